This design comes from an exercise in tuning for small area, a short achievable clock period and few clock cycles per item on the open sky130 flow, not from production work. At most, simulation tests tie the RTL to the original design; equivalence was not proved. The runs stand in the order in which they began. Some may have run side by side, so a run need not build on the results above it, and the first need not be the original design. Not every run is shown, and edits may drop behaviour that the tests do not exercise. Function not checked in runs 2 to 7 and 9 to 11: the RTL went through the layout flow alone. Power figures rest on the tool's default switching activity, not on a simulated workload.

--- design/flow/design.v ---
`timescale 1ns / 1ps
package ssc_pkg;
  localparam int ArgDigits = 4;
  localparam int StickW = 15;    
  localparam int AccumW = 14;    
  localparam int CountW = 17;    
  localparam int ChanW  = 12;    
  localparam logic [ChanW-1:0]    CenterReset   = 12'd1502;
  localparam logic [StickW-1:0]   FloorReset    = 15'd1700;
  localparam logic [StickW-1:0]   ThrottleReset = 15'd1100;
  localparam logic [AccumW-1:0]   AccumMax      = 14'd9999;
  localparam logic [CountW-1:0]   CountMax      = '1;
  localparam logic [9:0]  AdjustmentReset  = 10'd100;
  localparam logic [15:0] HoldLimitReset   = 16'd100;
  localparam logic [11:0] ArmThrottleReset = 12'd1100;
  localparam logic [7:0] ChArm    = 8'h61;   
  localparam logic [7:0] ChClear  = 8'h71;   
  localparam logic [7:0] ChCenter = 8'h73;   
  localparam logic [7:0] ChThr    = 8'h74;   
  localparam logic [7:0] ChRoll   = 8'h72;   
  localparam logic [7:0] ChPitch  = 8'h70;   
  localparam logic [7:0] ChFloor  = 8'h6D;   
  localparam logic [7:0] ChNorth  = 8'h78;   
  localparam logic [7:0] ChEast   = 8'h7A;   
  localparam logic [7:0] ChSouth  = 8'h79;   
  localparam logic [7:0] ChWest   = 8'h75;   
  localparam logic [7:0] ChSpace  = 8'h20;
  localparam logic [7:0] ChTab    = 8'h09;
  localparam logic [7:0] ChCr     = 8'h0D;
  localparam logic [7:0] ChPlus   = 8'h2B;
  localparam logic [7:0] ChMinus  = 8'h2D;
  localparam logic [7:0] ChZero   = 8'h30;
  localparam logic [7:0] ChNine   = 8'h39;
  localparam logic [1:0] RegAdjustment  = 2'd0;
  localparam logic [1:0] RegHoldLimit   = 2'd1;
  localparam logic [1:0] RegArmThrottle = 2'd2;
  typedef enum logic [2:0] {
    TGT_NONE     = 3'd0,
    TGT_THROTTLE = 3'd1,
    TGT_ROLL     = 3'd2,
    TGT_PITCH    = 3'd3,
    TGT_FLOOR    = 3'd4
  } target_t;
  typedef enum logic [2:0] {
    PH_SKIP   = 3'b001,
    PH_DIGITS = 3'b010,
    PH_DONE   = 3'b100
  } phase_t;
  typedef struct packed {
    phase_t            phase;
    logic              negative;
    logic [AccumW-1:0] accum;
  } arg_state_t;
  typedef struct packed {
    logic [9:0]  adjustment;
    logic [15:0] hold_limit;
    logic [11:0] arm_throttle;
  } cfg_t;
  typedef struct packed {
    logic signed [StickW-1:0] pitch;
    logic signed [StickW-1:0] roll;
    logic [3:0]               dir_flags;
    logic [CountW-1:0]        hold_count;
  } tick_t;
endpackage
`timescale 1ns / 1ps
import ssc_pkg::*;
module ssc_arg_parse (
  input  ssc_pkg::arg_state_t cur,
  input  logic [7:0]          ch,
  output ssc_pkg::arg_state_t nxt
);
  logic              is_digit;
  logic              is_white;
  logic [3:0]        digit;
  logic [CountW-1:0] acc_wide;
  assign is_digit = (ch >= ChZero) && (ch <= ChNine);
  assign is_white = (ch == ChSpace) || ((ch >= ChTab) && (ch <= ChCr));
  assign digit    = 4'(ch - ChZero);
  assign acc_wide = (CountW'(cur.accum) << 3) + (CountW'(cur.accum) << 1)
                  + CountW'(digit);
  always_comb begin
    nxt = cur;
    case (cur.phase)
      PH_SKIP: begin
        if (is_white) begin
          nxt = cur;
        end else if ((ch == ChPlus) || (ch == ChMinus)) begin
          nxt.negative = (ch == ChMinus);
          nxt.phase    = PH_DIGITS;
        end else if (is_digit) begin
          nxt.accum = AccumW'(digit);
          nxt.phase = PH_DIGITS;
        end else begin
          nxt.phase = PH_DONE;
        end
      end
      PH_DIGITS: begin
        if (is_digit) begin
          nxt.accum = (acc_wide > CountW'(AccumMax)) ? AccumMax : acc_wide[AccumW-1:0];
        end else begin
          nxt.phase = PH_DONE;
        end
      end
      default: nxt = cur;
    endcase
  end
endmodule
`timescale 1ns / 1ps
import ssc_pkg::*;
module ssc_tick (
  input  logic [11:0]              center_pitch,
  input  logic [11:0]              center_roll,
  input  logic [3:0]               dir_flags,
  input  logic [16:0]              hold_count,
  input  ssc_pkg::cfg_t            cfg,
  output ssc_pkg::tick_t           res
);
  logic signed [StickW-1:0] adj;
  logic signed [StickW-1:0] cp;
  logic signed [StickW-1:0] cr;
  logic                     expired;
  assign adj = signed'(StickW'(cfg.adjustment));
  assign cp  = signed'(StickW'(center_pitch));
  assign cr  = signed'(StickW'(center_roll));
  assign expired = hold_count > CountW'(cfg.hold_limit);
  always_comb begin
    res.pitch = cp + (dir_flags[2] ? adj : '0) - (dir_flags[0] ? adj : '0);
    res.roll  = cr + (dir_flags[3] ? adj : '0) - (dir_flags[1] ? adj : '0);
    if (expired) begin
      res.dir_flags  = 4'd0;
      res.hold_count = CountW'(1);
    end else begin
      res.dir_flags  = dir_flags;
      res.hold_count = (hold_count == CountMax) ? hold_count : hold_count + 1'b1;
    end
  end
endmodule
`timescale 1ns / 1ps
import ssc_pkg::*;
module ssc_cfg_regs (
  input  logic         clk,
  input  logic         rst,
  input  logic         psel,
  input  logic         penable,
  input  logic         pwrite,
  input  logic [3:0]   paddr,
  input  logic [31:0]  pwdata,
  output logic [31:0]  prdata,
  output logic         pready,
  output ssc_pkg::cfg_t cfg
);
  logic       wr_en;
  logic [1:0] reg_idx;
  assign pready  = 1'b1;
  assign wr_en   = psel && penable && pwrite && pready;
  assign reg_idx = paddr[3:2];
  always_ff @(posedge clk) begin
    if (rst) begin
      cfg.adjustment   <= AdjustmentReset;
      cfg.hold_limit   <= HoldLimitReset;
      cfg.arm_throttle <= ArmThrottleReset;
    end else if (wr_en) begin
      case (reg_idx)
        RegAdjustment:  cfg.adjustment   <= pwdata[9:0];
        RegHoldLimit:   cfg.hold_limit   <= pwdata[15:0];
        RegArmThrottle: cfg.arm_throttle <= pwdata[11:0];
        default: ;
      endcase
    end
  end
  always_comb begin
    case (reg_idx)
      RegAdjustment:  prdata = {22'd0, cfg.adjustment};
      RegHoldLimit:   prdata = {16'd0, cfg.hold_limit};
      RegArmThrottle: prdata = {20'd0, cfg.arm_throttle};
      default:        prdata = 32'd0;
    endcase
  end
endmodule
`timescale 1ns / 1ps
import ssc_pkg::*;
module serial_stick_command_decoder_top (
  input  logic        clk,
  input  logic        rst,
  input  logic        cmd_valid,
  output logic        cmd_ready,
  input  logic        cmd_mode,
  input  logic [7:0]  cmd_rx_byte,
  input  logic [11:0] cmd_rc_pitch,
  input  logic [11:0] cmd_rc_roll,
  output logic        stick_valid,
  input  logic        stick_ready,
  output logic        stick_armed,
  output logic [14:0] stick_throttle,
  output logic [14:0] stick_pitch,
  output logic [14:0] stick_roll,
  output logic        stick_clear_store,
  output logic [3:0]  stick_directions,
  input  logic        psel,
  input  logic        penable,
  input  logic        pwrite,
  input  logic [3:0]  paddr,
  input  logic [31:0] pwdata,
  output logic [31:0] prdata,
  output logic        pready
);
  ssc_pkg::cfg_t cfg;
  ssc_cfg_regs u_cfg (
    .clk     (clk),
    .rst     (rst),
    .psel    (psel),
    .penable (penable),
    .pwrite  (pwrite),
    .paddr   (paddr),
    .pwdata  (pwdata),
    .prdata  (prdata),
    .pready  (pready),
    .cfg     (cfg)
  );
  logic        in_valid;
  logic        in_mode;
  logic [7:0]  in_byte;
  logic [11:0] in_pitch;
  logic [11:0] in_roll;
  logic        advance;
  assign advance   = in_valid && (!stick_valid || stick_ready);
  assign cmd_ready = !in_valid || advance;
  always_ff @(posedge clk) begin
    if (rst) begin
      in_valid <= 1'b0;
    end else if (cmd_ready) begin
      in_valid <= cmd_valid;
    end
  end
  always_ff @(posedge clk) begin
    if (cmd_ready && cmd_valid) begin
      in_mode  <= cmd_mode;
      in_byte  <= cmd_rx_byte;
      in_pitch <= cmd_rc_pitch;
      in_roll  <= cmd_rc_roll;
    end
  end
  logic                     armed_flag,     armed_flag_next;
  ssc_pkg::target_t                  pending_target, pending_target_next;
  logic [2:0]               bytes_left,     bytes_left_next;
  ssc_pkg::arg_state_t               arg,            arg_next;
  logic [3:0]               dir_flags,      dir_flags_next;
  logic [CountW-1:0]        hold_count,     hold_count_next;
  logic [ChanW-1:0]         center_pitch,   center_pitch_next;
  logic [ChanW-1:0]         center_roll,    center_roll_next;
  logic signed [StickW-1:0] floor_throttle, floor_throttle_next;
  logic signed [StickW-1:0] throttle_reg,   throttle_reg_next;
  logic signed [StickW-1:0] pitch_reg,      pitch_reg_next;
  logic signed [StickW-1:0] roll_reg,       roll_reg_next;
  logic                     clear_next;
  ssc_pkg::arg_state_t               arg_parsed;
  ssc_pkg::tick_t                    tick_res;
  logic signed [StickW-1:0] arg_value;
  logic [2:0]               bytes_dec;
  ssc_arg_parse u_parse (
    .cur (arg),
    .ch  (in_byte),
    .nxt (arg_parsed)
  );
  ssc_tick u_tick (
    .center_pitch (center_pitch),
    .center_roll  (center_roll),
    .dir_flags    (dir_flags),
    .hold_count   (hold_count),
    .cfg          (cfg),
    .res          (tick_res)
  );
  assign bytes_dec = bytes_left - 3'd1;
  assign arg_value = arg_parsed.negative ? -signed'(StickW'(arg_parsed.accum))
                                         :  signed'(StickW'(arg_parsed.accum));
  always_comb begin
    armed_flag_next     = armed_flag;
    pending_target_next = pending_target;
    bytes_left_next     = bytes_left;
    arg_next            = arg;
    dir_flags_next      = dir_flags;
    hold_count_next     = hold_count;
    center_pitch_next   = center_pitch;
    center_roll_next    = center_roll;
    floor_throttle_next = floor_throttle;
    throttle_reg_next   = throttle_reg;
    pitch_reg_next      = pitch_reg;
    roll_reg_next       = roll_reg;
    clear_next          = 1'b0;
    if (!in_mode) begin
      if ((pending_target != TGT_NONE) && (bytes_left != 3'd0)) begin
        arg_next        = arg_parsed;
        bytes_left_next = bytes_dec;
        if (bytes_dec == 3'd0) begin
          case (pending_target)
            TGT_THROTTLE: throttle_reg_next = (arg_value > floor_throttle) ? arg_value
                                                                         : floor_throttle;
            TGT_ROLL:     roll_reg_next       = arg_value;
            TGT_PITCH:    pitch_reg_next      = arg_value;
            TGT_FLOOR:    floor_throttle_next = arg_value;
            default: ;
          endcase
          pending_target_next = TGT_NONE;
        end
      end else begin
        case (in_byte)
          ChArm: begin
            armed_flag_next   = !armed_flag;
            throttle_reg_next = signed'(StickW'(cfg.arm_throttle));
          end
          ChClear: clear_next = 1'b1;
          ChCenter: begin
            center_pitch_next = in_pitch;
            center_roll_next  = in_roll;
            pitch_reg_next    = signed'(StickW'(in_pitch));
            roll_reg_next     = signed'(StickW'(in_roll));
          end
          ChThr, ChRoll, ChPitch, ChFloor: begin
            if (armed_flag) begin
              case (in_byte)
                ChThr:   pending_target_next = TGT_THROTTLE;
                ChRoll:  pending_target_next = TGT_ROLL;
                ChPitch: pending_target_next = TGT_PITCH;
                default: pending_target_next = TGT_FLOOR;
              endcase
              bytes_left_next   = 3'(ArgDigits);
              arg_next.phase    = PH_SKIP;
              arg_next.negative = 1'b0;
              arg_next.accum    = '0;
            end
          end
          ChNorth: begin
            dir_flags_next  = dir_flags | 4'b0001;
            hold_count_next = '0;
          end
          ChEast: begin
            dir_flags_next  = dir_flags | 4'b0010;
            hold_count_next = '0;
          end
          ChSouth: begin
            dir_flags_next  = dir_flags | 4'b0100;
            hold_count_next = '0;
          end
          ChWest: begin
            dir_flags_next  = dir_flags | 4'b1000;
            hold_count_next = '0;
          end
          default: ;
        endcase
      end
    end else begin
      pitch_reg_next  = tick_res.pitch;
      roll_reg_next   = tick_res.roll;
      dir_flags_next  = tick_res.dir_flags;
      hold_count_next = tick_res.hold_count;
    end
  end
  always_ff @(posedge clk) begin
    if (rst) begin
      armed_flag     <= 1'b0;
      pending_target <= TGT_NONE;
      bytes_left     <= 3'd0;
      arg.phase      <= PH_SKIP;
      arg.negative   <= 1'b0;
      arg.accum      <= '0;
      dir_flags      <= 4'd0;
      hold_count     <= '0;
      center_pitch   <= CenterReset;
      center_roll    <= CenterReset;
      floor_throttle <= FloorReset;
      throttle_reg   <= ThrottleReset;
      pitch_reg      <= StickW'(CenterReset);
      roll_reg       <= StickW'(CenterReset);
    end else if (advance) begin
      armed_flag     <= armed_flag_next;
      pending_target <= pending_target_next;
      bytes_left     <= bytes_left_next;
      arg            <= arg_next;
      dir_flags      <= dir_flags_next;
      hold_count     <= hold_count_next;
      center_pitch   <= center_pitch_next;
      center_roll    <= center_roll_next;
      floor_throttle <= floor_throttle_next;
      throttle_reg   <= throttle_reg_next;
      pitch_reg      <= pitch_reg_next;
      roll_reg       <= roll_reg_next;
    end
  end
  always_ff @(posedge clk) begin
    if (rst) begin
      stick_valid <= 1'b0;
    end else if (advance) begin
      stick_valid <= 1'b1;
    end else if (stick_ready) begin
      stick_valid <= 1'b0;
    end
  end
  always_ff @(posedge clk) begin
    if (advance) begin
      stick_armed       <= armed_flag_next;
      stick_throttle    <= throttle_reg_next;
      stick_pitch       <= pitch_reg_next;
      stick_roll        <= roll_reg_next;
      stick_clear_store <= clear_next;
      stick_directions  <= dir_flags_next;
    end
  end
endmodule
--- design/flow/run.sh ---
#!/bin/bash
# synth_recipe.tcl (not shown) runs the flow's synth.tcl, then flattens the netlist and writes it again
# the make line also repeats each setting of config.mk as NAME=value (left out here)
make -C /OpenROAD-flow-scripts/flow DESIGN_CONFIG=/design/flow/config.mk WORK_HOME=/design/flow/orfs CLKGATE_MAP_FILE= SYNTH_SCRIPT=/design/flow/synth_recipe.tcl finish
--- design/flow/config.mk ---
export PLATFORM = sky130hd
export DESIGN_NAME = serial_stick_command_decoder_top
export DESIGN_NICKNAME = serial_stick_command_decoder_top
export VERILOG_FILES = /design/flow/design.v
export SDC_FILE = /design/flow/constraint.sdc
export NUM_CORES = 4
export LEC_CHECK = 0
export CAP_MARGIN = 20
export CORE_MARGIN = 2
export CORE_UTILIZATION = 40
export SLEW_MARGIN = 20
--- design/flow/constraint.sdc ---
create_clock -name core_clock -period 7.0 [get_ports {clk}]
set_input_delay 1.4000 -clock core_clock [delete_from_list [all_inputs] [get_ports {clk}]]
set_output_delay 1.4000 -clock core_clock [all_outputs]
set_load 0.01 [all_outputs]
==> results.txt, run 1 <==
height of the die = 202.1 µm
startpoint of the tightest hold check path = throttle_reg[4]
full die area = 40850 µm²
worst setup path category = register to register
type of element launching the critical path = register
RePlAce Congestion = 0.9008
internal power consumption = 2.643 mW
Std-Cell Rows = 72
Post-CTS Hold Buffers = 0
Comb pwr share = 0.068
final setup skew = 0.01581 ns
number of synthesized register bits = 254
adder-cell share of the synthesized area = 0.1014
minimum period implied by the final worst setup slack = 6.531 ns
per-cell via count in the routed design = 5.623
transition time at the pin with the least slew margin = 1.014 ns
Iter 0 DRT Violations = 1222
xor and xnor area share after synthesis = 0.02734
largest stage delay on the critical path = 0.49 ns
final instance area = 18720 µm²
clock buffer count from CTS = 31
switching power of the nets = 828.2 µW
number of nets with antenna violations after routing = 0
maximum buffer depth of the clock tree = 3
Nets = 2178
total core area = 38740 µm²
vias in the first global route = 13.45k
Detail Placement HPWL = 36.04 mm
area fraction in and, or, nand and nor cells after synthesis = 0.1969
fill cell count = 3766
FF-to-FF Start = in_byte[3]
total routed wirelength = 48.66 mm
setup TNS = 0 ns
endpoints failing hold = 0
share of synthesized area occupied by flip-flops and latches = 0.3774
sequential cell fraction of total power = 0.459
post-synthesis area per instance = 8.423 µm²
maximum number of pins on one net before global-route repair = 78
critical path endpoint category = register
distinct cell type count of the synthesized netlist = 92
power per standard cell area = 185.4 nW/µm²
Remaining Overflow, GRT = 0
max-cap viol count = 0
Synth area leaders = sky130_fd_sc_hd__dfxtp_1 22%, sky130_fd_sc_hd__edfxtp_1 16%, sky130_fd_sc_hd__ha_1 7.3%, sky130_fd_sc_hd__nand2_1 7.2%, sky130_fd_sc_hd__a21oi_1 4.2%
cell area after technology mapping = 15700 µm²
max-slew violation count = 0
sw frac = 0.2386
relative slew slack = 0.3219
library cell contributing the largest single delay on the critical path = sky130_fd_sc_hd__fa_1
complex-gate fraction of the synthesized area = 0.2220
area occupied by multi-input gates = 8925 µm²
Post-route DRC = 0
reported leakage power = 7.448 nW
Worst Path Required = 7.47 ns
number of buffers and inverters on the critical path = 6
Primary FF master, synth = sky130_fd_sc_hd__dfxtp_1
Non-Filler Instances = 2531
Synth top cells by count = 302 x sky130_fd_sc_hd__nand2_1, 170 x sky130_fd_sc_hd__dfxtp_1, 135 x sky130_fd_sc_hd__nor2_1, 134 x sky130_fd_sc_hd__inv_1, 132 x sky130_fd_sc_hd__a21oi_1
CTS Root Cell = sky130_fd_sc_hd__clkbuf_16
final cycle utilization of the critical path = 0.9330
DIE WIDTH = 202.1 µm
number of warning messages in the yosys log = 4
kind of path behind the tightest hold check = register to register
post-route worst hold slack = 0.4499 ns
Synth area leader = sky130_fd_sc_hd__dfxtp_1
proportion of synthesized area in mux cells = 0.01219
setup-violating endpoint count in the final report = 0
maximum clock frequency = 153.1 MHz
clock latency on the worst-skew pair = 0.58 ns
count leader, synth = sky130_fd_sc_hd__nand2_1
worst voltage drop across the vdd grid = 0.1884 mV
CP Launch Point = in_byte[3]
gate count after technology mapping = 1864
data arrival at the endpoint of the critical path = 7.00 ns
average detailed-routed wire length per instance = 19.23 µm
TritonCTS clock tree = built
Max H-tree Level = 1
starting density of the core = 0.4053
TritonCTS sink count = 254
Top reg by flops = u_cfg.cfg
share of async-settable or async-resettable flops after synthesis = 0
number of antenna violations at the first check in global routing = 1
dominant combinational cell family by area after synthesis = compound AO/OA/AOI/OAI gates
number of cells in the design after placement = 2471
maximum fanout count along the critical path = 8
Port Buf Inserts = 126
Syn-to-layout area delta = 19.21%
biggest regs = u_cfg.cfg (38), arg (18), hold_count (17)
first-pass GRT wire length = 75.67 mm
outcome = timing/DRC/antenna clean
clock edge transition at the registers on the reported setup and hold paths = 0.06 ns
total area of sequential cells = 5927 µm²
area share of the largest cell type after synthesis = 0.2168
number of iterations in the first detailed-routing pass = 5
post-detailed-placement cell area = 17600 µm²
Total Routing Usage GR = 0.2322
Ports = 162
count of flip-flops with a built-in enable after synthesis = 84
final design utilization = 0.4832
Clk pwr share = 0.474
flip-flop count of the largest register, all copies and words added = 38
family of cells with the greatest summed delay on the critical path = compound AO/OA/AOI/OAI gates
total vias in the final route = 14.23k
fraction of layout cells with a size suffix above 1 = 0.07505
-- placed cells by master, fill, tap and decap left out, types with 10 or more instances in the layout --
cell / netlist / routed
sky130_fd_sc_hd__a31oi_1: 23 / 23
sky130_fd_sc_hd__inv_1: 134 / 133
sky130_fd_sc_hd__dfxtp_1: 170 / 169
sky130_fd_sc_hd__nand2b_1: 22 / 21
sky130_fd_sc_hd__nand3_1: 43 / 43
sky130_fd_sc_hd__a22oi_1: 19 / 19
sky130_fd_sc_hd__a211oi_1: 12 / 12
sky130_fd_sc_hd__o21ai_1: 11 / 15
sky130_fd_sc_hd__nand4_1: 18 / 18
sky130_fd_sc_hd__o211ai_1: 38 / 38
sky130_fd_sc_hd__conb_1: 2 / 17
sky130_fd_sc_hd__and2_1: 36 / 35
sky130_fd_sc_hd__ha_1: 92 / 92
sky130_fd_sc_hd__o21ai_0: 101 / 96
sky130_fd_sc_hd__o31ai_1: 12 / 12
sky130_fd_sc_hd__clkinv_2: 0 / 10
sky130_fd_sc_hd__nand2_1: 302 / 302
sky130_fd_sc_hd__mux2i_1: 18 / 18
sky130_fd_sc_hd__edfxtp_1: 84 / 84
sky130_fd_sc_hd__nor2b_1: 15 / 15
sky130_fd_sc_hd__buf_4: 19 / 53
sky130_fd_sc_hd__and3_1: 12 / 12
sky130_fd_sc_hd__clkdlybuf4s50_1: 0 / 125
sky130_fd_sc_hd__xnor2_1: 28 / 28
sky130_fd_sc_hd__nor3_1: 30 / 29
sky130_fd_sc_hd__o21a_1: 21 / 21
sky130_fd_sc_hd__clkbuf_16: 0 / 32
sky130_fd_sc_hd__fa_1: 22 / 22
sky130_fd_sc_hd__or3_1: 16 / 15
sky130_fd_sc_hd__a21oi_1: 132 / 131
sky130_fd_sc_hd__a32oi_1: 18 / 18
sky130_fd_sc_hd__nor2_1: 135 / 134
sky130_fd_sc_hd__xor2_1: 21 / 20
sky130_fd_sc_hd__a21o_1: 24 / 23
-- layout make-up --
type | count | share of cell area
Antenna cell | 1 | 0.0001337
Clock buffer | 39 | 0.04633
Clock inverter | 18 | 0.009359
Inverter | 136 | 0.02734
Multi-Input combinational cell | 1386 | 0.4768
Sequential cell | 254 | 0.3167
Tap cell | 518 | 0.03463
Timing Repair Buffer | 179 | 0.08871
-- layer usage --
layer  track usage  share of wire
met5             0              0
met4       0.08681          0.040
met3       0.03483          0.068
met2        0.3644           0.45
met1        0.3238           0.45
-- logic make-up after synthesis --
family / after synthesis
mux: 19
flops: 254
fa+ha+maj: 114
compound gates: 516
other cells: 2
xor+xnor: 49
simple gates: 671
buf+inv: 239
-- worst min-delay path, stage by stage (launching register included) --
cell and delay, ns:
sky130_fd_sc_hd__dfxtp_1 0.31, sky130_fd_sc_hd__nand3_1 0.06, sky130_fd_sc_hd__nand2_1 0.04
-- worst paths after layout --
path / to / slack (ns) / depth (start not counted)
worst max-delay path: throttle_reg[6] / 0.47 / 30
worst min-delay path: throttle_reg[4] / 0.45 / 2
worst max register to register: throttle_reg[6] / 0.47 / 30
worst min register to register: throttle_reg[4] / 0.45 / 2
-- power groups by stage --
stage | logic [mW] | clock network (mW) | registers, mW
after floorplan | 0.123 | 0 | 1.62
after global placement | 0.228 | 0 | 1.62
after detailed placement | 0.231 | 0 | 1.62
after CTS | 0.232 | 1.67 | 1.59
after global routing | 0.254 | 1.73 | 1.59
final | 0.234 | 1.64 | 1.59
-- stage by stage --
stage | power [mW] | setup WS [ns]
5_1_grt | 3.574 | -0.02290
3_5_place_dp | 1.853 | 0.2500
2_1_floorplan | 1.739 | 0.2635
3_3_place_gp | 1.851 | 0.2442
6_report | 3.471 | 0.4690
4_1_cts | 3.492 | 0.1939
-- repair_timing --
| action | in CTS | in global routing |
|---|---|---|
| hold endpoints to repair | 0 | 0 |
| gates resized for setup | 0 | 17 |
| endpoints found under the setup margin | 0 | 27 |
| setup buffers | 0 | 2 |
Testbench counts, summed over its fixed seeds: cycles 12,042, items 12,026.
==> inputs of run 2 (changes only) <==
==> design/flow/design.v (replaced) <==
`timescale 1ns / 1ps
package ssc_pkg;
  localparam int ArgDigits = 4;
  localparam int StickW = 15;    
  localparam int AccumW = 14;    
  localparam int CountW = 17;    
  localparam int ChanW  = 12;    
  localparam logic [ChanW-1:0]    CenterReset   = 12'd1502;
  localparam logic [StickW-1:0]   FloorReset    = 15'd1700;
  localparam logic [StickW-1:0]   ThrottleReset = 15'd1100;
  localparam logic [AccumW-1:0]   AccumMax      = 14'd9999;
  localparam logic [CountW-1:0]   CountMax      = '1;
  localparam logic [9:0]  AdjustmentReset  = 10'd100;
  localparam logic [15:0] HoldLimitReset   = 16'd100;
  localparam logic [11:0] ArmThrottleReset = 12'd1100;
  localparam logic [7:0] ChArm    = 8'h61;   
  localparam logic [7:0] ChClear  = 8'h71;   
  localparam logic [7:0] ChCenter = 8'h73;   
  localparam logic [7:0] ChThr    = 8'h74;   
  localparam logic [7:0] ChRoll   = 8'h72;   
  localparam logic [7:0] ChPitch  = 8'h70;   
  localparam logic [7:0] ChFloor  = 8'h6D;   
  localparam logic [7:0] ChNorth  = 8'h78;   
  localparam logic [7:0] ChEast   = 8'h7A;   
  localparam logic [7:0] ChSouth  = 8'h79;   
  localparam logic [7:0] ChWest   = 8'h75;   
  localparam logic [7:0] ChSpace  = 8'h20;
  localparam logic [7:0] ChTab    = 8'h09;
  localparam logic [7:0] ChCr     = 8'h0D;
  localparam logic [7:0] ChPlus   = 8'h2B;
  localparam logic [7:0] ChMinus  = 8'h2D;
  localparam logic [7:0] ChZero   = 8'h30;
  localparam logic [7:0] ChNine   = 8'h39;
  localparam logic [1:0] RegAdjustment  = 2'd0;
  localparam logic [1:0] RegHoldLimit   = 2'd1;
  localparam logic [1:0] RegArmThrottle = 2'd2;
  localparam logic [1:0] PH_SKIP   = 2'd0;
  localparam logic [1:0] PH_DIGITS = 2'd1;
  localparam logic [1:0] PH_DONE   = 2'd2;
  localparam logic [1:0] TGT_THROTTLE = 2'd0;
  localparam logic [1:0] TGT_ROLL     = 2'd1;
  localparam logic [1:0] TGT_PITCH    = 2'd2;
  localparam logic [1:0] TGT_FLOOR    = 2'd3;
  typedef struct packed {
    logic [9:0]  adjustment;
    logic [15:0] hold_limit;
    logic [11:0] arm_throttle;
  } cfg_t;
endpackage
`timescale 1ns / 1ps
import ssc_pkg::*;
module ssc_arg_parse (
  input  logic [1:0]               phase,      
  input  logic                     negative,
  input  logic signed [StickW-1:0] sacc,       
  input  logic signed [StickW-1:0] floor_thr,
  input  logic [7:0]               ch,
  output logic [1:0]               phase_nxt,
  output logic                     negative_nxt,
  output logic signed [StickW-1:0] value,      
  output logic                     above_floor  
);
  logic       is_digit;
  logic       is_white;
  logic       is_sign;
  logic       take;                           
  logic [3:0] digit;
  assign is_digit = (ch[7:4] == 4'h3) && (ch[3:0] <= 4'd9);
  assign is_white = (ch == ChSpace) || ((ch >= ChTab) && (ch <= ChCr));
  assign is_sign  = (ch == ChPlus) || (ch == ChMinus);
  assign digit    = ch[3:0];
  assign take     = is_digit && (phase != PH_DONE);
  always_comb begin
    phase_nxt    = phase;
    negative_nxt = negative;
    case (phase)
      PH_SKIP: begin
        if (is_sign) begin
          negative_nxt = ch[2];               
          phase_nxt    = PH_DIGITS;
        end else if (is_digit) begin
          phase_nxt = PH_DIGITS;
        end else if (!is_white) begin
          phase_nxt = PH_DONE;
        end
      end
      PH_DIGITS: if (!is_digit) phase_nxt = PH_DONE;
      default: ;
    endcase
  end
  logic signed [StickW-1:0] s10;
  logic [StickW-5:0]        hi, hi_p1, hi_m1;
  logic signed [16:0]       kdiff;
  logic signed [4:0]        kc;
  logic                     gt_keep;
  assign s10   = (sacc <<< 3) + (sacc <<< 1);
  assign hi    = s10[StickW-1:4];
  assign hi_p1 = hi + 1'b1;
  assign hi_m1 = hi - 1'b1;
  assign kdiff = 17'(floor_thr) - 17'(s10);
  assign kc    = (kdiff > 17'sd9)   ? 5'sd9 :
                 (kdiff < -17'sd10) ? -5'sd10 : kdiff[4:0];
  assign gt_keep = sacc > floor_thr;
  logic signed [4:0] sd;
  logic signed [5:0] low;
  logic [StickW-5:0] hi_sel;
  assign sd  = negative ? -signed'({1'b0, digit}) : signed'({1'b0, digit});
  assign low = signed'({2'b00, s10[3:0]}) + signed'({sd[4], sd});
  always_comb begin
    case (low[5:4])
      2'b01:   hi_sel = hi_p1;
      2'b11:   hi_sel = hi_m1;
      default: hi_sel = hi;
    endcase
  end
  assign value       = take ? signed'({hi_sel, low[3:0]}) : sacc;
  assign above_floor = take ? (sd > kc) : gt_keep;
endmodule
`timescale 1ns / 1ps
import ssc_pkg::*;
module ssc_tick (
  input  logic [ChanW-1:0]         center_pitch,
  input  logic [ChanW-1:0]         center_roll,
  input  logic [3:0]               dir_flags,
  input  logic [CountW-1:0]        hold_count,
  input  ssc_pkg::cfg_t            cfg,
  output logic signed [StickW-1:0] pitch,
  output logic signed [StickW-1:0] roll,
  output logic [3:0]               dir_flags_nxt,
  output logic [CountW-1:0]        hold_count_nxt
);
  logic expired;
  logic [StickW-1:0] adj_p, adj_r;
  assign adj_p = (dir_flags[2] ^ dir_flags[0]) ? StickW'(cfg.adjustment) : '0;
  assign adj_r = (dir_flags[3] ^ dir_flags[1]) ? StickW'(cfg.adjustment) : '0;
  assign pitch = dir_flags[0] ? StickW'(center_pitch) - adj_p : StickW'(center_pitch) + adj_p;
  assign roll  = dir_flags[1] ? StickW'(center_roll)  - adj_r : StickW'(center_roll)  + adj_r;
  assign expired = hold_count > CountW'(cfg.hold_limit);
  assign dir_flags_nxt  = expired ? 4'd0 : dir_flags;
  assign hold_count_nxt = expired ? CountW'(1) : hold_count + 1'b1;
endmodule
`timescale 1ns / 1ps
import ssc_pkg::*;
module ssc_cfg_regs (
  input  logic         clk,
  input  logic         rst,
  input  logic         psel,
  input  logic         penable,
  input  logic         pwrite,
  input  logic [3:0]   paddr,
  input  logic [31:0]  pwdata,
  output logic [31:0]  prdata,
  output logic         pready,
  output ssc_pkg::cfg_t cfg
);
  logic       wr_en;
  logic [1:0] reg_idx;
  assign pready  = 1'b1;
  assign wr_en   = psel && penable && pwrite;
  assign reg_idx = paddr[3:2];
  always_ff @(posedge clk) begin
    if (rst) begin
      cfg.adjustment   <= AdjustmentReset;
      cfg.hold_limit   <= HoldLimitReset;
      cfg.arm_throttle <= ArmThrottleReset;
    end else if (wr_en) begin
      case (reg_idx)
        RegAdjustment:  cfg.adjustment   <= pwdata[9:0];
        RegHoldLimit:   cfg.hold_limit   <= pwdata[15:0];
        RegArmThrottle: cfg.arm_throttle <= pwdata[11:0];
        default: ;
      endcase
    end
  end
  always_comb begin
    case (reg_idx)
      RegAdjustment:  prdata = {22'd0, cfg.adjustment};
      RegHoldLimit:   prdata = {16'd0, cfg.hold_limit};
      RegArmThrottle: prdata = {20'd0, cfg.arm_throttle};
      default:        prdata = 32'd0;
    endcase
  end
endmodule
`timescale 1ns / 1ps
import ssc_pkg::*;
module serial_stick_command_decoder_top (
  input  logic        clk,
  input  logic        rst,
  input  logic        cmd_valid,
  output logic        cmd_ready,
  input  logic        cmd_mode,
  input  logic [7:0]  cmd_rx_byte,
  input  logic [11:0] cmd_rc_pitch,
  input  logic [11:0] cmd_rc_roll,
  output logic        stick_valid,
  input  logic        stick_ready,
  output logic        stick_armed,
  output logic [14:0] stick_throttle,
  output logic [14:0] stick_pitch,
  output logic [14:0] stick_roll,
  output logic        stick_clear_store,
  output logic [3:0]  stick_directions,
  input  logic        psel,
  input  logic        penable,
  input  logic        pwrite,
  input  logic [3:0]  paddr,
  input  logic [31:0] pwdata,
  output logic [31:0] prdata,
  output logic        pready
);
  ssc_pkg::cfg_t cfg;
  ssc_cfg_regs u_cfg (
    .clk     (clk),
    .rst     (rst),
    .psel    (psel),
    .penable (penable),
    .pwrite  (pwrite),
    .paddr   (paddr),
    .pwdata  (pwdata),
    .prdata  (prdata),
    .pready  (pready),
    .cfg     (cfg)
  );
  logic advance;
  assign cmd_ready = !stick_valid || stick_ready;
  assign advance   = cmd_valid && cmd_ready;
  logic                     armed_flag;
  logic                     pending;         
  logic [1:0]               chars_left;      
  logic [1:0]               target;
  logic [1:0]               phase;
  logic                     negative;
  logic signed [StickW-1:0] sacc;
  logic [3:0]               dir_flags;
  logic [CountW-1:0]        hold_count;
  logic [ChanW-1:0]         center_pitch;
  logic [ChanW-1:0]         center_roll;
  logic signed [StickW-1:0] floor_throttle;
  logic signed [StickW-1:0] throttle_reg;
  logic signed [StickW-1:0] pitch_reg;
  logic signed [StickW-1:0] roll_reg;
  logic                     clear_reg;
  logic [1:0]               phase_nxt;
  logic                     negative_nxt;
  logic signed [StickW-1:0] arg_value;
  logic                     arg_above_floor;
  ssc_arg_parse u_parse (
    .phase        (phase),
    .negative     (negative),
    .sacc         (sacc),
    .floor_thr    (floor_throttle),
    .ch           (cmd_rx_byte),
    .phase_nxt    (phase_nxt),
    .negative_nxt (negative_nxt),
    .value        (arg_value),
    .above_floor  (arg_above_floor)
  );
  logic signed [StickW-1:0] tick_pitch;
  logic signed [StickW-1:0] tick_roll;
  logic [3:0]               tick_dirs;
  logic [CountW-1:0]        tick_hold;
  ssc_tick u_tick (
    .center_pitch   (center_pitch),
    .center_roll    (center_roll),
    .dir_flags      (dir_flags),
    .hold_count     (hold_count),
    .cfg            (cfg),
    .pitch          (tick_pitch),
    .roll           (tick_roll),
    .dir_flags_nxt  (tick_dirs),
    .hold_count_nxt (tick_hold)
  );
  logic is_tick, is_arg, is_cmd, is_last;
  logic do_arm, do_clear, do_center, do_open, do_dir;
  logic [3:0] dir_bit;
  logic [1:0] open_target;
  assign is_tick  = cmd_mode;
  assign is_arg   = !cmd_mode && pending;
  assign is_cmd   = !cmd_mode && !pending;
  assign is_last  = is_arg && (chars_left == 2'd0);
  assign do_arm    = is_cmd && (cmd_rx_byte == ChArm);
  assign do_clear  = is_cmd && (cmd_rx_byte == ChClear);
  assign do_center = is_cmd && (cmd_rx_byte == ChCenter);
  always_comb begin
    open_target = TGT_THROTTLE;
    dir_bit     = 4'd0;
    do_open     = 1'b0;
    case (cmd_rx_byte)
      ChThr:   begin do_open = 1'b1; open_target = TGT_THROTTLE; end
      ChRoll:  begin do_open = 1'b1; open_target = TGT_ROLL;     end
      ChPitch: begin do_open = 1'b1; open_target = TGT_PITCH;    end
      ChFloor: begin do_open = 1'b1; open_target = TGT_FLOOR;    end
      ChNorth: dir_bit = 4'b0001;
      ChEast:  dir_bit = 4'b0010;
      ChSouth: dir_bit = 4'b0100;
      ChWest:  dir_bit = 4'b1000;
      default: ;
    endcase
  end
  assign do_dir = is_cmd && (dir_bit != 4'd0);
  always_ff @(posedge clk) begin
    if (rst) begin
      armed_flag     <= 1'b0;
      pending        <= 1'b0;
      dir_flags      <= 4'd0;
      hold_count     <= '0;
      center_pitch   <= CenterReset;
      center_roll    <= CenterReset;
      floor_throttle <= FloorReset;
      throttle_reg   <= ThrottleReset;
      pitch_reg      <= StickW'(CenterReset);
      roll_reg       <= StickW'(CenterReset);
    end else if (advance) begin
      if (do_arm) begin
        armed_flag   <= !armed_flag;
        throttle_reg <= signed'(StickW'(cfg.arm_throttle));
      end
      if (do_center) begin
        center_pitch <= cmd_rc_pitch;
        center_roll  <= cmd_rc_roll;
        pitch_reg    <= signed'(StickW'(cmd_rc_pitch));
        roll_reg     <= signed'(StickW'(cmd_rc_roll));
      end
      if (is_cmd && do_open && armed_flag) pending <= 1'b1;
      if (is_last) pending <= 1'b0;
      if (do_dir) begin
        dir_flags  <= dir_flags | dir_bit;
        hold_count <= '0;
      end
      if (is_tick) begin
        pitch_reg  <= tick_pitch;
        roll_reg   <= tick_roll;
        dir_flags  <= tick_dirs;
        hold_count <= tick_hold;
      end
      if (is_last) begin
        case (target)
          TGT_THROTTLE: throttle_reg   <= arg_above_floor ? arg_value : floor_throttle;
          TGT_ROLL:     roll_reg       <= arg_value;
          TGT_PITCH:    pitch_reg      <= arg_value;
          default:      floor_throttle <= arg_value;
        endcase
      end
    end
  end
  always_ff @(posedge clk) begin
    if (advance) begin
      if (is_cmd) begin
        chars_left <= 2'd3;
        target     <= open_target;
        phase      <= PH_SKIP;
        negative   <= 1'b0;
        sacc       <= '0;
      end else if (is_arg) begin
        chars_left <= chars_left - 2'd1;
        phase      <= phase_nxt;
        negative   <= negative_nxt;
        sacc       <= arg_value;
      end
    end
  end
  always_ff @(posedge clk) begin
    if (rst) begin
      stick_valid <= 1'b0;
    end else if (advance) begin
      stick_valid <= 1'b1;
    end else if (stick_ready) begin
      stick_valid <= 1'b0;
    end
  end
  always_ff @(posedge clk) begin
    if (advance) clear_reg <= do_clear;
  end
  assign stick_armed       = armed_flag;
  assign stick_throttle    = throttle_reg;
  assign stick_pitch       = pitch_reg;
  assign stick_roll        = roll_reg;
  assign stick_clear_store = clear_reg;
  assign stick_directions  = dir_flags;
endmodule
==> results.txt, run 2 <==
outcome = timing/DRC/antenna clean
Max H-tree Level = 4
maximum clock frequency = 147.6 MHz
relative slew slack = 0.2645
Worst Reg-to-Reg Cells = 27
reg-to-reg setup timing slack = 0.22 ns
CTS Root Cell = sky130_fd_sc_hd__clkbuf_16
post-detailed-placement cell area = 14460 µm²
Primary FF master, synth = sky130_fd_sc_hd__dfxtp_1
max-cap viol count = 0
cell area after technology mapping = 12640 µm²
final instance area = 15140 µm²
post-route worst hold slack = 0.4715 ns
family of cells with the greatest summed delay on the critical path = adder cells
power per standard cell area = 168.1 nW/µm²
total vias in the final route = 12.23k
Ports = 162
share of synthesized area occupied by flip-flops and latches = 0.2859
number of buffers and inverters on the critical path = 2
vias in the first global route = 11.56k
number of warning messages in the yosys log = 3
post-synthesis area per instance = 7.716 µm²
number of cells in the design after placement = 2141
type of element launching the critical path = register
transition time at the pin with the least slew margin = 1.099 ns
Detail Placement HPWL = 31.83 mm
Iter 0 DRT Violations = 940
share of async-settable or async-resettable flops after synthesis = 0
clock edge transition at the registers on the reported setup and hold paths = 0.07 ns
Top reg by flops = u_cfg.cfg
count of inserted antenna diode cells = 0
max-slew violation count = 0
number of nets with antenna violations after routing = 0
Post-route DRC = 0
worst setup path category = register to register
total design power = 2.544 mW
fraction of layout cells with a size suffix above 1 = 0.07449
clock buffer count from CTS = 17
endpoints failing hold = 0
full die area = 33040 µm²
distinct cell type count of the synthesized netlist = 76
FF-to-FF Start = sacc[0]
largest stage delay on the critical path = 0.46 ns
total core area = 31310 µm²
setup-violating endpoint count in the final report = 0
Synth area leaders = sky130_fd_sc_hd__dfxtp_1 23%, sky130_fd_sc_hd__ha_1 10%, sky130_fd_sc_hd__nand2_1 6.9%, sky130_fd_sc_hd__a21oi_1 6.2%, sky130_fd_sc_hd__edfxtp_1 5.5%
total routed wirelength = 41.26 mm
number of antenna violations at the first check in global routing = 0
data arrival at the endpoint of the critical path = 7.11 ns
Nets = 1948
Worst Path Required = 7.34 ns
Total Routing Usage GR = 0.2473
minimum period implied by the final worst setup slack = 6.776 ns
logic depth of the worst setup path including buffers = 27
CP Launch Point = sacc[0]
Synth area leader = sky130_fd_sc_hd__dfxtp_1
height of the die = 181.8 µm
flip-flop count of the largest register, all copies and words added = 38
TritonCTS sink count = 169
final setup skew = 0.007193 ns
Port Buf Inserts = 126
maximum fanout count along the critical path = 11
count of flip-flops with a built-in enable after synthesis = 23
worst voltage drop across the vdd grid = 0.1820 mV
final cycle utilization of the critical path = 0.9681
TritonCTS clock tree = built
critical path endpoint category = register
Std-Cell Rows = 65
commonest non-fill, non-tap cell in the layout = sky130_fd_sc_hd__nand2_1
RePlAce Congestion = 0.9213
number of synthesized register bits = 169
Non-Filler Instances = 2174
gate count after technology mapping = 1638
top library cells by usage in the layout, fill and taps aside = 232 x sky130_fd_sc_hd__nand2_1, 157 x sky130_fd_sc_hd__a21oi_1, 146 x sky130_fd_sc_hd__dfxtp_1, 124 x sky130_fd_sc_hd__clkdlybuf4s50_1, 121 x sky130_fd_sc_hd__inv_1
area share of the largest cell type after synthesis = 0.2312
maximum buffer depth of the clock tree = 2
number of cells on the worst hold path = 2
count leader, synth = sky130_fd_sc_hd__nand2_1
per-cell via count in the routed design = 5.627
cell mode on critical path = sky130_fd_sc_hd__maj3_2
maximum number of pins on one net before global-route repair = 89
clock latency on the worst-skew pair = 0.44 ns
first-pass GRT wire length = 64.05 mm
biggest regs = u_cfg.cfg (38), hold_count (17)
library cell contributing the largest single delay on the critical path = sky130_fd_sc_hd__o41a_1
Synth top cells by count = 233 x sky130_fd_sc_hd__nand2_1, 157 x sky130_fd_sc_hd__a21oi_1, 146 x sky130_fd_sc_hd__dfxtp_1, 121 x sky130_fd_sc_hd__inv_1, 120 x sky130_fd_sc_hd__nor2_1
number of iterations in the first detailed-routing pass = 5
kind of path behind the tightest hold check = register to register
average detailed-routed wire length per instance = 18.98 µm
reported leakage power = 6.147 nW
starting density of the core = 0.4037
DIE WIDTH = 181.8 µm
Syn-to-layout area delta = 19.76%
Remaining Overflow, GRT = 0
setup TNS = 0 ns
startpoint of the tightest hold check path = u_cfg.cfg[24]
## run 2: routing by layer
metal | share of wire | track usage
met1 | 0.45 | 0.3373
met2 | 0.46 | 0.4014
met3 | 0.062 | 0.03670
met4 | 0.029 | 0.08130
met5 | 0 | 0
## run 2: area by class of cell
type,count,area [µm²]
Timing Repair Buffer,181,1670
Sequential cell,169,3613
Clock inverter,9,111.4
Multi-Input combinational cell,1267,8298
Clock buffer,23,479.2
Fill cell,3123,16170
Tap cell,402,503.0
Inverter,123,461.7
## run 2: cell families (layout without fill, tap and decap cells)
logic type / count (synthesis) / count (layout) / share of synthesized area
other: 2 / 17 / 0.0005942
muxes: 42 / 42 / 0.03366
adders and majority gates: 117 / 117 / 0.1202
and+or+nand+nor: 581 / 581 / 0.2179
DFF: 169 / 169 / 0.2859
AOI/OAI and AO/OA: 452 / 452 / 0.2313
xor gates and xnor gates: 58 / 58 / 0.04019
buffers and inverters: 217 / 336 / 0.07028
## run 2: repair_timing
| action | in CTS | in global routing |
|---|---|---|
| setup buffers | 0 | 1 |
| setup endpoints to repair | 13 | 16 |
| pin swaps | 1 | 4 |
| resized for setup | 7 | 14 |
| hold buffers | 0 | 0 |
| gates cloned | 0 | 0 |
## run 2: worst paths after layout
path / to
worst min register to register: u_cfg.cfg[24]
worst min-delay path: u_cfg.cfg[24]
worst max-delay path: throttle_reg[14]
worst max register to register: throttle_reg[14]
## run 2: worst register-to-register path: cells and delay by family (launching register included)
| family | cells | cell delay, ns |
|---|---|---|
| flip-flops | 1 | 0.39 |
| adder cells (fa/ha/maj) | 8 | 2.54 |
| XOR/XNOR | 2 | 0.27 |
| buffers and inverters | 2 | 0.32 |
| AND/OR/NAND/NOR | 3 | 0.59 |
| multiplexers | 1 | 0.34 |
| AO/OA/AOI/OAI | 11 | 2.24 |
## run 2: through the flow
stage / utilization / setup WS (ns)
2_1_floorplan: - / 0.1534
3_3_place_gp: 0.4619 / -0.1167
3_5_place_dp: 0.4619 / -0.2346
4_1_cts: 0.4815 / 0.02106
5_1_grt: 0.4834 / -0.05131
6_report: 0.4834 / 0.2236
## run 2: report_power, final
| group | leakage, nW | total [mW] | internal, mW | switching, mW |
|---|---|---|---|---|
| logic | 4.46 | 0.540 | 0.245 | 0.295 |
| clock network | 0.283 | 0.975 | 0.559 | 0.416 |
| registers | 1.40 | 1.03 | 1.01 | 0.0238 |
==> inputs of run 3 (changes only) <==
--- a/design/flow/design.v
+++ b/design/flow/design.v
@@ -131,10 +131,13 @@
 );
   logic expired;
   logic [StickW-1:0] adj_p, adj_r;
-  assign adj_p = (dir_flags[2] ^ dir_flags[0]) ? StickW'(cfg.adjustment) : '0;
-  assign adj_r = (dir_flags[3] ^ dir_flags[1]) ? StickW'(cfg.adjustment) : '0;
-  assign pitch = dir_flags[0] ? StickW'(center_pitch) - adj_p : StickW'(center_pitch) + adj_p;
-  assign roll  = dir_flags[1] ? StickW'(center_roll)  - adj_r : StickW'(center_roll)  + adj_r;
+  logic              sub_p, sub_r;
+  assign sub_p = dir_flags[0] && !dir_flags[2];
+  assign sub_r = dir_flags[1] && !dir_flags[3];
+  assign adj_p = ((dir_flags[2] ^ dir_flags[0]) ? StickW'(cfg.adjustment) : '0) ^ {StickW{sub_p}};
+  assign adj_r = ((dir_flags[3] ^ dir_flags[1]) ? StickW'(cfg.adjustment) : '0) ^ {StickW{sub_r}};
+  assign pitch = StickW'(center_pitch) + adj_p + StickW'(sub_p);
+  assign roll  = StickW'(center_roll)  + adj_r + StickW'(sub_r);
   assign expired = hold_count > CountW'(cfg.hold_limit);
   assign dir_flags_nxt  = expired ? 4'd0 : dir_flags;
   assign hold_count_nxt = expired ? CountW'(1) : hold_count + 1'b1;
--- a/design/flow/config.mk
+++ b/design/flow/config.mk
@@ -8,4 +8,5 @@
 export CAP_MARGIN = 20
 export CORE_MARGIN = 2
 export CORE_UTILIZATION = 40
+export SETUP_SLACK_MARGIN = 3.6
 export SLEW_MARGIN = 20
==> results.txt, run 3 <==
setup repair after global routing missed its margin = true
Worst Path Required = 7.35 ns
Synth area leaders = sky130_fd_sc_hd__dfxtp_1 24%, sky130_fd_sc_hd__ha_1 9.2%, sky130_fd_sc_hd__nand2_1 7.6%, sky130_fd_sc_hd__edfxtp_1 5.6%, sky130_fd_sc_hd__a21oi_1 5.1%
full die area = 32270 µm²
TritonCTS clock tree = built
commonest non-fill, non-tap cell in the layout = sky130_fd_sc_hd__nand2_1
setup-violating endpoint count in the final report = 0
power per standard cell area = 169.2 nW/µm²
maximum number of pins on one net before global-route repair = 63
routing usage on met2 = 0.4077
data arrival at the endpoint of the critical path = 6.26 ns
count of flip-flops with a built-in enable after synthesis = 23
maximum fanout count along the critical path = 5
share of synthesized area occupied by flip-flops and latches = 0.2929
minimum period implied by the final worst setup slack = 5.905 ns
maximum clock frequency = 169.4 MHz
starting density of the core = 0.4044
setup ws final = 1.095 ns
first-pass GRT wire length = 63.71 mm
Post-route DRC = 0
gate count after technology mapping = 1586
post-synthesis area per instance = 7.779 µm²
Remaining Overflow, GRT = 0
GRT busiest layer = met2
Synth top cells by count = 249 x sky130_fd_sc_hd__nand2_1, 146 x sky130_fd_sc_hd__dfxtp_1, 125 x sky130_fd_sc_hd__a21oi_1, 116 x sky130_fd_sc_hd__nor2_1, 91 x sky130_fd_sc_hd__ha_1
distinct cell type count of the synthesized netlist = 85
Primary FF master, synth = sky130_fd_sc_hd__dfxtp_1
Port Buf Inserts = 126
flip-flop count of the largest register, all copies and words added = 38
vias in the first global route = 11.61k
number of synthesized register bits = 169
biggest regs = u_cfg.cfg (38), hold_count (17)
endpoints failing hold = 0
top library cells by usage in the layout, fill and taps aside = 232 x sky130_fd_sc_hd__nand2_1, 146 x sky130_fd_sc_hd__dfxtp_1, 107 x sky130_fd_sc_hd__nor2_1, 105 x sky130_fd_sc_hd__a21oi_1, 96 x sky130_fd_sc_hd__clkdlybuf4s50_1
total core area = 30510 µm²
Detail Placement HPWL = 29.21 mm
per-cell via count in the routed design = 5.659
cell mode on critical path = sky130_fd_sc_hd__buf_4
clock buffer count from CTS = 17
relative slew slack = 0.2770
minimum setup slack after placement = 0.3074 ns
Max H-tree Level = 4
share of async-settable or async-resettable flops after synthesis = 0
Iter 0 DRT Violations = 835
count of inserted antenna diode cells = 0
final design utilization = 0.5422
max-cap viol count = 0
Syn-to-layout area delta = 34.06%
outcome = timing/DRC/antenna clean
Top reg by flops = u_cfg.cfg
critical path endpoint category = register
number of antenna violations at the first check in global routing = 0
transition time at the pin with the least slew margin = 1.080 ns
total vias in the final route = 12.28k
Total Routing Usage GR = 0.2455
cell area after technology mapping = 12340 µm²
average detailed-routed wire length per instance = 19.17 µm
number of warning messages in the yosys log = 3
M3 GR Usage = 0.03647
RePlAce Congestion = 0.8682
DIE WIDTH = 179.6 µm
kind of path behind the tightest hold check = register to register
type of element launching the critical path = register
number of nets with antenna violations after routing = 0
area share of the largest cell type after synthesis = 0.2369
M1 GR Usage = 0.3272
total design power = 2.799 mW
Std-Cell Rows = 64
worst setup path category = register to register
clock latency on the worst-skew pair = 0.43 ns
Nets = 1934
count leader, synth = sky130_fd_sc_hd__nand2_1
post-route worst hold slack = 0.4685 ns
library cell contributing the largest single delay on the critical path = sky130_fd_sc_hd__edfxtp_1
setup TNS = 0 ns
clock edge transition at the registers on the reported setup and hold paths = 0.07 ns
number of iterations in the first detailed-routing pass = 5
Synth area leader = sky130_fd_sc_hd__dfxtp_1
max-slew violation count = 0
height of the die = 179.6 µm
final cycle utilization of the critical path = 0.8435
TritonCTS sink count = 169
largest stage delay on the critical path = 0.45 ns
Ports = 162
Post-CTS Hold Buffers = 0
fraction of layout cells with a size suffix above 1 = 0.2029
CTS Root Cell = sky130_fd_sc_hd__clkbuf_16
reported leakage power = 6.697 nW
total routed wirelength = 41.59 mm
final setup skew = 0.01127 ns
worst voltage drop across the vdd grid = 0.1863 mV
maximum buffer depth of the clock tree = 2
==> run 3: cell count changes after synthesis, moves of 12 or more <==
cell,change
sky130_fd_sc_hd__inv_1,-40
sky130_fd_sc_hd__a21oi_1,-32
sky130_fd_sc_hd__nand3b_1,-29
sky130_fd_sc_hd__nand3_1,+27
sky130_fd_sc_hd__nand2_1,+16
sky130_fd_sc_hd__ha_1,-14
sky130_fd_sc_hd__xnor2_1,+14
sky130_fd_sc_hd__or2_2,-13
sky130_fd_sc_hd__a211o_1,-12
sky130_fd_sc_hd__and2_1,-12
sky130_fd_sc_hd__nand4_1,+12
sky130_fd_sc_hd__xor2_1,+12
==> run 3: what timing repair did <==
action                     CTS  global route
setup buffers               62            26
pin swaps                   67            47
resized for setup          255            96
setup endpoints to repair  158           118
gates cloned                 2             0
==> run 3: critical path, delay by kind of cell (launching register included) <==
family                     cells  cell delay (ns)
AOI/OAI and AO/OA             14             2.30
adders and majority gates      5             1.42
and+or+nand+nor                4             0.70
buffers and inverters          3             0.50
DFF                            1             0.45
muxes                          1             0.23
xor gates and xnor gates       1             0.21
==> run 3: report_power, final <==
part,switching [mW],internal [mW],leakage [nW]
clock,0.437,0.556,0.296
combinational,0.415,0.363,5.00
sequential,0.0244,1.00,1.40
==> run 3: path summary, 6_finish.rpt <==
path | slack (ns) | depth (start not counted) | start | end
max | 1.10 | 28 | sacc[2] | throttle_reg[4]
min | 0.47 | 2 | center_roll[5] | center_roll[5]
max reg2reg | 1.10 | 28 | sacc[2] | throttle_reg[4]
min reg2reg | 0.47 | 2 | center_roll[5] | center_roll[5]
==> run 3: cell type report <==
cell class	count	area, µm²
Multi-Input combinational cell	1249	9163
Inverter	84	340.3
Clock inverter	14	157.7
Clock buffer	18	450.4
Fill cell	2785	13970
Tap cell	396	495.5
Timing Repair Buffer	240	2321
Sequential cell	169	3613
==> run 3: per-stage QoR <==
| step | cells | instance area, µm² |
|---|---|---|
| floorplan | 1601 | 12720 |
| global placement | 2048 | 14160 |
| detailed placement | 2048 | 14160 |
| CTS | 2144 | 15950 |
| global route | 2170 | 16540 |
| finish | 2170 | 16540 |
==> run 3: metal layers <==
layer  vias up  part of all wire
li1       5959                 -
met1      5848              0.44
met2       417              0.47
met3        55             0.060
met4         0             0.025
met5         -                 0
==> run 3: cells by family (layout without fill, tap and decap cells) <==
| kind of cell | count (synthesis) | in the layout | synth area share |
|---|---|---|---|
| adders and majority gates | 98 | 98 | 0.1029 |
| AOI/OAI and AO/OA | 411 | 412 | 0.2196 |
| buffers and inverters | 184 | 356 | 0.06196 |
| other | 2 | 17 | 0.0006087 |
| xor gates and xnor gates | 85 | 85 | 0.06095 |
| muxes | 52 | 52 | 0.04381 |
| DFF | 169 | 169 | 0.2929 |
| and+or+nand+nor | 585 | 585 | 0.2173 |
==> inputs of run 4 (changes only) <==
--- a/design/flow/config.mk
+++ b/design/flow/config.mk
@@ -8,5 +8,4 @@
 export CAP_MARGIN = 20
 export CORE_MARGIN = 2
 export CORE_UTILIZATION = 40
-export SETUP_SLACK_MARGIN = 3.6
 export SLEW_MARGIN = 20
==> results.txt, run 4 <==
outcome = timing/DRC/antenna clean
clock latency on the worst-skew pair = 0.44 ns
final design utilization = 0.4778
number of nets with antenna violations after routing = 0
area share of the largest cell type after synthesis = 0.2369
top library cells by usage in the layout, fill and taps aside = 249 x sky130_fd_sc_hd__nand2_1, 146 x sky130_fd_sc_hd__dfxtp_1, 125 x sky130_fd_sc_hd__a21oi_1, 124 x sky130_fd_sc_hd__clkdlybuf4s50_1, 115 x sky130_fd_sc_hd__nor2_1
minimum period implied by the final worst setup slack = 6.585 ns
area occupied by multi-input gates = 8043 µm²
M3 GR Usage = 0.02593
setup-violating endpoint count in the final report = 0
total core area = 30510 µm²
maximum fanout count along the critical path = 10
post-synthesis area per instance = 7.779 µm²
clock edge transition at the registers on the reported setup and hold paths = 0.07 ns
minimum setup slack after placement = 0.1776 ns
Total Routing Usage GR = 0.2416
distinct cell type count of the synthesized netlist = 85
Post-CTS Hold Buffers = 0
Post-route DRC = 0
post-route worst hold slack = 0.4656 ns
cell area after technology mapping = 12340 µm²
number of buffers and inverters on the critical path = 1
worst voltage drop across the vdd grid = 0.1921 mV
starting density of the core = 0.4044
setup TNS = 0 ns
total vias in the final route = 11.88k
Detail Placement HPWL = 29.83 mm
gate count after technology mapping = 1586
average detailed-routed wire length per instance = 19.20 µm
number of iterations in the first detailed-routing pass = 6
Synth area leaders = sky130_fd_sc_hd__dfxtp_1 24%, sky130_fd_sc_hd__ha_1 9.2%, sky130_fd_sc_hd__nand2_1 7.6%, sky130_fd_sc_hd__edfxtp_1 5.6%, sky130_fd_sc_hd__a21oi_1 5.1%
count of inserted antenna diode cells = 0
Syn-to-layout area delta = 18.14%
Top reg by flops = u_cfg.cfg
endpoints failing hold = 0
full die area = 32270 µm²
final cycle utilization of the critical path = 0.9407
DIE WIDTH = 179.6 µm
biggest regs = u_cfg.cfg (38), hold_count (17)
Synth top cells by count = 249 x sky130_fd_sc_hd__nand2_1, 146 x sky130_fd_sc_hd__dfxtp_1, 125 x sky130_fd_sc_hd__a21oi_1, 116 x sky130_fd_sc_hd__nor2_1, 91 x sky130_fd_sc_hd__ha_1
first-pass GRT wire length = 62.05 mm
Primary FF master, synth = sky130_fd_sc_hd__dfxtp_1
Remaining Overflow, GRT = 0
GRT busiest layer = met2
total routed wirelength = 40.14 mm
fraction of layout cells with a size suffix above 1 = 0.06136
per-cell via count in the routed design = 5.681
M1 GR Usage = 0.3332
routing usage on met2 = 0.3911
reported leakage power = 5.833 nW
data arrival at the endpoint of the critical path = 6.86 ns
library cell contributing the largest single delay on the critical path = sky130_fd_sc_hd__edfxtp_1
kind of path behind the tightest hold check = register to register
TritonCTS sink count = 169
relative slew slack = 0.2865
number of warning messages in the yosys log = 3
flip-flop count of the largest register, all copies and words added = 38
max-slew violation count = 0
critical path endpoint category = register
Std-Cell Rows = 64
number of antenna violations at the first check in global routing = 0
count leader, synth = sky130_fd_sc_hd__nand2_1
Port Buf Inserts = 126
RePlAce Congestion = 0.8853
family of cells with the greatest summed delay on the critical path = compound AO/OA/AOI/OAI gates
transition time at the pin with the least slew margin = 1.070 ns
Worst Path Required = 7.28 ns
maximum number of pins on one net before global-route repair = 88
commonest non-fill, non-tap cell in the layout = sky130_fd_sc_hd__nand2_1
TritonCTS clock tree = built
number of synthesized register bits = 169
max-cap viol count = 0
maximum buffer depth of the clock tree = 2
CTS Root Cell = sky130_fd_sc_hd__clkbuf_16
type of element launching the critical path = register
Synth area leader = sky130_fd_sc_hd__dfxtp_1
cell mode on critical path = sky130_fd_sc_hd__ha_1
clock buffer count from CTS = 17
share of synthesized area occupied by flip-flops and latches = 0.2929
Iter 0 DRT Violations = 1019
largest stage delay on the critical path = 0.51 ns
share of async-settable or async-resettable flops after synthesis = 0
fill cell count = 3009
Nets = 1855
height of the die = 179.6 µm
Max H-tree Level = 4
worst setup path category = register to register
final setup skew = 0.01113 ns
count of flip-flops with a built-in enable after synthesis = 23
setup ws final = 0.4153 ns
Ports = 162
power per standard cell area = 173.1 nW/µm²
total area of sequential cells = 3613 µm²
maximum clock frequency = 151.9 MHz
setup repair after global routing missed its margin = false
vias in the first global route = 11.04k
==> run 4: cell counts after synthesis <==
Identical to the previous run, type by type.
==> run 4: cell type report <==
type | count | share of cell area
Timing Repair Buffer | 162 | 0.1045
Clock inverter | 14 | 0.009270
Clock buffer | 18 | 0.03090
Inverter | 84 | 0.02163
Multi-Input combinational cell | 1248 | 0.5518
Tap cell | 396 | 0.03399
Sequential cell | 169 | 0.2479
==> run 4: worst register-to-register path: cells and delay by family, from the launching register on <==
family,cells,cell delay [ns]
AO/OA/AOI/OAI,13,2.43
adder cells (fa/ha/maj),5,1.75
AND/OR/NAND/NOR,4,0.68
flip-flops,1,0.51
XOR/XNOR,2,0.49
multiplexers,1,0.43
buffers and inverters,1,0.15
==> run 4: repair_timing <==
item / in CTS / in global routing
gates resized for setup: 0 / 1
setup buffers: 0 / 0
endpoints found under the setup margin: 0 / 15
==> run 4: cells by family after synthesis <==
group,after synthesis,synth area share
xor gates and xnor gates,85,0.06095
DFF,169,0.2929
AOI/OAI and AO/OA,411,0.2196
adders and majority gates,98,0.1029
other,2,0.0006087
and+or+nand+nor,585,0.2173
muxes,52,0.04381
buffers and inverters,184,0.06196
==> run 4: worst paths after layout <==
path         slack, ns  cells past startpoint           start               to
min               0.47                      2  center_roll[5]   center_roll[5]
max               0.42                     26         sacc[2]  throttle_reg[7]
max reg2reg       0.42                     26         sacc[2]  throttle_reg[7]
min reg2reg       0.47                      2  center_roll[5]   center_roll[5]
==> run 4: per-layer routing <==
metal | vias up | wire length, µm
met2 | 371 | 18550
met3 | 64 | 1971
met4 | 0 | 1148
met1 | 5649 | 18480
met5 | - | 0
li1 | 5796 | -
==> run 4: where the power goes <==
part	switching (mW)	internal, mW	total (mW)	leakage [nW]
sequential	0.0225	1.00	1.03	1.40
combinational	0.314	0.229	0.543	4.15
clock	0.436	0.519	0.955	0.283
==> run 4: metrics by stage <==
step | area (µm²) | instances | power, mW
after detailed placement | 13980 | 2059 | 1.582
after global placement | 13980 | 2059 | 1.573
final | 14580 | 2091 | 2.523
after CTS | 14570 | 2091 | 2.533
after global routing | 14580 | 2091 | 2.626
after floorplan | 12390 | 1601 | 1.398
==> inputs of run 5 (changes only) <==
--- a/design/flow/design.v
+++ b/design/flow/design.v
@@ -50,22 +50,23 @@
 `timescale 1ns / 1ps
 import ssc_pkg::*;
 module ssc_arg_parse (
-  input  logic [1:0]               phase,      
+  input  logic [1:0]               phase,        
   input  logic                     negative,
-  input  logic signed [StickW-1:0] sacc,       
+  input  logic signed [StickW-1:0] sacc,         
+  input  logic                     sacc_above,   
   input  logic signed [StickW-1:0] floor_thr,
   input  logic [7:0]               ch,
   output logic [1:0]               phase_nxt,
   output logic                     negative_nxt,
-  output logic signed [StickW-1:0] value,      
-  output logic                     above_floor  
+  output logic signed [StickW-1:0] value,        
+  output logic                     above_floor   
 );
   logic       is_digit;
   logic       is_white;
   logic       is_sign;
-  logic       take;                           
+  logic       take;                             
   logic [3:0] digit;
-  assign is_digit = (ch[7:4] == 4'h3) && (ch[3:0] <= 4'd9);
+  assign is_digit = (ch[7:4] == 4'h3) && ((ch[3:0] <= 4'd9));
   assign is_white = (ch == ChSpace) || ((ch >= ChTab) && (ch <= ChCr));
   assign is_sign  = (ch == ChPlus) || (ch == ChMinus);
   assign digit    = ch[3:0];
@@ -76,7 +77,7 @@
     case (phase)
       PH_SKIP: begin
         if (is_sign) begin
-          negative_nxt = ch[2];               
+          negative_nxt = ch[2];                 
           phase_nxt    = PH_DIGITS;
         end else if (is_digit) begin
           phase_nxt = PH_DIGITS;
@@ -88,33 +89,52 @@
       default: ;
     endcase
   end
+  localparam int HiW = StickW - 4;
   logic signed [StickW-1:0] s10;
-  logic [StickW-5:0]        hi, hi_p1, hi_m1;
-  logic signed [16:0]       kdiff;
-  logic signed [4:0]        kc;
-  logic                     gt_keep;
-  assign s10   = (sacc <<< 3) + (sacc <<< 1);
-  assign hi    = s10[StickW-1:4];
-  assign hi_p1 = hi + 1'b1;
-  assign hi_m1 = hi - 1'b1;
-  assign kdiff = 17'(floor_thr) - 17'(s10);
-  assign kc    = (kdiff > 17'sd9)   ? 5'sd9 :
-                 (kdiff < -17'sd10) ? -5'sd10 : kdiff[4:0];
-  assign gt_keep = sacc > floor_thr;
-  logic signed [4:0] sd;
-  logic signed [5:0] low;
-  logic [StickW-5:0] hi_sel;
-  assign sd  = negative ? -signed'({1'b0, digit}) : signed'({1'b0, digit});
-  assign low = signed'({2'b00, s10[3:0]}) + signed'({sd[4], sd});
+  logic [HiW-1:0]           hi;
+  logic [HiW-1:0]           ones_below, zeros_below;
+  assign s10 = (sacc <<< 3) + (sacc <<< 1);
+  assign hi  = s10[StickW-1:4];
+  for (genvar i = 0; i < HiW; i++) begin : g_pre
+    if (i == 0) begin : g_first
+      assign ones_below[i]  = 1'b1;
+      assign zeros_below[i] = 1'b1;
+    end else begin : g_rest
+      assign ones_below[i]  = &hi[i-1:0];
+      assign zeros_below[i] = ~|hi[i-1:0];
+    end
+  end
+  localparam int QW = 16;
+  logic [QW-1:0] qa, qb, qc, qs, qk, q;
+  logic [QW-5:0] qh;
+  logic          q_neg, q_m1, q_z;
+  assign qa = {sacc[StickW-1], sacc} << 3;
+  assign qb = {sacc[StickW-1], sacc} << 1;
+  assign qc = ~{floor_thr[StickW-1], floor_thr};
+  assign qs = qa ^ qb ^ qc;
+  assign qk = {(qa[QW-2:0] & qb[QW-2:0]) | (qa[QW-2:0] & qc[QW-2:0]) | (qb[QW-2:0] & qc[QW-2:0]), 1'b0};
+  assign q  = qs + qk;
+  assign qh    = q[QW-1:4];
+  assign q_neg = qh[QW-5];
+  assign q_m1  = &qh;
+  assign q_z   = ~|qh;
+  logic [3:0]     low_v, low_q;
+  logic           up, down, q_up, q_down;
+  logic [HiW-1:0] hi_sel;
+  logic           sum_neg;
+  assign low_v  = negative ? s10[3:0] - digit : s10[3:0] + digit;
+  assign up     = !negative && (digit > ~s10[3:0]);
+  assign down   =  negative && (digit >  s10[3:0]);
+  assign hi_sel = hi ^ ({HiW{up}} & ones_below) ^ ({HiW{down}} & zeros_below);
+  assign q_up   = !negative && (digit > ~q[3:0]);
+  assign q_down =  negative && (digit >  q[3:0]);
   always_comb begin
-    case (low[5:4])
-      2'b01:   hi_sel = hi_p1;
-      2'b11:   hi_sel = hi_m1;
-      default: hi_sel = hi;
-    endcase
+    if (q_up)        sum_neg = q_neg && !q_m1;    
+    else if (q_down) sum_neg = q_neg || q_z;      
+    else             sum_neg = q_neg;
   end
-  assign value       = take ? signed'({hi_sel, low[3:0]}) : sacc;
-  assign above_floor = take ? (sd > kc) : gt_keep;
+  assign value       = take ? signed'({hi_sel, low_v}) : sacc;
+  assign above_floor = take ? !sum_neg : sacc_above;
 endmodule
 `timescale 1ns / 1ps
 import ssc_pkg::*;
@@ -234,6 +254,7 @@
   logic [1:0]               phase;
   logic                     negative;
   logic signed [StickW-1:0] sacc;
+  logic                     sacc_above;      
   logic [3:0]               dir_flags;
   logic [CountW-1:0]        hold_count;
   logic [ChanW-1:0]         center_pitch;
@@ -251,6 +272,7 @@
     .phase        (phase),
     .negative     (negative),
     .sacc         (sacc),
+    .sacc_above   (sacc_above),
     .floor_thr    (floor_throttle),
     .ch           (cmd_rx_byte),
     .phase_nxt    (phase_nxt),
@@ -354,11 +376,13 @@
         phase      <= PH_SKIP;
         negative   <= 1'b0;
         sacc       <= '0;
+        sacc_above <= floor_throttle[StickW-1];    
       end else if (is_arg) begin
         chars_left <= chars_left - 2'd1;
         phase      <= phase_nxt;
         negative   <= negative_nxt;
         sacc       <= arg_value;
+        sacc_above <= arg_above_floor;
       end
     end
   end
--- a/design/flow/config.mk
+++ b/design/flow/config.mk
@@ -8,4 +8,5 @@
 export CAP_MARGIN = 20
 export CORE_MARGIN = 2
 export CORE_UTILIZATION = 40
+export SETUP_SLACK_MARGIN = 2.5
 export SLEW_MARGIN = 20
==> results.txt, run 5 <==
outcome = timing/DRC/antenna clean
distinct cell type count of the synthesized netlist = 77
clock latency on the worst-skew pair = 0.44 ns
Iter 0 DRT Violations = 874
total core area = 30590 µm²
share of async-settable or async-resettable flops after synthesis = 0
maximum fanout count along the critical path = 16
Worst Path Required = 5.60 ns
final instance area = 14910 µm²
share of synthesized area occupied by flip-flops and latches = 0.2929
RePlAce Congestion = 0.8774
count of inserted antenna diode cells = 0
critical path endpoint category = output port
capture point of the critical path = prdata[1]
power per standard cell area = 164.4 nW/µm²
Std-Cell Rows = 64
maximum buffer depth of the clock tree = 2
maximum number of pins on one net before global-route repair = 56
data arrival at the endpoint of the critical path = 3.03 ns
per-cell via count in the routed design = 5.754
CP Launch Point = paddr[3]
DIE WIDTH = 180.3 µm
max-slew violation count = 0
Worst Reg-to-Reg Cells = 14
cell area after technology mapping = 12440 µm²
type of element launching the critical path = primary input
Port Buf Inserts = 126
height of the die = 180.3 µm
TritonCTS clock tree = built
vias in the first global route = 11.41k
sw frac = 0.2921
Total Routing Usage GR = 0.2410
Synth area leaders = sky130_fd_sc_hd__dfxtp_1 23%, sky130_fd_sc_hd__ha_1 8.8%, sky130_fd_sc_hd__nand2_1 6.5%, sky130_fd_sc_hd__edfxtp_1 5.8%, sky130_fd_sc_hd__a21oi_1 4.4%
Primary FF master, synth = sky130_fd_sc_hd__dfxtp_1
clock buffer count from CTS = 17
maximum clock frequency = 225.8 MHz
FF-to-FF Start = sacc[2]
switching power of the nets = 715.9 µW
Remaining Overflow, GRT = 0
end of the worst register-to-register path = throttle_reg[1]
Clk pwr share = 0.389
final cycle utilization of the critical path = 0.6328
Post-route DRC = 0
top library cells by usage in the layout, fill and taps aside = 216 x sky130_fd_sc_hd__nand2_1, 146 x sky130_fd_sc_hd__dfxtp_1, 120 x sky130_fd_sc_hd__clkdlybuf4s50_1, 114 x sky130_fd_sc_hd__nor2_1, 108 x sky130_fd_sc_hd__a21oi_1
Max H-tree Level = 4
clock edge transition at the registers on the reported setup and hold paths = 0.06 ns
starting density of the core = 0.4067
full die area = 32520 µm²
number of nets with antenna violations after routing = 0
Ports = 162
total vias in the final route = 11.93k
setup-violating endpoint count in the final report = 0
Post-CTS Hold Buffers = 0
Top reg by flops = u_cfg.cfg
biggest regs = u_cfg.cfg (38), hold_count (17)
number of iterations in the first detailed-routing pass = 7
endpoints failing hold = 0
internal power consumption = 1.735 mW
setup repair after global routing missed its margin = false
Synth area leader = sky130_fd_sc_hd__dfxtp_1
first-pass GRT wire length = 62.82 mm
post-synthesis area per instance = 7.964 µm²
Non-Filler Instances = 2074
Synth top cells by count = 216 x sky130_fd_sc_hd__nand2_1, 146 x sky130_fd_sc_hd__dfxtp_1, 115 x sky130_fd_sc_hd__nor2_1, 109 x sky130_fd_sc_hd__a21oi_1, 94 x sky130_fd_sc_hd__inv_1
number of antenna violations at the first check in global routing = 0
minimum period implied by the final worst setup slack = 4.429 ns
commonest non-fill, non-tap cell in the layout = sky130_fd_sc_hd__nand2_1
post-detailed-placement cell area = 14010 µm²
worst setup path category = primary input to output port
average detailed-routed wire length per instance = 19.32 µm
kind of path behind the tightest hold check = register to register
CTS Root Cell = sky130_fd_sc_hd__clkbuf_16
area share of the largest cell type after synthesis = 0.2350
count of flip-flops with a built-in enable after synthesis = 24
post-route worst hold slack = 0.4660 ns
count leader, synth = sky130_fd_sc_hd__nand2_1
final setup skew = 0.007971 ns
Comb pwr share = 0.189
Syn-to-layout area delta = 19.84%
number of synthesized register bits = 170
transition time at the pin with the least slew margin = 1.010 ns
total routed wirelength = 40.07 mm
max-cap viol count = 0
reported leakage power = 5.796 nW
gate count after technology mapping = 1562
number of warning messages in the yosys log = 3
flip-flop count of the largest register, all copies and words added = 38
Detail Placement HPWL = 29.15 mm
Nets = 1847
TritonCTS sink count = 170
sequential cell fraction of total power = 0.422
number of cells in the design after placement = 2028
reg-to-reg setup timing slack = 2.64 ns
fill cell count = 3031
setup TNS = 0 ns
relative slew slack = 0.3193
worst voltage drop across the vdd grid = 0.1728 mV
fraction of layout cells with a size suffix above 1 = 0.07390
==> run 5: changes by cell type in the layout (fill, tap and decap cells not counted), moves of 12 or more <==
cell	previous run	this run
sky130_fd_sc_hd__fa_1	6	19
sky130_fd_sc_hd__a41oi_1	12	0
sky130_fd_sc_hd__nand2_1	249	216
sky130_fd_sc_hd__nor3_1	28	44
sky130_fd_sc_hd__a21oi_1	125	108
sky130_fd_sc_hd__o21ai_0	79	59
==> run 5: worst min path at each step <==
stage,startpoint,endpoint,slack [ns],depth (start not counted)
2_1_floorplan,center_pitch[5],center_pitch[5],0.44,2
3_3_place_gp,center_roll[9],center_roll[9],0.45,2
4_1_cts,center_pitch[5],center_pitch[5],0.46,2
3_5_place_dp,center_pitch[5],center_pitch[5],0.46,2
6_report,center_pitch[5],center_pitch[5],0.47,2
5_1_grt,center_roll[5],center_roll[5],0.50,2
==> run 5: worst max-delay path: stages <==
cell and delay, ns:
sky130_fd_sc_hd__clkdlybuf4s15_2 0.40, sky130_fd_sc_hd__nor2b_1 0.18, sky130_fd_sc_hd__buf_4 0.22, sky130_fd_sc_hd__nand2_1 0.07, sky130_fd_sc_hd__o21ai_0 0.15, sky130_fd_sc_hd__clkdlybuf4s50_1 0.61
==> run 5: metal layers <==
| layer | vias to the layer above | GRT usage | share of wire |
|---|---|---|---|
| met5 | - | 0 | 0 |
| met4 | 0 | 0.08903 | 0.032 |
| met3 | 73 | 0.02688 | 0.049 |
| met2 | 396 | 0.3963 | 0.47 |
| met1 | 5697 | 0.3262 | 0.45 |
| li1 | 5767 | - | - |
==> run 5: area by class of cell <==
class | count | area, µm² | share of cell area
inverter | 94 | 356.6 | 0.02392
timing repair buffer | 165 | 1559 | 0.1046
multi-input combinational | 1217 | 8275 | 0.5551
clock buffer | 19 | 432.9 | 0.02904
tap | 396 | 495.5 | 0.03324
clock inverter | 13 | 145.1 | 0.009736
sequential | 170 | 3643 | 0.2444
==> run 5: what timing repair did <==
item,4_1_cts,5_1_grt
setup buffers,5,8
endpoints found under the setup margin,64,36
gates resized for setup,30,23
pin swaps,1,5
==> run 5: per-stage QoR <==
step | utilization | worst slack (ns) | total power [mW]
2_1_floorplan | - | 2.577 | 1.340
3_3_place_gp | 0.4581 | 1.341 | 1.483
3_5_place_dp | 0.4581 | 1.305 | 1.487
4_1_cts | 0.4817 | 2.500 | 2.445
5_1_grt | 0.4874 | 2.413 | 2.552
6_report | 0.4874 | 2.571 | 2.451
==> run 5: power by group through the flow <==
stage               sequential (mW)  clock [mW]  combinational, mW
CTS                            1.03       0.964              0.447
global placement               1.06           0              0.427
global route                   1.04        1.01              0.509
floorplan                      1.05           0              0.287
detailed placement             1.06           0              0.431
finish                         1.03       0.954              0.463
==> run 5: cell families after synthesis <==
kind of cell,share of synthesized area
compound gates,0.2057
xor+xnor,0.04999
fa+ha+maj,0.1181
buf+inv,0.06377
flops,0.2929
mux,0.04436
other cells,0.0006037
simple gates,0.2246
==> inputs of run 6 (changes only) <==
--- a/design/flow/config.mk
+++ b/design/flow/config.mk
@@ -8,5 +8,4 @@
 export CAP_MARGIN = 20
 export CORE_MARGIN = 2
 export CORE_UTILIZATION = 40
-export SETUP_SLACK_MARGIN = 2.5
 export SLEW_MARGIN = 20
==> results.txt, run 6 <==
outcome = timing/DRC/antenna clean
maximum number of pins on one net before global-route repair = 56
number of synthesized register bits = 170
number of nets with antenna violations after routing = 0
flip-flop count of the largest register, all copies and words added = 38
max-slew violation count = 0
area share of the largest cell type after synthesis = 0.2350
Top reg by flops = u_cfg.cfg
number of iterations in the first detailed-routing pass = 5
relative slew slack = 0.2417
per-cell via count in the routed design = 5.720
Worst Path Required = 7.32 ns
type of element launching the critical path = primary input
number of cells on the worst hold path = 2
Iter 0 DRT Violations = 975
complex-gate fraction of the synthesized area = 0.2057
maximum fanout count along the critical path = 11
clock latency on the worst-skew pair = 0.44 ns
fraction of layout cells with a size suffix above 1 = 0.05222
reported leakage power = 5.693 nW
Total Routing Usage GR = 0.2394
Worst Reg-to-Reg Cells = 15
kind of path behind the tightest hold check = register to register
biggest regs = u_cfg.cfg (38), hold_count (17)
FF-to-FF Start = sacc[0]
TritonCTS clock tree = built
share of synthesized area occupied by flip-flops and latches = 0.2929
share of async-settable or async-resettable flops after synthesis = 0
Post-CTS Hold Buffers = 0
data arrival at the endpoint of the critical path = 5.75 ns
Synth area leaders = sky130_fd_sc_hd__dfxtp_1 23%, sky130_fd_sc_hd__ha_1 8.8%, sky130_fd_sc_hd__nand2_1 6.5%, sky130_fd_sc_hd__edfxtp_1 5.8%, sky130_fd_sc_hd__a21oi_1 4.4%
maximum clock frequency = 184.1 MHz
setup repair after global routing missed its margin = false
Syn-to-layout area delta = 17.54%
total core area = 30590 µm²
Port Buf Inserts = 126
Synth area leader = sky130_fd_sc_hd__dfxtp_1
number of warning messages in the yosys log = 3
Remaining Overflow, GRT = 0
endpoint with the worst hold slack = center_roll[5]
commonest non-fill, non-tap cell in the layout = sky130_fd_sc_hd__nand2_1
xor and xnor area share after synthesis = 0.04999
worst setup path category = primary input to register
average detailed-routed wire length per instance = 19.15 µm
max-cap viol count = 0
clock buffer count from CTS = 17
Post-route DRC = 0
Resized Gates After CTS = 0
setup TNS = 0 ns
transition time at the pin with the least slew margin = 1.126 ns
count leader, synth = sky130_fd_sc_hd__nand2_1
starting density of the core = 0.4067
end of the worst register-to-register path = throttle_reg[9]
reg-to-reg setup timing slack = 1.87 ns
TritonCTS sink count = 170
number of buffers inserted by post-CTS setup repair = 0
number of cells in the design after placement = 2029
full die area = 32520 µm²
power per standard cell area = 166.8 nW/µm²
area fraction in and, or, nand and nor cells after synthesis = 0.2246
total vias in the final route = 11.80k
endpoints failing hold = 0
number of antenna violations at the first check in global routing = 0
distinct cell type count of the synthesized netlist = 77
clock edge transition at the registers on the reported setup and hold paths = 0.06 ns
Max H-tree Level = 4
count of flip-flops with a built-in enable after synthesis = 24
maximum buffer depth of the clock tree = 2
top library cells by usage in the layout, fill and taps aside = 216 x sky130_fd_sc_hd__nand2_1, 146 x sky130_fd_sc_hd__dfxtp_1, 124 x sky130_fd_sc_hd__clkdlybuf4s50_1, 113 x sky130_fd_sc_hd__nor2_1, 109 x sky130_fd_sc_hd__a21oi_1
Std-Cell Rows = 64
Primary FF master, synth = sky130_fd_sc_hd__dfxtp_1
Nets = 1835
total routed wirelength = 39.49 mm
dominant combinational cell family by area after synthesis = simple AND/OR/NAND/NOR gates
DIE WIDTH = 180.3 µm
Ports = 162
final setup skew = 0.009003 ns
cell area after technology mapping = 12440 µm²
adder-cell share of the synthesized area = 0.1181
proportion of synthesized area in mux cells = 0.04436
post-synthesis area per instance = 7.964 µm²
vias in the first global route = 11.09k
gate count after technology mapping = 1562
Synth top cells by count = 216 x sky130_fd_sc_hd__nand2_1, 146 x sky130_fd_sc_hd__dfxtp_1, 115 x sky130_fd_sc_hd__nor2_1, 109 x sky130_fd_sc_hd__a21oi_1, 94 x sky130_fd_sc_hd__inv_1
Detail Placement HPWL = 29.01 mm
RePlAce Congestion = 0.8710
setup-violating endpoint count in the final report = 0
first-pass GRT wire length = 61.88 mm
final cycle utilization of the critical path = 0.7758
CTS Root Cell = sky130_fd_sc_hd__clkbuf_16
minimum period implied by the final worst setup slack = 5.431 ns
height of the die = 180.3 µm
Non-Filler Instances = 2062
count of inserted antenna diode cells = 0
worst voltage drop across the vdd grid = 0.1749 mV
critical path endpoint category = register
startpoint of the tightest hold check path = center_roll[5]
[run 6: worst max-delay path, cell delays in order]
cell                              delay, ns
sky130_fd_sc_hd__clkdlybuf4s50_1       0.74
sky130_fd_sc_hd__inv_1                 0.27
sky130_fd_sc_hd__ha_1                  0.36
sky130_fd_sc_hd__or4b_2                0.21
sky130_fd_sc_hd__nand3_1               0.07
sky130_fd_sc_hd__a2111oi_0             0.52
sky130_fd_sc_hd__o221a_1               0.28
sky130_fd_sc_hd__and4b_1               0.22
sky130_fd_sc_hd__or4b_1                0.48
sky130_fd_sc_hd__o221ai_2              0.25
sky130_fd_sc_hd__buf_4                 0.27
sky130_fd_sc_hd__mux2_2                0.33
sky130_fd_sc_hd__a2111oi_0             0.35
[run 6: worst max-delay path by stage]
stage / start / to / cells after the start
5_1_grt: cmd_rx_byte[0] / throttle_reg[9] / 13
6_report: cmd_rx_byte[0] / throttle_reg[9] / 13
3_3_place_gp: cmd_rx_byte[0] / throttle_reg[9] / 13
2_1_floorplan: cmd_rx_byte[0] / throttle_reg[1] / 13
3_5_place_dp: cmd_rx_byte[0] / throttle_reg[9] / 13
4_1_cts: cmd_rx_byte[0] / throttle_reg[9] / 13
[run 6: cells by family after synthesis]
group,Yosys count
simple gates,586
compound gates,383
buf+inv,190
flops,170
fa+ha+maj,106
xor+xnor,71
mux,54
other cells,2
[run 6: metal layers]
| metal | wire length [µm] | track usage |
|---|---|---|
| met1 | 18170 | 0.3278 |
| met2 | 17940 | 0.3837 |
| met3 | 2014 | 0.02789 |
| met4 | 1369 | 0.09742 |
| met5 | 0 | 0 |
[run 6: area by class of cell]
cell class              count  area, µm²
repair buffers            153       1461
inverters                  94      352.8
flip-flops and latches    170       3643
well taps                 396      495.5
clock inverters            13      151.4
fillers                  3018      15970
multi-input cells        1217       8084
clock buffers              19      432.9
[run 6: through the flow]
step,power [mW],utilization,cell area (µm²),worst slack (ns),hold WS [ns]
2_1_floorplan,1.339,-,12500,2.448,0.4406
3_3_place_gp,1.484,0.4583,14020,1.066,0.4494
3_5_place_dp,1.488,0.4584,14020,1.133,0.4639
4_1_cts,2.446,0.4775,14610,1.553,0.4723
5_1_grt,2.541,0.4780,14620,1.209,0.4948
6_report,2.438,0.4780,14620,1.569,0.4667
[run 6: where the power goes]
group          switching, mW  internal (mW)
Clock                  0.408          0.557
Sequential            0.0239           1.01
Combinational          0.253          0.185
Total                  0.685           1.75
==> inputs of run 7 (changes only) <==
--- a/design/flow/design.v
+++ b/design/flow/design.v
@@ -150,14 +150,19 @@
   output logic [CountW-1:0]        hold_count_nxt
 );
   logic expired;
-  logic [StickW-1:0] adj_p, adj_r;
-  logic              sub_p, sub_r;
-  assign sub_p = dir_flags[0] && !dir_flags[2];
-  assign sub_r = dir_flags[1] && !dir_flags[3];
-  assign adj_p = ((dir_flags[2] ^ dir_flags[0]) ? StickW'(cfg.adjustment) : '0) ^ {StickW{sub_p}};
-  assign adj_r = ((dir_flags[3] ^ dir_flags[1]) ? StickW'(cfg.adjustment) : '0) ^ {StickW{sub_r}};
-  assign pitch = StickW'(center_pitch) + adj_p + StickW'(sub_p);
-  assign roll  = StickW'(center_roll)  + adj_r + StickW'(sub_r);
+  function automatic logic [StickW-1:0] deflect(input logic [ChanW-1:0] c,
+                                                input logic up, input logic dn,
+                                                input logic [9:0] adj);
+    logic [12:0] a;
+    logic [13:0] r;
+    logic        sub;
+    sub = dn && !up;
+    a   = (up ^ dn) ? {3'b000, adj} : 13'd0;
+    r   = {2'b00, c} + {1'b0, a ^ {13{sub}}} + 14'(sub);
+    deflect = {{2{sub && !r[13]}}, r[12:0]};
+  endfunction
+  assign pitch = deflect(center_pitch, dir_flags[2], dir_flags[0], cfg.adjustment);
+  assign roll  = deflect(center_roll,  dir_flags[3], dir_flags[1], cfg.adjustment);
   assign expired = hold_count > CountW'(cfg.hold_limit);
   assign dir_flags_nxt  = expired ? 4'd0 : dir_flags;
   assign hold_count_nxt = expired ? CountW'(1) : hold_count + 1'b1;
@@ -244,9 +249,29 @@
     .pready  (pready),
     .cfg     (cfg)
   );
-  logic advance;
-  assign cmd_ready = !stick_valid || stick_ready;
-  assign advance   = cmd_valid && cmd_ready;
+  logic        in_valid;
+  logic        in_mode;
+  logic [7:0]  in_byte;
+  logic [11:0] in_pitch;
+  logic [11:0] in_roll;
+  logic        advance;
+  assign advance   = in_valid && (!stick_valid || stick_ready);
+  assign cmd_ready = !in_valid || advance;
+  always_ff @(posedge clk) begin
+    if (rst) begin
+      in_valid <= 1'b0;
+    end else if (cmd_ready) begin
+      in_valid <= cmd_valid;
+    end
+  end
+  always_ff @(posedge clk) begin
+    if (cmd_ready && cmd_valid) begin
+      in_mode  <= cmd_mode;
+      in_byte  <= cmd_rx_byte;
+      in_pitch <= cmd_rc_pitch;
+      in_roll  <= cmd_rc_roll;
+    end
+  end
   logic                     armed_flag;
   logic                     pending;         
   logic [1:0]               chars_left;      
@@ -274,7 +299,7 @@
     .sacc         (sacc),
     .sacc_above   (sacc_above),
     .floor_thr    (floor_throttle),
-    .ch           (cmd_rx_byte),
+    .ch           (in_byte),
     .phase_nxt    (phase_nxt),
     .negative_nxt (negative_nxt),
     .value        (arg_value),
@@ -299,18 +324,18 @@
   logic do_arm, do_clear, do_center, do_open, do_dir;
   logic [3:0] dir_bit;
   logic [1:0] open_target;
-  assign is_tick  = cmd_mode;
-  assign is_arg   = !cmd_mode && pending;
-  assign is_cmd   = !cmd_mode && !pending;
+  assign is_tick  = in_mode;
+  assign is_arg   = !in_mode && pending;
+  assign is_cmd   = !in_mode && !pending;
   assign is_last  = is_arg && (chars_left == 2'd0);
-  assign do_arm    = is_cmd && (cmd_rx_byte == ChArm);
-  assign do_clear  = is_cmd && (cmd_rx_byte == ChClear);
-  assign do_center = is_cmd && (cmd_rx_byte == ChCenter);
+  assign do_arm    = is_cmd && (in_byte == ChArm);
+  assign do_clear  = is_cmd && (in_byte == ChClear);
+  assign do_center = is_cmd && (in_byte == ChCenter);
   always_comb begin
     open_target = TGT_THROTTLE;
     dir_bit     = 4'd0;
     do_open     = 1'b0;
-    case (cmd_rx_byte)
+    case (in_byte)
       ChThr:   begin do_open = 1'b1; open_target = TGT_THROTTLE; end
       ChRoll:  begin do_open = 1'b1; open_target = TGT_ROLL;     end
       ChPitch: begin do_open = 1'b1; open_target = TGT_PITCH;    end
@@ -341,10 +366,10 @@
         throttle_reg <= signed'(StickW'(cfg.arm_throttle));
       end
       if (do_center) begin
-        center_pitch <= cmd_rc_pitch;
-        center_roll  <= cmd_rc_roll;
-        pitch_reg    <= signed'(StickW'(cmd_rc_pitch));
-        roll_reg     <= signed'(StickW'(cmd_rc_roll));
+        center_pitch <= in_pitch;
+        center_roll  <= in_roll;
+        pitch_reg    <= signed'(StickW'(in_pitch));
+        roll_reg     <= signed'(StickW'(in_roll));
       end
       if (is_cmd && do_open && armed_flag) pending <= 1'b1;
       if (is_last) pending <= 1'b0;
--- a/design/flow/config.mk
+++ b/design/flow/config.mk
@@ -8,4 +8,5 @@
 export CAP_MARGIN = 20
 export CORE_MARGIN = 2
 export CORE_UTILIZATION = 40
+export SETUP_SLACK_MARGIN = 3.5
 export SLEW_MARGIN = 20
==> results.txt, run 7 <==
final instance area = 17670 µm²
height of the die = 188.8 µm
count leader, synth = sky130_fd_sc_hd__nand2_1
minimum setup slack after placement = 1.484 ns
count of inserted antenna diode cells = 0
outcome = timing/DRC/antenna clean
Std-Cell Rows = 67
critical path endpoint category = register
Worst Path Required = 7.41 ns
worst setup path category = register to register
area occupied by multi-input gates = 9029 µm²
type of element launching the critical path = register
area share of the largest cell type after synthesis = 0.2155
number of synthesized register bits = 204
Worst Reg-to-Reg Cells = 13
Remaining Overflow, GRT = 0
gate count after technology mapping = 1627
total routed wirelength = 44.64 mm
share of synthesized area occupied by flip-flops and latches = 0.3409
clock edge transition at the registers on the reported setup and hold paths = 0.06 ns
first-pass GRT wire length = 68.70 mm
setup repair after global routing missed its margin = true
flip-flop count of the largest register, all copies and words added = 38
Port Buf Inserts = 126
fill cell count = 3091
power per standard cell area = 171.0 nW/µm²
top library cells by usage in the layout, fill and taps aside = 196 x sky130_fd_sc_hd__nand2_1, 147 x sky130_fd_sc_hd__dfxtp_1, 123 x sky130_fd_sc_hd__nor2_1, 109 x sky130_fd_sc_hd__a21oi_1, 105 x sky130_fd_sc_hd__clkdlybuf4s50_1
fraction of layout cells with a size suffix above 1 = 0.1689
Nets = 1995
final setup skew = 0.02712 ns
vias in the first global route = 12.29k
reg-to-reg setup timing slack = 3.20 ns
maximum buffer depth of the clock tree = 3
worst voltage drop across the vdd grid = 0.1913 mV
TritonCTS clock tree = built
full die area = 35630 µm²
number of warning messages in the yosys log = 4
total core area = 33620 µm²
CP Launch Point = sacc[0]
reported leakage power = 7.079 nW
minimum period implied by the final worst setup slack = 3.799 ns
endpoints failing hold = 0
max-cap viol count = 0
cell area after technology mapping = 13650 µm²
number of cells on the worst hold path = 2
setup TNS = 0 ns
setup-violating endpoint count in the final report = 0
maximum number of pins on one net before global-route repair = 55
post-route worst hold slack = 0.4640 ns
Top reg by flops = u_cfg.cfg
final cycle utilization of the critical path = 0.5427
endpoint with the worst hold slack = center_pitch[9]
count of flip-flops with a built-in enable after synthesis = 57
number of iterations in the first detailed-routing pass = 5
setup ws final = 3.201 ns
commonest non-fill, non-tap cell in the layout = sky130_fd_sc_hd__nand2_1
Synth top cells by count = 205 x sky130_fd_sc_hd__nand2_1, 147 x sky130_fd_sc_hd__dfxtp_1, 126 x sky130_fd_sc_hd__nor2_1, 112 x sky130_fd_sc_hd__a21oi_1, 89 x sky130_fd_sc_hd__ha_1
Synth area leaders = sky130_fd_sc_hd__dfxtp_1 22%, sky130_fd_sc_hd__edfxtp_1 13%, sky130_fd_sc_hd__ha_1 8.2%, sky130_fd_sc_hd__nand2_1 5.6%, sky130_fd_sc_hd__a21oi_1 4.1%
clock latency on the worst-skew pair = 0.54 ns
Iter 0 DRT Violations = 833
startpoint of the tightest hold check path = center_pitch[9]
number of nets with antenna violations after routing = 0
post-detailed-placement cell area = 15400 µm²
Post-route DRC = 0
DIE WIDTH = 188.8 µm
maximum clock frequency = 263.3 MHz
post-synthesis area per instance = 8.392 µm²
maximum fanout count along the critical path = 7
max-slew violation count = 0
TritonCTS sink count = 204
starting density of the core = 0.4062
Detail Placement HPWL = 30.86 mm
total vias in the final route = 12.75k
Synth area leader = sky130_fd_sc_hd__dfxtp_1
Post-CTS Hold Buffers = 0
number of antenna violations at the first check in global routing = 1
CTS Root Cell = sky130_fd_sc_hd__clkbuf_16
distinct cell type count of the synthesized netlist = 77
RePlAce Congestion = 0.8891
Ports = 162
Primary FF master, synth = sky130_fd_sc_hd__dfxtp_1
FF-to-FF Start = sacc[0]
relative slew slack = 0.3177
transition time at the pin with the least slew margin = 0.9949 ns
total area of sequential cells = 4654 µm²
end of the worst register-to-register path = roll_reg[13]
clock buffer count from CTS = 25
Max H-tree Level = 1
share of async-settable or async-resettable flops after synthesis = 0
data arrival at the endpoint of the critical path = 4.21 ns
per-cell via count in the routed design = 5.599
kind of path behind the tightest hold check = register to register
Syn-to-layout area delta = 29.41%
Total Routing Usage GR = 0.2443
average detailed-routed wire length per instance = 19.60 µm
biggest regs = u_cfg.cfg (38), hold_count (17)
[run 7: critical path, cell delays in order (launching register included)]
cell and delay (ns):
sky130_fd_sc_hd__edfxtp_1 0.44, sky130_fd_sc_hd__buf_4 0.17, sky130_fd_sc_hd__buf_6 0.11, sky130_fd_sc_hd__ha_4 0.16
sky130_fd_sc_hd__fa_2 0.38, sky130_fd_sc_hd__a211o_1 0.31, sky130_fd_sc_hd__nand3_1 0.08, sky130_fd_sc_hd__nand3b_1 0.15
sky130_fd_sc_hd__or4b_4 0.56, sky130_fd_sc_hd__or4_4 0.43, sky130_fd_sc_hd__o2111a_1 0.16, sky130_fd_sc_hd__a221o_2 0.42
sky130_fd_sc_hd__o2111ai_2 0.20, sky130_fd_sc_hd__nand3_1 0.09
[run 7: power breakdown]
part	switching (mW)	total [mW]	internal, mW
clock network	0.523	1.32	0.794
registers	0.0263	1.27	1.24
logic	0.242	0.435	0.192
total	0.792	3.02	2.23
[run 7: final cells by class]
type                    instances  area share
flip-flops and latches        204      0.2634
well taps                     448     0.03172
clock inverters                 9    0.005098
multi-input cells            1255      0.5109
inverters                      88     0.01891
repair buffers                237      0.1268
clock buffers                  37     0.04312
[run 7: stage by stage]
step	utilization	cells	power [mW]
after CTS	0.5190	2261	3.024
final	0.5257	2278	3.022
after global placement	0.4578	2139	1.643
after floorplan	-	1642	1.522
after global routing	0.5257	2278	3.128
after detailed placement	0.4580	2139	1.649
[run 7: layer usage]
metal | global-route usage | vias up | wire (µm)
met1 | 0.3229 | 6101 | 19690
met3 | 0.03110 | 81 | 2444
li1 | - | 6203 | -
met2 | 0.4002 | 369 | 20640
met4 | 0.1079 | 0 | 1861
met5 | 0 | - | 0
[run 7: kinds of logic (layout without fill, tap and decap cells)]
group | after synthesis | after routing | share of synthesized area
mux | 48 | 48 | 0.03601
compound gates | 406 | 408 | 0.2023
flops | 204 | 204 | 0.3409
buf+inv | 185 | 371 | 0.05562
other cells | 2 | 17 | 0.0005500
simple gates | 601 | 601 | 0.2084
xor+xnor | 73 | 73 | 0.04682
fa+ha+maj | 108 | 108 | 0.1094
[run 7: what timing repair did]
item	4_1_cts	5_1_grt
cloned	5	0
gates resized for setup	200	27
setup endpoints to repair	148	73
pin swaps	36	14
setup buffers	71	16
[run 7: worst max-delay path by stage]
stage	to	cells past startpoint	slack (ns)
6_report	roll_reg[13]	13	3.20
3_5_place_dp	prdata[6]	5	1.48
2_1_floorplan	throttle_reg[2]	14	3.41
3_3_place_gp	prdata[5]	5	1.56
5_1_grt	throttle_reg[1]	16	3.09
4_1_cts	throttle_reg[2]	15	3.23
==> inputs of run 8 (changes only) <==
--- a/design/flow/design.v
+++ b/design/flow/design.v
@@ -249,29 +249,9 @@
     .pready  (pready),
     .cfg     (cfg)
   );
-  logic        in_valid;
-  logic        in_mode;
-  logic [7:0]  in_byte;
-  logic [11:0] in_pitch;
-  logic [11:0] in_roll;
-  logic        advance;
-  assign advance   = in_valid && (!stick_valid || stick_ready);
-  assign cmd_ready = !in_valid || advance;
-  always_ff @(posedge clk) begin
-    if (rst) begin
-      in_valid <= 1'b0;
-    end else if (cmd_ready) begin
-      in_valid <= cmd_valid;
-    end
-  end
-  always_ff @(posedge clk) begin
-    if (cmd_ready && cmd_valid) begin
-      in_mode  <= cmd_mode;
-      in_byte  <= cmd_rx_byte;
-      in_pitch <= cmd_rc_pitch;
-      in_roll  <= cmd_rc_roll;
-    end
-  end
+  logic advance;
+  assign cmd_ready = !stick_valid || stick_ready;
+  assign advance   = cmd_valid && cmd_ready;
   logic                     armed_flag;
   logic                     pending;         
   logic [1:0]               chars_left;      
@@ -299,7 +279,7 @@
     .sacc         (sacc),
     .sacc_above   (sacc_above),
     .floor_thr    (floor_throttle),
-    .ch           (in_byte),
+    .ch           (cmd_rx_byte),
     .phase_nxt    (phase_nxt),
     .negative_nxt (negative_nxt),
     .value        (arg_value),
@@ -324,18 +304,18 @@
   logic do_arm, do_clear, do_center, do_open, do_dir;
   logic [3:0] dir_bit;
   logic [1:0] open_target;
-  assign is_tick  = in_mode;
-  assign is_arg   = !in_mode && pending;
-  assign is_cmd   = !in_mode && !pending;
+  assign is_tick  = cmd_mode;
+  assign is_arg   = !cmd_mode && pending;
+  assign is_cmd   = !cmd_mode && !pending;
   assign is_last  = is_arg && (chars_left == 2'd0);
-  assign do_arm    = is_cmd && (in_byte == ChArm);
-  assign do_clear  = is_cmd && (in_byte == ChClear);
-  assign do_center = is_cmd && (in_byte == ChCenter);
+  assign do_arm    = is_cmd && (cmd_rx_byte == ChArm);
+  assign do_clear  = is_cmd && (cmd_rx_byte == ChClear);
+  assign do_center = is_cmd && (cmd_rx_byte == ChCenter);
   always_comb begin
     open_target = TGT_THROTTLE;
     dir_bit     = 4'd0;
     do_open     = 1'b0;
-    case (in_byte)
+    case (cmd_rx_byte)
       ChThr:   begin do_open = 1'b1; open_target = TGT_THROTTLE; end
       ChRoll:  begin do_open = 1'b1; open_target = TGT_ROLL;     end
       ChPitch: begin do_open = 1'b1; open_target = TGT_PITCH;    end
@@ -366,10 +346,10 @@
         throttle_reg <= signed'(StickW'(cfg.arm_throttle));
       end
       if (do_center) begin
-        center_pitch <= in_pitch;
-        center_roll  <= in_roll;
-        pitch_reg    <= signed'(StickW'(in_pitch));
-        roll_reg     <= signed'(StickW'(in_roll));
+        center_pitch <= cmd_rc_pitch;
+        center_roll  <= cmd_rc_roll;
+        pitch_reg    <= signed'(StickW'(cmd_rc_pitch));
+        roll_reg     <= signed'(StickW'(cmd_rc_roll));
       end
       if (is_cmd && do_open && armed_flag) pending <= 1'b1;
       if (is_last) pending <= 1'b0;
--- a/design/flow/config.mk
+++ b/design/flow/config.mk
@@ -8,5 +8,5 @@
 export CAP_MARGIN = 20
 export CORE_MARGIN = 2
 export CORE_UTILIZATION = 40
-export SETUP_SLACK_MARGIN = 3.5
+export SETUP_SLACK_MARGIN = 3.2
 export SLEW_MARGIN = 20
==> results.txt, run 8 <==
data arrival at the endpoint of the critical path = 4.50 ns
area share of the largest cell type after synthesis = 0.2378
distinct cell type count of the synthesized netlist = 90
FF-to-FF Start = sacc[0]
first-pass GRT wire length = 59.97 mm
logic depth of the worst setup path including buffers = 15
gate count after technology mapping = 1549
number of antenna violations at the first check in global routing = 0
setup TNS = 0 ns
power per standard cell area = 159.0 nW/µm²
family of cells with the greatest summed delay on the critical path = compound AO/OA/AOI/OAI gates
count of flip-flops with a built-in enable after synthesis = 24
Syn-to-layout area delta = 26.53%
count of inserted antenna diode cells = 0
number of synthesized register bits = 170
reported leakage power = 6.253 nW
height of the die = 179.3 µm
end of the worst register-to-register path = throttle_reg[8]
per-cell via count in the routed design = 5.528
Ports = 162
reg-to-reg setup timing slack = 2.83 ns
TritonCTS clock tree = built
critical path endpoint category = register
fill cell count = 2920
number of buffers and inverters on the critical path = 2
Synth top cells by count = 237 x sky130_fd_sc_hd__nand2_1, 146 x sky130_fd_sc_hd__dfxtp_1, 125 x sky130_fd_sc_hd__nor2_1, 113 x sky130_fd_sc_hd__a21oi_1, 111 x sky130_fd_sc_hd__inv_1
maximum number of pins on one net before global-route repair = 83
worst voltage drop across the vdd grid = 0.1711 mV
count leader, synth = sky130_fd_sc_hd__nand2_1
relative slew slack = 0.3680
final setup skew = 0.01078 ns
average detailed-routed wire length per instance = 18.36 µm
Post-route DRC = 0
library cell contributing the largest single delay on the critical path = sky130_fd_sc_hd__or4_4
total vias in the final route = 11.65k
setup-violating endpoint count in the final report = 0
chain of cells forming the critical path = buf_4 > ha_1 > ha_2 > fa_2 > a21oi_4 > o21bai_2 > xnor2_1 > or4_4 > nor4_4 > nand4_1 > o41ai_4 > a31oi_4 > buf_8 > mux2_4 > a2111oi_2
maximum clock frequency = 239.8 MHz
share of async-settable or async-resettable flops after synthesis = 0
CP Launch Point = sacc[0]
maximum buffer depth of the clock tree = 2
final cycle utilization of the critical path = 0.5956
capture point of the critical path = throttle_reg[8]
post-synthesis area per instance = 7.936 µm²
starting density of the core = 0.4040
number of iterations in the first detailed-routing pass = 5
number of warning messages in the yosys log = 4
Std-Cell Rows = 64
clock buffer count from CTS = 17
RePlAce Congestion = 0.8597
Synth area leader = sky130_fd_sc_hd__dfxtp_1
top library cells by usage in the layout, fill and taps aside = 233 x sky130_fd_sc_hd__nand2_1, 146 x sky130_fd_sc_hd__dfxtp_1, 117 x sky130_fd_sc_hd__nor2_1, 108 x sky130_fd_sc_hd__a21oi_1, 102 x sky130_fd_sc_hd__inv_1
Synth area leaders = sky130_fd_sc_hd__dfxtp_1 24%, sky130_fd_sc_hd__ha_1 9.1%, sky130_fd_sc_hd__nand2_1 7.2%, sky130_fd_sc_hd__edfxtp_1 5.9%, sky130_fd_sc_hd__a21oi_1 4.6%
max-slew violation count = 0
clock latency on the worst-skew pair = 0.44 ns
maximum fanout count along the critical path = 7
Worst Path Required = 7.33 ns
transition time at the pin with the least slew margin = 0.9480 ns
endpoints failing hold = 0
biggest regs = u_cfg.cfg (38), hold_count (17)
commonest non-fill, non-tap cell in the layout = sky130_fd_sc_hd__nand2_1
full die area = 32150 µm²
Total Routing Usage GR = 0.2396
vias in the first global route = 10.93k
Iter 0 DRT Violations = 705
TritonCTS sink count = 170
number of nets with antenna violations after routing = 0
share of synthesized area occupied by flip-flops and latches = 0.2964
type of element launching the critical path = register
clock edge transition at the registers on the reported setup and hold paths = 0.07 ns
setup repair after global routing missed its margin = true
Top reg by flops = u_cfg.cfg
max-cap viol count = 0
cell area after technology mapping = 12290 µm²
largest stage delay on the critical path = 0.50 ns
Worst Reg-to-Reg Cells = 15
Port Buf Inserts = 126
post-route worst hold slack = 0.4577 ns
flip-flop count of the largest register, all copies and words added = 38
fraction of layout cells with a size suffix above 1 = 0.1419
Primary FF master, synth = sky130_fd_sc_hd__dfxtp_1
CTS Root Cell = sky130_fd_sc_hd__clkbuf_16
outcome = timing/DRC/antenna clean
total core area = 30430 µm²
kind of path behind the tightest hold check = register to register
Remaining Overflow, GRT = 0
Nets = 1883
total routed wirelength = 38.70 mm
minimum period implied by the final worst setup slack = 4.169 ns
Detail Placement HPWL = 28.34 mm
worst setup path category = register to register
DIE WIDTH = 179.3 µm
Max H-tree Level = 4
run 8: cell types whose count changed in the layout (fill, tap and decap cells not counted), sizes merged, moves of 18 or more:
cell / delta
edfxtp: -33
inv: +27
nand2: +32
clkbuf: -18
buf: -42
a21o: -22
run 8: layout make-up:
| class | instances | area, µm² | area share |
|---|---|---|---|
| multi-input combinational | 1193 | 8514 | 0.5474 |
| sequential | 170 | 3643 | 0.2342 |
| timing repair buffer | 204 | 1902 | 0.1223 |
| tap | 396 | 495.5 | 0.03185 |
| inverter | 113 | 447.9 | 0.02880 |
| clock buffer | 18 | 429.2 | 0.02759 |
| clock inverter | 14 | 122.6 | 0.007883 |
run 8: what timing repair did:
item                       4_1_cts  5_1_grt
cloned                           0        0
setup endpoints to repair      109       51
pin swaps                       37       28
resized for setup              138       55
hold buffers                     0        0
setup buffers                   37       20
run 8: worst reg2reg max path: cells and delay by family, from the launching register on:
family / cells / cell delay [ns]
flip-flops: 1 / 0.43
multiplexers: 1 / 0.31
XOR/XNOR: 1 / 0.14
AO/OA/AOI/OAI: 5 / 1.12
AND/OR/NAND/NOR: 3 / 0.89
adder cells (fa/ha/maj): 3 / 0.80
buffers and inverters: 2 / 0.36
run 8: worst min path at each step:
stage | start | to | slack (ns) | depth (start not counted)
5_1_grt | u_cfg.cfg[20] | u_cfg.cfg[20] | 0.48 | 2
3_5_place_dp | center_pitch[9] | center_pitch[9] | 0.45 | 2
3_3_place_gp | center_roll[9] | center_roll[9] | 0.45 | 2
2_1_floorplan | center_pitch[5] | center_pitch[5] | 0.44 | 2
6_report | center_roll[5] | center_roll[5] | 0.46 | 2
4_1_cts | center_pitch[9] | center_pitch[9] | 0.46 | 2
run 8: metrics by stage:
stage	power [mW]	utilization	setup WS [ns]	instance area [µm²]	std cells
2_1_floorplan	1.347	-	2.873	12470	1564
4_1_cts	2.442	0.4993	2.707	15190	2088
6_report	2.473	0.5112	2.831	15550	2108
3_3_place_gp	1.479	0.4585	1.575	13950	2019
3_5_place_dp	1.484	0.4585	1.536	13950	2019
5_1_grt	2.571	0.5112	2.666	15550	2108
run 8: cells by family (layout without fill, tap and decap cells):
family | count (synthesis) | in the layout | synth area share
other | 2 | 17 | 0.0006109
XOR/XNOR | 73 | 73 | 0.05415
adder cells (fa/ha/maj) | 108 | 108 | 0.1215
flip-flops | 170 | 170 | 0.2964
buffers and inverters | 201 | 349 | 0.06738
multiplexers | 35 | 35 | 0.02952
AO/OA/AOI/OAI | 367 | 367 | 0.2052
AND/OR/NAND/NOR | 593 | 593 | 0.2252
run 8: power breakdown:
| part | leakage [nW] | total [mW] | internal (mW) | switching [mW] |
|---|---|---|---|---|
| Clock | 0.261 | 0.917 | 0.491 | 0.426 |
| Combinational | 4.58 | 0.522 | 0.234 | 0.288 |
| Sequential | 1.41 | 1.03 | 1.01 | 0.0228 |
run 8: layer usage:
| layer | global-route usage | share of wire | up-vias |
|---|---|---|---|
| met3 | 0.03372 | 0.052 | 46 |
| met4 | 0.06116 | 0.018 | 0 |
| met1 | 0.3252 | 0.46 | 5564 |
| met2 | 0.3999 | 0.47 | 331 |
| li1 | - | - | 5711 |
| met5 | 0 | 0 | - |
Testbench counts for the RTL of run 8, summed over its fixed seeds: cycles 12,034, items 12,026.
==> inputs of run 9 (changes only) <==
--- a/design/flow/design.v
+++ b/design/flow/design.v
@@ -53,12 +53,14 @@
   input  logic [1:0]               phase,        
   input  logic                     negative,
   input  logic signed [StickW-1:0] sacc,         
+  input  logic signed [StickW-1:0] sacc10,       
   input  logic                     sacc_above,   
   input  logic signed [StickW-1:0] floor_thr,
   input  logic [7:0]               ch,
   output logic [1:0]               phase_nxt,
   output logic                     negative_nxt,
   output logic signed [StickW-1:0] value,        
+  output logic signed [StickW-1:0] value10,      
   output logic                     above_floor   
 );
   logic       is_digit;
@@ -90,11 +92,14 @@
     endcase
   end
   localparam int HiW = StickW - 4;
-  logic signed [StickW-1:0] s10;
-  logic [HiW-1:0]           hi;
-  logic [HiW-1:0]           ones_below, zeros_below;
-  assign s10 = (sacc <<< 3) + (sacc <<< 1);
-  assign hi  = s10[StickW-1:4];
+  localparam int HwW = StickW - 7;
+  logic signed [StickW-1:0] s10, s100;
+  logic [HiW-1:0]           hi, ones_below, zeros_below;
+  logic [HwW-1:0]           hw, ones_below_w, zeros_below_w;
+  assign s10  = sacc10;
+  assign s100 = (s10 <<< 3) + (s10 <<< 1);
+  assign hi   = s10[StickW-1:4];
+  assign hw   = s100[StickW-1:7];
   for (genvar i = 0; i < HiW; i++) begin : g_pre
     if (i == 0) begin : g_first
       assign ones_below[i]  = 1'b1;
@@ -104,16 +109,20 @@
       assign zeros_below[i] = ~|hi[i-1:0];
     end
   end
+  for (genvar i = 0; i < HwW; i++) begin : g_prew
+    if (i == 0) begin : g_first
+      assign ones_below_w[i]  = 1'b1;
+      assign zeros_below_w[i] = 1'b1;
+    end else begin : g_rest
+      assign ones_below_w[i]  = &hw[i-1:0];
+      assign zeros_below_w[i] = ~|hw[i-1:0];
+    end
+  end
   localparam int QW = 16;
-  logic [QW-1:0] qa, qb, qc, qs, qk, q;
+  logic [QW-1:0] q;
   logic [QW-5:0] qh;
   logic          q_neg, q_m1, q_z;
-  assign qa = {sacc[StickW-1], sacc} << 3;
-  assign qb = {sacc[StickW-1], sacc} << 1;
-  assign qc = ~{floor_thr[StickW-1], floor_thr};
-  assign qs = qa ^ qb ^ qc;
-  assign qk = {(qa[QW-2:0] & qb[QW-2:0]) | (qa[QW-2:0] & qc[QW-2:0]) | (qb[QW-2:0] & qc[QW-2:0]), 1'b0};
-  assign q  = qs + qk;
+  assign q     = {s10[StickW-1], s10} + ~{floor_thr[StickW-1], floor_thr};
   assign qh    = q[QW-1:4];
   assign q_neg = qh[QW-5];
   assign q_m1  = &qh;
@@ -126,6 +135,14 @@
   assign up     = !negative && (digit > ~s10[3:0]);
   assign down   =  negative && (digit >  s10[3:0]);
   assign hi_sel = hi ^ ({HiW{up}} & ones_below) ^ ({HiW{down}} & zeros_below);
+  logic [6:0]     d10, low_w;
+  logic           w_up, w_down;
+  logic [HwW-1:0] hw_sel;
+  assign d10    = 7'(digit) * 7'd10;
+  assign low_w  = negative ? s100[6:0] - d10 : s100[6:0] + d10;
+  assign w_up   = !negative && (d10 > ~s100[6:0]);
+  assign w_down =  negative && (d10 >  s100[6:0]);
+  assign hw_sel = hw ^ ({HwW{w_up}} & ones_below_w) ^ ({HwW{w_down}} & zeros_below_w);
   assign q_up   = !negative && (digit > ~q[3:0]);
   assign q_down =  negative && (digit >  q[3:0]);
   always_comb begin
@@ -134,6 +151,7 @@
     else             sum_neg = q_neg;
   end
   assign value       = take ? signed'({hi_sel, low_v}) : sacc;
+  assign value10     = take ? signed'({hw_sel, low_w}) : sacc10;
   assign above_floor = take ? !sum_neg : sacc_above;
 endmodule
 `timescale 1ns / 1ps
@@ -249,9 +267,29 @@
     .pready  (pready),
     .cfg     (cfg)
   );
-  logic advance;
-  assign cmd_ready = !stick_valid || stick_ready;
-  assign advance   = cmd_valid && cmd_ready;
+  logic        in_valid;
+  logic        in_mode;
+  logic [7:0]  in_byte;
+  logic [11:0] in_pitch;
+  logic [11:0] in_roll;
+  logic        advance;
+  assign advance   = in_valid && (!stick_valid || stick_ready);
+  assign cmd_ready = !in_valid || advance;
+  always_ff @(posedge clk) begin
+    if (rst) begin
+      in_valid <= 1'b0;
+    end else if (cmd_ready) begin
+      in_valid <= cmd_valid;
+    end
+  end
+  always_ff @(posedge clk) begin
+    if (cmd_ready && cmd_valid) begin
+      in_mode  <= cmd_mode;
+      in_byte  <= cmd_rx_byte;
+      in_pitch <= cmd_rc_pitch;
+      in_roll  <= cmd_rc_roll;
+    end
+  end
   logic                     armed_flag;
   logic                     pending;         
   logic [1:0]               chars_left;      
@@ -259,6 +297,7 @@
   logic [1:0]               phase;
   logic                     negative;
   logic signed [StickW-1:0] sacc;
+  logic signed [StickW-1:0] sacc10;          
   logic                     sacc_above;      
   logic [3:0]               dir_flags;
   logic [CountW-1:0]        hold_count;
@@ -272,17 +311,20 @@
   logic [1:0]               phase_nxt;
   logic                     negative_nxt;
   logic signed [StickW-1:0] arg_value;
+  logic signed [StickW-1:0] arg_value10;
   logic                     arg_above_floor;
   ssc_arg_parse u_parse (
     .phase        (phase),
     .negative     (negative),
     .sacc         (sacc),
+    .sacc10       (sacc10),
     .sacc_above   (sacc_above),
     .floor_thr    (floor_throttle),
-    .ch           (cmd_rx_byte),
+    .ch           (in_byte),
     .phase_nxt    (phase_nxt),
     .negative_nxt (negative_nxt),
     .value        (arg_value),
+    .value10      (arg_value10),
     .above_floor  (arg_above_floor)
   );
   logic signed [StickW-1:0] tick_pitch;
@@ -304,18 +346,18 @@
   logic do_arm, do_clear, do_center, do_open, do_dir;
   logic [3:0] dir_bit;
   logic [1:0] open_target;
-  assign is_tick  = cmd_mode;
-  assign is_arg   = !cmd_mode && pending;
-  assign is_cmd   = !cmd_mode && !pending;
+  assign is_tick  = in_mode;
+  assign is_arg   = !in_mode && pending;
+  assign is_cmd   = !in_mode && !pending;
   assign is_last  = is_arg && (chars_left == 2'd0);
-  assign do_arm    = is_cmd && (cmd_rx_byte == ChArm);
-  assign do_clear  = is_cmd && (cmd_rx_byte == ChClear);
-  assign do_center = is_cmd && (cmd_rx_byte == ChCenter);
+  assign do_arm    = is_cmd && (in_byte == ChArm);
+  assign do_clear  = is_cmd && (in_byte == ChClear);
+  assign do_center = is_cmd && (in_byte == ChCenter);
   always_comb begin
     open_target = TGT_THROTTLE;
     dir_bit     = 4'd0;
     do_open     = 1'b0;
-    case (cmd_rx_byte)
+    case (in_byte)
       ChThr:   begin do_open = 1'b1; open_target = TGT_THROTTLE; end
       ChRoll:  begin do_open = 1'b1; open_target = TGT_ROLL;     end
       ChPitch: begin do_open = 1'b1; open_target = TGT_PITCH;    end
@@ -346,10 +388,10 @@
         throttle_reg <= signed'(StickW'(cfg.arm_throttle));
       end
       if (do_center) begin
-        center_pitch <= cmd_rc_pitch;
-        center_roll  <= cmd_rc_roll;
-        pitch_reg    <= signed'(StickW'(cmd_rc_pitch));
-        roll_reg     <= signed'(StickW'(cmd_rc_roll));
+        center_pitch <= in_pitch;
+        center_roll  <= in_roll;
+        pitch_reg    <= signed'(StickW'(in_pitch));
+        roll_reg     <= signed'(StickW'(in_roll));
       end
       if (is_cmd && do_open && armed_flag) pending <= 1'b1;
       if (is_last) pending <= 1'b0;
@@ -381,12 +423,14 @@
         phase      <= PH_SKIP;
         negative   <= 1'b0;
         sacc       <= '0;
+        sacc10     <= '0;
         sacc_above <= floor_throttle[StickW-1];    
       end else if (is_arg) begin
         chars_left <= chars_left - 2'd1;
         phase      <= phase_nxt;
         negative   <= negative_nxt;
         sacc       <= arg_value;
+        sacc10     <= arg_value10;
         sacc_above <= arg_above_floor;
       end
     end
--- a/design/flow/config.mk
+++ b/design/flow/config.mk
@@ -8,5 +8,5 @@
 export CAP_MARGIN = 20
 export CORE_MARGIN = 2
 export CORE_UTILIZATION = 40
-export SETUP_SLACK_MARGIN = 3.2
+export SETUP_SLACK_MARGIN = 3.7
 export SLEW_MARGIN = 20
==> results.txt, run 9 <==
maximum number of pins on one net before global-route repair = 75
clock buffer count from CTS = 27
vias in the first global route = 12.01k
Ports = 162
setup repair after global routing missed its margin = true
minimum period implied by the final worst setup slack = 3.572 ns
flip-flop count of the largest register, all copies and words added = 38
Max H-tree Level = 1
final setup skew = 0.01723 ns
worst setup path category = primary input to output port
endpoint with the worst hold slack = throttle_reg[14]
worst voltage drop across the vdd grid = 0.1623 mV
Synth top cells by count = 226 x sky130_fd_sc_hd__nand2_1, 147 x sky130_fd_sc_hd__dfxtp_1, 143 x sky130_fd_sc_hd__a21oi_1, 120 x sky130_fd_sc_hd__nor2_1, 98 x sky130_fd_sc_hd__ha_1
clock latency on the worst-skew pair = 0.54 ns
height of the die = 190.5 µm
FF-to-FF Start = sacc10[2]
max-slew violation count = 0
maximum clock frequency = 280.0 MHz
Syn-to-layout area delta = 29.96%
DIE WIDTH = 190.5 µm
end of the worst register-to-register path = throttle_reg[5]
commonest non-fill, non-tap cell in the layout = sky130_fd_sc_hd__nand2_1
TritonCTS sink count = 218
Total Routing Usage GR = 0.2370
Primary FF master, synth = sky130_fd_sc_hd__dfxtp_1
largest stage delay on the critical path = 0.24 ns
maximum fanout count along the critical path = 9
count leader, synth = sky130_fd_sc_hd__nand2_1
Top reg by flops = u_cfg.cfg
total core area = 34370 µm²
max-cap viol count = 0
power per standard cell area = 177.1 nW/µm²
Worst Reg-to-Reg Cells = 13
Synth area leader = sky130_fd_sc_hd__dfxtp_1
share of synthesized area occupied by flip-flops and latches = 0.3649
reg-to-reg setup timing slack = 3.47 ns
number of antenna violations at the first check in global routing = 0
count of inserted antenna diode cells = 0
clock edge transition at the registers on the reported setup and hold paths = 0.05 ns
library cell contributing the largest single delay on the critical path = sky130_fd_sc_hd__clkdlybuf4s15_2
transition time at the pin with the least slew margin = 0.9605 ns
startpoint of the tightest hold check path = throttle_reg[14]
Std-Cell Rows = 68
full die area = 36280 µm²
endpoints failing hold = 0
Port Buf Inserts = 126
Iter 0 DRT Violations = 965
kind of path behind the tightest hold check = register to register
chain of cells forming the critical path = buf_16 > nor2b_4 > buf_12 > nand2_1 > o21ai_2 > clkdlybuf4s15_2
number of warning messages in the yosys log = 4
setup-violating endpoint count in the final report = 0
average detailed-routed wire length per instance = 19.20 µm
cell area after technology mapping = 13910 µm²
area share of the largest cell type after synthesis = 0.2116
distinct cell type count of the synthesized netlist = 77
setup TNS = 0 ns
total routed wirelength = 44.27 mm
per-cell via count in the routed design = 5.517
final cycle utilization of the critical path = 0.5103
Detail Placement HPWL = 30.56 mm
Synth area leaders = sky130_fd_sc_hd__dfxtp_1 21%, sky130_fd_sc_hd__edfxtp_1 15%, sky130_fd_sc_hd__ha_1 8.8%, sky130_fd_sc_hd__nand2_1 6.1%, sky130_fd_sc_hd__a21oi_1 5.1%
Nets = 2013
post-synthesis area per instance = 8.460 µm²
type of element launching the critical path = primary input
count of flip-flops with a built-in enable after synthesis = 71
total vias in the final route = 12.72k
Worst Path Required = 5.60 ns
critical path endpoint category = output port
number of iterations in the first detailed-routing pass = 5
Remaining Overflow, GRT = 0
fill cell count = 3202
TritonCTS clock tree = built
relative slew slack = 0.3548
outcome = timing/DRC/antenna clean
Post-route DRC = 0
first-pass GRT wire length = 67.55 mm
CTS Root Cell = sky130_fd_sc_hd__clkbuf_16
number of nets with antenna violations after routing = 0
number of synthesized register bits = 218
number of cells on the worst hold path = 2
reported leakage power = 7.217 nW
RePlAce Congestion = 0.8910
biggest regs = u_cfg.cfg (38), hold_count (17)
maximum buffer depth of the clock tree = 3
gate count after technology mapping = 1644
starting density of the core = 0.4046
top library cells by usage in the layout, fill and taps aside = 219 x sky130_fd_sc_hd__nand2_1, 141 x sky130_fd_sc_hd__dfxtp_1, 115 x sky130_fd_sc_hd__nor2_1, 114 x sky130_fd_sc_hd__a21oi_1, 105 x sky130_fd_sc_hd__clkdlybuf4s50_1
share of async-settable or async-resettable flops after synthesis = 0
total design power = 3.202 mW
fraction of layout cells with a size suffix above 1 = 0.1946
data arrival at the endpoint of the critical path = 2.17 ns
==> run 9: cell count changes after synthesis, moves of 18 or more <==
cell	delta
sky130_fd_sc_hd__a21oi_1	+30
sky130_fd_sc_hd__edfxtp_1	+47
sky130_fd_sc_hd__inv_1	-25
sky130_fd_sc_hd__nand3_1	-18
sky130_fd_sc_hd__o21ai_0	+48
sky130_fd_sc_hd__o21ai_1	-18
==> run 9: worst max path at each step <==
stage | startpoint | endpoint
floorplan | paddr[3] | prdata[0]
global placement | paddr[2] | prdata[1]
detailed placement | paddr[2] | prdata[6]
CTS | paddr[3] | prdata[8]
global route | floor_throttle[1] | throttle_reg[3]
finish | paddr[3] | prdata[8]
==> run 9: repair_timing <==
item	CTS	global route
gates resized for setup	208	63
gates cloned	3	0
hold endpoints to repair	0	0
pin swaps	45	28
setup endpoints to repair	165	85
hold buffers	0	0
setup buffers	66	29
==> run 9: per-layer routing <==
layer  part of all wire  track usage
met2               0.46       0.3843
met4              0.033      0.07812
met5                  0            0
met1               0.45       0.3254
met3              0.059      0.03184
==> run 9: metrics by stage <==
step | hold slack [ns] | instances | instance area, µm² | worst slack [ns] | util
after global placement | 0.4428 | 2158 | 15700 | 1.506 | 0.4567
final | 0.4533 | 2305 | 18070 | 3.428 | 0.5258
after global routing | 0.4693 | 2305 | 18070 | 3.357 | 0.5258
after detailed placement | 0.4530 | 2158 | 15700 | 1.492 | 0.4567
after floorplan | 0.4363 | 1659 | 14200 | 3.533 | -
after CTS | 0.4610 | 2276 | 17550 | 3.403 | 0.5105
==> run 9: logic make-up after synthesis <==
family,count (synthesis),share of synthesized area
and+or+nand+nor,569,0.1914
AOI/OAI and AO/OA,438,0.2033
DFF,218,0.3649
buffers and inverters,183,0.05434
adders and majority gates,107,0.1011
xor gates and xnor gates,87,0.05479
muxes,40,0.02960
other,2,0.0005400
==> run 9: cell type report <==
| type | count | area (µm²) | share of cell area |
|---|---|---|---|
| multi-input cells | 1259 | 9066 | 0.5016 |
| flip-flops and latches | 218 | 5085 | 0.2813 |
| repair inverters | 1 | 7.507 | 0.0004153 |
| clock inverters | 16 | 121.4 | 0.006715 |
| clock buffers | 33 | 708.2 | 0.03918 |
| inverters | 86 | 339.1 | 0.01876 |
| well taps | 455 | 569.3 | 0.03150 |
| repair buffers | 237 | 2178 | 0.1205 |
==> run 9: where the power goes <==
part           total (mW)  internal [mW]  leakage, nW  switching (mW)
registers            1.38           1.35         1.87          0.0371
logic               0.502          0.229         4.94           0.273
clock network        1.32          0.758        0.407           0.559
==> run 9: critical path: cells and delay by family <==
kind / cells / cell delay [ns]
buf+inv: 3 / 0.49
simple gates: 2 / 0.23
compound gates: 1 / 0.06
==> inputs of run 10 (changes only) <==
--- a/design/flow/design.v
+++ b/design/flow/design.v
@@ -270,8 +270,6 @@
   logic        in_valid;
   logic        in_mode;
   logic [7:0]  in_byte;
-  logic [11:0] in_pitch;
-  logic [11:0] in_roll;
   logic        advance;
   assign advance   = in_valid && (!stick_valid || stick_ready);
   assign cmd_ready = !in_valid || advance;
@@ -286,8 +284,6 @@
     if (cmd_ready && cmd_valid) begin
       in_mode  <= cmd_mode;
       in_byte  <= cmd_rx_byte;
-      in_pitch <= cmd_rc_pitch;
-      in_roll  <= cmd_rc_roll;
     end
   end
   logic                     armed_flag;
@@ -376,8 +372,6 @@
       pending        <= 1'b0;
       dir_flags      <= 4'd0;
       hold_count     <= '0;
-      center_pitch   <= CenterReset;
-      center_roll    <= CenterReset;
       floor_throttle <= FloorReset;
       throttle_reg   <= ThrottleReset;
       pitch_reg      <= StickW'(CenterReset);
@@ -388,10 +382,8 @@
         throttle_reg <= signed'(StickW'(cfg.arm_throttle));
       end
       if (do_center) begin
-        center_pitch <= in_pitch;
-        center_roll  <= in_roll;
-        pitch_reg    <= signed'(StickW'(in_pitch));
-        roll_reg     <= signed'(StickW'(in_roll));
+        pitch_reg    <= signed'(StickW'(center_pitch));
+        roll_reg     <= signed'(StickW'(center_roll));
       end
       if (is_cmd && do_open && armed_flag) pending <= 1'b1;
       if (is_last) pending <= 1'b0;
@@ -415,6 +407,22 @@
       end
     end
   end
+  logic pending_after;
+  logic take_center;
+  assign pending_after = !in_valid ? pending :
+                         (is_cmd && do_open && armed_flag) ? 1'b1 :
+                         is_last ? 1'b0 : pending;
+  assign take_center   = cmd_valid && cmd_ready && !cmd_mode
+                         && (cmd_rx_byte == ChCenter) && !pending_after;
+  always_ff @(posedge clk) begin
+    if (rst) begin
+      center_pitch <= CenterReset;
+      center_roll  <= CenterReset;
+    end else if (take_center) begin
+      center_pitch <= cmd_rc_pitch;
+      center_roll  <= cmd_rc_roll;
+    end
+  end
   always_ff @(posedge clk) begin
     if (advance) begin
       if (is_cmd) begin
==> results.txt, run 10 <==
Syn-to-layout area delta = 26.05%
RePlAce Congestion = 0.8893
biggest regs = u_cfg.cfg (38), hold_count (17)
outcome = timing/DRC/antenna clean
transition time at the pin with the least slew margin = 1.009 ns
Post-route DRC = 0
final cycle utilization of the critical path = 0.5269
setup-violating endpoint count in the final report = 0
Synth area leader = sky130_fd_sc_hd__dfxtp_1
average detailed-routed wire length per instance = 19.55 µm
Ports = 162
Detail Placement HPWL = 30.49 mm
Port Buf Inserts = 126
share of async-settable or async-resettable flops after synthesis = 0
DIE WIDTH = 187.5 µm
Post-CTS Hold Buffers = 0
share of synthesized area occupied by flip-flops and latches = 0.3232
Iter 0 DRT Violations = 1013
minimum setup slack after placement = 1.908 ns
number of cells on the worst hold path = 2
number of synthesized register bits = 194
total vias in the final route = 12.78k
flip-flop count of the largest register, all copies and words added = 38
TritonCTS clock tree = built
per-cell via count in the routed design = 5.677
Max H-tree Level = 4
total core area = 33360 µm²
count of inserted antenna diode cells = 0
Std-Cell Rows = 67
fraction of layout cells with a size suffix above 1 = 0.1614
Total Routing Usage GR = 0.2462
post-detailed-placement cell area = 15140 µm²
distinct cell type count of the synthesized netlist = 79
area share of the largest cell type after synthesis = 0.2184
clock edge transition at the registers on the reported setup and hold paths = 0.08 ns
power per standard cell area = 162.4 nW/µm²
kind of path behind the tightest hold check = register to register
final instance area = 16980 µm²
Top reg by flops = u_cfg.cfg
cell area after technology mapping = 13470 µm²
number of nets with antenna violations after routing = 0
worst voltage drop across the vdd grid = 0.1379 mV
maximum fanout count along the critical path = 5
gate count after technology mapping = 1643
reported leakage power = 6.931 nW
setup TNS = 0 ns
commonest non-fill, non-tap cell in the layout = sky130_fd_sc_hd__nand2_1
Nets = 1973
full die area = 35170 µm²
critical path endpoint category = output port
CP Launch Point = paddr[2]
minimum period implied by the final worst setup slack = 3.688 ns
worst setup path category = primary input to output port
Worst Reg-to-Reg Cells = 15
clock latency on the worst-skew pair = 0.46 ns
TritonCTS sink count = 194
total routed wirelength = 44.02 mm
Remaining Overflow, GRT = 0
post-synthesis area per instance = 8.200 µm²
FF-to-FF Start = sacc10[1]
maximum clock frequency = 271.1 MHz
max-slew violation count = 0
data arrival at the endpoint of the critical path = 2.29 ns
max-cap viol count = 0
top library cells by usage in the layout, fill and taps aside = 168 x sky130_fd_sc_hd__nand2_1, 153 x sky130_fd_sc_hd__nor2_1, 144 x sky130_fd_sc_hd__dfxtp_1, 112 x sky130_fd_sc_hd__a21oi_1, 105 x sky130_fd_sc_hd__clkdlybuf4s50_1
type of element launching the critical path = primary input
count of flip-flops with a built-in enable after synthesis = 47
clock buffer count from CTS = 17
end of the worst register-to-register path = throttle_reg[8]
number of antenna violations at the first check in global routing = 0
first-pass GRT wire length = 68.52 mm
maximum buffer depth of the clock tree = 2
starting density of the core = 0.4038
final setup skew = 0.01674 ns
number of iterations in the first detailed-routing pass = 7
Worst Path Required = 5.60 ns
Primary FF master, synth = sky130_fd_sc_hd__dfxtp_1
maximum number of pins on one net before global-route repair = 77
Synth area leaders = sky130_fd_sc_hd__dfxtp_1 22%, sky130_fd_sc_hd__edfxtp_1 10%, sky130_fd_sc_hd__ha_1 9.1%, sky130_fd_sc_hd__nand2_1 5.0%, sky130_fd_sc_hd__a21oi_1 4.6%
endpoints failing hold = 0
setup ws final = 3.312 ns
height of the die = 187.5 µm
CTS Root Cell = sky130_fd_sc_hd__clkbuf_16
number of warning messages in the yosys log = 4
capture point of the critical path = prdata[8]
vias in the first global route = 12.12k
count leader, synth = sky130_fd_sc_hd__nand2_1
Synth top cells by count = 179 x sky130_fd_sc_hd__nand2_1, 158 x sky130_fd_sc_hd__nor2_1, 147 x sky130_fd_sc_hd__dfxtp_1, 125 x sky130_fd_sc_hd__a21oi_1, 98 x sky130_fd_sc_hd__ha_1
reg-to-reg setup timing slack = 3.33 ns
relative slew slack = 0.3243
setup repair after global routing missed its margin = true
## run 10: cell count changes after synthesis, sizes merged, moves of 17 or more
| cell | change |
|---|---|
| a21oi | -19 |
| edfxtp | -24 |
| mux2i | +26 |
| nand2 | -47 |
| nor2 | +38 |
| nor3 | +17 |
| o21ai | -23 |
## run 10: repair_timing
action,4_1_cts,5_1_grt
setup endpoints to repair,151,79
resized for setup,173,71
setup buffers,41,24
pin swaps,30,44
cloned,4,1
## run 10: area by class of cell
class	count	area, µm²
timing repair inverter	1	5.005
timing repair buffer	209	1931
multi-input combinational	1282	9163
clock inverter	15	217.7
sequential	194	4358
tap	448	560.5
clock buffer	17	425.4
fill	3198	16380
inverter	85	322.8
## run 10: per-stage QoR
step	hold WS, ns	utilization	cells	power, mW
3_5_place_dp	0.4663	0.4538	2148	1.639
3_3_place_gp	0.4600	0.4536	2148	1.631
6_report	0.4827	0.5090	2251	2.758
5_1_grt	0.5151	0.5090	2251	2.864
4_1_cts	0.4770	0.4921	2225	2.726
2_1_floorplan	0.4447	-	1658	1.502
## run 10: cells by family (layout without fill, tap and decap cells)
kind of cell,count (synthesis),after routing,synth area share
AOI/OAI and AO/OA,432,434,0.2112
xor gates and xnor gates,83,83,0.05396
adders and majority gates,107,107,0.1044
buffers and inverters,185,327,0.05721
DFF,194,194,0.3232
muxes,60,60,0.04486
other,2,17,0.0005574
and+or+nand+nor,580,581,0.2047
## run 10: power breakdown
group / switching [mW] / internal, mW
Combinational: 0.277 / 0.220
Sequential: 0.0282 / 1.17
Clock: 0.534 / 0.524
## run 10: worst min path at each step
stage	endpoint	slack, ns	startpoint
after floorplan	u_cfg.cfg[24]	0.44	u_cfg.cfg[24]
after global placement	u_cfg.cfg[24]	0.46	u_cfg.cfg[24]
after detailed placement	u_cfg.cfg[15]	0.47	u_cfg.cfg[15]
after CTS	u_cfg.cfg[15]	0.48	u_cfg.cfg[15]
after global routing	u_cfg.cfg[24]	0.52	u_cfg.cfg[24]
final	u_cfg.cfg[24]	0.48	u_cfg.cfg[24]
## run 10: per-layer routing
layer  GRT usage  vias to the layer above  wire length (µm)
met3     0.02938                       62              2273
li1            -                     6179                 -
met4     0.07692                        0              1174
met1      0.3328                     6101             19630
met5           0                        -                 0
met2      0.4107                      436             20940
## run 10: worst max-delay path, stage by stage
cell                      delay [ns]
sky130_fd_sc_hd__buf_8          0.07
sky130_fd_sc_hd__buf_12         0.09
sky130_fd_sc_hd__nor2b_4        0.17
sky130_fd_sc_hd__buf_8          0.14
sky130_fd_sc_hd__buf_6          0.12
sky130_fd_sc_hd__nand2_2        0.05
sky130_fd_sc_hd__o21ai_2        0.08
sky130_fd_sc_hd__buf_2          0.16
==> inputs of run 11 (changes only) <==
--- a/design/flow/config.mk
+++ b/design/flow/config.mk
@@ -8,5 +8,5 @@
 export CAP_MARGIN = 20
 export CORE_MARGIN = 2
 export CORE_UTILIZATION = 40
-export SETUP_SLACK_MARGIN = 3.7
+export SETUP_SLACK_MARGIN = 3.2
 export SLEW_MARGIN = 20
==> results.txt, run 11 <==
outcome = timing/DRC/antenna clean
reg-to-reg setup timing slack = 3.27 ns
first-pass GRT wire length = 67.05 mm
height of the die = 187.5 µm
FF-to-FF Start = sacc10[1]
flip-flop count of the largest register, all copies and words added = 38
setup repair after global routing missed its margin = true
number of antenna violations at the first check in global routing = 1
maximum buffer depth of the clock tree = 2
critical path endpoint category = output port
total routed wirelength = 43.10 mm
per-cell via count in the routed design = 5.694
number of cells in the design after placement = 2143
final instance area = 16010 µm²
total core area = 33360 µm²
clock latency on the worst-skew pair = 0.45 ns
type of element launching the critical path = primary input
final design utilization = 0.4797
startpoint of the tightest hold check path = u_cfg.cfg[25]
TritonCTS sink count = 194
top library cells by usage in the layout, fill and taps aside = 178 x sky130_fd_sc_hd__nand2_1, 157 x sky130_fd_sc_hd__nor2_1, 146 x sky130_fd_sc_hd__dfxtp_1, 119 x sky130_fd_sc_hd__a21oi_1, 106 x sky130_fd_sc_hd__clkdlybuf4s50_1
RePlAce Congestion = 0.8758
post-detailed-placement cell area = 15010 µm²
number of synthesized register bits = 194
Top reg by flops = u_cfg.cfg
Port Buf Inserts = 126
full die area = 35170 µm²
distinct cell type count of the synthesized netlist = 79
Synth top cells by count = 179 x sky130_fd_sc_hd__nand2_1, 158 x sky130_fd_sc_hd__nor2_1, 147 x sky130_fd_sc_hd__dfxtp_1, 125 x sky130_fd_sc_hd__a21oi_1, 98 x sky130_fd_sc_hd__ha_1
chain of cells forming the critical path = buf_4 > nor2b_4 > buf_6 > a22o_1 > dlygate4sd2_1
library cell contributing the largest single delay on the critical path = sky130_fd_sc_hd__dlygate4sd2_1
post-synthesis area per instance = 8.200 µm²
clock edge transition at the registers on the reported setup and hold paths = 0.08 ns
Std-Cell Rows = 67
share of async-settable or async-resettable flops after synthesis = 0
maximum number of pins on one net before global-route repair = 69
DIE WIDTH = 187.5 µm
Total Routing Usage GR = 0.2410
count of flip-flops with a built-in enable after synthesis = 47
kind of path behind the tightest hold check = register to register
cell area after technology mapping = 13470 µm²
Remaining Overflow, GRT = 0
clock buffer count from CTS = 17
final setup skew = 0.008242 ns
relative slew slack = 0.2746
Nets = 1932
Post-CTS Hold Buffers = 0
Detail Placement HPWL = 31.14 mm
Max H-tree Level = 4
fill cell count = 3276
maximum fanout count along the critical path = 16
data arrival at the endpoint of the critical path = 2.35 ns
Worst Path Required = 5.60 ns
Iter 0 DRT Violations = 990
minimum period implied by the final worst setup slack = 3.752 ns
Primary FF master, synth = sky130_fd_sc_hd__dfxtp_1
number of cells on the worst hold path = 2
minimum setup slack after placement = 1.556 ns
endpoint with the worst hold slack = u_cfg.cfg[25]
Synth area leaders = sky130_fd_sc_hd__dfxtp_1 22%, sky130_fd_sc_hd__edfxtp_1 10%, sky130_fd_sc_hd__ha_1 9.1%, sky130_fd_sc_hd__nand2_1 5.0%, sky130_fd_sc_hd__a21oi_1 4.6%
CTS Root Cell = sky130_fd_sc_hd__clkbuf_16
reported leakage power = 6.541 nW
Worst Reg-to-Reg Cells = 15
total design power = 2.599 mW
Post-route DRC = 0
number of iterations in the first detailed-routing pass = 6
setup ws final = 3.248 ns
setup-violating endpoint count in the final report = 0
biggest regs = u_cfg.cfg (38), hold_count (17)
TritonCTS clock tree = built
vias in the first global route = 11.95k
fraction of layout cells with a size suffix above 1 = 0.08286
total vias in the final route = 12.58k
worst voltage drop across the vdd grid = 0.1260 mV
count of inserted antenna diode cells = 0
gate count after technology mapping = 1643
post-route worst hold slack = 0.4844 ns
maximum clock frequency = 266.5 MHz
Ports = 162
transition time at the pin with the least slew margin = 1.084 ns
max-slew violation count = 0
largest stage delay on the critical path = 0.28 ns
max-cap viol count = 0
commonest non-fill, non-tap cell in the layout = sky130_fd_sc_hd__nand2_1
number of warning messages in the yosys log = 4
endpoints failing hold = 0
average detailed-routed wire length per instance = 19.50 µm
Synth area leader = sky130_fd_sc_hd__dfxtp_1
starting density of the core = 0.4038
number of nets with antenna violations after routing = 0
area share of the largest cell type after synthesis = 0.2184
setup TNS = 0 ns
final cycle utilization of the critical path = 0.5361
power per standard cell area = 162.4 nW/µm²
Non-Filler Instances = 2210
Syn-to-layout area delta = 18.80%
count leader, synth = sky130_fd_sc_hd__nand2_1
worst setup path category = primary input to output port
share of synthesized area occupied by flip-flops and latches = 0.3232
end of the worst register-to-register path = throttle_reg[8]
[run 11: repair_timing]
item | 4_1_cts | 5_1_grt
setup buffers | 20 | 11
endpoints found under the setup margin | 79 | 30
pin swaps | 12 | 24
gates cloned | 1 | 2
resized for setup | 55 | 25
[run 11: cell families after synthesis]
logic type	Yosys count	share of synthesized area
simple gates	580	0.2047
fa+ha+maj	107	0.1044
buf+inv	185	0.05721
other cells	2	0.0005574
mux	60	0.04486
flops	194	0.3232
compound gates	432	0.2112
xor+xnor	83	0.05396
[run 11: metal layers]
| metal | vias to the layer above | global-route usage | routed length [µm] |
|---|---|---|---|
| met1 | 6058 | 0.3200 | 19420 |
| met5 | - | 0 | 13 |
| met2 | 375 | 0.4013 | 20310 |
| li1 | 6083 | - | - |
| met3 | 66 | 0.03013 | 2014 |
| met4 | 2 | 0.08964 | 1345 |
[run 11: critical path: cells and delay by family]
kind	cells	cell delay, ns
AOI/OAI and AO/OA	1	0.22
buffers and inverters	3	0.58
and+or+nand+nor	1	0.14
[run 11: report_power, final]
part	switching (mW)	leakage [nW]	internal, mW
clock	0.472	0.272	0.494
sequential	0.0311	1.64	1.17
combinational	0.245	4.63	0.182
[run 11: cell type report]
| class | instances | area (µm²) | area share |
|---|---|---|---|
| Clock inverter | 15 | 133.9 | 0.008365 |
| Sequential cell | 194 | 4355 | 0.2721 |
| Tap cell | 448 | 560.5 | 0.03502 |
| Multi-Input combinational cell | 1281 | 8615 | 0.5382 |
| Clock buffer | 17 | 425.4 | 0.02658 |
| Inverter | 85 | 322.8 | 0.02017 |
| Timing Repair inverter | 1 | 5.005 | 0.0003127 |
| Timing Repair Buffer | 169 | 1588 | 0.09920 |
[run 11: worst max path at each step]
| stage | from | end | cells past startpoint |
|---|---|---|---|
| finish | paddr[2] | prdata[11] | 5 |
| global route | sacc10[1] | throttle_reg[11] | 14 |
| CTS | paddr[2] | prdata[5] | 6 |
| detailed placement | paddr[3] | prdata[5] | 5 |
| global placement | paddr[3] | prdata[10] | 4 |
| floorplan | paddr[3] | prdata[0] | 6 |
==> inputs of run 12 (changes only) <==
--- a/design/flow/design.v
+++ b/design/flow/design.v
@@ -200,26 +200,19 @@
   output ssc_pkg::cfg_t cfg
 );
   logic       wr_en;
-  logic [1:0] reg_idx;
+  logic [2:0] ld;
   assign pready  = 1'b1;
   assign wr_en   = psel && penable && pwrite;
-  assign reg_idx = paddr[3:2];
-  always_ff @(posedge clk) begin
-    if (rst) begin
-      cfg.adjustment   <= AdjustmentReset;
-      cfg.hold_limit   <= HoldLimitReset;
-      cfg.arm_throttle <= ArmThrottleReset;
-    end else if (wr_en) begin
-      case (reg_idx)
-        RegAdjustment:  cfg.adjustment   <= pwdata[9:0];
-        RegHoldLimit:   cfg.hold_limit   <= pwdata[15:0];
-        RegArmThrottle: cfg.arm_throttle <= pwdata[11:0];
-        default: ;
-      endcase
-    end
+  assign ld[0] = rst || (wr_en && paddr[3:2] == RegAdjustment);
+  assign ld[1] = rst || (wr_en && paddr[3:2] == RegHoldLimit);
+  assign ld[2] = rst || (wr_en && paddr[3:2] == RegArmThrottle);
+  always_ff @(posedge clk) begin
+    if (ld[0]) cfg.adjustment   <= rst ? AdjustmentReset  : pwdata[9:0];
+    if (ld[1]) cfg.hold_limit   <= rst ? HoldLimitReset   : pwdata[15:0];
+    if (ld[2]) cfg.arm_throttle <= rst ? ArmThrottleReset : pwdata[11:0];
   end
   always_comb begin
-    case (reg_idx)
+    case (paddr[3:2])
       RegAdjustment:  prdata = {22'd0, cfg.adjustment};
       RegHoldLimit:   prdata = {16'd0, cfg.hold_limit};
       RegArmThrottle: prdata = {20'd0, cfg.arm_throttle};
@@ -274,11 +267,7 @@
   assign advance   = in_valid && (!stick_valid || stick_ready);
   assign cmd_ready = !in_valid || advance;
   always_ff @(posedge clk) begin
-    if (rst) begin
-      in_valid <= 1'b0;
-    end else if (cmd_ready) begin
-      in_valid <= cmd_valid;
-    end
+    if (rst || cmd_ready) in_valid <= !rst && cmd_valid;
   end
   always_ff @(posedge clk) begin
     if (cmd_ready && cmd_valid) begin
@@ -366,61 +355,48 @@
     endcase
   end
   assign do_dir = is_cmd && (dir_bit != 4'd0);
-  always_ff @(posedge clk) begin
-    if (rst) begin
-      armed_flag     <= 1'b0;
-      pending        <= 1'b0;
-      dir_flags      <= 4'd0;
-      hold_count     <= '0;
-      floor_throttle <= FloorReset;
-      throttle_reg   <= ThrottleReset;
-      pitch_reg      <= StickW'(CenterReset);
-      roll_reg       <= StickW'(CenterReset);
-    end else if (advance) begin
-      if (do_arm) begin
-        armed_flag   <= !armed_flag;
-        throttle_reg <= signed'(StickW'(cfg.arm_throttle));
-      end
-      if (do_center) begin
-        pitch_reg    <= signed'(StickW'(center_pitch));
-        roll_reg     <= signed'(StickW'(center_roll));
-      end
-      if (is_cmd && do_open && armed_flag) pending <= 1'b1;
-      if (is_last) pending <= 1'b0;
-      if (do_dir) begin
-        dir_flags  <= dir_flags | dir_bit;
-        hold_count <= '0;
-      end
-      if (is_tick) begin
-        pitch_reg  <= tick_pitch;
-        roll_reg   <= tick_roll;
-        dir_flags  <= tick_dirs;
-        hold_count <= tick_hold;
-      end
-      if (is_last) begin
-        case (target)
-          TGT_THROTTLE: throttle_reg   <= arg_above_floor ? arg_value : floor_throttle;
-          TGT_ROLL:     roll_reg       <= arg_value;
-          TGT_PITCH:    pitch_reg      <= arg_value;
-          default:      floor_throttle <= arg_value;
-        endcase
-      end
-    end
+  logic open_arg;
+  logic last_thr, last_roll, last_pitch, last_floor;
+  assign open_arg   = is_cmd && do_open && armed_flag;
+  assign last_thr   = is_last && (target == TGT_THROTTLE);
+  assign last_roll  = is_last && (target == TGT_ROLL);
+  assign last_pitch = is_last && (target == TGT_PITCH);
+  assign last_floor = is_last && (target == TGT_FLOOR);
+  always_ff @(posedge clk) begin
+    if (rst || (advance && do_arm))
+      armed_flag <= !rst && !armed_flag;
+    if (rst || (advance && (open_arg || is_last)))
+      pending <= !rst && !is_last;
+    if (rst || (advance && (do_dir || is_tick)))
+      dir_flags <= rst ? 4'd0 : is_tick ? tick_dirs : (dir_flags | dir_bit);
+    if (rst || (advance && (do_dir || is_tick)))
+      hold_count <= (rst || !is_tick) ? '0 : tick_hold;
+    if (rst || (advance && last_floor))
+      floor_throttle <= rst ? signed'(FloorReset) : arg_value;
+    if (rst || (advance && (do_arm || last_thr)))
+      throttle_reg <= rst ? signed'(ThrottleReset) :
+                      do_arm ? signed'(StickW'(cfg.arm_throttle)) :
+                      arg_above_floor ? arg_value : floor_throttle;
+    if (rst || (advance && (do_center || is_tick || last_pitch)))
+      pitch_reg <= rst ? signed'(StickW'(CenterReset)) :
+                   do_center ? signed'(StickW'(center_pitch)) :
+                   is_tick ? tick_pitch : arg_value;
+    if (rst || (advance && (do_center || is_tick || last_roll)))
+      roll_reg <= rst ? signed'(StickW'(CenterReset)) :
+                  do_center ? signed'(StickW'(center_roll)) :
+                  is_tick ? tick_roll : arg_value;
   end
   logic pending_after;
   logic take_center;
   assign pending_after = !in_valid ? pending :
-                         (is_cmd && do_open && armed_flag) ? 1'b1 :
+                         open_arg ? 1'b1 :
                          is_last ? 1'b0 : pending;
   assign take_center   = cmd_valid && cmd_ready && !cmd_mode
                          && (cmd_rx_byte == ChCenter) && !pending_after;
   always_ff @(posedge clk) begin
-    if (rst) begin
-      center_pitch <= CenterReset;
-      center_roll  <= CenterReset;
-    end else if (take_center) begin
-      center_pitch <= cmd_rc_pitch;
-      center_roll  <= cmd_rc_roll;
+    if (rst || take_center) begin
+      center_pitch <= rst ? CenterReset : cmd_rc_pitch;
+      center_roll  <= rst ? CenterReset : cmd_rc_roll;
     end
   end
   always_ff @(posedge clk) begin
@@ -444,13 +420,7 @@
     end
   end
   always_ff @(posedge clk) begin
-    if (rst) begin
-      stick_valid <= 1'b0;
-    end else if (advance) begin
-      stick_valid <= 1'b1;
-    end else if (stick_ready) begin
-      stick_valid <= 1'b0;
-    end
+    if (rst || advance || stick_ready) stick_valid <= !rst && advance;
   end
   always_ff @(posedge clk) begin
     if (advance) clear_reg <= do_clear;
--- a/design/flow/config.mk
+++ b/design/flow/config.mk
@@ -8,5 +8,5 @@
 export CAP_MARGIN = 20
 export CORE_MARGIN = 2
 export CORE_UTILIZATION = 40
-export SETUP_SLACK_MARGIN = 3.2
+export SETUP_SLACK_MARGIN = 3.6
 export SLEW_MARGIN = 20
==> results.txt, run 12 <==
TritonCTS clock tree = built
worst setup path category = register to register
capture point of the critical path = throttle_reg[8]
setup TNS = 0 ns
final setup skew = 0.01267 ns
area occupied by multi-input gates = 7348 µm²
Synth area leaders = sky130_fd_sc_hd__edfxtp_1 45%, sky130_fd_sc_hd__ha_1 9.4%, sky130_fd_sc_hd__nor2_1 4.2%, sky130_fd_sc_hd__xnor2_1 4.0%, sky130_fd_sc_hd__mux2i_1 2.8%
biggest regs = u_cfg.cfg (38), hold_count (17)
Primary FF master, synth = sky130_fd_sc_hd__edfxtp_1
DIE WIDTH = 184.3 µm
Detail Placement HPWL = 24.32 mm
outcome = timing/DRC/antenna clean
Iter 0 DRT Violations = 749
transition time at the pin with the least slew margin = 1.015 ns
count of flip-flops with a built-in enable after synthesis = 194
setup-violating endpoint count in the final report = 0
Synth area leader = sky130_fd_sc_hd__edfxtp_1
Std-Cell Rows = 66
post-synthesis area per instance = 10.20 µm²
critical path endpoint category = register
end of the worst register-to-register path = throttle_reg[8]
total core area = 32290 µm²
count of inserted antenna diode cells = 0
number of iterations in the first detailed-routing pass = 5
gate count after technology mapping = 1275
reported leakage power = 6.625 nW
endpoints failing hold = 0
maximum fanout count along the critical path = 7
Worst Reg-to-Reg Cells = 14
total area of sequential cells = 5826 µm²
number of cells in the design after placement = 1805
height of the die = 184.3 µm
reg-to-reg setup timing slack = 3.27 ns
number of warning messages in the yosys log = 4
chain of cells forming the critical path = buf_6 > ha_4 > a21o_1 > and4_1 > or4b_1 > nand4_1 > o2111ai_1 > or4_4 > nor4_4 > a2111oi_4 > buf_4 > buf_8 > mux2i_1 > a22o_1
Port Buf Inserts = 126
number of antenna violations at the first check in global routing = 0
Max H-tree Level = 4
Top reg by flops = u_cfg.cfg
number of synthesized register bits = 194
CTS Root Cell = sky130_fd_sc_hd__clkbuf_16
total routed wirelength = 34.71 mm
share of synthesized area occupied by flip-flops and latches = 0.4480
clock latency on the worst-skew pair = 0.45 ns
fill cell count = 2928
kind of path behind the tightest hold check = register to register
starting density of the core = 0.4027
full die area = 33960 µm²
final cycle utilization of the critical path = 0.5328
commonest non-fill, non-tap cell in the layout = sky130_fd_sc_hd__edfxtp_1
TritonCTS sink count = 194
total vias in the final route = 10.09k
distinct cell type count of the synthesized netlist = 69
vias in the first global route = 9812
largest stage delay on the critical path = 0.51 ns
number of buffers and inverters on the critical path = 3
minimum period implied by the final worst setup slack = 3.730 ns
FF-to-FF Start = sacc10[2]
Total Routing Usage GR = 0.2073
post-detailed-placement cell area = 14780 µm²
area share of the largest cell type after synthesis = 0.4480
family of cells with the greatest summed delay on the critical path = simple AND/OR/NAND/NOR gates
average detailed-routed wire length per instance = 18.14 µm
clock buffer count from CTS = 17
library cell contributing the largest single delay on the critical path = sky130_fd_sc_hd__or4_4
Synth top cells by count = 194 x sky130_fd_sc_hd__edfxtp_1, 145 x sky130_fd_sc_hd__nor2_1, 98 x sky130_fd_sc_hd__ha_1, 80 x sky130_fd_sc_hd__inv_1, 70 x sky130_fd_sc_hd__a21oi_1
logic depth of the worst setup path including buffers = 14
top library cells by usage in the layout, fill and taps aside = 194 x sky130_fd_sc_hd__edfxtp_1, 136 x sky130_fd_sc_hd__nor2_1, 105 x sky130_fd_sc_hd__clkdlybuf4s50_1, 86 x sky130_fd_sc_hd__ha_1, 71 x sky130_fd_sc_hd__buf_4
worst voltage drop across the vdd grid = 0.1741 mV
Nets = 1642
clock edge transition at the registers on the reported setup and hold paths = 0.08 ns
relative slew slack = 0.3171
cell area after technology mapping = 13000 µm²
type of element launching the critical path = register
RePlAce Congestion = 0.8489
power per standard cell area = 206.1 nW/µm²
first-pass GRT wire length = 54.10 mm
max-cap viol count = 0
CP Launch Point = sacc10[2]
data arrival at the endpoint of the critical path = 3.93 ns
share of async-settable or async-resettable flops after synthesis = 0
maximum clock frequency = 268.1 MHz
max-slew violation count = 0
Syn-to-layout area delta = 27.70%
Ports = 162
count leader, synth = sky130_fd_sc_hd__edfxtp_1
Non-Filler Instances = 1914
per-cell via count in the routed design = 5.272
Post-route DRC = 0
maximum number of pins on one net before global-route repair = 66
flip-flop count of the largest register, all copies and words added = 38
number of nets with antenna violations after routing = 0
Remaining Overflow, GRT = 0
maximum buffer depth of the clock tree = 2
fraction of layout cells with a size suffix above 1 = 0.2154
final instance area = 16600 µm²
Worst Path Required = 7.20 ns
setup repair after global routing missed its margin = true
[run 12: changes by cell type in the layout (fill, tap and decap cells not counted), moves of 23 or more]
| cell | previous run | this run |
|---|---|---|
| sky130_fd_sc_hd__edfxtp_1 | 47 | 194 |
| sky130_fd_sc_hd__dfxtp_1 | 146 | 0 |
| sky130_fd_sc_hd__nand2_1 | 178 | 55 |
| sky130_fd_sc_hd__a21oi_1 | 119 | 59 |
| sky130_fd_sc_hd__a211oi_1 | 47 | 6 |
| sky130_fd_sc_hd__nor2b_1 | 6 | 38 |
| sky130_fd_sc_hd__o21ai_0 | 63 | 31 |
| sky130_fd_sc_hd__buf_4 | 41 | 71 |
| sky130_fd_sc_hd__mux2i_1 | 54 | 25 |
| sky130_fd_sc_hd__o211ai_1 | 25 | 2 |
[run 12: kinds of logic after synthesis]
| family | count (synthesis) | synth area share |
|---|---|---|
| buffers and inverters | 144 | 0.04763 |
| flip-flops | 194 | 0.4480 |
| AND/OR/NAND/NOR | 436 | 0.1671 |
| XOR/XNOR | 98 | 0.06601 |
| AO/OA/AOI/OAI | 251 | 0.1288 |
| multiplexers | 43 | 0.03368 |
| adder cells (fa/ha/maj) | 107 | 0.1082 |
| other | 2 | 0.0005776 |
[run 12: worst min path at each step]
stage               startpoint         endpoint  cells after the start
6_report         chars_left[0]    chars_left[0]                      1
5_1_grt        center_pitch[4]     pitch_reg[4]                      1
4_1_cts          chars_left[0]    chars_left[0]                      1
3_5_place_dp      u_cfg.cfg[9]  throttle_reg[9]                      1
3_3_place_gp     chars_left[0]    chars_left[0]                      1
2_1_floorplan     u_cfg.cfg[0]  throttle_reg[0]                      2
[run 12: per-stage QoR]
step / util / setup slack (ns) / total power, mW / hold slack, ns
after global routing: 0.5143 / 3.165 / 3.581 / 0.6141
final: 0.5143 / 3.270 / 3.422 / 0.5942
after detailed placement: 0.4578 / 1.940 / 2.296 / 0.5703
after CTS: 0.5024 / 3.354 / 3.393 / 0.5962
after floorplan: - / 3.583 / 2.036 / 0.5283
after global placement: 0.4578 / 1.921 / 2.283 / 0.5545
[run 12: what timing repair did]
item | in CTS | in global routing
pin swaps | 44 | 29
hold buffers | 0 | 0
gates resized for setup | 200 | 52
gates cloned | 3 | 0
endpoints found under the setup margin | 113 | 68
hold endpoints to repair | 0 | 0
setup buffers | 57 | 17
[run 12: per-layer routing]
| layer | share of wire | track usage |
|---|---|---|
| met1 | 0.47 | 0.2900 |
| met2 | 0.47 | 0.3375 |
| met5 | 0 | 0 |
| met4 | 0.015 | 0.04992 |
| met3 | 0.046 | 0.03240 |
[run 12: layout make-up]
class	instances	share of cell area
inverters	81	0.01846
clock buffers	17	0.02562
clock inverters	15	0.01032
well taps	442	0.03331
multi-input cells	952	0.4425
flip-flops and latches	194	0.3508
repair buffers	213	0.1189
[run 12: power breakdown]
group	switching [mW]	total, mW	internal [mW]	leakage (nW)
logic	0.488	0.946	0.457	4.46
registers	0.0665	1.45	1.38	1.87
clock network	0.488	1.03	0.538	0.287
total	1.04	3.42	2.38	6.62
Testbench counts for the RTL of run 12, summed over its fixed seeds: cycles 12,042, items 12,026.
==> inputs of run 13 (changes only) <==
--- a/design/flow/config.mk
+++ b/design/flow/config.mk
@@ -7,6 +7,7 @@
 export LEC_CHECK = 0
 export CAP_MARGIN = 20
 export CORE_MARGIN = 2
-export CORE_UTILIZATION = 40
-export SETUP_SLACK_MARGIN = 3.6
+export CORE_UTILIZATION = 55
+export CTS_BUF_LIST = sky130_fd_sc_hd__clkbuf_8
+export SETUP_SLACK_MARGIN = 3.1
 export SLEW_MARGIN = 20
==> results.txt, run 13 <==
outcome = timing/DRC/antenna clean
flip-flop count of the largest register, all copies and words added = 38
Port Buf Inserts = 126
count leader, synth = sky130_fd_sc_hd__edfxtp_1
vias in the first global route = 8995
post-synthesis area per instance = 10.20 µm²
count of inserted antenna diode cells = 0
Max H-tree Level = 4
distinct cell type count of the synthesized netlist = 69
top library cells by usage in the layout, fill and taps aside = 194 x sky130_fd_sc_hd__edfxtp_1, 143 x sky130_fd_sc_hd__nor2_1, 106 x sky130_fd_sc_hd__clkdlybuf4s50_1, 93 x sky130_fd_sc_hd__ha_1, 82 x sky130_fd_sc_hd__inv_1
clock latency on the worst-skew pair = 0.47 ns
maximum clock frequency = 258.5 MHz
height of the die = 157.8 µm
total vias in the final route = 9864
Detail Placement HPWL = 23.52 mm
RePlAce Congestion = 0.9230
Remaining Overflow, GRT = 0
Primary FF master, synth = sky130_fd_sc_hd__edfxtp_1
share of synthesized area occupied by flip-flops and latches = 0.4480
total routed wirelength = 32.33 mm
final cycle utilization of the critical path = 0.5526
critical path endpoint category = output port
count of flip-flops with a built-in enable after synthesis = 194
endpoints failing hold = 0
fill cell count = 1899
number of antenna violations at the first check in global routing = 0
biggest regs = u_cfg.cfg (38), hold_count (17)
Ports = 162
share of async-settable or async-resettable flops after synthesis = 0
DIE WIDTH = 157.8 µm
Total Routing Usage GR = 0.2550
clock buffer count from CTS = 17
reported leakage power = 6.196 nW
TritonCTS clock tree = built
worst voltage drop across the vdd grid = 0.1117 mV
full die area = 24890 µm²
total core area = 23330 µm²
max-cap viol count = 0
Post-route DRC = 0
number of iterations in the first detailed-routing pass = 5
Iter 0 DRT Violations = 934
gate count after technology mapping = 1275
Synth area leader = sky130_fd_sc_hd__edfxtp_1
type of element launching the critical path = primary input
number of synthesized register bits = 194
cell area after technology mapping = 13000 µm²
clock edge transition at the registers on the reported setup and hold paths = 0.10 ns
final setup skew = 0.01478 ns
Non-Filler Instances = 1744
transition time at the pin with the least slew margin = 1.023 ns
relative slew slack = 0.3119
maximum fanout count along the critical path = 13
commonest non-fill, non-tap cell in the layout = sky130_fd_sc_hd__edfxtp_1
fraction of layout cells with a size suffix above 1 = 0.1095
Worst Path Required = 5.60 ns
Std-Cell Rows = 56
post-detailed-placement cell area = 14500 µm²
Syn-to-layout area delta = 17.89%
setup repair after global routing missed its margin = true
Synth area leaders = sky130_fd_sc_hd__edfxtp_1 45%, sky130_fd_sc_hd__ha_1 9.4%, sky130_fd_sc_hd__nor2_1 4.2%, sky130_fd_sc_hd__xnor2_1 4.0%, sky130_fd_sc_hd__mux2i_1 2.8%
max-slew violation count = 0
starting density of the core = 0.5573
number of nets with antenna violations after routing = 0
final design utilization = 0.6570
minimum period implied by the final worst setup slack = 3.868 ns
Synth top cells by count = 194 x sky130_fd_sc_hd__edfxtp_1, 145 x sky130_fd_sc_hd__nor2_1, 98 x sky130_fd_sc_hd__ha_1, 80 x sky130_fd_sc_hd__inv_1, 70 x sky130_fd_sc_hd__a21oi_1
number of warning messages in the yosys log = 4
setup-violating endpoint count in the final report = 0
power per standard cell area = 197.3 nW/µm²
Top reg by flops = u_cfg.cfg
Nets = 1597
CTS Root Cell = sky130_fd_sc_hd__clkbuf_8
maximum buffer depth of the clock tree = 2
number of cells in the design after placement = 1683
maximum number of pins on one net before global-route repair = 70
worst setup path category = primary input to output port
kind of path behind the tightest hold check = register to register
final instance area = 15330 µm²
area share of the largest cell type after synthesis = 0.4480
TritonCTS sink count = 194
setup TNS = 0 ns
average detailed-routed wire length per instance = 18.54 µm
per-cell via count in the routed design = 5.656
data arrival at the endpoint of the critical path = 2.47 ns
first-pass GRT wire length = 48.67 mm
==> run 13: final cells by class <==
class,instances,area [µm²],area share
multi-input combinational,952,6869,0.4481
sequential,194,5826,0.3800
timing repair buffer,168,1558,0.1016
tap,319,399.1,0.02604
inverter,81,304.0,0.01984
clock buffer,17,234.0,0.01526
clock inverter,13,138.9,0.009060
==> run 13: critical path, cell delays in order <==
cell	delay, ns
sky130_fd_sc_hd__buf_4	0.16
sky130_fd_sc_hd__nor2b_4	0.18
sky130_fd_sc_hd__buf_4	0.12
sky130_fd_sc_hd__buf_6	0.12
sky130_fd_sc_hd__nand2_1	0.05
sky130_fd_sc_hd__o21ai_0	0.13
sky130_fd_sc_hd__clkdlybuf4s15_1	0.29
==> run 13: where the power goes <==
group	switching [mW]	internal (mW)
registers	0.0656	1.38
logic	0.448	0.392
clock network	0.421	0.315
total	0.934	2.09
==> run 13: cells by family after synthesis <==
group / count (synthesis) / synth area share
xor gates and xnor gates: 98 / 0.06601
muxes: 43 / 0.03368
and+or+nand+nor: 436 / 0.1671
AOI/OAI and AO/OA: 251 / 0.1288
buffers and inverters: 144 / 0.04763
other: 2 / 0.0005776
adders and majority gates: 107 / 0.1082
DFF: 194 / 0.4480
==> run 13: stage by stage <==
stage                     power (mW)  setup slack (ns)  hold WS [ns]
final                          3.025             3.132        0.5833
after CTS                      2.991             3.101        0.5856
after floorplan                2.018             3.341        0.5283
after global placement         2.252             1.746        0.5545
after detailed placement       2.266             1.717        0.5607
after global routing           3.163             2.990        0.6012
==> run 13: timing repair <==
action,4_1_cts,5_1_grt
hold buffers,0,0
cloned,0,2
setup endpoints to repair,55,38
gates resized for setup,42,48
setup buffers,10,19
pin swaps,0,10
==> run 13: worst paths after layout <==
check / cells after the start / startpoint / end / slack, ns
max reg2reg: 13 / sacc10[2] / throttle_reg[10] / 3.17
min reg2reg: 1 / chars_left[0] / chars_left[0] / 0.58
max: 7 / paddr[2] / prdata[8] / 3.13
min: 1 / chars_left[0] / chars_left[0] / 0.58
==> run 13: metal layers <==
layer | wire length, µm | vias up | GRT usage
li1 | - | 4799 | -
met1 | 14970 | 4751 | 0.3652
met2 | 15330 | 289 | 0.4182
met3 | 1655 | 25 | 0.03230
met4 | 368 | 0 | 0.05152
met5 | 0 | - | 0
==> inputs of run 14 (changes only) <==
--- a/design/flow/config.mk
+++ b/design/flow/config.mk
@@ -8,6 +8,5 @@
 export CAP_MARGIN = 20
 export CORE_MARGIN = 2
 export CORE_UTILIZATION = 55
-export CTS_BUF_LIST = sky130_fd_sc_hd__clkbuf_8
 export SETUP_SLACK_MARGIN = 3.1
 export SLEW_MARGIN = 20
==> results.txt, run 14 <==
outcome = timing/DRC/antenna clean
total vias in the final route = 9854
max-cap viol count = 0
Primary FF master, synth = sky130_fd_sc_hd__edfxtp_1
CP Launch Point = paddr[2]
number of iterations in the first detailed-routing pass = 6
minimum setup slack after placement = 1.717 ns
final instance area = 15530 µm²
gate count after technology mapping = 1275
total design power = 3.264 mW
starting density of the core = 0.5573
area fraction in and, or, nand and nor cells after synthesis = 0.1671
reg-to-reg setup timing slack = 3.18 ns
flip-flop count of the largest register, all copies and words added = 38
maximum number of pins on one net before global-route repair = 70
CTS Root Cell = sky130_fd_sc_hd__clkbuf_16
height of the die = 157.8 µm
Synth top cells by count = 194 x sky130_fd_sc_hd__edfxtp_1, 145 x sky130_fd_sc_hd__nor2_1, 98 x sky130_fd_sc_hd__ha_1, 80 x sky130_fd_sc_hd__inv_1, 70 x sky130_fd_sc_hd__a21oi_1
number of antenna violations at the first check in global routing = 0
minimum period implied by the final worst setup slack = 3.870 ns
Iter 0 DRT Violations = 1004
Nets = 1598
Syn-to-layout area delta = 19.43%
complex-gate fraction of the synthesized area = 0.1288
clock edge transition at the registers on the reported setup and hold paths = 0.07 ns
Max H-tree Level = 4
cell area after technology mapping = 13000 µm²
number of cells in the design after placement = 1683
clock latency on the worst-skew pair = 0.44 ns
per-cell via count in the routed design = 5.647
full die area = 24890 µm²
number of warning messages in the yosys log = 4
proportion of synthesized area in mux cells = 0.03368
transition time at the pin with the least slew margin = 1.012 ns
setup repair after global routing missed its margin = true
distinct cell type count of the synthesized netlist = 69
average detailed-routed wire length per instance = 18.55 µm
type of element launching the critical path = primary input
Worst Path Required = 5.60 ns
maximum buffer depth of the clock tree = 2
final design utilization = 0.6655
Worst Reg-to-Reg Cells = 13
vias in the first global route = 9061
FF-to-FF Start = sacc10[2]
maximum fanout count along the critical path = 13
setup-violating endpoint count in the final report = 0
fraction of layout cells with a size suffix above 1 = 0.1101
TritonCTS clock tree = built
Std-Cell Rows = 56
dominant combinational cell family by area after synthesis = simple AND/OR/NAND/NOR gates
Non-Filler Instances = 1745
total core area = 23330 µm²
number of nets with antenna violations after routing = 0
share of async-settable or async-resettable flops after synthesis = 0
Ports = 162
data arrival at the endpoint of the critical path = 2.47 ns
Port Buf Inserts = 126
setup TNS = 0 ns
post-detailed-placement cell area = 14500 µm²
endpoints failing hold = 0
setup ws final = 3.130 ns
RePlAce Congestion = 0.9230
xor and xnor area share after synthesis = 0.06601
final cycle utilization of the critical path = 0.5529
capture point of the critical path = prdata[8]
reported leakage power = 6.272 nW
top library cells by usage in the layout, fill and taps aside = 194 x sky130_fd_sc_hd__edfxtp_1, 144 x sky130_fd_sc_hd__nor2_1, 106 x sky130_fd_sc_hd__clkdlybuf4s50_1, 93 x sky130_fd_sc_hd__ha_1, 78 x sky130_fd_sc_hd__inv_1
power per standard cell area = 210.2 nW/µm²
maximum clock frequency = 258.4 MHz
clock buffer count from CTS = 17
share of synthesized area occupied by flip-flops and latches = 0.4480
post-route worst hold slack = 0.5774 ns
adder-cell share of the synthesized area = 0.1082
commonest non-fill, non-tap cell in the layout = sky130_fd_sc_hd__edfxtp_1
DIE WIDTH = 157.8 µm
max-slew violation count = 0
biggest regs = u_cfg.cfg (38), hold_count (17)
worst voltage drop across the vdd grid = 0.1392 mV
Remaining Overflow, GRT = 0
worst setup path category = primary input to output port
Synth area leader = sky130_fd_sc_hd__edfxtp_1
Synth area leaders = sky130_fd_sc_hd__edfxtp_1 45%, sky130_fd_sc_hd__ha_1 9.4%, sky130_fd_sc_hd__nor2_1 4.2%, sky130_fd_sc_hd__xnor2_1 4.0%, sky130_fd_sc_hd__mux2i_1 2.8%
post-synthesis area per instance = 10.20 µm²
relative slew slack = 0.3189
TritonCTS sink count = 194
fill cell count = 1882
count leader, synth = sky130_fd_sc_hd__edfxtp_1
count of inserted antenna diode cells = 0
count of flip-flops with a built-in enable after synthesis = 194
first-pass GRT wire length = 49.05 mm
Post-route DRC = 0
critical path endpoint category = output port
area share of the largest cell type after synthesis = 0.4480
end of the worst register-to-register path = throttle_reg[10]
total routed wirelength = 32.37 mm
Top reg by flops = u_cfg.cfg
number of synthesized register bits = 194
final setup skew = 0.009902 ns
Total Routing Usage GR = 0.2576
kind of path behind the tightest hold check = register to register
Detail Placement HPWL = 23.52 mm
## run 14: changes by cell type in the layout (fill, tap and decap cells not counted)
cell | before | now
sky130_fd_sc_hd__nor2_2 | 2 | 1
sky130_fd_sc_hd__clkbuf_8 | 17 | 0
sky130_fd_sc_hd__a211oi_1 | 8 | 9
sky130_fd_sc_hd__nor2b_2 | 1 | 0
sky130_fd_sc_hd__buf_4 | 41 | 42
sky130_fd_sc_hd__clkbuf_1 | 0 | 3
sky130_fd_sc_hd__nor2_1 | 143 | 144
sky130_fd_sc_hd__nor2b_4 | 2 | 3
sky130_fd_sc_hd__a211oi_2 | 4 | 3
sky130_fd_sc_hd__inv_2 | 1 | 2
sky130_fd_sc_hd__clkbuf_16 | 0 | 17
sky130_fd_sc_hd__mux2i_2 | 3 | 4
sky130_fd_sc_hd__mux2i_1 | 33 | 32
sky130_fd_sc_hd__inv_1 | 82 | 78
## run 14: power by group
group          switching [mW]  total, mW  internal [mW]
Combinational           0.448      0.841          0.393
Clock                   0.444      0.972          0.528
Sequential             0.0654       1.45           1.38
## run 14: layout make-up
| cell class | count | area, µm² | area share |
|---|---|---|---|
| repair buffers | 169 | 1565 | 0.1008 |
| flip-flops and latches | 194 | 5826 | 0.3752 |
| multi-input cells | 952 | 6870 | 0.4424 |
| inverters | 81 | 304.0 | 0.01958 |
| well taps | 319 | 399.1 | 0.02570 |
| clock inverters | 10 | 127.6 | 0.008219 |
| clock buffers | 20 | 436.7 | 0.02812 |
## run 14: timing repair
item,in CTS,in global routing
pin swaps,0,12
hold endpoints to repair,0,0
cloned,0,2
hold buffers,0,0
resized for setup,42,50
setup buffers,10,20
setup endpoints to repair,55,38
## run 14: critical path, cell delays in order
cell and delay, ns:
sky130_fd_sc_hd__buf_4 0.16, sky130_fd_sc_hd__nor2b_4 0.18, sky130_fd_sc_hd__buf_4 0.12, sky130_fd_sc_hd__buf_6 0.12, sky130_fd_sc_hd__nand2_1 0.05, sky130_fd_sc_hd__o21ai_0 0.14, sky130_fd_sc_hd__clkdlybuf4s15_1 0.29
## run 14: worst min-delay path by stage
stage                        startpoint              end  slack (ns)  depth (start not counted)
after global placement    chars_left[0]    chars_left[0]        0.55                          1
after global routing      chars_left[0]    chars_left[0]        0.59                          1
after detailed placement  chars_left[0]    chars_left[0]        0.56                          1
final                     chars_left[0]    chars_left[0]        0.58                          1
after floorplan            u_cfg.cfg[0]  throttle_reg[0]        0.53                          2
after CTS                 chars_left[0]    chars_left[0]        0.58                          1
## run 14: per-layer routing
layer  GRT usage  part of all wire  wire (µm)
met5           0                 0          0
met4     0.05758             0.013        430
met3     0.03586             0.053       1703
met2      0.4207              0.47      15350
met1      0.3661              0.46      14890
## run 14: cell families after synthesis
kind of cell,count (synthesis)
other,2
buffers and inverters,144
adders and majority gates,107
muxes,43
and+or+nand+nor,436
AOI/OAI and AO/OA,251
DFF,194
xor gates and xnor gates,98
==> inputs of run 15 (changes only) <==
==> design/flow/flow/run.sh (new file) <==
#!/bin/bash
# The standard layout, with every port buffered by the smallest plain
# buffer (the timing repair resizes the ones on critical paths) instead of
# the delay buffer buffer_ports picks by default.
set -euo pipefail
export BUFFER_PORTS_ARGS="-buffer_cell sky130_fd_sc_hd__buf_1"
bash standard.sh finish > standard_flow.log 2>&1
==> design/flow/standard.sh (new file) <==
#!/bin/bash
# synth_recipe.tcl (not shown) runs the flow's synth.tcl, then flattens the netlist and writes it again
# the make line also repeats each setting of config.mk as NAME=value (left out here)
make -C /OpenROAD-flow-scripts/flow DESIGN_CONFIG=/design/flow/config.mk WORK_HOME=/design/flow/orfs CLKGATE_MAP_FILE= SYNTH_SCRIPT=/design/flow/synth_recipe.tcl "${@:-finish}"
removed: design/flow/run.sh
==> results.txt, run 15 <==
TritonCTS clock tree = built
cell area after technology mapping = 13000 µm²
library cell contributing the largest single delay on the critical path = sky130_fd_sc_hd__or4b_1
first-pass GRT wire length = 49.38 mm
final design utilization = 0.6323
power per standard cell area = 216.3 nW/µm²
number of iterations in the first detailed-routing pass = 8
DIE WIDTH = 157.8 µm
sw frac = 0.3047
largest stage delay on the critical path = 0.51 ns
kind of path behind the tightest hold check = register to register
area share of the largest cell type after synthesis = 0.4480
Syn-to-layout area delta = 13.47%
proportion of synthesized area in mux cells = 0.03368
critical path endpoint category = register
chain of cells forming the critical path = buf_6 > ha_1 > a21o_1 > and4_4 > or4b_1 > nand4_1 > o2111ai_1 > or4_4 > nor4_4 > a2111oi_4 > buf_6 > buf_12 > mux2i_1 > a22o_1
Iter 0 DRT Violations = 776
number of buffers and inverters on the critical path = 3
Remaining Overflow, GRT = 0
switching power of the nets = 972.3 µW
worst voltage drop across the vdd grid = 0.1502 mV
Synth area leaders = sky130_fd_sc_hd__edfxtp_1 45%, sky130_fd_sc_hd__ha_1 9.4%, sky130_fd_sc_hd__nor2_1 4.2%, sky130_fd_sc_hd__xnor2_1 4.0%, sky130_fd_sc_hd__mux2i_1 2.8%
per-cell via count in the routed design = 5.590
sequential cell fraction of total power = 0.453
maximum number of pins on one net before global-route repair = 55
relative slew slack = 0.1953
total routed wirelength = 31.80 mm
number of antenna violations at the first check in global routing = 0
height of the die = 157.8 µm
complex-gate fraction of the synthesized area = 0.1288
internal power consumption = 2.218 mW
number of warning messages in the yosys log = 4
vias in the first global route = 9116
maximum buffer depth of the clock tree = 2
setup-violating endpoint count in the final report = 0
count of flip-flops with a built-in enable after synthesis = 194
count of inserted antenna diode cells = 0
max-cap viol count = 0
clock buffer count from CTS = 17
maximum clock frequency = 259.4 MHz
area fraction in and, or, nand and nor cells after synthesis = 0.1671
Post-route DRC = 0
count leader, synth = sky130_fd_sc_hd__edfxtp_1
worst setup path category = register to register
share of synthesized area occupied by flip-flops and latches = 0.4480
maximum fanout count along the critical path = 6
max-slew violation count = 0
fill cell count = 1957
Ports = 162
Port Buf Inserts = 126
share of async-settable or async-resettable flops after synthesis = 0
M3 GR Usage = 0.03778
Std-Cell Rows = 56
endpoints failing hold = 0
M1 GR Usage = 0.3741
final setup skew = 0.01071 ns
Clk pwr share = 0.301
gate count after technology mapping = 1275
average detailed-routed wire length per instance = 18.27 µm
reported leakage power = 5.876 nW
transition time at the pin with the least slew margin = 1.194 ns
clock latency on the worst-skew pair = 0.44 ns
top library cells by usage in the layout, fill and taps aside = 194 x sky130_fd_sc_hd__edfxtp_1, 144 x sky130_fd_sc_hd__nor2_1, 123 x sky130_fd_sc_hd__buf_1, 93 x sky130_fd_sc_hd__ha_1, 77 x sky130_fd_sc_hd__inv_1
setup repair after global routing missed its margin = true
Max H-tree Level = 4
family of cells with the greatest summed delay on the critical path = simple AND/OR/NAND/NOR gates
Synth area leader = sky130_fd_sc_hd__edfxtp_1
Comb pwr share = 0.246
biggest regs = u_cfg.cfg (38), hold_count (17)
adder-cell share of the synthesized area = 0.1082
minimum period implied by the final worst setup slack = 3.855 ns
GRT busiest layer = met2
Detail Placement HPWL = 23.08 mm
distinct cell type count of the synthesized netlist = 69
Primary FF master, synth = sky130_fd_sc_hd__edfxtp_1
Synth top cells by count = 194 x sky130_fd_sc_hd__edfxtp_1, 145 x sky130_fd_sc_hd__nor2_1, 98 x sky130_fd_sc_hd__ha_1, 80 x sky130_fd_sc_hd__inv_1, 70 x sky130_fd_sc_hd__a21oi_1
Top reg by flops = u_cfg.cfg
TritonCTS sink count = 194
outcome = timing/DRC/antenna clean
type of element launching the critical path = register
Nets = 1594
number of nets with antenna violations after routing = 0
full die area = 24890 µm²
RePlAce Congestion = 0.8673
clock edge transition at the registers on the reported setup and hold paths = 0.08 ns
routing usage on met2 = 0.4087
dominant combinational cell family by area after synthesis = simple AND/OR/NAND/NOR gates
post-synthesis area per instance = 10.20 µm²
starting density of the core = 0.5573
xor and xnor area share after synthesis = 0.06601
total vias in the final route = 9733
Total Routing Usage GR = 0.2597
flip-flop count of the largest register, all copies and words added = 38
fraction of layout cells with a size suffix above 1 = 0.1076
final cycle utilization of the critical path = 0.5508
data arrival at the endpoint of the critical path = 4.03 ns
setup TNS = 0 ns
total core area = 23330 µm²
total design power = 3.191 mW
number of synthesized register bits = 194
cell mode on critical path = sky130_fd_sc_hd__buf_6
CTS Root Cell = sky130_fd_sc_hd__clkbuf_16
Worst Path Required = 7.18 ns
commonest non-fill, non-tap cell in the layout = sky130_fd_sc_hd__edfxtp_1
reg-to-reg setup timing slack = 3.14 ns
[run 15: cell counts after synthesis]
Identical to the previous run, type by type.
[run 15: area by class of cell]
type	count	area (µm²)	area share
Sequential cell	194	5826	0.3948
Timing Repair Buffer	165	803.3	0.05444
Tap cell	319	399.1	0.02705
Clock inverter	12	123.9	0.008396
Inverter	81	304.0	0.02061
Multi-Input combinational cell	952	6869	0.4656
Clock buffer	18	429.2	0.02909
[run 15: path summary, 6_finish.rpt]
| check | to | start | cells after the start |
|---|---|---|---|
| worst max-delay path | throttle_reg[5] | sacc10[2] | 14 |
| worst min-delay path | pitch_reg[3] | center_pitch[3] | 1 |
| worst max register to register | throttle_reg[5] | sacc10[2] | 14 |
| worst min register to register | pitch_reg[3] | center_pitch[3] | 1 |
[run 15: logic make-up (layout without fill, tap and decap cells)]
family | Yosys count | in the layout
xor gates and xnor gates | 98 | 98
other | 2 | 17
DFF | 194 | 194
muxes | 43 | 43
AOI/OAI and AO/OA | 251 | 251
and+or+nand+nor | 436 | 436
buffers and inverters | 144 | 276
adders and majority gates | 107 | 107
[run 15: power groups by stage]
| stage | logic (mW) | clock network, mW | registers [mW] |
|---|---|---|---|
| final | 0.784 | 0.961 | 1.45 |
| after floorplan | 0.558 | 0 | 1.46 |
| after global routing | 0.878 | 1.01 | 1.46 |
| after global placement | 0.715 | 0 | 1.48 |
| after CTS | 0.748 | 0.968 | 1.45 |
| after detailed placement | 0.726 | 0 | 1.48 |
[run 15: repair_timing]
item	in CTS	in global routing
gates cloned	0	1
pin swaps	0	17
endpoints found under the setup margin	54	30
resized for setup	13	44
setup buffers	12	17
hold buffers	0	0
[run 15: routing by layer]
metal / vias to the layer above / routed length (µm)
li1: 4790 / -
met1: 4610 / 14830
met2: 296 / 14690
met3: 37 / 1644
met4: 0 / 646
met5: - / 0
[run 15: per-stage QoR]
| step | cells | hold WS, ns | setup WS, ns | area (µm²) |
|---|---|---|---|---|
| floorplan | 1290 | 0.5283 | 3.341 | 13060 |
| global placement | 1681 | 0.5527 | 2.368 | 13710 |
| detailed placement | 1681 | 0.5604 | 2.386 | 13710 |
| CTS | 1723 | 0.5811 | 3.100 | 14390 |
| global route | 1741 | 0.6218 | 3.024 | 14750 |
| finish | 1741 | 0.5836 | 3.145 | 14750 |
==> inputs of run 16 (changes only) <==
--- a/design/flow/config.mk
+++ b/design/flow/config.mk
@@ -8,5 +8,5 @@
 export CAP_MARGIN = 20
 export CORE_MARGIN = 2
 export CORE_UTILIZATION = 55
-export SETUP_SLACK_MARGIN = 3.1
+export SETUP_SLACK_MARGIN = 3.4
 export SLEW_MARGIN = 20
==> results.txt, run 16 <==
M3 GR Usage = 0.03285
worst setup path category = register to register
starting density of the core = 0.5573
Total Routing Usage GR = 0.2604
end of the worst register-to-register path = throttle_reg[5]
maximum buffer depth of the clock tree = 2
CTS Root Cell = sky130_fd_sc_hd__clkbuf_16
outcome = timing/DRC/antenna clean
top library cells by usage in the layout, fill and taps aside = 194 x sky130_fd_sc_hd__edfxtp_1, 139 x sky130_fd_sc_hd__nor2_1, 110 x sky130_fd_sc_hd__buf_1, 90 x sky130_fd_sc_hd__ha_1, 72 x sky130_fd_sc_hd__inv_1
chain of cells forming the critical path = inv_2 > ha_4 > inv_2 > fa_2 > inv_2 > ha_4 > o41ai_4 > nor4_2 > o21ai_2 > or4_4 > nor4_4 > a2111oi_4 > buf_4 > buf_8 > mux2i_1 > a22o_1
distinct cell type count of the synthesized netlist = 69
total vias in the final route = 9899
setup TNS = 0 ns
family of cells with the greatest summed delay on the critical path = adder cells
kind of path behind the tightest hold check = register to register
count of inserted antenna diode cells = 0
Max H-tree Level = 4
startpoint of the tightest hold check path = chars_left[0]
Synth area leader = sky130_fd_sc_hd__edfxtp_1
post-detailed-placement cell area = 13720 µm²
library cell contributing the largest single delay on the critical path = sky130_fd_sc_hd__fa_2
clock latency on the worst-skew pair = 0.44 ns
final cycle utilization of the critical path = 0.5427
clock edge transition at the registers on the reported setup and hold paths = 0.08 ns
per-cell via count in the routed design = 5.589
Top reg by flops = u_cfg.cfg
number of warning messages in the yosys log = 4
fraction of layout cells with a size suffix above 1 = 0.1708
TritonCTS clock tree = built
type of element launching the critical path = register
number of iterations in the first detailed-routing pass = 5
setup-violating endpoint count in the final report = 0
full die area = 24890 µm²
FF-to-FF Start = floor_throttle[1]
Synth area leaders = sky130_fd_sc_hd__edfxtp_1 45%, sky130_fd_sc_hd__ha_1 9.4%, sky130_fd_sc_hd__nor2_1 4.2%, sky130_fd_sc_hd__xnor2_1 4.0%, sky130_fd_sc_hd__mux2i_1 2.8%
endpoints failing hold = 0
relative slew slack = 0.4369
max-cap viol count = 0
worst voltage drop across the vdd grid = 0.1196 mV
average detailed-routed wire length per instance = 18.49 µm
minimum period implied by the final worst setup slack = 3.799 ns
Worst Reg-to-Reg Cells = 16
final instance area = 15350 µm²
clock buffer count from CTS = 17
setup repair after global routing missed its margin = true
final setup skew = 0.01556 ns
area share of the largest cell type after synthesis = 0.4480
Synth top cells by count = 194 x sky130_fd_sc_hd__edfxtp_1, 145 x sky130_fd_sc_hd__nor2_1, 98 x sky130_fd_sc_hd__ha_1, 80 x sky130_fd_sc_hd__inv_1, 70 x sky130_fd_sc_hd__a21oi_1
Remaining Overflow, GRT = 0
commonest non-fill, non-tap cell in the layout = sky130_fd_sc_hd__edfxtp_1
cell mode on critical path = sky130_fd_sc_hd__inv_2
number of buffers and inverters on the critical path = 5
reg-to-reg setup timing slack = 3.20 ns
M1 GR Usage = 0.3773
post-synthesis area per instance = 10.20 µm²
Syn-to-layout area delta = 18.02%
flip-flop count of the largest register, all copies and words added = 38
count leader, synth = sky130_fd_sc_hd__edfxtp_1
cell area after technology mapping = 13000 µm²
height of the die = 157.8 µm
biggest regs = u_cfg.cfg (38), hold_count (17)
Post-route DRC = 0
number of cells on the worst hold path = 1
DIE WIDTH = 157.8 µm
first-pass GRT wire length = 49.23 mm
Detail Placement HPWL = 23.09 mm
transition time at the pin with the least slew margin = 0.8415 ns
endpoint with the worst hold slack = chars_left[0]
share of synthesized area occupied by flip-flops and latches = 0.4480
TritonCTS sink count = 194
maximum clock frequency = 263.2 MHz
largest stage delay on the critical path = 0.57 ns
data arrival at the endpoint of the critical path = 3.98 ns
RePlAce Congestion = 0.8832
count of flip-flops with a built-in enable after synthesis = 194
Iter 0 DRT Violations = 832
Ports = 162
Post-CTS Hold Buffers = 0
number of antenna violations at the first check in global routing = 0
total routed wirelength = 32.75 mm
Worst Path Required = 7.18 ns
reported leakage power = 6.144 nW
number of nets with antenna violations after routing = 0
maximum fanout count along the critical path = 6
Primary FF master, synth = sky130_fd_sc_hd__edfxtp_1
Std-Cell Rows = 56
Port Buf Inserts = 126
power per standard cell area = 213.8 nW/µm²
critical path endpoint category = register
Nets = 1622
total design power = 3.281 mW
routing usage on met2 = 0.4176
GRT busiest layer = met2
share of async-settable or async-resettable flops after synthesis = 0
minimum setup slack after placement = 2.380 ns
total core area = 23330 µm²
vias in the first global route = 9179
max-slew violation count = 0
maximum number of pins on one net before global-route repair = 79
gate count after technology mapping = 1275
number of synthesized register bits = 194
setup ws final = 3.201 ns
-- run 16: kinds of logic after synthesis --
family	share of synthesized area
adder cells (fa/ha/maj)	0.1082
other	0.0005776
AO/OA/AOI/OAI	0.1288
AND/OR/NAND/NOR	0.1671
buffers and inverters	0.04763
XOR/XNOR	0.06601
flip-flops	0.4480
multiplexers	0.03368
-- run 16: how the worst max path moves through the flow --
stage          cells past startpoint         startpoint         endpoint
2_1_floorplan                      5           paddr[2]        prdata[0]
3_3_place_gp                       5           paddr[3]        prdata[1]
3_5_place_dp                       5           paddr[3]        prdata[1]
6_report                          16  floor_throttle[1]  throttle_reg[5]
5_1_grt                           16  floor_throttle[1]  throttle_reg[5]
4_1_cts                           12         in_byte[2]    pitch_reg[11]
-- run 16: area by class of cell --
class	count	area, µm²
fillers	1900	7986
flip-flops and latches	194	5826
repair buffers	193	1055
inverters	81	307.8
clock buffers	18	429.2
multi-input cells	952	7186
clock inverters	14	143.9
well taps	319	399.1
-- run 16: what timing repair did --
item,in CTS,in global routing
endpoints found under the setup margin,63,54
pin swaps,16,27
setup buffers,33,21
resized for setup,62,103
gates cloned,1,1
-- run 16: where the power goes --
part	total, mW	switching, mW	internal, mW
clock network	0.982	0.478	0.504
logic	0.853	0.474	0.380
registers	1.45	0.0625	1.38
total	3.28	1.01	2.27
-- run 16: layer usage --
metal,part of all wire,wire [µm]
met2,0.47,15310
met4,0.015,504
met1,0.47,15390
met3,0.047,1547
met5,0,0
-- run 16: metrics by stage --
stage	hold WS [ns]	util	std cells
after floorplan	0.5283	-	1290
after global placement	0.5537	0.5878	1682
after detailed placement	0.5602	0.5880	1683
after CTS	0.5770	0.6342	1749
after global routing	0.6060	0.6577	1771
final	0.5805	0.6577	1771
==> inputs of run 17 (changes only) <==
--- a/design/flow/config.mk
+++ b/design/flow/config.mk
@@ -8,5 +8,5 @@
 export CAP_MARGIN = 20
 export CORE_MARGIN = 2
 export CORE_UTILIZATION = 55
-export SETUP_SLACK_MARGIN = 3.4
+export SETUP_SLACK_MARGIN = 2.9
 export SLEW_MARGIN = 20
==> results.txt, run 17 <==
TritonCTS clock tree = built
area share of the largest cell type after synthesis = 0.4480
Synth top cells by count = 194 x sky130_fd_sc_hd__edfxtp_1, 145 x sky130_fd_sc_hd__nor2_1, 98 x sky130_fd_sc_hd__ha_1, 80 x sky130_fd_sc_hd__inv_1, 70 x sky130_fd_sc_hd__a21oi_1
library cell contributing the largest single delay on the critical path = sky130_fd_sc_hd__clkdlybuf4s15_2
worst voltage drop across the vdd grid = 0.1505 mV
reported leakage power = 5.784 nW
average detailed-routed wire length per instance = 18.24 µm
total design power = 3.159 mW
Top reg by flops = u_cfg.cfg
Max H-tree Level = 4
cell area after technology mapping = 13000 µm²
count of flip-flops with a built-in enable after synthesis = 194
Detail Placement HPWL = 23.08 mm
number of iterations in the first detailed-routing pass = 5
total vias in the final route = 9695
number of warning messages in the yosys log = 4
fill cell count = 1986
FF-to-FF Start = dir_flags[1]
clock buffer count from CTS = 17
Synth area leader = sky130_fd_sc_hd__edfxtp_1
count leader, synth = sky130_fd_sc_hd__edfxtp_1
starting density of the core = 0.5573
Remaining Overflow, GRT = 0
number of nets with antenna violations after routing = 0
clock edge transition at the registers on the reported setup and hold paths = 0.08 ns
max-cap viol count = 0
Iter 0 DRT Violations = 762
setup repair after global routing missed its margin = false
setup TNS = 0 ns
max-slew violation count = 0
power per standard cell area = 218.7 nW/µm²
reg-to-reg setup timing slack = 3.07 ns
post-detailed-placement cell area = 13710 µm²
number of synthesized register bits = 194
share of synthesized area occupied by flip-flops and latches = 0.4480
final design utilization = 0.6192
capture point of the critical path = prdata[6]
Post-CTS Hold Buffers = 0
DIE WIDTH = 157.8 µm
first-pass GRT wire length = 49.31 mm
distinct cell type count of the synthesized netlist = 69
transition time at the pin with the least slew margin = 1.103 ns
type of element launching the critical path = primary input
Worst Path Required = 5.60 ns
maximum number of pins on one net before global-route repair = 55
Worst Reg-to-Reg Cells = 14
gate count after technology mapping = 1275
full die area = 24890 µm²
chain of cells forming the critical path = clkdlybuf4s15_2 > nor2b_4 > buf_4 > nand2_1 > o21ai_0 > buf_1
biggest regs = u_cfg.cfg (38), hold_count (17)
share of async-settable or async-resettable flops after synthesis = 0
Nets = 1580
number of antenna violations at the first check in global routing = 0
height of the die = 157.8 µm
flip-flop count of the largest register, all copies and words added = 38
commonest non-fill, non-tap cell in the layout = sky130_fd_sc_hd__edfxtp_1
top library cells by usage in the layout, fill and taps aside = 194 x sky130_fd_sc_hd__edfxtp_1, 144 x sky130_fd_sc_hd__nor2_1, 123 x sky130_fd_sc_hd__buf_1, 96 x sky130_fd_sc_hd__ha_1, 80 x sky130_fd_sc_hd__inv_1
Post-route DRC = 0
setup-violating endpoint count in the final report = 0
per-cell via count in the routed design = 5.614
total core area = 23330 µm²
TritonCTS sink count = 194
CTS Root Cell = sky130_fd_sc_hd__clkbuf_16
endpoints failing hold = 0
maximum clock frequency = 253.6 MHz
maximum fanout count along the critical path = 13
RePlAce Congestion = 0.8673
clock latency on the worst-skew pair = 0.44 ns
Port Buf Inserts = 126
total routed wirelength = 31.49 mm
final setup skew = 0.01416 ns
CP Launch Point = paddr[3]
outcome = timing/DRC/antenna clean
minimum period implied by the final worst setup slack = 3.943 ns
final instance area = 14450 µm²
vias in the first global route = 9095
relative slew slack = 0.2567
Std-Cell Rows = 56
kind of path behind the tightest hold check = register to register
worst setup path category = primary input to output port
critical path endpoint category = output port
post-route worst hold slack = 0.5837 ns
Synth area leaders = sky130_fd_sc_hd__edfxtp_1 45%, sky130_fd_sc_hd__ha_1 9.4%, sky130_fd_sc_hd__nor2_1 4.2%, sky130_fd_sc_hd__xnor2_1 4.0%, sky130_fd_sc_hd__mux2i_1 2.8%
post-synthesis area per instance = 10.20 µm²
final cycle utilization of the critical path = 0.5633
data arrival at the endpoint of the critical path = 2.54 ns
Total Routing Usage GR = 0.2595
count of inserted antenna diode cells = 0
maximum buffer depth of the clock tree = 2
largest stage delay on the critical path = 0.37 ns
Syn-to-layout area delta = 11.11%
end of the worst register-to-register path = roll_reg[12]
Primary FF master, synth = sky130_fd_sc_hd__edfxtp_1
Ports = 162
fraction of layout cells with a size suffix above 1 = 0.07741
run 17: cell counts after synthesis:
Identical to the previous run, type by type.
run 17: final cells by class:
type                       instances  area [µm²]  area share
tap                              319       399.1     0.02763
inverter                          81       304.0     0.02105
clock buffer                      18       429.2     0.02971
multi-input combinational        952        6688      0.4629
clock inverter                    12       123.9    0.008574
timing repair buffer             151       676.9     0.04686
sequential                       194        5826      0.4033
run 17: worst min-delay path by stage:
| stage | from | cells past startpoint | to | slack, ns |
|---|---|---|---|---|
| 4_1_cts | center_pitch[3] | 1 | pitch_reg[3] | 0.58 |
| 5_1_grt | center_roll[4] | 1 | roll_reg[4] | 0.62 |
| 6_report | center_pitch[3] | 1 | pitch_reg[3] | 0.58 |
| 2_1_floorplan | u_cfg.cfg[0] | 2 | throttle_reg[0] | 0.53 |
| 3_5_place_dp | center_pitch[3] | 1 | pitch_reg[3] | 0.56 |
| 3_3_place_gp | chars_left[0] | 1 | chars_left[0] | 0.55 |
run 17: what timing repair did:
action,in CTS,in global routing
pin swaps,0,1
endpoints found under the hold margin,0,0
gates cloned,0,1
resized for setup,4,11
setup buffers,10,5
setup endpoints to repair,39,39
run 17: logic make-up after synthesis:
kind of cell | share of synthesized area
and+or+nand+nor | 0.1671
AOI/OAI and AO/OA | 0.1288
DFF | 0.4480
buffers and inverters | 0.04763
adders and majority gates | 0.1082
xor gates and xnor gates | 0.06601
muxes | 0.03368
other | 0.0005776
run 17: power by group:
| group | leakage, nW | internal, mW | switching [mW] |
|---|---|---|---|
| Combinational | 3.65 | 0.319 | 0.433 |
| Sequential | 1.87 | 1.38 | 0.0626 |
| Clock | 0.264 | 0.497 | 0.463 |
run 17: routing by layer:
layer | routed length, µm | part of all wire | GRT usage | vias to the layer above
met4 | 623 | 0.020 | 0.07619 | 0
met5 | 0 | 0 | 0 | -
met2 | 14420 | 0.46 | 0.4066 | 285
li1 | - | - | - | 4772
met3 | 1371 | 0.044 | 0.03778 | 35
met1 | 15080 | 0.48 | 0.3752 | 4603
run 17: stage by stage:
stage	instances	setup WS, ns
after floorplan	1290	3.341
after global placement	1681	2.368
after detailed placement	1681	2.386
after CTS	1721	2.911
after global routing	1727	2.901
final	1727	3.057
run 17: critical path, delay by kind of cell:
kind / cells / cell delay (ns)
compound gates: 1 / 0.11
buf+inv: 3 / 0.75
simple gates: 2 / 0.27
==> inputs of run 18 (changes only) <==
--- a/design/flow/config.mk
+++ b/design/flow/config.mk
@@ -7,6 +7,7 @@
 export LEC_CHECK = 0
 export CAP_MARGIN = 20
 export CORE_MARGIN = 2
-export CORE_UTILIZATION = 55
-export SETUP_SLACK_MARGIN = 2.9
+export CORE_UTILIZATION = 65
+export CTS_BUF_LIST = sky130_fd_sc_hd__clkbuf_8
+export SETUP_SLACK_MARGIN = 3.1
 export SLEW_MARGIN = 20
==> results.txt, run 18 <==
full die area = 21150 µm²
cell area after technology mapping = 13000 µm²
FF-to-FF Start = sacc10[1]
count of inserted antenna diode cells = 0
Top reg by flops = u_cfg.cfg
clock buffer count from CTS = 17
total vias in the final route = 10.01k
setup TNS = 0 ns
count leader, synth = sky130_fd_sc_hd__edfxtp_1
distinct cell type count of the synthesized netlist = 69
capture point of the critical path = sacc_above
Nets = 1599
setup-violating endpoint count in the final report = 0
largest stage delay on the critical path = 0.47 ns
reg-to-reg setup timing slack = 3.13 ns
final design utilization = 0.7450
total routed wirelength = 30.76 mm
clock edge transition at the registers on the reported setup and hold paths = 0.11 ns
share of synthesized area occupied by flip-flops and latches = 0.4480
Worst Path Required = 7.24 ns
Detail Placement HPWL = 22.02 mm
height of the die = 145.4 µm
final setup skew = 0.01624 ns
critical path endpoint category = register
CP Launch Point = sacc10[1]
kind of path behind the tightest hold check = register to register
final instance area = 14550 µm²
Remaining Overflow, GRT = 0
transition time at the pin with the least slew margin = 1.256 ns
number of iterations in the first detailed-routing pass = 5
type of element launching the critical path = register
library cell contributing the largest single delay on the critical path = sky130_fd_sc_hd__or4_4
number of nets with antenna violations after routing = 0
Synth area leader = sky130_fd_sc_hd__edfxtp_1
fraction of layout cells with a size suffix above 1 = 0.1113
number of cells on the worst hold path = 1
per-cell via count in the routed design = 5.910
maximum number of pins on one net before global-route repair = 65
Synth top cells by count = 194 x sky130_fd_sc_hd__edfxtp_1, 145 x sky130_fd_sc_hd__nor2_1, 98 x sky130_fd_sc_hd__ha_1, 80 x sky130_fd_sc_hd__inv_1, 70 x sky130_fd_sc_hd__a21oi_1
flip-flop count of the largest register, all copies and words added = 38
max-cap viol count = 0
commonest non-fill, non-tap cell in the layout = sky130_fd_sc_hd__edfxtp_1
Max H-tree Level = 4
number of synthesized register bits = 194
outcome = timing/DRC/antenna clean
Iter 0 DRT Violations = 805
first-pass GRT wire length = 48.46 mm
maximum fanout count along the critical path = 7
Primary FF master, synth = sky130_fd_sc_hd__edfxtp_1
TritonCTS sink count = 194
number of warning messages in the yosys log = 4
worst setup path category = register to register
RePlAce Congestion = 0.9112
CTS Root Cell = sky130_fd_sc_hd__clkbuf_8
Ports = 162
TritonCTS clock tree = built
share of async-settable or async-resettable flops after synthesis = 0
power per standard cell area = 203.5 nW/µm²
Synth area leaders = sky130_fd_sc_hd__edfxtp_1 45%, sky130_fd_sc_hd__ha_1 9.4%, sky130_fd_sc_hd__nor2_1 4.2%, sky130_fd_sc_hd__xnor2_1 4.0%, sky130_fd_sc_hd__mux2i_1 2.8%
gate count after technology mapping = 1275
final cycle utilization of the critical path = 0.5530
top library cells by usage in the layout, fill and taps aside = 194 x sky130_fd_sc_hd__edfxtp_1, 144 x sky130_fd_sc_hd__nor2_1, 123 x sky130_fd_sc_hd__buf_1, 94 x sky130_fd_sc_hd__ha_1, 78 x sky130_fd_sc_hd__inv_1
endpoints failing hold = 0
maximum clock frequency = 258.3 MHz
Port Buf Inserts = 126
Worst Reg-to-Reg Cells = 15
biggest regs = u_cfg.cfg (38), hold_count (17)
average detailed-routed wire length per instance = 18.16 µm
setup repair after global routing missed its margin = true
DIE WIDTH = 145.4 µm
post-synthesis area per instance = 10.20 µm²
reported leakage power = 5.819 nW
maximum buffer depth of the clock tree = 2
starting density of the core = 0.6659
Total Routing Usage GR = 0.2888
worst voltage drop across the vdd grid = 0.1832 mV
number of antenna violations at the first check in global routing = 0
chain of cells forming the critical path = ha_2 > inv_2 > fa_2 > xnor2_2 > ha_1 > o41ai_1 > nor4_1 > o21ai_0 > or4_4 > nor4_4 > a2111oi_4 > buf_4 > buf_8 > buf_6 > mux2_2
count of flip-flops with a built-in enable after synthesis = 194
data arrival at the endpoint of the critical path = 4.11 ns
area share of the largest cell type after synthesis = 0.4480
minimum period implied by the final worst setup slack = 3.871 ns
total core area = 19530 µm²
post-detailed-placement cell area = 13650 µm²
max-slew violation count = 0
relative slew slack = 0.1541
clock latency on the worst-skew pair = 0.48 ns
Std-Cell Rows = 51
vias in the first global route = 9456
Syn-to-layout area delta = 11.87%
Post-route DRC = 0
end of the worst register-to-register path = sacc_above
[run 18: worst min path at each step]
stage,to,startpoint
floorplan,throttle_reg[0],u_cfg.cfg[0]
global placement,chars_left[0],chars_left[0]
detailed placement,roll_reg[4],center_roll[4]
CTS,roll_reg[3],center_roll[3]
global route,roll_reg[3],center_roll[3]
finish,roll_reg[3],center_roll[3]
[run 18: critical path: cells and delay by family (launching register included)]
kind            cells  cell delay, ns
flops               1            0.44
fa+ha+maj           3            0.96
xor+xnor            1            0.17
buf+inv             4            0.49
mux                 1            0.26
compound gates      3            0.38
simple gates        3            0.92
[run 18: cell families after synthesis]
| group | share of synthesized area |
|---|---|
| xor+xnor | 0.06601 |
| mux | 0.03368 |
| fa+ha+maj | 0.1082 |
| simple gates | 0.1671 |
| flops | 0.4480 |
| other cells | 0.0005776 |
| buf+inv | 0.04763 |
| compound gates | 0.1288 |
[run 18: final cells by class]
class	count	area [µm²]
multi-input cells	952	6867
flip-flops and latches	194	5826
fillers	1444	4980
repair buffers	170	840.8
well taps	265	331.6
inverters	81	304.0
clock buffers	17	234.0
clock inverters	15	143.9
[run 18: what timing repair did]
item,CTS,global route
pin swaps,0,16
setup endpoints to repair,47,31
gates resized for setup,11,48
setup buffers,10,23
hold buffers,0,0
cloned,0,1
[run 18: report_power, final]
| group | switching (mW) | total [mW] | internal, mW | leakage [nW] |
|---|---|---|---|---|
| Combinational | 0.447 | 0.786 | 0.339 | 3.75 |
| Sequential | 0.0638 | 1.45 | 1.38 | 1.87 |
| Clock | 0.436 | 0.728 | 0.292 | 0.195 |
| Total | 0.947 | 2.96 | 2.01 | 5.82 |
[run 18: per-stage QoR]
step | hold WS (ns) | setup WS [ns] | cells | total power, mW
after floorplan | 0.5283 | 3.341 | 1290 | 2.018
after global placement | 0.5532 | 2.380 | 1628 | 2.176
after detailed placement | 0.5607 | 2.396 | 1628 | 2.196
after CTS | 0.5874 | 3.102 | 1670 | 2.916
after global routing | 0.5978 | 3.017 | 1694 | 3.115
final | 0.5871 | 3.129 | 1694 | 2.961
[run 18: routing by layer]
layer  vias up  track usage  part of all wire
met4         0      0.08186             0.024
met5         -            0                 0
li1       4813            -                 -
met3        57      0.03981             0.064
met1      4732       0.4148              0.44
met2       409       0.4649              0.47
==> inputs of run 19 (changes only) <==
--- a/design/flow/config.mk
+++ b/design/flow/config.mk
@@ -7,7 +7,7 @@
 export LEC_CHECK = 0
 export CAP_MARGIN = 20
 export CORE_MARGIN = 2
-export CORE_UTILIZATION = 65
-export CTS_BUF_LIST = sky130_fd_sc_hd__clkbuf_8
+export CORE_UTILIZATION = 55
 export SETUP_SLACK_MARGIN = 3.1
 export SLEW_MARGIN = 20
+export TNS_END_PERCENT = 5
==> results.txt, run 19 <==
Comb pwr share = 0.241
area share of the largest cell type after synthesis = 0.4480
TritonCTS clock tree = built
Ports = 162
Total Routing Usage GR = 0.2595
end of the worst register-to-register path = throttle_reg[9]
internal power consumption = 2.207 mW
max-slew violation count = 0
switching power of the nets = 965.8 µW
setup-violating endpoint count in the final report = 0
sw frac = 0.3044
share of synthesized area occupied by flip-flops and latches = 0.4480
distinct cell type count of the synthesized netlist = 69
area occupied by multi-input gates = 6756 µm²
average detailed-routed wire length per instance = 18.19 µm
Worst Reg-to-Reg Cells = 14
Syn-to-layout area delta = 11.90%
worst voltage drop across the vdd grid = 0.1525 mV
Remaining Overflow, GRT = 0
clock edge transition at the registers on the reported setup and hold paths = 0.08 ns
worst setup path category = register to register
maximum number of pins on one net before global-route repair = 55
data arrival at the endpoint of the critical path = 4.09 ns
count of flip-flops with a built-in enable after synthesis = 194
maximum buffer depth of the clock tree = 2
type of element launching the critical path = register
flip-flop count of the largest register, all copies and words added = 38
clock buffer count from CTS = 17
startpoint of the tightest hold check path = center_pitch[3]
Synth area leader = sky130_fd_sc_hd__edfxtp_1
Synth area leaders = sky130_fd_sc_hd__edfxtp_1 45%, sky130_fd_sc_hd__ha_1 9.4%, sky130_fd_sc_hd__nor2_1 4.2%, sky130_fd_sc_hd__xnor2_1 4.0%, sky130_fd_sc_hd__mux2i_1 2.8%
endpoints failing hold = 0
TritonCTS sink count = 194
total area of sequential cells = 5826 µm²
Clk pwr share = 0.303
power per standard cell area = 218.1 nW/µm²
top library cells by usage in the layout, fill and taps aside = 194 x sky130_fd_sc_hd__edfxtp_1, 144 x sky130_fd_sc_hd__nor2_1, 123 x sky130_fd_sc_hd__buf_1, 96 x sky130_fd_sc_hd__ha_1, 80 x sky130_fd_sc_hd__inv_1
number of antenna violations at the first check in global routing = 0
biggest regs = u_cfg.cfg (38), hold_count (17)
gate count after technology mapping = 1275
FF-to-FF Start = sacc10[2]
CTS Root Cell = sky130_fd_sc_hd__clkbuf_16
minimum period implied by the final worst setup slack = 3.908 ns
final cycle utilization of the critical path = 0.5582
outcome = timing/DRC/antenna clean
number of synthesized register bits = 194
Iter 0 DRT Violations = 824
number of warning messages in the yosys log = 4
maximum clock frequency = 255.9 MHz
final design utilization = 0.6236
Worst Path Required = 7.19 ns
Port Buf Inserts = 126
fill cell count = 1978
count of inserted antenna diode cells = 0
sequential cell fraction of total power = 0.456
total vias in the final route = 9697
reported leakage power = 5.834 nW
height of the die = 157.8 µm
Post-route DRC = 0
post-synthesis area per instance = 10.20 µm²
final setup skew = 0.01455 ns
Detail Placement HPWL = 23.08 mm
setup repair after global routing missed its margin = true
Std-Cell Rows = 56
relative slew slack = 0.2323
total core area = 23330 µm²
vias in the first global route = 9095
critical path endpoint category = register
number of iterations in the first detailed-routing pass = 5
commonest non-fill, non-tap cell in the layout = sky130_fd_sc_hd__edfxtp_1
kind of path behind the tightest hold check = register to register
full die area = 24890 µm²
fraction of layout cells with a size suffix above 1 = 0.08634
share of async-settable or async-resettable flops after synthesis = 0
first-pass GRT wire length = 49.31 mm
count leader, synth = sky130_fd_sc_hd__edfxtp_1
max-cap viol count = 0
clock latency on the worst-skew pair = 0.44 ns
starting density of the core = 0.5573
endpoint with the worst hold slack = pitch_reg[3]
Primary FF master, synth = sky130_fd_sc_hd__edfxtp_1
maximum fanout count along the critical path = 8
number of nets with antenna violations after routing = 0
transition time at the pin with the least slew margin = 1.139 ns
total routed wirelength = 31.50 mm
RePlAce Congestion = 0.8673
setup TNS = 0 ns
cell area after technology mapping = 13000 µm²
Max H-tree Level = 4
per-cell via count in the routed design = 5.599
Top reg by flops = u_cfg.cfg
number of cells on the worst hold path = 1
CP Launch Point = sacc10[2]
DIE WIDTH = 157.8 µm
Synth top cells by count = 194 x sky130_fd_sc_hd__edfxtp_1, 145 x sky130_fd_sc_hd__nor2_1, 98 x sky130_fd_sc_hd__ha_1, 80 x sky130_fd_sc_hd__inv_1, 70 x sky130_fd_sc_hd__a21oi_1
reg-to-reg setup timing slack = 3.09 ns
Nets = 1585
[run 19: cell families (layout without fill, tap and decap cells)]
kind of cell,count (synthesis),in the layout,synth area share
multiplexers,43,43,0.03368
XOR/XNOR,98,98,0.06601
buffers and inverters,144,267,0.04763
AND/OR/NAND/NOR,436,436,0.1671
adder cells (fa/ha/maj),107,107,0.1082
flip-flops,194,194,0.4480
AO/OA/AOI/OAI,251,251,0.1288
other,2,17,0.0005776
[run 19: power groups by stage]
stage / logic (mW) / registers (mW) / clock network (mW)
6_report: 0.764 / 1.45 / 0.963
5_1_grt: 0.858 / 1.46 / 1.01
4_1_cts: 0.743 / 1.45 / 0.968
3_5_place_dp: 0.726 / 1.48 / 0
3_3_place_gp: 0.715 / 1.48 / 0
2_1_floorplan: 0.558 / 1.46 / 0
[run 19: how the worst max path moves through the flow]
stage                                  end  slack [ns]
after CTS                     roll_reg[12]        2.91
after detailed placement         prdata[9]        2.39
after floorplan                  prdata[0]        3.34
after global routing      throttle_reg[14]        2.96
final                      throttle_reg[9]        3.09
after global placement           prdata[9]        2.37
[run 19: metrics by stage]
step / cells / cell area (µm²) / hold slack [ns] / power [mW] / worst slack (ns)
after global placement: 1681 / 13710 / 0.5527 / 2.190 / 2.368
final: 1732 / 14550 / 0.5844 / 3.173 / 3.092
after floorplan: 1290 / 13060 / 0.5283 / 2.018 / 3.341
after CTS: 1721 / 14360 / 0.5811 / 3.157 / 2.911
after global routing: 1732 / 14550 / 0.6218 / 3.326 / 2.960
after detailed placement: 1681 / 13710 / 0.5604 / 2.202 / 2.386
[run 19: timing repair]
item,in CTS,in global routing
gates resized for setup,5,26
pin swaps,0,6
setup buffers,10,10
hold buffers,0,0
cloned,0,1
endpoints found under the setup margin,54,49
[run 19: layout make-up]
cell class / instances / area share
Timing Repair Buffer: 156 / 0.04893
Inverter: 81 / 0.02090
Tap cell: 319 / 0.02743
Clock inverter: 12 / 0.008513
Sequential cell: 194 / 0.4004
Multi-Input combinational cell: 952 / 0.4644
Clock buffer: 18 / 0.02950
[run 19: per-layer routing]
metal / vias up / GRT usage / wire length, µm
li1: 4781 / - / -
met5: - / 0 / 0
met4: 0 / 0.07619 / 678
met3: 40 / 0.03778 / 1471
met2: 273 / 0.4066 / 14450
met1: 4603 / 0.3752 / 14910
[run 19: worst max-delay path, cell delays in order (launching register included)]
cell and delay (ns):
sky130_fd_sc_hd__edfxtp_1 0.43, sky130_fd_sc_hd__buf_6 0.17, sky130_fd_sc_hd__ha_1 0.29, sky130_fd_sc_hd__a21o_1 0.20, sky130_fd_sc_hd__and4_1 0.23, sky130_fd_sc_hd__or4b_1 0.51, sky130_fd_sc_hd__nand4_1 0.14, sky130_fd_sc_hd__o2111ai_1 0.11
sky130_fd_sc_hd__or4_4 0.51, sky130_fd_sc_hd__nor4_4 0.32, sky130_fd_sc_hd__a2111oi_4 0.11, sky130_fd_sc_hd__buf_6 0.18, sky130_fd_sc_hd__buf_4 0.14, sky130_fd_sc_hd__mux2i_1 0.10, sky130_fd_sc_hd__a22o_1 0.21
==> inputs of run 20 (changes only) <==
--- a/design/flow/design.v
+++ b/design/flow/design.v
@@ -289,7 +289,9 @@
   logic [ChanW-1:0]         center_pitch;
   logic [ChanW-1:0]         center_roll;
   logic signed [StickW-1:0] floor_throttle;
-  logic signed [StickW-1:0] throttle_reg;
+  logic signed [StickW-1:0] throttle_reg;      
+  logic                     throttle_own;      
+  logic signed [StickW-1:0] throttle_shown;
   logic signed [StickW-1:0] pitch_reg;
   logic signed [StickW-1:0] roll_reg;
   logic                     clear_reg;
@@ -373,10 +375,12 @@
       hold_count <= (rst || !is_tick) ? '0 : tick_hold;
     if (rst || (advance && last_floor))
       floor_throttle <= rst ? signed'(FloorReset) : arg_value;
-    if (rst || (advance && (do_arm || last_thr)))
+    if (rst || (advance && (do_arm || last_thr || last_floor))) begin
       throttle_reg <= rst ? signed'(ThrottleReset) :
                       do_arm ? signed'(StickW'(cfg.arm_throttle)) :
-                      arg_above_floor ? arg_value : floor_throttle;
+                      last_thr ? arg_value : throttle_shown;
+      throttle_own <= rst || !last_thr || arg_above_floor;
+    end
     if (rst || (advance && (do_center || is_tick || last_pitch)))
       pitch_reg <= rst ? signed'(StickW'(CenterReset)) :
                    do_center ? signed'(StickW'(center_pitch)) :
@@ -426,7 +430,8 @@
     if (advance) clear_reg <= do_clear;
   end
   assign stick_armed       = armed_flag;
-  assign stick_throttle    = throttle_reg;
+  assign throttle_shown    = throttle_own ? throttle_reg : floor_throttle;
+  assign stick_throttle    = throttle_shown;
   assign stick_pitch       = pitch_reg;
   assign stick_roll        = roll_reg;
   assign stick_clear_store = clear_reg;
--- a/design/flow/config.mk
+++ b/design/flow/config.mk
@@ -10,4 +10,3 @@
 export CORE_UTILIZATION = 55
 export SETUP_SLACK_MARGIN = 3.1
 export SLEW_MARGIN = 20
-export TNS_END_PERCENT = 5
==> results.txt, run 20 <==
end of the worst register-to-register path = sacc10[14]
xor and xnor area share after synthesis = 0.06592
TritonCTS sink count = 195
maximum fanout count along the critical path = 18
max-slew violation count = 0
number of nets with antenna violations after routing = 0
relative slew slack = 0.2576
RePlAce Congestion = 0.8546
post-synthesis area per instance = 9.942 µm²
CP Launch Point = paddr[3]
kind of path behind the tightest hold check = register to register
Synth area leader = sky130_fd_sc_hd__edfxtp_1
M1 GR Usage = 0.3925
proportion of synthesized area in mux cells = 0.02407
full die area = 25170 µm²
worst voltage drop across the vdd grid = 0.1463 mV
share of async-settable or async-resettable flops after synthesis = 0
Post-route DRC = 0
final cycle utilization of the critical path = 0.5416
dominant combinational cell family by area after synthesis = simple AND/OR/NAND/NOR gates
Detail Placement HPWL = 24.71 mm
area fraction in and, or, nand and nor cells after synthesis = 0.1667
total core area = 23470 µm²
top library cells by usage in the layout, fill and taps aside = 195 x sky130_fd_sc_hd__edfxtp_1, 155 x sky130_fd_sc_hd__nor2_1, 124 x sky130_fd_sc_hd__buf_1, 95 x sky130_fd_sc_hd__ha_1, 90 x sky130_fd_sc_hd__nand2_1
number of synthesized register bits = 195
type of element launching the critical path = primary input
CTS Root Cell = sky130_fd_sc_hd__clkbuf_16
Iter 0 DRT Violations = 885
FF-to-FF Start = in_byte[1]
area share of the largest cell type after synthesis = 0.4452
outcome = timing/DRC/antenna clean
vias in the first global route = 9438
number of cells in the design after placement = 1734
data arrival at the endpoint of the critical path = 2.39 ns
complex-gate fraction of the synthesized area = 0.1419
maximum buffer depth of the clock tree = 2
adder-cell share of the synthesized area = 0.1069
number of cells on the worst hold path = 1
number of antenna violations at the first check in global routing = 2
average detailed-routed wire length per instance = 19.23 µm
biggest regs = u_cfg.cfg (38), hold_count (17)
setup-violating endpoint count in the final report = 0
cell area after technology mapping = 13150 µm²
clock edge transition at the registers on the reported setup and hold paths = 0.09 ns
startpoint of the tightest hold check path = chars_left[0]
fill cell count = 2028
total routed wirelength = 34.34 mm
Primary FF master, synth = sky130_fd_sc_hd__edfxtp_1
routing usage on met2 = 0.4257
worst setup path category = primary input to output port
Syn-to-layout area delta = 12.43%
Worst Reg-to-Reg Cells = 14
first-pass GRT wire length = 52.21 mm
power per standard cell area = 217.7 nW/µm²
setup TNS = 0 ns
number of warning messages in the yosys log = 4
share of synthesized area occupied by flip-flops and latches = 0.4452
final setup skew = 0.01861 ns
reg-to-reg setup timing slack = 3.24 ns
fraction of layout cells with a size suffix above 1 = 0.09141
Synth area leaders = sky130_fd_sc_hd__edfxtp_1 45%, sky130_fd_sc_hd__ha_1 9.3%, sky130_fd_sc_hd__nor2_1 4.5%, sky130_fd_sc_hd__xnor2_1 4.5%, sky130_fd_sc_hd__a21oi_1 2.8%
maximum clock frequency = 263.8 MHz
Nets = 1636
max-cap viol count = 0
Remaining Overflow, GRT = 0
count leader, synth = sky130_fd_sc_hd__edfxtp_1
DIE WIDTH = 158.6 µm
transition time at the pin with the least slew margin = 1.114 ns
Synth top cells by count = 195 x sky130_fd_sc_hd__edfxtp_1, 158 x sky130_fd_sc_hd__nor2_1, 98 x sky130_fd_sc_hd__ha_1, 91 x sky130_fd_sc_hd__nand2_1, 82 x sky130_fd_sc_hd__inv_1
gate count after technology mapping = 1323
Std-Cell Rows = 56
Ports = 162
minimum period implied by the final worst setup slack = 3.791 ns
Max H-tree Level = 4
flip-flop count of the largest register, all copies and words added = 38
setup repair after global routing missed its margin = true
per-cell via count in the routed design = 5.732
critical path endpoint category = output port
clock latency on the worst-skew pair = 0.46 ns
height of the die = 158.6 µm
number of iterations in the first detailed-routing pass = 7
Top reg by flops = u_cfg.cfg
Total Routing Usage GR = 0.2745
distinct cell type count of the synthesized netlist = 72
count of flip-flops with a built-in enable after synthesis = 195
Non-Filler Instances = 1786
Worst Path Required = 5.60 ns
endpoint with the worst hold slack = chars_left[0]
reported leakage power = 5.862 nW
commonest non-fill, non-tap cell in the layout = sky130_fd_sc_hd__edfxtp_1
maximum number of pins on one net before global-route repair = 76
endpoints failing hold = 0
total vias in the final route = 10.24k
starting density of the core = 0.5603
clock buffer count from CTS = 17
Port Buf Inserts = 126
GRT busiest layer = met2
M3 GR Usage = 0.05525
TritonCTS clock tree = built
[run 20: critical path, cell delays in order]
cell	delay [ns]
sky130_fd_sc_hd__buf_1	0.06
sky130_fd_sc_hd__buf_4	0.29
sky130_fd_sc_hd__mux2i_1	0.12
sky130_fd_sc_hd__o21ai_0	0.30
sky130_fd_sc_hd__buf_1	0.19
[run 20: layer usage]
layer  routed length (µm)  vias to the layer above
met3                 2400                       46
met5                   12                        -
met1                15620                     4871
met2                15630                      348
met4                  669                        2
li1                     -                     4971
[run 20: worst max-delay path by stage]
stage / endpoint / cells after the start
floorplan: prdata[1] / 4
global placement: prdata[0] / 6
detailed placement: prdata[7] / 6
CTS: pitch_reg[12] / 14
global route: sacc10[14] / 14
finish: prdata[0] / 5
[run 20: area by class of cell]
cell class / instances / area (µm²) / area share
antenna: 1 / 2.502 / 0.0001692
clock buffer: 18 / 429.2 / 0.02902
clock inverter: 14 / 157.7 / 0.01066
inverter: 85 / 320.3 / 0.02166
multi-input combinational: 993 / 6870 / 0.4646
sequential: 195 / 5856 / 0.3960
tap: 319 / 399.1 / 0.02699
timing repair buffer: 161 / 753.2 / 0.05094
[run 20: kinds of logic (layout without fill, tap and decap cells)]
kind of cell               count (synthesis)  in the layout
AOI/OAI and AO/OA                        288            288
xor gates and xnor gates                  99             99
adders and majority gates                107            107
buffers and inverters                    150            278
DFF                                      195            195
muxes                                     31             31
other                                      2             18
and+or+nand+nor                          451            451
[run 20: power breakdown]
group	internal, mW	switching [mW]
clock	0.483	0.513
combinational	0.324	0.453
sequential	1.39	0.0593
total	2.19	1.03
[run 20: stage by stage]
step / power (mW) / cell area [µm²] / hold slack [ns] / setup WS, ns / util
after floorplan: 2.009 / 13210 / 0.5218 / 3.199 / -
after global placement: 2.186 / 13900 / 0.5370 / 2.302 / 0.5924
after detailed placement: 2.198 / 13900 / 0.5474 / 2.278 / 0.5924
after CTS: 3.197 / 14620 / 0.5660 / 3.103 / 0.6230
after global routing: 3.363 / 14790 / 0.5954 / 3.024 / 0.6299
final: 3.219 / 14790 / 0.5609 / 3.209 / 0.6300
[run 20: what timing repair did]
action	in CTS	in global routing
resized for setup	12	15
setup buffers	9	10
pin swaps	1	1
hold buffers	0	0
setup endpoints to repair	27	30
Testbench counts for the RTL of run 20, summed over its fixed seeds: cycles 12,042, items 12,026.
==> inputs of run 21 (changes only) <==
--- a/design/flow/config.mk
+++ b/design/flow/config.mk
@@ -8,5 +8,5 @@
 export CAP_MARGIN = 20
 export CORE_MARGIN = 2
 export CORE_UTILIZATION = 55
-export SETUP_SLACK_MARGIN = 3.1
+export SETUP_SLACK_MARGIN = 3.5
 export SLEW_MARGIN = 20
==> results.txt, run 21 <==
Total Routing Usage GR = 0.2752
per-cell via count in the routed design = 5.710
Synth area leaders = sky130_fd_sc_hd__edfxtp_1 45%, sky130_fd_sc_hd__ha_1 9.3%, sky130_fd_sc_hd__nor2_1 4.5%, sky130_fd_sc_hd__xnor2_1 4.5%, sky130_fd_sc_hd__a21oi_1 2.8%
end of the worst register-to-register path = sacc10[14]
Non-Filler Instances = 1807
worst setup path category = register to register
adder-cell share of the synthesized area = 0.1069
number of cells on the worst hold path = 1
post-synthesis area per instance = 9.942 µm²
maximum buffer depth of the clock tree = 2
setup TNS = 0 ns
kind of path behind the tightest hold check = register to register
final design utilization = 0.6568
proportion of synthesized area in mux cells = 0.02407
Std-Cell Rows = 56
maximum fanout count along the critical path = 5
top library cells by usage in the layout, fill and taps aside = 195 x sky130_fd_sc_hd__edfxtp_1, 155 x sky130_fd_sc_hd__nor2_1, 107 x sky130_fd_sc_hd__buf_1, 94 x sky130_fd_sc_hd__ha_1, 90 x sky130_fd_sc_hd__nand2_1
minimum period implied by the final worst setup slack = 3.635 ns
number of nets with antenna violations after routing = 0
Top reg by flops = u_cfg.cfg
Worst Reg-to-Reg Cells = 12
average detailed-routed wire length per instance = 19.03 µm
starting density of the core = 0.5603
clock edge transition at the registers on the reported setup and hold paths = 0.09 ns
transition time at the pin with the least slew margin = 0.9483 ns
total core area = 23470 µm²
critical path endpoint category = register
count leader, synth = sky130_fd_sc_hd__edfxtp_1
FF-to-FF Start = sacc10[3]
RePlAce Congestion = 0.8694
clock buffer count from CTS = 17
Port Buf Inserts = 126
power per standard cell area = 216.6 nW/µm²
max-slew violation count = 0
final cycle utilization of the critical path = 0.5193
worst voltage drop across the vdd grid = 0.1420 mV
setup repair after global routing missed its margin = true
first-pass GRT wire length = 52.66 mm
reg-to-reg setup timing slack = 3.36 ns
number of warning messages in the yosys log = 4
minimum setup slack after placement = 2.514 ns
cell area after technology mapping = 13150 µm²
Primary FF master, synth = sky130_fd_sc_hd__edfxtp_1
full die area = 25170 µm²
area fraction in and, or, nand and nor cells after synthesis = 0.1667
maximum number of pins on one net before global-route repair = 70
number of iterations in the first detailed-routing pass = 6
complex-gate fraction of the synthesized area = 0.1419
Worst Path Required = 7.20 ns
CTS Root Cell = sky130_fd_sc_hd__clkbuf_16
TritonCTS clock tree = built
Detail Placement HPWL = 24.51 mm
post-route worst hold slack = 0.5622 ns
Synth top cells by count = 195 x sky130_fd_sc_hd__edfxtp_1, 158 x sky130_fd_sc_hd__nor2_1, 98 x sky130_fd_sc_hd__ha_1, 91 x sky130_fd_sc_hd__nand2_1, 82 x sky130_fd_sc_hd__inv_1
endpoints failing hold = 0
xor and xnor area share after synthesis = 0.06592
flip-flop count of the largest register, all copies and words added = 38
distinct cell type count of the synthesized netlist = 72
post-detailed-placement cell area = 13950 µm²
type of element launching the critical path = register
share of async-settable or async-resettable flops after synthesis = 0
startpoint of the tightest hold check path = chars_left[0]
Iter 0 DRT Violations = 779
setup ws final = 3.365 ns
endpoint with the worst hold slack = chars_left[0]
Nets = 1658
clock latency on the worst-skew pair = 0.45 ns
dominant combinational cell family by area after synthesis = simple AND/OR/NAND/NOR gates
height of the die = 158.6 µm
count of inserted antenna diode cells = 0
commonest non-fill, non-tap cell in the layout = sky130_fd_sc_hd__edfxtp_1
reported leakage power = 6.088 nW
area share of the largest cell type after synthesis = 0.4452
number of synthesized register bits = 195
total design power = 3.339 mW
number of antenna violations at the first check in global routing = 1
fraction of layout cells with a size suffix above 1 = 0.1492
setup-violating endpoint count in the final report = 0
maximum clock frequency = 275.1 MHz
outcome = timing/DRC/antenna clean
Max H-tree Level = 4
biggest regs = u_cfg.cfg (38), hold_count (17)
DIE WIDTH = 158.6 µm
Ports = 162
count of flip-flops with a built-in enable after synthesis = 195
Post-route DRC = 0
TritonCTS sink count = 195
gate count after technology mapping = 1323
Syn-to-layout area delta = 17.21%
share of synthesized area occupied by flip-flops and latches = 0.4452
Synth area leader = sky130_fd_sc_hd__edfxtp_1
final setup skew = 0.01587 ns
Remaining Overflow, GRT = 0
total routed wirelength = 34.39 mm
data arrival at the endpoint of the critical path = 3.83 ns
total vias in the final route = 10.32k
final instance area = 15420 µm²
relative slew slack = 0.3678
max-cap viol count = 0
number of cells in the design after placement = 1734
vias in the first global route = 9593
==> run 21: logic make-up (layout without fill, tap and decap cells) <==
| kind of cell | Yosys count | after routing |
|---|---|---|
| mux | 31 | 31 |
| flops | 195 | 195 |
| fa+ha+maj | 107 | 107 |
| simple gates | 451 | 451 |
| buf+inv | 150 | 300 |
| compound gates | 288 | 288 |
| xor+xnor | 99 | 99 |
| other cells | 2 | 17 |
==> run 21: cell type report <==
| cell class | count | area (µm²) |
|---|---|---|
| sequential | 195 | 5856 |
| fill | 1925 | 8056 |
| timing repair buffer | 183 | 1027 |
| multi-input combinational | 993 | 7147 |
| inverter | 85 | 339.1 |
| tap | 319 | 399.1 |
| clock inverter | 15 | 222.7 |
| clock buffer | 17 | 425.4 |
==> run 21: timing repair <==
item / 4_1_cts / 5_1_grt
gates resized for setup: 63 / 53
cloned: 1 / 0
pin swaps: 18 / 36
endpoints found under the hold margin: 0 / 0
hold buffers: 0 / 0
setup buffers: 24 / 16
setup endpoints to repair: 98 / 79
==> run 21: worst max-delay path, cell delays in order, from the launching register on <==
cell	delay [ns]
sky130_fd_sc_hd__edfxtp_1	0.52
sky130_fd_sc_hd__ha_1	0.29
sky130_fd_sc_hd__fa_1	0.46
sky130_fd_sc_hd__xor2_2	0.24
sky130_fd_sc_hd__ha_4	0.25
sky130_fd_sc_hd__a211oi_2	0.24
sky130_fd_sc_hd__o21ai_2	0.12
sky130_fd_sc_hd__or3_4	0.34
sky130_fd_sc_hd__nand3b_1	0.21
sky130_fd_sc_hd__or3_4	0.38
sky130_fd_sc_hd__mux2i_4	0.15
sky130_fd_sc_hd__xnor2_1	0.13
sky130_fd_sc_hd__nor2_1	0.05
==> run 21: where the power goes <==
part	internal [mW]	total, mW	leakage [nW]	switching [mW]
logic	0.362	0.831	3.90	0.469
registers	1.39	1.45	1.88	0.0607
clock network	0.529	1.06	0.311	0.532
total	2.28	3.34	6.09	1.06
==> run 21: how the worst max path moves through the flow <==
stage                 endpoint  depth (start not counted)  slack (ns)  startpoint
floorplan           sacc10[14]                         14        3.45  in_byte[1]
global placement     prdata[0]                          6        2.54    paddr[2]
detailed placement   prdata[9]                          6        2.51    paddr[2]
CTS                 sacc10[14]                         14        3.33  in_byte[1]
global route        sacc10[14]                         14        3.26  in_byte[1]
finish              sacc10[14]                         12        3.36   sacc10[3]
==> run 21: metal layers <==
metal	share of wire	GRT usage
met3	0.067	0.05253
met5	0	0
met4	0.016	0.06521
met1	0.45	0.3900
met2	0.46	0.4387
==> inputs of run 22 (changes only) <==
--- a/design/flow/config.mk
+++ b/design/flow/config.mk
@@ -8,5 +8,5 @@
 export CAP_MARGIN = 20
 export CORE_MARGIN = 2
 export CORE_UTILIZATION = 55
-export SETUP_SLACK_MARGIN = 3.5
+export SETUP_SLACK_MARGIN = 3.6
 export SLEW_MARGIN = 20
==> results.txt, run 22 <==
internal power consumption = 2.322 mW
starting density of the core = 0.5603
adder-cell share of the synthesized area = 0.1069
area fraction in and, or, nand and nor cells after synthesis = 0.1667
proportion of synthesized area in mux cells = 0.02407
Total Routing Usage GR = 0.2829
maximum clock frequency = 277.2 MHz
FF-to-FF Start = in_byte[1]
Ports = 162
TritonCTS clock tree = built
distinct cell type count of the synthesized netlist = 72
Comb pwr share = 0.258
Port Buf Inserts = 126
switching power of the nets = 1.052 mW
reported leakage power = 6.183 nW
Post-route DRC = 0
flip-flop count of the largest register, all copies and words added = 38
maximum buffer depth of the clock tree = 2
reg-to-reg setup timing slack = 3.45 ns
relative slew slack = 0.4109
critical path endpoint category = output port
clock latency on the worst-skew pair = 0.45 ns
Std-Cell Rows = 56
cell area after technology mapping = 13150 µm²
final setup skew = 0.01527 ns
startpoint of the tightest hold check path = chars_left[0]
number of antenna violations at the first check in global routing = 0
sequential cell fraction of total power = 0.430
worst setup path category = primary input to output port
minimum setup slack after placement = 2.354 ns
number of warning messages in the yosys log = 4
Iter 0 DRT Violations = 726
number of nets with antenna violations after routing = 0
Top reg by flops = u_cfg.cfg
top library cells by usage in the layout, fill and taps aside = 195 x sky130_fd_sc_hd__edfxtp_1, 154 x sky130_fd_sc_hd__nor2_1, 107 x sky130_fd_sc_hd__buf_1, 90 x sky130_fd_sc_hd__ha_1, 82 x sky130_fd_sc_hd__nand2_1
maximum fanout count along the critical path = 6
worst voltage drop across the vdd grid = 0.1390 mV
height of the die = 158.6 µm
total routed wirelength = 35.13 mm
clock edge transition at the registers on the reported setup and hold paths = 0.08 ns
Primary FF master, synth = sky130_fd_sc_hd__edfxtp_1
average detailed-routed wire length per instance = 19.26 µm
sw frac = 0.3117
final cycle utilization of the critical path = 0.5153
total core area = 23470 µm²
number of synthesized register bits = 195
area occupied by multi-input gates = 7264 µm²
Max H-tree Level = 4
endpoints failing hold = 0
post-synthesis area per instance = 9.942 µm²
per-cell via count in the routed design = 5.703
Synth area leaders = sky130_fd_sc_hd__edfxtp_1 45%, sky130_fd_sc_hd__ha_1 9.3%, sky130_fd_sc_hd__nor2_1 4.5%, sky130_fd_sc_hd__xnor2_1 4.5%, sky130_fd_sc_hd__a21oi_1 2.8%
total area of sequential cells = 5856 µm²
transition time at the pin with the least slew margin = 0.8826 ns
kind of path behind the tightest hold check = register to register
type of element launching the critical path = primary input
dominant combinational cell family by area after synthesis = simple AND/OR/NAND/NOR gates
Synth top cells by count = 195 x sky130_fd_sc_hd__edfxtp_1, 158 x sky130_fd_sc_hd__nor2_1, 98 x sky130_fd_sc_hd__ha_1, 91 x sky130_fd_sc_hd__nand2_1, 82 x sky130_fd_sc_hd__inv_1
Syn-to-layout area delta = 19.10%
number of cells on the worst hold path = 1
TritonCTS sink count = 195
commonest non-fill, non-tap cell in the layout = sky130_fd_sc_hd__edfxtp_1
setup ws final = 3.393 ns
Nets = 1675
complex-gate fraction of the synthesized area = 0.1419
minimum period implied by the final worst setup slack = 3.607 ns
count of inserted antenna diode cells = 0
xor and xnor area share after synthesis = 0.06592
number of iterations in the first detailed-routing pass = 5
power per standard cell area = 215.4 nW/µm²
outcome = timing/DRC/antenna clean
max-slew violation count = 0
Synth area leader = sky130_fd_sc_hd__edfxtp_1
fraction of layout cells with a size suffix above 1 = 0.1774
first-pass GRT wire length = 53.38 mm
share of synthesized area occupied by flip-flops and latches = 0.4452
Detail Placement HPWL = 24.48 mm
clock buffer count from CTS = 17
end of the worst register-to-register path = sacc10[14]
setup repair after global routing missed its margin = true
full die area = 25170 µm²
setup-violating endpoint count in the final report = 0
vias in the first global route = 9589
max-cap viol count = 0
endpoint with the worst hold slack = chars_left[0]
Clk pwr share = 0.312
setup TNS = 0 ns
biggest regs = u_cfg.cfg (38), hold_count (17)
CTS Root Cell = sky130_fd_sc_hd__clkbuf_16
Worst Reg-to-Reg Cells = 14
fill cell count = 1895
DIE WIDTH = 158.6 µm
count of flip-flops with a built-in enable after synthesis = 195
Worst Path Required = 5.60 ns
count leader, synth = sky130_fd_sc_hd__edfxtp_1
maximum number of pins on one net before global-route repair = 49
area share of the largest cell type after synthesis = 0.4452
Remaining Overflow, GRT = 0
total vias in the final route = 10.40k
data arrival at the endpoint of the critical path = 2.21 ns
gate count after technology mapping = 1323
RePlAce Congestion = 0.8887
share of async-settable or async-resettable flops after synthesis = 0
[run 22: cell counts after synthesis]
Identical to the previous run, type by type.
[run 22: worst max path at each step]
| stage | start | end | slack (ns) | cells past startpoint |
|---|---|---|---|---|
| after global routing | in_byte[1] | sacc10[14] | 3.34 | 14 |
| after global placement | paddr[2] | prdata[1] | 2.35 | 6 |
| after floorplan | in_byte[1] | sacc10[14] | 3.45 | 14 |
| after CTS | paddr[3] | prdata[10] | 3.44 | 5 |
| final | paddr[2] | prdata[10] | 3.39 | 6 |
| after detailed placement | paddr[2] | prdata[1] | 2.35 | 6 |
[run 22: cell type report]
class	instances	share of cell area
Inverter	85	0.02149
Clock buffer	18	0.02740
Multi-Input combinational cell	993	0.4637
Timing Repair Buffer	200	0.07612
Tap cell	319	0.02548
Sequential cell	195	0.3738
Clock inverter	14	0.01198
[run 22: kinds of logic after synthesis]
logic type                 after synthesis
adders and majority gates              107
muxes                                   31
xor gates and xnor gates                99
AOI/OAI and AO/OA                      288
DFF                                    195
and+or+nand+nor                        451
other                                    2
buffers and inverters                  150
[run 22: power groups by stage]
stage | clock [mW] | sequential (mW) | combinational [mW]
4_1_cts | 1.06 | 1.45 | 0.811
3_5_place_dp | 0 | 1.48 | 0.736
3_3_place_gp | 0 | 1.48 | 0.725
5_1_grt | 1.11 | 1.46 | 0.959
6_report | 1.05 | 1.45 | 0.870
2_1_floorplan | 0 | 1.46 | 0.570
[run 22: metrics by stage]
| step | instances | hold slack, ns | utilization | cell area (µm²) | power (mW) |
|---|---|---|---|---|---|
| 6_report | 1824 | 0.5629 | 0.6674 | 15670 | 3.374 |
| 3_5_place_dp | 1733 | 0.5446 | 0.5962 | 13990 | 2.215 |
| 4_1_cts | 1800 | 0.5624 | 0.6472 | 15190 | 3.321 |
| 5_1_grt | 1824 | 0.5937 | 0.6674 | 15670 | 3.523 |
| 3_3_place_gp | 1733 | 0.5411 | 0.5962 | 13990 | 2.204 |
| 2_1_floorplan | 1338 | 0.5218 | - | 13360 | 2.030 |
[run 22: metal layers]
layer	vias to the layer above	global-route usage	routed length, µm
li1	5057	-	-
met1	4987	0.3977	15710
met2	309	0.4463	16540
met3	49	0.04845	1917
met4	0	0.09352	962
met5	-	0	0
[run 22: critical path: stages]
cell and delay, ns:
sky130_fd_sc_hd__buf_16 0.08, sky130_fd_sc_hd__clkinvlp_4 0.09, sky130_fd_sc_hd__nor2_4 0.17, sky130_fd_sc_hd__clkbuf_16 0.18
sky130_fd_sc_hd__a22o_1 0.14, sky130_fd_sc_hd__buf_2 0.13
[run 22: repair_timing]
action / CTS / global route
setup buffers: 35 / 22
resized for setup: 80 / 61
hold buffers: 0 / 0
setup endpoints to repair: 132 / 92
cloned: 0 / 1
pin swaps: 14 / 30
==> inputs of run 23 (changes only) <==
--- a/design/flow/config.mk
+++ b/design/flow/config.mk
@@ -8,5 +8,5 @@
 export CAP_MARGIN = 20
 export CORE_MARGIN = 2
 export CORE_UTILIZATION = 55
-export SETUP_SLACK_MARGIN = 3.6
+export SETUP_SLACK_MARGIN = 3.35
 export SLEW_MARGIN = 20
==> results.txt, run 23 <==
Nets = 1650
distinct cell type count of the synthesized netlist = 72
TritonCTS sink count = 195
share of async-settable or async-resettable flops after synthesis = 0
minimum period implied by the final worst setup slack = 3.680 ns
number of nets with antenna violations after routing = 0
Post-route DRC = 0
commonest non-fill, non-tap cell in the layout = sky130_fd_sc_hd__edfxtp_1
clock edge transition at the registers on the reported setup and hold paths = 0.07 ns
power per standard cell area = 213.6 nW/µm²
number of synthesized register bits = 195
reported leakage power = 6.055 nW
Comb pwr share = 0.250
CTS Root Cell = sky130_fd_sc_hd__clkbuf_16
Post-CTS Hold Buffers = 0
Port Buf Inserts = 126
internal power consumption = 2.236 mW
Std-Cell Rows = 56
setup repair after global routing missed its margin = true
type of element launching the critical path = primary input
share of synthesized area occupied by flip-flops and latches = 0.4452
Clk pwr share = 0.303
area fraction in and, or, nand and nor cells after synthesis = 0.1667
total vias in the final route = 10.28k
DIE WIDTH = 158.6 µm
Ports = 162
clock buffer count from CTS = 17
fill cell count = 1972
data arrival at the endpoint of the critical path = 2.28 ns
Non-Filler Instances = 1799
cell area after technology mapping = 13150 µm²
maximum fanout count along the critical path = 5
total routed wirelength = 34.69 mm
Synth top cells by count = 195 x sky130_fd_sc_hd__edfxtp_1, 158 x sky130_fd_sc_hd__nor2_1, 98 x sky130_fd_sc_hd__ha_1, 91 x sky130_fd_sc_hd__nand2_1, 82 x sky130_fd_sc_hd__inv_1
maximum clock frequency = 271.7 MHz
complex-gate fraction of the synthesized area = 0.1419
per-cell via count in the routed design = 5.713
height of the die = 158.6 µm
setup TNS = 0 ns
post-route worst hold slack = 0.5663 ns
final design utilization = 0.6462
total design power = 3.240 mW
proportion of synthesized area in mux cells = 0.02407
total area of sequential cells = 5856 µm²
sw frac = 0.3100
RePlAce Congestion = 0.8766
full die area = 25170 µm²
Worst Path Required = 5.60 ns
final setup skew = 0.01144 ns
total core area = 23470 µm²
average detailed-routed wire length per instance = 19.28 µm
Iter 0 DRT Violations = 824
max-slew violation count = 0
worst voltage drop across the vdd grid = 0.1812 mV
top library cells by usage in the layout, fill and taps aside = 195 x sky130_fd_sc_hd__edfxtp_1, 155 x sky130_fd_sc_hd__nor2_1, 111 x sky130_fd_sc_hd__buf_1, 95 x sky130_fd_sc_hd__ha_1, 80 x sky130_fd_sc_hd__nand2_1
final cycle utilization of the critical path = 0.5258
number of cells in the design after placement = 1734
maximum number of pins on one net before global-route repair = 73
maximum buffer depth of the clock tree = 2
biggest regs = u_cfg.cfg (38), hold_count (17)
sequential cell fraction of total power = 0.447
post-synthesis area per instance = 9.942 µm²
endpoints failing hold = 0
dominant combinational cell family by area after synthesis = simple AND/OR/NAND/NOR gates
setup-violating endpoint count in the final report = 0
TritonCTS clock tree = built
adder-cell share of the synthesized area = 0.1069
clock latency on the worst-skew pair = 0.45 ns
area share of the largest cell type after synthesis = 0.4452
critical path endpoint category = output port
Max H-tree Level = 4
area occupied by multi-input gates = 7054 µm²
relative slew slack = 0.3091
Synth area leader = sky130_fd_sc_hd__edfxtp_1
number of iterations in the first detailed-routing pass = 5
count leader, synth = sky130_fd_sc_hd__edfxtp_1
kind of path behind the tightest hold check = register to register
transition time at the pin with the least slew margin = 1.036 ns
vias in the first global route = 9612
Remaining Overflow, GRT = 0
outcome = timing/DRC/antenna clean
max-cap viol count = 0
Syn-to-layout area delta = 15.33%
fraction of layout cells with a size suffix above 1 = 0.1338
number of antenna violations at the first check in global routing = 0
count of inserted antenna diode cells = 0
count of flip-flops with a built-in enable after synthesis = 195
Synth area leaders = sky130_fd_sc_hd__edfxtp_1 45%, sky130_fd_sc_hd__ha_1 9.3%, sky130_fd_sc_hd__nor2_1 4.5%, sky130_fd_sc_hd__xnor2_1 4.5%, sky130_fd_sc_hd__a21oi_1 2.8%
gate count after technology mapping = 1323
Detail Placement HPWL = 24.80 mm
number of warning messages in the yosys log = 4
worst setup path category = primary input to output port
first-pass GRT wire length = 52.76 mm
Total Routing Usage GR = 0.2786
Primary FF master, synth = sky130_fd_sc_hd__edfxtp_1
xor and xnor area share after synthesis = 0.06592
starting density of the core = 0.5603
switching power of the nets = 1.004 mW
Top reg by flops = u_cfg.cfg
flip-flop count of the largest register, all copies and words added = 38
[run 23: timing repair]
action	4_1_cts	5_1_grt
setup buffers	26	5
endpoints found under the hold margin	0	0
pin swaps	9	16
resized for setup	74	41
setup endpoints to repair	90	64
gates cloned	2	0
[run 23: logic make-up (layout without fill, tap and decap cells)]
group	Yosys count	count (layout)
muxes	31	31
buffers and inverters	150	292
and+or+nand+nor	451	451
other	2	17
DFF	195	195
adders and majority gates	107	107
xor gates and xnor gates	99	99
AOI/OAI and AO/OA	288	288
[run 23: final timing paths]
| check | from | end | slack, ns | depth (start not counted) |
|---|---|---|---|---|
| setup reg to reg | in_byte[1] | sacc10[14] | 3.37 | 15 |
| hold reg to reg | chars_left[0] | chars_left[0] | 0.57 | 1 |
| setup / recovery | paddr[3] | prdata[8] | 3.32 | 8 |
| hold / removal | chars_left[0] | chars_left[0] | 0.57 | 1 |
[run 23: final cells by class]
| class | instances | area share |
|---|---|---|
| inverter | 85 | 0.02194 |
| clock inverter | 15 | 0.009569 |
| clock buffer | 17 | 0.02805 |
| multi-input combinational | 993 | 0.4651 |
| sequential | 195 | 0.3860 |
| timing repair buffer | 175 | 0.06302 |
| tap | 319 | 0.02631 |
[run 23: power groups by stage]
stage	logic (mW)	registers (mW)	clock network [mW]
5_1_grt	0.900	1.46	1.03
3_3_place_gp	0.710	1.47	0
3_5_place_dp	0.724	1.47	0
2_1_floorplan	0.550	1.46	0
6_report	0.811	1.45	0.980
4_1_cts	0.787	1.45	0.995
[run 23: through the flow]
step | worst slack (ns) | area, µm²
global route | 3.233 | 15170
global placement | 2.387 | 13900
detailed placement | 2.331 | 13900
CTS | 3.264 | 14970
floorplan | 3.359 | 13210
finish | 3.320 | 15170
[run 23: worst max-delay path, stage by stage]
cell and delay, ns:
sky130_fd_sc_hd__buf_8 0.11, sky130_fd_sc_hd__buf_12 0.13, sky130_fd_sc_hd__nor2_4 0.11, sky130_fd_sc_hd__buf_6 0.13, sky130_fd_sc_hd__buf_12 0.12, sky130_fd_sc_hd__nand2_2 0.05, sky130_fd_sc_hd__o21ai_1 0.07, sky130_fd_sc_hd__buf_2 0.14
[run 23: routing by layer]
layer,share of wire,track usage,up-vias
met5,0,0,-
met4,0.023,0.09052,0
met3,0.063,0.04709,51
met2,0.45,0.4329,354
met1,0.46,0.3984,4873
li1,-,-,4999
==> inputs of run 24 (changes only) <==
--- a/design/flow/config.mk
+++ b/design/flow/config.mk
@@ -7,6 +7,7 @@
 export LEC_CHECK = 0
 export CAP_MARGIN = 20
 export CORE_MARGIN = 2
-export CORE_UTILIZATION = 55
+export CORE_UTILIZATION = 65
 export SETUP_SLACK_MARGIN = 3.35
 export SLEW_MARGIN = 20
+export TNS_END_PERCENT = 5
==> results.txt, run 24 <==
clock latency on the worst-skew pair = 0.43 ns
cell area after technology mapping = 13150 µm²
data arrival at the endpoint of the critical path = 2.32 ns
gate count after technology mapping = 1323
M3 GR Usage = 0.05594
Synth top cells by count = 195 x sky130_fd_sc_hd__edfxtp_1, 158 x sky130_fd_sc_hd__nor2_1, 98 x sky130_fd_sc_hd__ha_1, 91 x sky130_fd_sc_hd__nand2_1, 82 x sky130_fd_sc_hd__inv_1
fraction of layout cells with a size suffix above 1 = 0.1140
number of synthesized register bits = 195
area share of the largest cell type after synthesis = 0.4452
largest stage delay on the critical path = 0.17 ns
DIE WIDTH = 146.3 µm
top library cells by usage in the layout, fill and taps aside = 195 x sky130_fd_sc_hd__edfxtp_1, 155 x sky130_fd_sc_hd__nor2_1, 116 x sky130_fd_sc_hd__buf_1, 92 x sky130_fd_sc_hd__ha_1, 91 x sky130_fd_sc_hd__nand2_1
Worst Path Required = 5.60 ns
GRT busiest layer = met2
Primary FF master, synth = sky130_fd_sc_hd__edfxtp_1
flip-flop count of the largest register, all copies and words added = 38
type of element launching the critical path = primary input
Clk pwr share = 0.293
total core area = 20040 µm²
outcome = timing/DRC/antenna clean
height of the die = 146.3 µm
total routed wirelength = 32.76 mm
count leader, synth = sky130_fd_sc_hd__edfxtp_1
total area of sequential cells = 5856 µm²
count of inserted antenna diode cells = 0
average detailed-routed wire length per instance = 18.78 µm
full die area = 21390 µm²
first-pass GRT wire length = 50.77 mm
number of cells on the worst hold path = 1
area occupied by multi-input gates = 6998 µm²
Synth area leader = sky130_fd_sc_hd__edfxtp_1
CTS Root Cell = sky130_fd_sc_hd__clkbuf_16
starting density of the core = 0.6563
Iter 0 DRT Violations = 958
sequential cell fraction of total power = 0.455
Synth area leaders = sky130_fd_sc_hd__edfxtp_1 45%, sky130_fd_sc_hd__ha_1 9.3%, sky130_fd_sc_hd__nor2_1 4.5%, sky130_fd_sc_hd__xnor2_1 4.5%, sky130_fd_sc_hd__a21oi_1 2.8%
maximum buffer depth of the clock tree = 2
final setup skew = 0.01508 ns
setup ws final = 3.284 ns
Std-Cell Rows = 52
final cycle utilization of the critical path = 0.5309
number of antenna violations at the first check in global routing = 0
Syn-to-layout area delta = 13.45%
RePlAce Congestion = 0.8749
reported leakage power = 5.949 nW
endpoints failing hold = 0
maximum fanout count along the critical path = 11
routing usage on met2 = 0.4769
chain of cells forming the critical path = buf_4 > buf_12 > nor2_4 > buf_12 > nand2_1 > o21ai_1 > buf_2
share of async-settable or async-resettable flops after synthesis = 0
sw frac = 0.3085
Port Buf Inserts = 126
Top reg by flops = u_cfg.cfg
number of nets with antenna violations after routing = 0
count of flip-flops with a built-in enable after synthesis = 195
vias in the first global route = 9709
number of warning messages in the yosys log = 4
library cell contributing the largest single delay on the critical path = sky130_fd_sc_hd__buf_2
worst voltage drop across the vdd grid = 0.1761 mV
setup TNS = 0 ns
post-synthesis area per instance = 9.942 µm²
maximum number of pins on one net before global-route repair = 80
commonest non-fill, non-tap cell in the layout = sky130_fd_sc_hd__edfxtp_1
setup repair after global routing missed its margin = true
kind of path behind the tightest hold check = register to register
share of synthesized area occupied by flip-flops and latches = 0.4452
Ports = 162
M1 GR Usage = 0.4254
TritonCTS sink count = 195
Post-CTS Hold Buffers = 0
switching power of the nets = 980.4 µW
Comb pwr share = 0.253
Post-route DRC = 0
Nets = 1644
clock edge transition at the registers on the reported setup and hold paths = 0.08 ns
fill cell count = 1456
maximum clock frequency = 269.1 MHz
max-slew violation count = 0
Worst Reg-to-Reg Cells = 13
Total Routing Usage GR = 0.3022
total vias in the final route = 10.44k
Remaining Overflow, GRT = 0
internal power consumption = 2.197 mW
relative slew slack = 0.3122
Max H-tree Level = 4
biggest regs = u_cfg.cfg (38), hold_count (17)
worst setup path category = primary input to output port
critical path endpoint category = output port
transition time at the pin with the least slew margin = 1.021 ns
setup-violating endpoint count in the final report = 0
per-cell via count in the routed design = 5.983
TritonCTS clock tree = built
minimum period implied by the final worst setup slack = 3.716 ns
minimum setup slack after placement = 2.404 ns
distinct cell type count of the synthesized netlist = 72
max-cap viol count = 0
number of iterations in the first detailed-routing pass = 8
power per standard cell area = 213.0 nW/µm²
cell mode on critical path = sky130_fd_sc_hd__buf_12
clock buffer count from CTS = 17
Detail Placement HPWL = 23.31 mm
[run 24: cell counts after synthesis]
Identical to the previous run, type by type.
[run 24: timing repair]
action,in CTS,in global routing
pin swaps,5,5
setup buffers,17,9
gates cloned,1,0
gates resized for setup,46,24
endpoints found under the setup margin,62,64
[run 24: path summary, 6_finish.rpt]
check / startpoint / endpoint / slack [ns]
worst max-delay path: paddr[3] / prdata[9] / 3.28
worst min-delay path: chars_left[0] / chars_left[0] / 0.57
worst max register to register: dir_flags[1] / roll_reg[12] / 3.34
worst min register to register: chars_left[0] / chars_left[0] / 0.57
[run 24: cells by family after synthesis]
kind of cell               after synthesis  share of synthesized area
xor gates and xnor gates                99                    0.06592
AOI/OAI and AO/OA                      288                     0.1419
and+or+nand+nor                        451                     0.1667
buffers and inverters                  150                    0.04871
DFF                                    195                     0.4452
other                                    2                  0.0005710
adders and majority gates              107                     0.1069
muxes                                   31                    0.02407
[run 24: per-layer routing]
metal | vias to the layer above | wire [µm]
li1 | 4988 | -
met1 | 4917 | 14160
met2 | 470 | 15100
met3 | 60 | 2623
met4 | 0 | 873
met5 | - | 0
[run 24: power by group through the flow]
stage,clock (mW),combinational (mW),sequential (mW)
CTS,0.931,0.767,1.44
global route,0.973,0.881,1.45
floorplan,0,0.550,1.46
detailed placement,0,0.715,1.47
finish,0.930,0.803,1.45
global placement,0,0.698,1.47
[run 24: final cells by class]
type,instances,area share
clock buffers,17,0.02851
clock inverters,15,0.008050
inverters,85,0.02163
multi-input cells,993,0.4690
flip-flops and latches,195,0.3924
well taps,270,0.02264
repair buffers,169,0.05777
[run 24: stage by stage]
stage | utilization | cell area (µm²) | instances | power [mW] | hold WS, ns
floorplan | - | 13210 | 1338 | 2.009 | 0.5218
finish | 0.7446 | 14920 | 1744 | 3.178 | 0.5701
CTS | 0.7338 | 14710 | 1735 | 3.142 | 0.5648
global placement | 0.6908 | 13840 | 1685 | 2.171 | 0.5368
global route | 0.7446 | 14920 | 1744 | 3.307 | 0.6087
detailed placement | 0.6908 | 13840 | 1685 | 2.189 | 0.5469
[run 24: critical path: cells and delay by family]
family	cells	cell delay, ns
compound gates	1	0.13
buf+inv	4	0.59
simple gates	2	0.19

re-timing with driven ports:
The flow's constraints put no driver on any port. The routed layouts listed below were extracted and timed again, unchanged, in two steps. Step 1: set_driving_cell puts a clkbuf_16 on clk and a buf_2 on each other input, an assumption about the parent block. Step 2 adds t to the input delays and takes it off the output delays; t is the mean of the earliest and latest rising clock arrival at the registers after step 1. Input paths then give back, and output paths get back, about the clock's delay inside the block. Slacks: ideal ports / drivers / drivers and shift; pairs: ideal ports / drivers.
run	t (ns)	setup slack, ns	hold slack, ns	clock arrival spread, ns	pins driven straight from the clock port
run 1	0.623	0.469 / 0.469 / 0.469	0.450 / 0.450 / 0.450	0.016 / 0.015	1
run 2	0.480	0.224 / 0.224 / 0.061	0.471 / 0.471 / 0.471	0.008 / 0.008	1
run 3	0.475	1.095 / 1.095 / 1.095	0.468 / 0.468 / 0.468	0.012 / 0.012	1
run 4	0.483	0.415 / 0.415 / 0.115	0.466 / 0.466 / 0.466	0.011 / 0.011	1
run 5	0.489	2.571 / 2.542 / 2.123	0.466 / 0.466 / 0.466	0.009 / 0.009	1
run 6	0.486	1.569 / 1.595 / 1.109	0.467 / 0.467 / 0.467	0.010 / 0.010	1
run 7	0.581	3.201 / 3.201 / 3.201	0.464 / 0.464 / 0.464	0.027 / 0.027	1
run 8	0.481	2.831 / 2.831 / 2.562	0.458 / 0.458 / 0.458	0.011 / 0.011	1
run 9	0.579	3.428 / 3.357 / 3.345	0.453 / 0.453 / 0.453	0.018 / 0.017	1
run 10	0.505	3.312 / 3.260 / 3.260	0.483 / 0.483 / 0.483	0.018 / 0.018	1
run 11	0.493	3.248 / 3.225 / 2.957	0.484 / 0.484 / 0.484	0.009 / 0.008	1
run 12	0.495	3.270 / 3.270 / 3.270	0.594 / 0.594 / 0.594	0.013 / 0.013	1
run 13	0.510	3.132 / 3.102 / 3.004	0.583 / 0.583 / 0.583	0.017 / 0.017	1
run 14	0.481	3.130 / 3.099 / 2.955	0.577 / 0.577 / 0.577	0.011 / 0.011	1
run 15	0.477	3.145 / 3.145 / 3.145	0.584 / 0.584 / 0.584	0.011 / 0.011	1
run 16	0.486	3.201 / 3.201 / 3.201	0.581 / 0.581 / 0.581	0.015 / 0.016	1
run 17	0.479	3.057 / 3.034 / 3.034	0.584 / 0.584 / 0.584	0.014 / 0.014	1
run 18	0.520	3.129 / 3.129 / 3.129	0.587 / 0.587 / 0.587	0.017 / 0.017	1
run 19	0.484	3.092 / 3.092 / 3.092	0.584 / 0.584 / 0.584	0.014 / 0.014	1
run 20	0.497	3.209 / 3.187 / 3.154	0.561 / 0.561 / 0.561	0.018 / 0.019	1
run 21	0.492	3.365 / 3.332 / 3.303	0.562 / 0.562 / 0.562	0.016 / 0.016	1
run 22	0.494	3.393 / 3.307 / 3.307	0.563 / 0.563 / 0.563	0.017 / 0.017	1
run 23	0.492	3.320 / 3.282 / 3.141	0.566 / 0.566 / 0.566	0.015 / 0.015	1
run 24	0.476	3.284 / 3.261 / 3.261	0.570 / 0.570 / 0.570	0.015 / 0.015	1
After both steps setup and hold are still met in every run listed. For run 6, which loses most, drivers alone change the setup slack by +0.026 ns; drivers and shift together by -0.460 ns.
